This is an optimization exercise on Yosys and OpenROAD, whose aim is small area, not a production implementation. The RTL was checked by simulation tests, not by an equivalence proof against the original design. The runs stand in the order in which they began. Some may have run side by side, so a run need not build on the results above it, and the first need not be the original design. Some runs may be left out. An edit can pass the tests and still lose a function that they never use. Power figures rest on the tool's default switching activity, not on a simulated workload.

===== flow/config.mk =====
export PLATFORM = sky130hd
export DESIGN_NAME = convPoolTop
export DESIGN_NICKNAME = convPoolTop
export VERILOG_FILES = /design/flow/design.v
export SDC_FILE = /design/flow/constraint.sdc
export NUM_CORES = 4
export LEC_CHECK = 0
export CAP_MARGIN = 20
export CORE_MARGIN = 2
export CORE_UTILIZATION = 40
export SLEW_MARGIN = 20

===== flow/constraint.sdc =====
create_clock -name core_clock -period 7.5 [get_ports {clk}]
set_input_delay 1.5000 -clock core_clock [delete_from_list [all_inputs] [get_ports {clk}]]
set_output_delay 1.5000 -clock core_clock [all_outputs]
set_load 0.01 [all_outputs]

===== flow/design.v =====
`timescale 1ns/1ps
module lineWindow (
    input  logic        clk,
    input  logic        rst,
    input  logic        pixValid,
    input  logic [7:0]  pix,
    output logic        winValid,
    output logic [71:0] win,
    output logic [6:0]  winPos
);
    localparam int imgSize = 8;
    localparam int kerSize = 3;
    localparam int convSize = imgSize - kerSize + 1;
    logic [7:0] rowBufNear [0:imgSize-1];
    logic [7:0] rowBufFar  [0:imgSize-1];
    logic [2:0] row;
    logic [2:0] col;
    logic [7:0] newCol0, newCol1, newCol2;
    logic       fullWin;
    logic [2:0] nextRow, nextCol;
    logic       nextLast;
    always_comb begin
        newCol0 = rowBufFar[col];
        newCol1 = rowBufNear[col];
        newCol2 = pix;
        fullWin = (row >= 3'(kerSize - 1)) && (col >= 3'(kerSize - 1));
        nextRow = row - 3'(kerSize - 1);
        nextCol = col - 3'(kerSize - 1);
        nextLast = (nextRow == 3'(convSize - 1)) && (nextCol == 3'(convSize - 1));
    end
    always_ff @(posedge clk) begin
        if (rst) begin
            row <= '0;
            col <= '0;
            winValid <= 1'b0;
        end else begin
            winValid <= pixValid && fullWin;
            if (pixValid) begin
                if (col == 3'(imgSize - 1)) begin
                    col <= '0;
                    if (row == 3'(imgSize - 1)) begin
                        row <= '0;
                    end else begin
                        row <= row + 1'b1;
                    end
                end else begin
                    col <= col + 1'b1;
                end
            end
        end
    end
    always_ff @(posedge clk) begin
        if (pixValid) begin
            rowBufFar[col] <= rowBufNear[col];
            rowBufNear[col] <= pix;
            win[0*8 +: 8] <= win[1*8 +: 8];
            win[1*8 +: 8] <= win[2*8 +: 8];
            win[2*8 +: 8] <= newCol0;
            win[3*8 +: 8] <= win[4*8 +: 8];
            win[4*8 +: 8] <= win[5*8 +: 8];
            win[5*8 +: 8] <= newCol1;
            win[6*8 +: 8] <= win[7*8 +: 8];
            win[7*8 +: 8] <= win[8*8 +: 8];
            win[8*8 +: 8] <= newCol2;
            winPos <= {nextRow, nextCol, nextLast};
        end
    end
endmodule
`timescale 1ns/1ps
module convMac (
    input  logic        clk,
    input  logic        rst,
    input  logic        coefWrite,
    input  logic [3:0]  coefAddr,
    input  logic [15:0] coefData,
    input  logic        winValid,
    input  logic [71:0] win,
    input  logic [6:0]  winPos,
    output logic        convValid,
    output logic [26:0] conv
);
    localparam int kerTaps = 9;
    localparam int biasAddr = kerTaps;
    logic signed [7:0]  kernel [0:kerTaps-1];
    logic signed [15:0] bias;
    logic signed [15:0] prod [0:kerTaps-1];
    logic               prodValid;
    logic [6:0]         prodPos;
    logic signed [19:0] sum;
    always_ff @(posedge clk) begin
        if (coefWrite) begin
            for (int k = 0; k < kerTaps; k++) begin
                if (coefAddr == 4'(k)) begin
                    kernel[k] <= coefData[7:0];
                end
            end
            if (coefAddr == 4'(biasAddr)) begin
                bias <= coefData;
            end
        end
    end
    always_ff @(posedge clk) begin
        if (rst) begin
            prodValid <= 1'b0;
        end else begin
            prodValid <= winValid;
        end
    end
    always_ff @(posedge clk) begin
        if (winValid) begin
            for (int k = 0; k < kerTaps; k++) begin
                prod[k] <= $signed(win[k*8 +: 8]) * kernel[k];
            end
            prodPos <= winPos;
        end
    end
    always_comb begin
        sum = 20'(bias);
        for (int k = 0; k < kerTaps; k++) begin
            sum = sum + 20'(prod[k]);
        end
    end
    always_ff @(posedge clk) begin
        if (rst) begin
            convValid <= 1'b0;
        end else begin
            convValid <= prodValid;
        end
    end
    always_ff @(posedge clk) begin
        if (prodValid) begin
            conv <= {sum, prodPos};
        end
    end
endmodule
`timescale 1ns/1ps
module maxPool (
    input  logic        clk,
    input  logic        rst,
    input  logic        convValid,
    input  logic [26:0] conv,
    output logic        poolValid,
    output logic [20:0] pool
);
    localparam int poolSize = 3;
    logic signed [19:0] convValue;
    logic [2:0]         convRow;
    logic [2:0]         convCol;
    logic               convLast;
    logic signed [19:0] partial [0:poolSize-1];
    logic signed [19:0] pairHold;
    logic signed [19:0] pairBest;
    logic signed [19:0] blockBest;
    logic [1:0]         pairIdx;
    logic               pairRowEnd;
    logic               pairColEnd;
    always_comb begin
        {convValue, convRow, convCol, convLast} = conv;
        pairRowEnd = convRow[0];
        pairColEnd = convCol[0];
        pairIdx = 2'(convCol >> 1);
        pairBest = (pairHold > convValue) ? pairHold : convValue;
        blockBest = (pairBest > partial[pairIdx]) ? pairBest : partial[pairIdx];
    end
    always_ff @(posedge clk) begin
        if (rst) begin
            poolValid <= 1'b0;
        end else begin
            poolValid <= convValid && pairRowEnd && pairColEnd;
        end
    end
    always_ff @(posedge clk) begin
        if (convValid) begin
            if (!pairColEnd) begin
                pairHold <= convValue;
            end else if (!pairRowEnd) begin
                partial[pairIdx] <= pairBest;
            end else begin
                pool <= {blockBest, convLast};
            end
        end
    end
endmodule
`timescale 1ns/1ps
module convPoolTop (
    input  logic        clk,
    input  logic        rst,
    input  logic        pixValid,
    input  logic [7:0]  pix,
    input  logic        coefWrite,
    input  logic [3:0]  coefAddr,
    input  logic [15:0] coefData,
    output logic        poolValid,
    output logic [20:0] pool
);
    logic        winValid;
    logic [71:0] win;
    logic [6:0]  winPos;
    logic        convValid;
    logic [26:0] conv;
    lineWindow uLineWindow (
        .clk      (clk),
        .rst      (rst),
        .pixValid (pixValid),
        .pix      (pix),
        .winValid (winValid),
        .win      (win),
        .winPos   (winPos)
    );
    convMac uConvMac (
        .clk       (clk),
        .rst       (rst),
        .coefWrite (coefWrite),
        .coefAddr  (coefAddr),
        .coefData  (coefData),
        .winValid  (winValid),
        .win       (win),
        .winPos    (winPos),
        .convValid (convValid),
        .conv      (conv)
    );
    maxPool uMaxPool (
        .clk       (clk),
        .rst       (rst),
        .convValid (convValid),
        .conv      (conv),
        .poolValid (poolValid),
        .pool      (pool)
    );
endmodule

===== flow/run.sh =====
#!/bin/bash
# synth_recipe.tcl (not shown) runs the flow's synth.tcl, then flattens the netlist and writes it again
# the make line also repeats each setting of config.mk as NAME=value (left out here)
make -C /OpenROAD-flow-scripts/flow DESIGN_CONFIG=/design/flow/config.mk WORK_HOME=/design/flow/orfs CLKGATE_MAP_FILE= SYNTH_SCRIPT=/design/flow/synth_recipe.tcl finish

==> results of run 1 <==
[through the flow]
step	utilization [%]	setup slack (ps)
final	44.4	740
after global routing	44.4	257
after CTS	44.4	711
after detailed placement	42.4	729
after global placement	42.4	830
after floorplan	-	1360
[logic make-up (layout without fill, tap and decap cells)]
family | after synthesis | in the layout
AO/OA/AOI/OAI | 308 | 308
adder cells (fa/ha/maj) | 964 | 964
flip-flops | 583 | 583
buffers and inverters | 901 | 1057
multiplexers | 88 | 88
AND/OR/NAND/NOR | 1077 | 1077
XOR/XNOR | 157 | 157
[registers in the layout (all words and copies together), names as in the netlist, named ones only]
name	flops
uMaxPool.pairHold	20
uMaxPool.poolValid	1
uMaxPool.pool	21
uConvMac.conv	25
uConvMac.prodValid	1
uLineWindow.row	3
uMaxPool.partial	60
uLineWindow.rowBufNear	64
uLineWindow.win	72
uConvMac.convValid	1
uLineWindow.rowBufFar	64
uConvMac.bias	16
uLineWindow.col	3
uLineWindow.winValid	1
uConvMac.prodPos	5
uConvMac.kernel	72
uLineWindow.winPos	5
uConvMac.prod	144
[synthesized netlist by cell type (all sizes together) (5+ instances only)]
cell type  count
xor2          12
mux2i         26
and3          38
edfxtp       568
xnor2        145
a21o          36
buf           17
and2         339
o31a          20
o21a          12
a21boi        26
nand3         21
fa           617
nand4         29
o311a          9
or4           19
nand3b        26
ha           347
nor3          41
mux2          30
a31oi         12
nor2b         26
a22oi         20
a21oi         50
mux4          32
or3           16
o21ai         81
nand2        313
nand2b        81
or2           13
a211oi         6
nor2         101
clkbuf        40
a2111oi        5
dfxtp         15
inv          843
o311ai         8
[layer usage]
| layer | vias up | track usage, % |
|---|---|---|
| li1 | 13400 | - |
| met1 | 14400 | 24.5 |
| met2 | 470 | 29.9 |
| met3 | 129 | 2.17 |
| met4 | 6 | 4.47 |
| met5 | - | 0 |
[layout make-up]
type | instances | area (um^2) | area share [%]
clock buffers | 88 | 1840 | 3.47
clock inverters | 41 | 542 | 1.02
inverters | 844 | 3170 | 5.97
multi-input cells | 2594 | 27400 | 51.6
flip-flops and latches | 583 | 17400 | 32.7
well taps | 1612 | 2020 | 3.80
repair buffers | 84 | 751 | 1.41
[placed cells by master (no fill, tap or decap), types with 32 or more instances in the layout]
master	n
sky130_fd_sc_hd__a21o_1	36
sky130_fd_sc_hd__a21oi_1	50
sky130_fd_sc_hd__and2_1	339
sky130_fd_sc_hd__and3_1	37
sky130_fd_sc_hd__buf_4	32
sky130_fd_sc_hd__clkbuf_16	71
sky130_fd_sc_hd__clkdlybuf4s50_1	50
sky130_fd_sc_hd__edfxtp_1	568
sky130_fd_sc_hd__fa_1	617
sky130_fd_sc_hd__ha_1	346
sky130_fd_sc_hd__inv_1	843
sky130_fd_sc_hd__mux4_2	32
sky130_fd_sc_hd__nand2_1	313
sky130_fd_sc_hd__nand2b_1	81
sky130_fd_sc_hd__nor2_1	98
sky130_fd_sc_hd__nor3_1	39
sky130_fd_sc_hd__o21ai_0	43
sky130_fd_sc_hd__o21ai_1	38
sky130_fd_sc_hd__xnor2_1	145
[worst paths after layout]
check | start | end | depth (start not counted)
min reg2reg | uConvMac.prodPos[4]$_DFFE_PP_ | uConvMac.conv[4]$_DFFE_PP_ | 0
min | uConvMac.prodPos[4]$_DFFE_PP_ | uConvMac.conv[4]$_DFFE_PP_ | 0
max reg2reg | uConvMac.prod[1][1]$_DFFE_PP_ | uConvMac.conv[24]$_DFFE_PP_ | 24
max | uConvMac.prod[1][1]$_DFFE_PP_ | uConvMac.conv[24]$_DFFE_PP_ | 24
[where the power goes]
part / switching [uW] / internal [uW] / leakage (uW) / total [uW]
clock network: 1430 / 2090 / 0.00114 / 3510
registers: 121 / 4010 / 0.00531 / 4130
logic: 3490 / 2690 / 0.0160 / 6180
total: 5040 / 8790 / 0.0224 / 13800
[critical path, delay by kind of cell (launching register included)]
family / cells / cell delay [ps]
xor+xnor: 2 / 300
fa+ha+maj: 8 / 3400
compound gates: 9 / 2090
buf+inv: 3 / 130
flops: 1 / 320
simple gates: 2 / 250
==> tab_implementation.tex, run 1 <==
\begin{tabular}{lr}
\hline
Metric & Value \\
\hline
\multicolumn{2}{l}{\textbf{Cells and area}} \\
Final cell count without fillers & 5846 \\
Non-Filler Cell Area, Final & 53100 um\^{}2 \\
Area growth syn-to-layout & 10.3\% \\
Fill cells & 11000 \\
Number of antenna cells inserted & 0 \\
Layout cell share with drive strength beyond 1 & 5.69\% \\
Nets@finish & 5174 \\
\multicolumn{2}{l}{\textbf{Critical path}} \\
Category of the worst setup path launch point & flop \\
Worst reg-to-reg setup slack & 740 ps \\
Peak per-stage delay on the critical path & 530 ps \\
Crit path cell chain & inv\_1, fa\_1, inv\_1, ha\_1, fa\_1, a21o\_1, a21oi\_1, o21bai\_1, a21oi\_1, xor2\_1, fa\_1, fa\_1, fa\_1, fa\_1, inv\_1, ha\_1, a21oi\_1, nand2\_1, o21ai\_1, o21ai\_1, o41ai\_1, o311a\_1, nor2b\_1, xnor2\_1 \\
Cell with the biggest individual delay on the critical path & sky130\_fd\_sc\_hd\_\_fa\_1 \\
Setup Crit Path Kind & reg2reg \\
Critical path required time & 7890 ps \\
Most numerous cell on the critical path & sky130\_fd\_sc\_hd\_\_fa\_1 \\
Crit path arrival time & 7150 ps \\
Endpoint class of the critical path & flop \\
Largest fanout on the critical path & 4 \\
\multicolumn{2}{l}{\textbf{Clocking}} \\
Total of cells resized after clock tree synthesis & 0 \\
Setup fix buffers added after clock tree synthesis & 0 \\
CTS root buf & sky130\_fd\_sc\_hd\_\_clkbuf\_16 \\
TritonCTS clock tree & built \\
Number of clock sinks & 583 \\
Clk Latency, worst-skew pair & 640 ps \\
Clock slew at reported path FFs & 60 ps \\
Maximum number of buffers from clock root to sink & 3 \\
Number of levels the H-tree was split into & 3 \\
Number of hold buffers added after CTS & 0 \\
Clock buffers created by TritonCTS & 71 \\
\multicolumn{2}{l}{\textbf{Yosys}} \\
Largest family of logic cells by synthesized area & adder cells \\
Post-synth EDFFs & 568 \\
Synth Warn \# & 5 \\
Multiplexer fraction of the synthesized cell area & 2.81\% \\
Count of cell types in the netlist & 76 \\
Fraction of the yosys area taken by sequential cells & 36.1\% \\
XOR/XNOR share of the synthesized area & 2.86\% \\
Post-synthesis cell type with the largest combined area & sky130\_fd\_sc\_hd\_\_edfxtp\_1 \\
Dominant cells by area after synthesis & sky130\_fd\_sc\_hd\_\_edfxtp\_1 35\%, sky130\_fd\_sc\_hd\_\_fa\_1 26\%, sky130\_fd\_sc\_hd\_\_ha\_1 9.0\% \\
Area share of the leading cell type in the synthesized netlist & 35.4\% \\
Post-synthesis compound-gate area fraction & 4.31\% \\
Post-synthesis share of cell area spent on and, or, nand and nor gates & 12.2\% \\
Fraction of synthesis flops using an asynchronous set or reset pin & 0\% \\
Adder-cell area share of the yosys netlist & 34.7\% \\
Most used flip-flop cell after synthesis & sky130\_fd\_sc\_hd\_\_edfxtp\_1 \\
Netlist Area Pre-Place & 48100 um\^{}2 \\
Flop and latch count out of synthesis & 583 \\
Syn avg cell area & 11.8 um\^{}2 \\
Count of mapped cells out of synthesis & 4078 \\
Number of nets produced by synthesis & 5074 \\
\multicolumn{2}{l}{\textbf{Global routing}} \\
Global-route wire length before repair & 169000 um \\
Via count of the first global-routing pass & 29700 \\
Global-route usage over all layers & 17.8\% \\
GR Overflow Total & 0 \\
Initial antenna violation count & 5 \\
Pin count of the biggest net entering global routing & 82 \\
\multicolumn{2}{l}{\textbf{Floorplan}} \\
Initial Util & 40.2\% \\
Top Ports & 54 \\
Core Box Area & 120000 um\^{}2 \\
Die Footprint & 123000 um\^{}2 \\
Overall die height & 351 um \\
Num rows & 127 \\
Die extent in x & 351 um \\
\multicolumn{2}{l}{\textbf{Detailed routing}} \\
Number of vias per cell after detailed routing & 4.87 \\
Highest metal used & met5 \\
WL/cell & 18.0 um \\
Initial DRC count & 1772 \\
Total routed wirelength & 106000 um \\
Pre-Repair DR Iteration Count & 5 \\
Overall via count from detail\_route & 28500 \\
Antenna violation net count after detailed routing & 0 \\
Met2 wire length & 50800 um \\
Wire length on met3 & 3720 um \\
Metal1 wirelength & 48500 um \\
Remaining DRCs & 0 \\
\multicolumn{2}{l}{\textbf{Timing}} \\
Crit path time final & 6760 ps \\
Transition time at the pin with the least slew margin & 1140 ps \\
Final cycle utilization of the critical path & 90.1\% \\
Final setup violation count & 0 \\
Setup TNS & 0 ps \\
Final number of max-transition violations & 0 \\
Number of failing hold endpoints at the final stage & 0 \\
Layout Skew & 19.7 ps \\
Smallest hold slack & 422 ps \\
RSZ-0062 raised after global routing & false \\
Tightest slew margin relative to the limit & 24.1\% \\
Fmax achieved & 0.148 GHz \\
\multicolumn{2}{l}{\textbf{Placed design}} \\
Final GP Congestion & 0.876 \\
Port Buffers & 53 \\
Placement-stage cell area & 50700 um\^{}2 \\
Half-perimeter wire length after detailed placement & 81600 um \\
Cell count after placement & 5717 \\
\multicolumn{2}{l}{\textbf{Min path}} \\
Classification of the worst-slack hold path & reg2reg \\
\multicolumn{2}{l}{\textbf{Pwr}} \\
Pwr Density & 260 nW/um\^{}2 \\
Maximum ir drop on the vdd rail & 243 uV \\
Leakage & 0.0224 uW \\
Final Total Pwr & 13800 uW \\
\multicolumn{2}{l}{\textbf{Job}} \\
Max-cap viol count & 0 \\
\multicolumn{2}{l}{\textbf{Run status}} \\
Status & no timing/DRC/antenna violations \\
\hline
\end{tabular}
==> run 2: too many edits to list; what changed since run 1 <==
flow/design.v: 230 -> 2038 lines; modules unchanged: 0
  lineWindow: edited, 67 -> 44 lines
  convMac: edited, 66 -> 1895 lines, shown in part
  maxPool: edited, 47 -> 38 lines
  convPoolTop: edited, 46 -> 57 lines
==> module lineWindow as of run 2 <==
module lineWindow (
    input  logic        clk,
    input  logic        rst,
    input  logic        pixValid,
    input  logic [7:0]  pix,
    output logic        winValid,
    output logic [71:0] win,
    output logic        winXodd,
    output logic        winYodd,
    output logic        winLast
);
    localparam int imgSize = 8;
    logic [8*19-1:0] hist;
    logic [2:0] row;
    logic [2:0] col;
    always_ff @(posedge clk) begin
        if (rst) begin
            row <= '0;
            col <= '0;
            winValid <= 1'b0;
        end else begin
            winValid <= pixValid && row >= 3'd2 && col >= 3'd2;
            if (pixValid) begin
                col <= col + 1'b1;
                if (col == 3'(imgSize - 1)) row <= row + 1'b1;
            end
        end
    end
    always_ff @(posedge clk) begin
        winXodd <= col[0];
        winYodd <= row[0];
        winLast <= row == 3'd7 && col == 3'd7;
    end
    always_ff @(posedge clk) begin
        if (pixValid) hist <= {hist[8*18-1:0], pix};
    end
    always_comb begin
        for (int i = 0; i < 3; i++) begin
            for (int j = 0; j < 3; j++) begin
                win[(i*3+j)*8 +: 8] = hist[((2-i)*8 + (2-j))*8 +: 8];
            end
        end
    end
endmodule
==> module convMac, changes in run 2, first 56 of 1937 lines <==
@@ -6,61 +6,1890 @@
     input  logic [15:0] coefData,
     input  logic        winValid,
     input  logic [71:0] win,
-    input  logic [6:0]  winPos,
+    input  logic        winXodd,
+    input  logic        winYodd,
+    input  logic        winLast,
     output logic        convValid,
-    output logic [26:0] conv
+    output logic [18:0] convValue,
+    output logic        convXodd,
+    output logic        convYodd,
+    output logic        convLast
 );
-    localparam int kerTaps = 9;
-    localparam int biasAddr = kerTaps;
-    logic signed [7:0]  kernel [0:kerTaps-1];
-    logic signed [15:0] bias;
-    logic signed [15:0] prod [0:kerTaps-1];
-    logic               prodValid;
-    logic [6:0]         prodPos;
-    logic signed [19:0] sum;
+    logic [71:0] kernel;
+    logic [15:0] bias;
     always_ff @(posedge clk) begin
         if (coefWrite) begin
-            for (int k = 0; k < kerTaps; k++) begin
-                if (coefAddr == 4'(k)) begin
-                    kernel[k] <= coefData[7:0];
-                end
+            for (int k = 0; k < 9; k++) begin
+                if (coefAddr == 4'(k)) kernel[k*8 +: 8] <= coefData[7:0];
             end
-            if (coefAddr == 4'(biasAddr)) begin
-                bias <= coefData;
-            end
-        end
-    end
-    always_ff @(posedge clk) begin
-        if (rst) begin
-            prodValid <= 1'b0;
-        end else begin
-            prodValid <= winValid;
-        end
-    end
-    always_ff @(posedge clk) begin
-        if (winValid) begin
-            for (int k = 0; k < kerTaps; k++) begin
-                prod[k] <= $signed(win[k*8 +: 8]) * kernel[k];
-            end
-            prodPos <= winPos;
-        end
-    end
-    always_comb begin
-        sum = 20'(bias);
==> module maxPool as of run 2 <==
module maxPool (
    input  logic        clk,
    input  logic        rst,
    input  logic        convValid,
    input  logic [18:0] convValue,
    input  logic        convXodd,
    input  logic        convYodd,
    input  logic        convLast,
    output logic        poolValid,
    output logic [20:0] pool
);
    logic signed [18:0] acc;
    logic signed [18:0] upper0, upper1;
    logic signed [18:0] other;
    logic               last;
    always_comb begin
        other = convXodd ? acc : upper0;
    end
    always_ff @(posedge clk) begin
        if (rst) poolValid <= 1'b0;
        else     poolValid <= convValid && convXodd && convYodd;
    end
    always_ff @(posedge clk) begin
        last <= convLast;
    end
    always_ff @(posedge clk) begin
        if (convValid) begin
            if (!convXodd) begin
                upper0 <= upper1;
                upper1 <= acc;
            end
            if (!convXodd && !convYodd) acc <= convValue;
            else if (other > $signed(convValue)) acc <= other;
            else acc <= convValue;
        end
    end
    assign pool = {acc[18], acc, last};
endmodule
==> module convPoolTop as of run 2 <==
module convPoolTop (
    input  logic        clk,
    input  logic        rst,
    input  logic        pixValid,
    input  logic [7:0]  pix,
    input  logic        coefWrite,
    input  logic [3:0]  coefAddr,
    input  logic [15:0] coefData,
    output logic        poolValid,
    output logic [20:0] pool
);
    logic        winValid;
    logic [71:0] win;
    logic        winXodd, winYodd, winLast;
    logic        convValid;
    logic [18:0] convValue;
    logic        convXodd, convYodd, convLast;
    lineWindow uLineWindow (
        .clk      (clk),
        .rst      (rst),
        .pixValid (pixValid),
        .pix      (pix),
        .winValid (winValid),
        .win      (win),
        .winXodd  (winXodd),
        .winYodd  (winYodd),
        .winLast  (winLast)
    );
    convMac uConvMac (
        .clk       (clk),
        .rst       (rst),
        .coefWrite (coefWrite),
        .coefAddr  (coefAddr),
        .coefData  (coefData),
        .winValid  (winValid),
        .win       (win),
        .winXodd   (winXodd),
        .winYodd   (winYodd),
        .winLast   (winLast),
        .convValid (convValid),
        .convValue (convValue),
        .convXodd  (convXodd),
        .convYodd  (convYodd),
        .convLast  (convLast)
    );
    maxPool uMaxPool (
        .clk       (clk),
        .rst       (rst),
        .convValid (convValid),
        .convValue (convValue),
        .convXodd  (convXodd),
        .convYodd  (convYodd),
        .convLast  (convLast),
        .poolValid (poolValid),
        .pool      (pool)
    );
endmodule
==> tab_implementation.tex, run 2 <==
\begin{tabular}{lr}
\hline
Metric & Value \\
\hline
\multicolumn{2}{l}{\textbf{Placed design}} \\
Setup slack at placement & 346 ps \\
Final GP Congestion & 0.976 \\
Port Buffers & 53 \\
Placement-stage cell area & 31100 um\^{}2 \\
Half-perimeter wire length after detailed placement & 72600 um \\
\multicolumn{2}{l}{\textbf{Floorplan}} \\
Die Footprint & 75900 um\^{}2 \\
Initial Util & 40.4\% \\
Top Ports & 54 \\
Overall die height & 275 um \\
Num rows & 99 \\
Die extent in x & 275 um \\
Core Box Area & 73000 um\^{}2 \\
\multicolumn{2}{l}{\textbf{Cells and area}} \\
Fill cells & 6881 \\
Nets@finish & 3430 \\
Non-Filler Cell Area, Final & 32400 um\^{}2 \\
Commonest cells after routing, fill and taps aside & 412 x sky130\_fd\_sc\_hd\_\_inv\_1, 350 x sky130\_fd\_sc\_hd\_\_fa\_1, 347 x sky130\_fd\_sc\_hd\_\_nand2\_1 \\
Largest registers ranked by flip-flop count & uLineWindow.hist: 152 flops, uConvMac.kernel: 72 flops \\
Register name with the most flops & uLineWindow.hist \\
Max reg flops & 152 \\
Area growth syn-to-layout & 10.0\% \\
Layout cell share with drive strength beyond 1 & 7.52\% \\
Most frequent standard cell in the layout excluding fill and tap cells & sky130\_fd\_sc\_hd\_\_inv\_1 \\
\multicolumn{2}{l}{\textbf{Yosys}} \\
Fraction of synthesis flops using an asynchronous set or reset pin & 0\% \\
Largest family of logic cells by synthesized area & adder cells \\
Post-synth EDFFs & 297 \\
Area share of the leading cell type in the synthesized netlist & 30.3\% \\
Count of cell types in the netlist & 59 \\
Flop and latch count out of synthesis & 332 \\
Most used flip-flop cell after synthesis & sky130\_fd\_sc\_hd\_\_edfxtp\_1 \\
Post-synthesis cell type with the largest combined area & sky130\_fd\_sc\_hd\_\_edfxtp\_1 \\
Multiplexer fraction of the synthesized cell area & 1.95\% \\
Syn avg cell area & 9.68 um\^{}2 \\
Post-synthesis share of cell area spent on and, or, nand and nor gates & 11.4\% \\
Netlist Area Pre-Place & 29500 um\^{}2 \\
Post-synthesis compound-gate area fraction & 14.5\% \\
Count of mapped cells out of synthesis & 3045 \\
Dominant cells by area after synthesis & sky130\_fd\_sc\_hd\_\_edfxtp\_1 30\%, sky130\_fd\_sc\_hd\_\_fa\_1 24\%, sky130\_fd\_sc\_hd\_\_inv\_1 5.2\% \\
XOR/XNOR share of the synthesized area & 3.71\% \\
Number of nets produced by synthesis & 3463 \\
Synth Warn \# & 3 \\
Adder-cell area share of the yosys netlist & 27.3\% \\
Ranking of synthesized cells by instance count & 412 x sky130\_fd\_sc\_hd\_\_inv\_1, 350 x sky130\_fd\_sc\_hd\_\_fa\_1, 347 x sky130\_fd\_sc\_hd\_\_nand2\_1 \\
Fraction of the yosys area taken by sequential cells & 32.6\% \\
Dominant cell by count in the synthesized netlist & sky130\_fd\_sc\_hd\_\_inv\_1 \\
\multicolumn{2}{l}{\textbf{Clocking}} \\
CTS root buf & sky130\_fd\_sc\_hd\_\_clkbuf\_16 \\
Clock buffers created by TritonCTS & 41 \\
Maximum number of buffers from clock root to sink & 3 \\
Clk Latency, worst-skew pair & 590 ps \\
Number of clock sinks & 332 \\
Number of hold buffers added after CTS & 0 \\
Clock slew at reported path FFs & 60 ps \\
TritonCTS clock tree & built \\
Number of levels the H-tree was split into & 2 \\
\multicolumn{2}{l}{\textbf{Timing}} \\
Final cycle utilization of the critical path & 95.4\% \\
Setup TNS & 0 ps \\
RSZ-0062 raised after global routing & false \\
Layout Skew & 22.0 ps \\
Fmax achieved & 0.140 GHz \\
Tightest slew margin relative to the limit & 20.3\% \\
Final setup violation count & 0 \\
Crit path time final & 7150 ps \\
Transition time at the pin with the least slew margin & 1190 ps \\
Number of failing hold endpoints at the final stage & 0 \\
Worst Slack Setup Final & 348 ps \\
Final number of max-transition violations & 0 \\
\multicolumn{2}{l}{\textbf{Detailed routing}} \\
Pre-Repair DR Iteration Count & 8 \\
Initial DRC count & 2724 \\
Antenna violation net count after detailed routing & 0 \\
Overall via count from detail\_route & 22600 \\
WL/cell & 23.2 um \\
Number of vias per cell after detailed routing & 5.65 \\
Remaining DRCs & 0 \\
Total routed wirelength & 93000 um \\
\multicolumn{2}{l}{\textbf{Run status}} \\
Status & no timing/DRC/antenna violations \\
\multicolumn{2}{l}{\textbf{Critical path}} \\
Category of the worst setup path launch point & flop \\
Setup Crit Path Kind & reg2reg \\
Endpoint class of the critical path & flop \\
Critical path required time & 8000 ps \\
Crit path arrival time & 7660 ps \\
Largest fanout on the critical path & 10 \\
\multicolumn{2}{l}{\textbf{Global routing}} \\
Initial antenna violation count & 3 \\
Global-route wire length before repair & 139000 um \\
Global-route usage over all layers & 24.7\% \\
Via count of the first global-routing pass & 21700 \\
GR Overflow Total & 0 \\
Pin count of the biggest net entering global routing & 159 \\
\multicolumn{2}{l}{\textbf{Job}} \\
Max-cap viol count & 0 \\
\multicolumn{2}{l}{\textbf{Min path}} \\
Classification of the worst-slack hold path & reg2reg \\
\hline
\end{tabular}
## run 2: cell count changes after synthesis, sizes merged, moves of 172 or more
| cell | before | now |
|---|---|---|
| edfxtp | 568 | 297 |
| fa | 617 | 350 |
| a21oi | 50 | 224 |
| inv | 843 | 412 |
| and2 | 339 | 42 |
| clkbuf | 40 | 212 |
| ha | 347 | 36 |
## run 2: routing by layer
layer	global-route usage, %	routed length [um]
met2	40.0	43500
met5	0	0
met4	6.02	2360
met3	3.15	7330
met1	35.3	39800
## run 2: worst paths after layout
| kind | depth (start not counted) | slack (ps) | to | from |
|---|---|---|---|---|
| max | 22 | 350 | uConvMac.convValue[18]$_DFF_P_ | uConvMac.kernel[13]$_DFFE_PP_ |
| min | 0 | 320 | uMaxPool.last$_DFF_P_ | uConvMac.convLast$_DFF_P_ |
| max reg2reg | 22 | 350 | uConvMac.convValue[18]$_DFF_P_ | uConvMac.kernel[13]$_DFFE_PP_ |
| min reg2reg | 0 | 320 | uMaxPool.last$_DFF_P_ | uConvMac.convLast$_DFF_P_ |
## run 2: what timing repair did
action,CTS,global route
resized for setup,0,4
endpoints found under the setup margin,0,4
setup buffers,0,8
## run 2: cell families (layout without fill, tap and decap cells)
| group | Yosys count | after routing |
|---|---|---|
| compound gates | 690 | 690 |
| xor+xnor | 125 | 125 |
| buf+inv | 660 | 660 |
| flops | 332 | 332 |
| other cells | 0 | 1 |
| simple gates | 743 | 743 |
| mux | 49 | 49 |
| fa+ha+maj | 446 | 446 |
## run 2: per-stage QoR
stage	util [%]	cells	hold WS, ps
after floorplan	-	3045	310
after global placement	42.6	3918	311
after detailed placement	42.6	3918	312
after CTS	44.3	3994	327
after global routing	44.4	4004	339
final	44.5	4005	325
## run 2: area by class of cell
cell class                      instances  area (um^2)  share of cell area (%)
Timing Repair Buffer                  170         1420                    4.38
Multi-Input combinational cell       2053        17400                    53.6
Clock buffer                           53         1080                    3.33
Sequential cell                       332         9620                    29.7
Tap cell                              959         1200                    3.70
Antenna cell                            1         2.50                 0.00772
Clock inverter                         23          168                   0.517
Inverter                              414         1550                    4.79
## run 2: critical path, cell delays in order, from the launching register on
cell and delay [ps]:
sky130_fd_sc_hd__edfxtp_1 560, sky130_fd_sc_hd__nand2_1 240, sky130_fd_sc_hd__nor2_1 60, sky130_fd_sc_hd__a211oi_1 290
sky130_fd_sc_hd__nor2_1 70, sky130_fd_sc_hd__a221oi_1 530, sky130_fd_sc_hd__fa_1 550, sky130_fd_sc_hd__inv_1 180
sky130_fd_sc_hd__fa_1 430, sky130_fd_sc_hd__inv_1 90, sky130_fd_sc_hd__fa_1 440, sky130_fd_sc_hd__fa_1 500
sky130_fd_sc_hd__fa_1 500, sky130_fd_sc_hd__fa_1 400, sky130_fd_sc_hd__fa_1 430, sky130_fd_sc_hd__fa_1 390
sky130_fd_sc_hd__ha_1 340, sky130_fd_sc_hd__a21o_1 190, sky130_fd_sc_hd__a21o_1 190, sky130_fd_sc_hd__a21oi_1 170
sky130_fd_sc_hd__o21ai_0 130, sky130_fd_sc_hd__a21o_1 200, sky130_fd_sc_hd__a21oi_1 160
Power of run 2 is not shown: the default activity estimate is doubtful for this run.
==> inputs of run 3 (changes only) <==
--- a/flow/config.mk
+++ b/flow/config.mk
@@ -5,7 +5,9 @@
 export SDC_FILE = /design/flow/constraint.sdc
 export NUM_CORES = 4
 export LEC_CHECK = 0
+export ABC_AREA = 1
 export CAP_MARGIN = 20
 export CORE_MARGIN = 2
 export CORE_UTILIZATION = 40
+export CTS_BUF_LIST = sky130_fd_sc_hd__clkbuf_4
 export SLEW_MARGIN = 20
==> tab_implementation.tex, run 3 <==
\begin{tabular}{lr}
\hline
Metric & Value \\
\hline
\multicolumn{2}{l}{\textbf{Run status}} \\
Status & no timing/DRC/antenna violations \\
\multicolumn{2}{l}{\textbf{Critical path}} \\
Setup Crit Path Kind & reg2reg \\
Crit path arrival time & 7940 ps \\
Category of the worst setup path launch point & flop \\
Largest fanout on the critical path & 7 \\
Critical path required time & 8280 ps \\
Endpoint class of the critical path & flop \\
\multicolumn{2}{l}{\textbf{Yosys}} \\
Post-synth EDFFs & 297 \\
Post-synthesis cell type with the largest combined area & sky130\_fd\_sc\_hd\_\_edfxtp\_1 \\
Count of mapped cells out of synthesis & 2398 \\
Flop and latch count out of synthesis & 332 \\
Fraction of synthesis flops using an asynchronous set or reset pin & 0\% \\
Number of nets produced by synthesis & 2816 \\
Synth Warn \# & 3 \\
Fraction of the yosys area taken by sequential cells & 37.2\% \\
Netlist Area Pre-Place & 25900 um\^{}2 \\
Dominant cell by count in the synthesized netlist & sky130\_fd\_sc\_hd\_\_inv\_1 \\
Most used flip-flop cell after synthesis & sky130\_fd\_sc\_hd\_\_edfxtp\_1 \\
Syn avg cell area & 10.8 um\^{}2 \\
Ranking of synthesized cells by instance count & 555 x sky130\_fd\_sc\_hd\_\_inv\_1, 350 x sky130\_fd\_sc\_hd\_\_fa\_1, 297 x sky130\_fd\_sc\_hd\_\_edfxtp\_1 \\
Dominant cells by area after synthesis & sky130\_fd\_sc\_hd\_\_edfxtp\_1 34\%, sky130\_fd\_sc\_hd\_\_fa\_1 27\%, sky130\_fd\_sc\_hd\_\_xor2\_1 9.7\% \\
Area share of the leading cell type in the synthesized netlist & 34.5\% \\
Count of cell types in the netlist & 38 \\
\multicolumn{2}{l}{\textbf{Cells and area}} \\
Max reg flops & 152 \\
Area growth syn-to-layout & 11.3\% \\
Largest registers ranked by flip-flop count & uLineWindow.hist: 152 flops, uConvMac.kernel: 72 flops \\
Commonest cells after routing, fill and taps aside & 555 x sky130\_fd\_sc\_hd\_\_inv\_1, 350 x sky130\_fd\_sc\_hd\_\_fa\_1, 297 x sky130\_fd\_sc\_hd\_\_edfxtp\_1 \\
Most frequent standard cell in the layout excluding fill and tap cells & sky130\_fd\_sc\_hd\_\_inv\_1 \\
Final cell count without fillers & 3477 \\
Nets@finish & 2963 \\
Layout cell share with drive strength beyond 1 & 8.75\% \\
Fill cells & 6123 \\
Register name with the most flops & uLineWindow.hist \\
\multicolumn{2}{l}{\textbf{Timing}} \\
Final cycle utilization of the critical path & 95.4\% \\
Setup TNS & 0 ps \\
RSZ-0062 raised after global routing & false \\
Fmax achieved & 0.140 GHz \\
Transition time at the pin with the least slew margin & 1190 ps \\
Layout Skew & 66.2 ps \\
Crit path time final & 7160 ps \\
Smallest hold slack & 314 ps \\
Number of failing hold endpoints at the final stage & 0 \\
Tightest slew margin relative to the limit & 20.5\% \\
Final number of max-transition violations & 0 \\
Final setup violation count & 0 \\
\multicolumn{2}{l}{\textbf{Clocking}} \\
TritonCTS clock tree & built \\
Number of clock sinks & 332 \\
Clock slew at reported path FFs & 70 ps \\
Clock buffers created by TritonCTS & 92 \\
CTS root buf & sky130\_fd\_sc\_hd\_\_clkbuf\_4 \\
Clk Latency, worst-skew pair & 910 ps \\
Number of levels the H-tree was split into & 3 \\
Maximum number of buffers from clock root to sink & 3 \\
\multicolumn{2}{l}{\textbf{Global routing}} \\
Initial antenna violation count & 7 \\
Via count of the first global-routing pass & 18400 \\
Global-route usage over all layers & 23.8\% \\
GR Overflow Total & 0 \\
Global-route wire length before repair & 116000 um \\
Pin count of the biggest net entering global routing & 84 \\
\multicolumn{2}{l}{\textbf{Floorplan}} \\
Die Footprint & 66800 um\^{}2 \\
Top Ports & 54 \\
Die extent in x & 258 um \\
Num rows & 93 \\
Overall die height & 258 um \\
Initial Util & 40.3\% \\
Core Box Area & 64200 um\^{}2 \\
\multicolumn{2}{l}{\textbf{Placed design}} \\
Half-perimeter wire length after detailed placement & 63000 um \\
Port Buffers & 53 \\
Cell count after placement & 3300 \\
Final GP Congestion & 0.976 \\
\multicolumn{2}{l}{\textbf{Detailed routing}} \\
Total routed wirelength & 78300 um \\
Number of vias per cell after detailed routing & 5.14 \\
Remaining DRCs & 0 \\
Overall via count from detail\_route & 17900 \\
Pre-Repair DR Iteration Count & 7 \\
Antenna violation net count after detailed routing & 0 \\
Initial DRC count & 1998 \\
WL/cell & 22.5 um \\
\multicolumn{2}{l}{\textbf{Min path}} \\
Classification of the worst-slack hold path & reg2reg \\
\multicolumn{2}{l}{\textbf{Job}} \\
Max-cap viol count & 0 \\
\hline
\end{tabular}
-- run 3: cell types whose count changed after synthesis, sizes merged, moves of 100 or more --
cell	previous run	this run
a21oi	224	34
clkbuf	212	5
inv	412	562
o21ai	169	69
o22ai	39	243
xor2	81	286
-- run 3: cell type report --
cell class / instances / area [um^2] / share of cell area [%]
multi-input combinational: 1439 / 13800 / 48.0
sequential: 332 / 9620 / 33.4
inverter: 578 / 2170 / 7.55
tap: 855 / 1070 / 3.71
clock buffer: 142 / 1070 / 3.70
timing repair buffer: 102 / 902 / 3.13
clock inverter: 24 / 128 / 0.443
antenna: 5 / 12.5 / 0.0434
-- run 3: logic make-up after synthesis --
| logic type | synth area share, % |
|---|---|
| compound gates | 8.72 |
| xor+xnor | 9.71 |
| fa+ha+maj | 28.8 |
| buf+inv | 9.51 |
| flops | 37.2 |
| simple gates | 6.09 |
-- run 3: worst paths after layout --
| check | start | depth (start not counted) | slack (ps) | end |
|---|---|---|---|---|
| worst min-delay path | uConvMac.convLast$_DFF_P_ | 0 | 310 | uMaxPool.last$_DFF_P_ |
| worst min register to register | uConvMac.convLast$_DFF_P_ | 0 | 310 | uMaxPool.last$_DFF_P_ |
| worst max register to register | uConvMac.kernel[11]$_DFFE_PP_ | 23 | 340 | uConvMac.convValue[18]$_DFF_P_ |
| worst max-delay path | uConvMac.kernel[11]$_DFFE_PP_ | 23 | 340 | uConvMac.convValue[18]$_DFF_P_ |
-- run 3: what timing repair did --
item / 4_1_cts / 5_1_grt
setup endpoints to repair: 0 / 2
setup buffers: 0 / 5
gates resized for setup: 0 / 5
hold buffers: 0 / 0
-- run 3: metal layers --
| layer | routed length [um] | vias to the layer above | part of all wire (%) | GRT usage [%] |
|---|---|---|---|---|
| li1 | - | 8056 | - | - |
| met1 | 33000 | 8965 | 42 | 31.7 |
| met2 | 36900 | 714 | 47 | 38.4 |
| met3 | 5160 | 148 | 6.6 | 4.32 |
| met4 | 3240 | 2 | 4.1 | 10.4 |
| met5 | 13 | - | 0.017 | 0 |
-- run 3: through the flow --
stage / area (um^2) / utilization, % / worst slack [ps]
after floorplan: 25900 / - / 968
after global placement: 27500 / 42.9 / 455
after detailed placement: 27500 / 42.8 / 332
after CTS: 28700 / 44.7 / 272
after global routing: 28800 / 44.8 / 9.22
final: 28800 / 44.8 / 344
-- run 3: critical path, cell delays in order (launching register included) --
cell,delay [ps]
sky130_fd_sc_hd__edfxtp_1,520
sky130_fd_sc_hd__inv_2,180
sky130_fd_sc_hd__o21ai_1,480
sky130_fd_sc_hd__o22ai_1,150
sky130_fd_sc_hd__xor2_1,200
sky130_fd_sc_hd__fa_1,510
sky130_fd_sc_hd__inv_1,60
sky130_fd_sc_hd__fa_1,420
sky130_fd_sc_hd__inv_1,120
sky130_fd_sc_hd__fa_1,430
sky130_fd_sc_hd__fa_1,400
sky130_fd_sc_hd__fa_1,430
sky130_fd_sc_hd__fa_1,490
sky130_fd_sc_hd__fa_1,430
sky130_fd_sc_hd__fa_1,450
sky130_fd_sc_hd__fa_1,400
sky130_fd_sc_hd__ha_1,370
sky130_fd_sc_hd__nand3_1,110
sky130_fd_sc_hd__nand2_1,80
sky130_fd_sc_hd__a21boi_0,270
sky130_fd_sc_hd__nor2_1,100
sky130_fd_sc_hd__o21ai_0,230
sky130_fd_sc_hd__nand2_1,80
sky130_fd_sc_hd__a21oi_1,130
Power of run 3 is not shown: default switching activity piles up to over one toggle a cycle in this logic, so the estimate is an artifact.
==> inputs of run 4 (changes only) <==
--- a/flow/design.v
+++ b/flow/design.v
@@ -11,16 +11,19 @@
     output logic        winLast
 );
     localparam int imgSize = 8;
-    logic [8*19-1:0] hist;
+    logic [8*18-1:0] hist;
+    logic [8*19-1:0] taps;
     logic [2:0] row;
     logic [2:0] col;
+    assign winValid = pixValid && row >= 3'd2 && col >= 3'd2;
+    assign winXodd = col[0];
+    assign winYodd = row[0];
+    assign winLast = row == 3'd7 && col == 3'd7;
     always_ff @(posedge clk) begin
         if (rst) begin
             row <= '0;
             col <= '0;
-            winValid <= 1'b0;
         end else begin
-            winValid <= pixValid && row >= 3'd2 && col >= 3'd2;
             if (pixValid) begin
                 col <= col + 1'b1;
                 if (col == 3'(imgSize - 1)) row <= row + 1'b1;
@@ -28,17 +31,13 @@
         end
     end
     always_ff @(posedge clk) begin
-        winXodd <= col[0];
-        winYodd <= row[0];
-        winLast <= row == 3'd7 && col == 3'd7;
-    end
-    always_ff @(posedge clk) begin
-        if (pixValid) hist <= {hist[8*18-1:0], pix};
+        if (pixValid) hist <= {hist[8*17-1:0], pix};
     end
+    assign taps = {hist, pix};
     always_comb begin
         for (int i = 0; i < 3; i++) begin
             for (int j = 0; j < 3; j++) begin
-                win[(i*3+j)*8 +: 8] = hist[((2-i)*8 + (2-j))*8 +: 8];
+                win[(i*3+j)*8 +: 8] = taps[((2-i)*8 + (2-j))*8 +: 8];
             end
         end
     end
@@ -1231,28 +1230,28 @@
     assign fc4 = (pp2_0_0 & pp3_0_0) | (pp2_0_0 & pp4_0_0) | (pp3_0_0 & pp4_0_0);
     assign fs5 = pp5_0_0 ^ pp6_0_0 ^ pp7_0_0;
     assign fc5 = (pp5_0_0 & pp6_0_0) | (pp5_0_0 & pp7_0_0) | (pp6_0_0 & pp7_0_0);
-    assign fs6 = pp8_0_0 ^ fs0 ^ fs1;
-    assign fc6 = (pp8_0_0 & fs0) | (pp8_0_0 & fs1) | (fs0 & fs1);
-    assign fs7 = fs2 ^ fs3 ^ fs4;
-    assign fc7 = (fs2 & fs3) | (fs2 & fs4) | (fs3 & fs4);
-    assign fs8 = fs5 ^ fs6 ^ fs7;
-    assign fc8 = (fs5 & fs6) | (fs5 & fs7) | (fs6 & fs7);
+    assign fs6 = fs0 ^ fs1 ^ fs2;
+    assign fc6 = (fs0 & fs1) | (fs0 & fs2) | (fs1 & fs2);
+    assign fs7 = fs3 ^ fs4 ^ fs5;
+    assign fc7 = (fs3 & fs4) | (fs3 & fs5) | (fs4 & fs5);
+    assign fs8 = fs6 ^ fs7 ^ pp8_0_0;
+    assign fc8 = (fs6 & fs7) | (fs6 & pp8_0_0) | (fs7 & pp8_0_0);
     assign fs9 = bias[1] ^ pp0_0_1 ^ pp1_0_1;
     assign fc9 = (bias[1] & pp0_0_1) | (bias[1] & pp1_0_1) | (pp0_0_1 & pp1_0_1);
     assign fs10 = pp2_0_1 ^ pp3_0_1 ^ pp4_0_1;
     assign fc10 = (pp2_0_1 & pp3_0_1) | (pp2_0_1 & pp4_0_1) | (pp3_0_1 & pp4_0_1);
     assign fs11 = pp5_0_1 ^ pp6_0_1 ^ pp7_0_1;
     assign fc11 = (pp5_0_1 & pp6_0_1) | (pp5_0_1 & pp7_0_1) | (pp6_0_1 & pp7_0_1);
-    assign fs12 = pp8_0_1 ^ fc0 ^ fc1;
-    assign fc12 = (pp8_0_1 & fc0) | (pp8_0_1 & fc1) | (fc0 & fc1);
-    assign fs13 = fc2 ^ fc3 ^ fc4;
-    assign fc13 = (fc2 & fc3) | (fc2 & fc4) | (fc3 & fc4);
-    assign fs14 = fc5 ^ fs9 ^ fs10;
-    assign fc14 = (fc5 & fs9) | (fc5 & fs10) | (fs9 & fs10);
-    assign fs15 = fs11 ^ fs12 ^ fc6;
-    assign fc15 = (fs11 & fs12) | (fs11 & fc6) | (fs12 & fc6);
-    assign fs16 = fc7 ^ fs13 ^ fs14;
-    assign fc16 = (fc7 & fs13) | (fc7 & fs14) | (fs13 & fs14);
+    assign fs12 = fc0 ^ fc1 ^ fc2;
+    assign fc12 = (fc0 & fc1) | (fc0 & fc2) | (fc1 & fc2);
+    assign fs13 = fc3 ^ fc4 ^ fc5;
+    assign fc13 = (fc3 & fc4) | (fc3 & fc5) | (fc4 & fc5);
+    assign fs14 = fs9 ^ fs10 ^ fs11;
+    assign fc14 = (fs9 & fs10) | (fs9 & fs11) | (fs10 & fs11);
+    assign fs15 = fs12 ^ fc6 ^ fc7;
+    assign fc15 = (fs12 & fc6) | (fs12 & fc7) | (fc6 & fc7);
+    assign fs16 = fs13 ^ fs14 ^ pp8_0_1;
+    assign fc16 = (fs13 & fs14) | (fs13 & pp8_0_1) | (fs14 & pp8_0_1);
     assign fs17 = fs15 ^ fc8 ^ fs16;
     assign fc17 = (fs15 & fc8) | (fs15 & fs16) | (fc8 & fs16);
     assign fs18 = bias[2] ^ bk0_1_neg ^ bk1_1_neg;
@@ -1271,24 +1270,24 @@
     assign fc24 = (pp4_0_2 & pp4_1_0) | (pp4_0_2 & pp5_0_2) | (pp4_1_0 & pp5_0_2);
     assign fs25 = pp5_1_0 ^ pp6_0_2 ^ pp6_1_0;
     assign fc25 = (pp5_1_0 & pp6_0_2) | (pp5_1_0 & pp6_1_0) | (pp6_0_2 & pp6_1_0);
-    assign fs26 = pp7_0_2 ^ pp7_1_0 ^ pp8_0_2;
-    assign fc26 = (pp7_0_2 & pp7_1_0) | (pp7_0_2 & pp8_0_2) | (pp7_1_0 & pp8_0_2);
-    assign fs27 = pp8_1_0 ^ fs18 ^ fs19;
-    assign fc27 = (pp8_1_0 & fs18) | (pp8_1_0 & fs19) | (fs18 & fs19);
-    assign fs28 = fs20 ^ fc9 ^ fc10;
-    assign fc28 = (fs20 & fc9) | (fs20 & fc10) | (fc9 & fc10);
-    assign fs29 = fc11 ^ fc12 ^ fs21;
-    assign fc29 = (fc11 & fc12) | (fc11 & fs21) | (fc12 & fs21);
-    assign fs30 = fs22 ^ fs23 ^ fs24;
-    assign fc30 = (fs22 & fs23) | (fs22 & fs24) | (fs23 & fs24);
-    assign fs31 = fs25 ^ fs26 ^ fs27;
-    assign fc31 = (fs25 & fs26) | (fs25 & fs27) | (fs26 & fs27);
-    assign fs32 = fc13 ^ fc14 ^ fc15;
-    assign fc32 = (fc13 & fc14) | (fc13 & fc15) | (fc14 & fc15);
-    assign fs33 = fs28 ^ fs29 ^ fs30;
-    assign fc33 = (fs28 & fs29) | (fs28 & fs30) | (fs29 & fs30);
-    assign fs34 = fs31 ^ fc16 ^ fs32;
-    assign fc34 = (fs31 & fc16) | (fs31 & fs32) | (fc16 & fs32);
+    assign fs26 = pp7_0_2 ^ pp7_1_0 ^ fs18;
+    assign fc26 = (pp7_0_2 & pp7_1_0) | (pp7_0_2 & fs18) | (pp7_1_0 & fs18);
+    assign fs27 = fs19 ^ fs20 ^ fc9;
+    assign fc27 = (fs19 & fs20) | (fs19 & fc9) | (fs20 & fc9);
+    assign fs28 = fc10 ^ fc11 ^ fc12;
+    assign fc28 = (fc10 & fc11) | (fc10 & fc12) | (fc11 & fc12);
+    assign fs29 = fs21 ^ fs22 ^ fs23;
+    assign fc29 = (fs21 & fs22) | (fs21 & fs23) | (fs22 & fs23);
+    assign fs30 = fs24 ^ fs25 ^ fs26;
+    assign fc30 = (fs24 & fs25) | (fs24 & fs26) | (fs25 & fs26);
+    assign fs31 = fc13 ^ fc14 ^ fs27;
+    assign fc31 = (fc13 & fc14) | (fc13 & fs27) | (fc14 & fs27);
+    assign fs32 = fs28 ^ fs29 ^ fs30;
+    assign fc32 = (fs28 & fs29) | (fs28 & fs30) | (fs29 & fs30);
+    assign fs33 = pp8_0_2 ^ pp8_1_0 ^ fc15;
+    assign fc33 = (pp8_0_2 & pp8_1_0) | (pp8_0_2 & fc15) | (pp8_1_0 & fc15);
+    assign fs34 = fs31 ^ fs32 ^ fc16;
+    assign fc34 = (fs31 & fs32) | (fs31 & fc16) | (fs32 & fc16);
     assign fs35 = fs33 ^ fc17 ^ fs34;
     assign fc35 = (fs33 & fc17) | (fs33 & fs34) | (fc17 & fs34);
     assign fs36 = bias[3] ^ pp0_0_3 ^ pp0_1_1;
@@ -1301,28 +1300,28 @@
     assign fc39 = (pp4_0_3 & pp4_1_1) | (pp4_0_3 & pp5_0_3) | (pp4_1_1 & pp5_0_3);
     assign fs40 = pp5_1_1 ^ pp6_0_3 ^ pp6_1_1;
     assign fc40 = (pp5_1_1 & pp6_0_3) | (pp5_1_1 & pp6_1_1) | (pp6_0_3 & pp6_1_1);
-    assign fs41 = pp7_0_3 ^ pp7_1_1 ^ pp8_0_3;
-    assign fc41 = (pp7_0_3 & pp7_1_1) | (pp7_0_3 & pp8_0_3) | (pp7_1_1 & pp8_0_3);
-    assign fs42 = pp8_1_1 ^ fc18 ^ fc19;
-    assign fc42 = (pp8_1_1 & fc18) | (pp8_1_1 & fc19) | (fc18 & fc19);
-    assign fs43 = fc20 ^ fc21 ^ fc22;
-    assign fc43 = (fc20 & fc21) | (fc20 & fc22) | (fc21 & fc22);
-    assign fs44 = fc23 ^ fc24 ^ fc25;
-    assign fc44 = (fc23 & fc24) | (fc23 & fc25) | (fc24 & fc25);
-    assign fs45 = fc26 ^ fs36 ^ fs37;
-    assign fc45 = (fc26 & fs36) | (fc26 & fs37) | (fs36 & fs37);
-    assign fs46 = fs38 ^ fs39 ^ fs40;
-    assign fc46 = (fs38 & fs39) | (fs38 & fs40) | (fs39 & fs40);
-    assign fs47 = fs41 ^ fs42 ^ fc27;
-    assign fc47 = (fs41 & fs42) | (fs41 & fc27) | (fs42 & fc27);
-    assign fs48 = fc28 ^ fc29 ^ fc30;
-    assign fc48 = (fc28 & fc29) | (fc28 & fc30) | (fc29 & fc30);
-    assign fs49 = fs43 ^ fs44 ^ fc31;
-    assign fc49 = (fs43 & fs44) | (fs43 & fc31) | (fs44 & fc31);
-    assign fs50 = fs45 ^ fs46 ^ fs47;
-    assign fc50 = (fs45 & fs46) | (fs45 & fs47) | (fs46 & fs47);
-    assign fs51 = fc32 ^ fc33 ^ fs48;
-    assign fc51 = (fc32 & fc33) | (fc32 & fs48) | (fc33 & fs48);
+    assign fs41 = pp7_0_3 ^ pp7_1_1 ^ fc18;
+    assign fc41 = (pp7_0_3 & pp7_1_1) | (pp7_0_3 & fc18) | (pp7_1_1 & fc18);
+    assign fs42 = fc19 ^ fc20 ^ fc21;
+    assign fc42 = (fc19 & fc20) | (fc19 & fc21) | (fc20 & fc21);
+    assign fs43 = fc22 ^ fc23 ^ fc24;
+    assign fc43 = (fc22 & fc23) | (fc22 & fc24) | (fc23 & fc24);
+    assign fs44 = fc25 ^ fs36 ^ fs37;
+    assign fc44 = (fc25 & fs36) | (fc25 & fs37) | (fs36 & fs37);
+    assign fs45 = fs38 ^ fs39 ^ fs40;
+    assign fc45 = (fs38 & fs39) | (fs38 & fs40) | (fs39 & fs40);
+    assign fs46 = fs41 ^ fc26 ^ fc27;
+    assign fc46 = (fs41 & fc26) | (fs41 & fc27) | (fc26 & fc27);
+    assign fs47 = fc28 ^ fc29 ^ fs42;
+    assign fc47 = (fc28 & fc29) | (fc28 & fs42) | (fc29 & fs42);
+    assign fs48 = fs43 ^ fc30 ^ fs44;
+    assign fc48 = (fs43 & fc30) | (fs43 & fs44) | (fc30 & fs44);
+    assign fs49 = fs45 ^ pp8_0_3 ^ pp8_1_1;
+    assign fc49 = (fs45 & pp8_0_3) | (fs45 & pp8_1_1) | (pp8_0_3 & pp8_1_1);
+    assign fs50 = fc31 ^ fs46 ^ fs47;
+    assign fc50 = (fc31 & fs46) | (fc31 & fs47) | (fs46 & fs47);
+    assign fs51 = fs48 ^ fc32 ^ fc33;
+    assign fc51 = (fs48 & fc32) | (fs48 & fc33) | (fc32 & fc33);
     assign fs52 = fs49 ^ fs50 ^ fc34;
     assign fc52 = (fs49 & fs50) | (fs49 & fc34) | (fs50 & fc34);
     assign fs53 = fs51 ^ fc35 ^ fs52;
@@ -1349,38 +1348,38 @@
     assign fc63 = (pp5_2_0 & pp6_0_4) | (pp5_2_0 & pp6_1_2) | (pp6_0_4 & pp6_1_2);
     assign fs64 = pp6_2_0 ^ pp7_0_4 ^ pp7_1_2;
     assign fc64 = (pp6_2_0 & pp7_0_4) | (pp6_2_0 & pp7_1_2) | (pp7_0_4 & pp7_1_2);
-    assign fs65 = pp7_2_0 ^ pp8_0_4 ^ pp8_1_2;
-    assign fc65 = (pp7_2_0 & pp8_0_4) | (pp7_2_0 & pp8_1_2) | (pp8_0_4 & pp8_1_2);
-    assign fs66 = pp8_2_0 ^ fs54 ^ fs55;
-    assign fc66 = (pp8_2_0 & fs54) | (pp8_2_0 & fs55) | (fs54 & fs55);
-    assign fs67 = fs56 ^ fc36 ^ fc37;
-    assign fc67 = (fs56 & fc36) | (fs56 & fc37) | (fc36 & fc37);
-    assign fs68 = fc38 ^ fc39 ^ fc40;
-    assign fc68 = (fc38 & fc39) | (fc38 & fc40) | (fc39 & fc40);
-    assign fs69 = fc41 ^ fc42 ^ fs57;
-    assign fc69 = (fc41 & fc42) | (fc41 & fs57) | (fc42 & fs57);
-    assign fs70 = fs58 ^ fs59 ^ fs60;
-    assign fc70 = (fs58 & fs59) | (fs58 & fs60) | (fs59 & fs60);
-    assign fs71 = fs61 ^ fs62 ^ fs63;
-    assign fc71 = (fs61 & fs62) | (fs61 & fs63) | (fs62 & fs63);
-    assign fs72 = fs64 ^ fs65 ^ fs66;
-    assign fc72 = (fs64 & fs65) | (fs64 & fs66) | (fs65 & fs66);
-    assign fs73 = fc43 ^ fc44 ^ fc45;
-    assign fc73 = (fc43 & fc44) | (fc43 & fc45) | (fc44 & fc45);
-    assign fs74 = fc46 ^ fc47 ^ fs67;
-    assign fc74 = (fc46 & fc47) | (fc46 & fs67) | (fc47 & fs67);
-    assign fs75 = fs68 ^ fs69 ^ fs70;
-    assign fc75 = (fs68 & fs69) | (fs68 & fs70) | (fs69 & fs70);
-    assign fs76 = fs71 ^ fs72 ^ fc48;
-    assign fc76 = (fs71 & fs72) | (fs71 & fc48) | (fs72 & fc48);
-    assign fs77 = fc49 ^ fs73 ^ fs74;
-    assign fc77 = (fc49 & fs73) | (fc49 & fs74) | (fs73 & fs74);
-    assign fs78 = fc50 ^ fs75 ^ fc51;
-    assign fc78 = (fc50 & fs75) | (fc50 & fc51) | (fs75 & fc51);
-    assign fs79 = fs76 ^ fs77 ^ fc52;
-    assign fc79 = (fs76 & fs77) | (fs76 & fc52) | (fs77 & fc52);
-    assign fs80 = fs78 ^ fc53 ^ fs79;
-    assign fc80 = (fs78 & fc53) | (fs78 & fs79) | (fc53 & fs79);
+    assign fs65 = pp7_2_0 ^ fs54 ^ fs55;
+    assign fc65 = (pp7_2_0 & fs54) | (pp7_2_0 & fs55) | (fs54 & fs55);
+    assign fs66 = fs56 ^ fc36 ^ fc37;
+    assign fc66 = (fs56 & fc36) | (fs56 & fc37) | (fc36 & fc37);
+    assign fs67 = fc38 ^ fc39 ^ fc40;
+    assign fc67 = (fc38 & fc39) | (fc38 & fc40) | (fc39 & fc40);
+    assign fs68 = fc41 ^ fs57 ^ fs58;
+    assign fc68 = (fc41 & fs57) | (fc41 & fs58) | (fs57 & fs58);
+    assign fs69 = fs59 ^ fs60 ^ fs61;
+    assign fc69 = (fs59 & fs60) | (fs59 & fs61) | (fs60 & fs61);
+    assign fs70 = fs62 ^ fs63 ^ fs64;
+    assign fc70 = (fs62 & fs63) | (fs62 & fs64) | (fs63 & fs64);
+    assign fs71 = fs65 ^ fc42 ^ fc43;
+    assign fc71 = (fs65 & fc42) | (fs65 & fc43) | (fc42 & fc43);
+    assign fs72 = fc44 ^ fc45 ^ fs66;
+    assign fc72 = (fc44 & fc45) | (fc44 & fs66) | (fc45 & fs66);
+    assign fs73 = fs67 ^ fs68 ^ fs69;
+    assign fc73 = (fs67 & fs68) | (fs67 & fs69) | (fs68 & fs69);
+    assign fs74 = fs70 ^ pp8_0_4 ^ pp8_1_2;
+    assign fc74 = (fs70 & pp8_0_4) | (fs70 & pp8_1_2) | (pp8_0_4 & pp8_1_2);
+    assign fs75 = pp8_2_0 ^ fc46 ^ fc47;
+    assign fc75 = (pp8_2_0 & fc46) | (pp8_2_0 & fc47) | (fc46 & fc47);
+    assign fs76 = fs71 ^ fc48 ^ fs72;
+    assign fc76 = (fs71 & fc48) | (fs71 & fs72) | (fc48 & fs72);
+    assign fs77 = fs73 ^ fc49 ^ fs74;
+    assign fc77 = (fs73 & fc49) | (fs73 & fs74) | (fc49 & fs74);
+    assign fs78 = fc50 ^ fs75 ^ fs76;
+    assign fc78 = (fc50 & fs75) | (fc50 & fs76) | (fs75 & fs76);
+    assign fs79 = fc51 ^ fs77 ^ fs78;
+    assign fc79 = (fc51 & fs77) | (fc51 & fs78) | (fs77 & fs78);
+    assign fs80 = fc52 ^ fs79 ^ fc53;
+    assign fc80 = (fc52 & fs79) | (fc52 & fc53) | (fs79 & fc53);
     assign fs81 = bias[5] ^ pp0_0_5 ^ pp0_1_3;
     assign fc81 = (bias[5] & pp0_0_5) | (bias[5] & pp0_1_3) | (pp0_0_5 & pp0_1_3);
     assign fs82 = pp0_2_1 ^ pp1_0_5 ^ pp1_1_3;
@@ -1397,40 +1396,40 @@
     assign fc87 = (pp5_2_1 & pp6_0_5) | (pp5_2_1 & pp6_1_3) | (pp6_0_5 & pp6_1_3);
     assign fs88 = pp6_2_1 ^ pp7_0_5 ^ pp7_1_3;
     assign fc88 = (pp6_2_1 & pp7_0_5) | (pp6_2_1 & pp7_1_3) | (pp7_0_5 & pp7_1_3);
-    assign fs89 = pp7_2_1 ^ pp8_0_5 ^ pp8_1_3;
-    assign fc89 = (pp7_2_1 & pp8_0_5) | (pp7_2_1 & pp8_1_3) | (pp8_0_5 & pp8_1_3);
-    assign fs90 = pp8_2_1 ^ fc54 ^ fc55;
-    assign fc90 = (pp8_2_1 & fc54) | (pp8_2_1 & fc55) | (fc54 & fc55);
-    assign fs91 = fc56 ^ fc57 ^ fc58;
-    assign fc91 = (fc56 & fc57) | (fc56 & fc58) | (fc57 & fc58);
-    assign fs92 = fc59 ^ fc60 ^ fc61;
-    assign fc92 = (fc59 & fc60) | (fc59 & fc61) | (fc60 & fc61);
-    assign fs93 = fc62 ^ fc63 ^ fc64;
-    assign fc93 = (fc62 & fc63) | (fc62 & fc64) | (fc63 & fc64);
-    assign fs94 = fc65 ^ fs81 ^ fs82;
-    assign fc94 = (fc65 & fs81) | (fc65 & fs82) | (fs81 & fs82);
-    assign fs95 = fs83 ^ fs84 ^ fs85;
-    assign fc95 = (fs83 & fs84) | (fs83 & fs85) | (fs84 & fs85);
-    assign fs96 = fs86 ^ fs87 ^ fs88;
-    assign fc96 = (fs86 & fs87) | (fs86 & fs88) | (fs87 & fs88);
-    assign fs97 = fs89 ^ fs90 ^ fc66;
-    assign fc97 = (fs89 & fs90) | (fs89 & fc66) | (fs90 & fc66);
-    assign fs98 = fc67 ^ fc68 ^ fc69;
-    assign fc98 = (fc67 & fc68) | (fc67 & fc69) | (fc68 & fc69);
-    assign fs99 = fc70 ^ fc71 ^ fs91;
-    assign fc99 = (fc70 & fc71) | (fc70 & fs91) | (fc71 & fs91);
-    assign fs100 = fs92 ^ fs93 ^ fc72;
-    assign fc100 = (fs92 & fs93) | (fs92 & fc72) | (fs93 & fc72);
-    assign fs101 = fs94 ^ fs95 ^ fs96;
-    assign fc101 = (fs94 & fs95) | (fs94 & fs96) | (fs95 & fs96);
-    assign fs102 = fs97 ^ fc73 ^ fc74;
-    assign fc102 = (fs97 & fc73) | (fs97 & fc74) | (fc73 & fc74);
-    assign fs103 = fc75 ^ fs98 ^ fs99;
-    assign fc103 = (fc75 & fs98) | (fc75 & fs99) | (fs98 & fs99);
-    assign fs104 = fs100 ^ fs101 ^ fc76;
-    assign fc104 = (fs100 & fs101) | (fs100 & fc76) | (fs101 & fc76);
-    assign fs105 = fc77 ^ fs102 ^ fs103;
-    assign fc105 = (fc77 & fs102) | (fc77 & fs103) | (fs102 & fs103);
+    assign fs89 = pp7_2_1 ^ fc54 ^ fc55;
+    assign fc89 = (pp7_2_1 & fc54) | (pp7_2_1 & fc55) | (fc54 & fc55);
+    assign fs90 = fc56 ^ fc57 ^ fc58;
+    assign fc90 = (fc56 & fc57) | (fc56 & fc58) | (fc57 & fc58);
+    assign fs91 = fc59 ^ fc60 ^ fc61;
+    assign fc91 = (fc59 & fc60) | (fc59 & fc61) | (fc60 & fc61);
+    assign fs92 = fc62 ^ fc63 ^ fc64;
+    assign fc92 = (fc62 & fc63) | (fc62 & fc64) | (fc63 & fc64);
+    assign fs93 = fs81 ^ fs82 ^ fs83;
+    assign fc93 = (fs81 & fs82) | (fs81 & fs83) | (fs82 & fs83);
+    assign fs94 = fs84 ^ fs85 ^ fs86;
+    assign fc94 = (fs84 & fs85) | (fs84 & fs86) | (fs85 & fs86);
+    assign fs95 = fs87 ^ fs88 ^ fs89;
+    assign fc95 = (fs87 & fs88) | (fs87 & fs89) | (fs88 & fs89);
+    assign fs96 = fc65 ^ fc66 ^ fc67;
+    assign fc96 = (fc65 & fc66) | (fc65 & fc67) | (fc66 & fc67);
+    assign fs97 = fc68 ^ fc69 ^ fc70;
+    assign fc97 = (fc68 & fc69) | (fc68 & fc70) | (fc69 & fc70);
+    assign fs98 = fs90 ^ fs91 ^ fs92;
+    assign fc98 = (fs90 & fs91) | (fs90 & fs92) | (fs91 & fs92);
+    assign fs99 = fs93 ^ fs94 ^ fs95;
+    assign fc99 = (fs93 & fs94) | (fs93 & fs95) | (fs94 & fs95);
+    assign fs100 = pp8_0_5 ^ pp8_1_3 ^ pp8_2_1;
+    assign fc100 = (pp8_0_5 & pp8_1_3) | (pp8_0_5 & pp8_2_1) | (pp8_1_3 & pp8_2_1);
+    assign fs101 = fc71 ^ fc72 ^ fs96;
+    assign fc101 = (fc71 & fc72) | (fc71 & fs96) | (fc72 & fs96);
+    assign fs102 = fc73 ^ fs97 ^ fs98;
+    assign fc102 = (fc73 & fs97) | (fc73 & fs98) | (fs97 & fs98);
+    assign fs103 = fs99 ^ fc74 ^ fc75;
+    assign fc103 = (fs99 & fc74) | (fs99 & fc75) | (fc74 & fc75);
+    assign fs104 = fs100 ^ fc76 ^ fs101;
+    assign fc104 = (fs100 & fc76) | (fs100 & fs101) | (fc76 & fs101);
+    assign fs105 = fs102 ^ fc77 ^ fs103;
+    assign fc105 = (fs102 & fc77) | (fs102 & fs103) | (fc77 & fs103);
     assign fs106 = fc78 ^ fs104 ^ fs105;
     assign fc106 = (fc78 & fs104) | (fc78 & fs105) | (fs104 & fs105);
     assign fs107 = fc79 ^ fs106 ^ fc80;
@@ -1463,46 +1462,46 @@
     assign fc120 = (pp6_2_2 & pp6_3_0) | (pp6_2_2 & pp7_0_6) | (pp6_3_0 & pp7_0_6);
     assign fs121 = pp7_1_4 ^ pp7_2_2 ^ pp7_3_0;
     assign fc121 = (pp7_1_4 & pp7_2_2) | (pp7_1_4 & pp7_3_0) | (pp7_2_2 & pp7_3_0);
-    assign fs122 = pp8_0_6 ^ pp8_1_4 ^ pp8_2_2;
-    assign fc122 = (pp8_0_6 & pp8_1_4) | (pp8_0_6 & pp8_2_2) | (pp8_1_4 & pp8_2_2);
-    assign fs123 = pp8_3_0 ^ fs108 ^ fs109;
-    assign fc123 = (pp8_3_0 & fs108) | (pp8_3_0 & fs109) | (fs108 & fs109);
-    assign fs124 = fs110 ^ fc81 ^ fc82;
-    assign fc124 = (fs110 & fc81) | (fs110 & fc82) | (fc81 & fc82);
-    assign fs125 = fc83 ^ fc84 ^ fc85;
-    assign fc125 = (fc83 & fc84) | (fc83 & fc85) | (fc84 & fc85);
-    assign fs126 = fc86 ^ fc87 ^ fc88;
-    assign fc126 = (fc86 & fc87) | (fc86 & fc88) | (fc87 & fc88);
-    assign fs127 = fc89 ^ fc90 ^ fs111;
-    assign fc127 = (fc89 & fc90) | (fc89 & fs111) | (fc90 & fs111);
-    assign fs128 = fs112 ^ fs113 ^ fs114;
-    assign fc128 = (fs112 & fs113) | (fs112 & fs114) | (fs113 & fs114);
-    assign fs129 = fs115 ^ fs116 ^ fs117;
-    assign fc129 = (fs115 & fs116) | (fs115 & fs117) | (fs116 & fs117);
-    assign fs130 = fs118 ^ fs119 ^ fs120;
-    assign fc130 = (fs118 & fs119) | (fs118 & fs120) | (fs119 & fs120);
-    assign fs131 = fs121 ^ fs122 ^ fs123;
-    assign fc131 = (fs121 & fs122) | (fs121 & fs123) | (fs122 & fs123);
-    assign fs132 = fc91 ^ fc92 ^ fc93;
-    assign fc132 = (fc91 & fc92) | (fc91 & fc93) | (fc92 & fc93);
-    assign fs133 = fc94 ^ fc95 ^ fc96;
-    assign fc133 = (fc94 & fc95) | (fc94 & fc96) | (fc95 & fc96);
-    assign fs134 = fc97 ^ fs124 ^ fs125;
-    assign fc134 = (fc97 & fs124) | (fc97 & fs125) | (fs124 & fs125);
-    assign fs135 = fs126 ^ fs127 ^ fs128;
-    assign fc135 = (fs126 & fs127) | (fs126 & fs128) | (fs127 & fs128);
-    assign fs136 = fs129 ^ fs130 ^ fs131;
-    assign fc136 = (fs129 & fs130) | (fs129 & fs131) | (fs130 & fs131);
-    assign fs137 = fc98 ^ fc99 ^ fs132;
-    assign fc137 = (fc98 & fc99) | (fc98 & fs132) | (fc99 & fs132);
-    assign fs138 = fc100 ^ fc101 ^ fs133;
-    assign fc138 = (fc100 & fc101) | (fc100 & fs133) | (fc101 & fs133);
-    assign fs139 = fs134 ^ fs135 ^ fs136;
-    assign fc139 = (fs134 & fs135) | (fs134 & fs136) | (fs135 & fs136);
-    assign fs140 = fc102 ^ fc103 ^ fs137;
-    assign fc140 = (fc102 & fc103) | (fc102 & fs137) | (fc103 & fs137);
-    assign fs141 = fs138 ^ fs139 ^ fc104;
-    assign fc141 = (fs138 & fs139) | (fs138 & fc104) | (fs139 & fc104);
+    assign fs122 = fs108 ^ fs109 ^ fs110;
+    assign fc122 = (fs108 & fs109) | (fs108 & fs110) | (fs109 & fs110);
+    assign fs123 = fc81 ^ fc82 ^ fc83;
+    assign fc123 = (fc81 & fc82) | (fc81 & fc83) | (fc82 & fc83);
+    assign fs124 = fc84 ^ fc85 ^ fc86;
+    assign fc124 = (fc84 & fc85) | (fc84 & fc86) | (fc85 & fc86);
+    assign fs125 = fc87 ^ fc88 ^ fc89;
+    assign fc125 = (fc87 & fc88) | (fc87 & fc89) | (fc88 & fc89);
+    assign fs126 = fs111 ^ fs112 ^ fs113;
+    assign fc126 = (fs111 & fs112) | (fs111 & fs113) | (fs112 & fs113);
+    assign fs127 = fs114 ^ fs115 ^ fs116;
+    assign fc127 = (fs114 & fs115) | (fs114 & fs116) | (fs115 & fs116);
+    assign fs128 = fs117 ^ fs118 ^ fs119;
+    assign fc128 = (fs117 & fs118) | (fs117 & fs119) | (fs118 & fs119);
+    assign fs129 = fs120 ^ fs121 ^ fs122;
+    assign fc129 = (fs120 & fs121) | (fs120 & fs122) | (fs121 & fs122);
+    assign fs130 = fc90 ^ fc91 ^ fc92;
+    assign fc130 = (fc90 & fc91) | (fc90 & fc92) | (fc91 & fc92);
+    assign fs131 = fc93 ^ fc94 ^ fc95;
+    assign fc131 = (fc93 & fc94) | (fc93 & fc95) | (fc94 & fc95);
+    assign fs132 = fs123 ^ fs124 ^ fs125;
+    assign fc132 = (fs123 & fs124) | (fs123 & fs125) | (fs124 & fs125);
+    assign fs133 = fs126 ^ fs127 ^ fs128;
+    assign fc133 = (fs126 & fs127) | (fs126 & fs128) | (fs127 & fs128);
+    assign fs134 = fs129 ^ pp8_0_6 ^ pp8_1_4;
+    assign fc134 = (fs129 & pp8_0_6) | (fs129 & pp8_1_4) | (pp8_0_6 & pp8_1_4);
+    assign fs135 = pp8_2_2 ^ pp8_3_0 ^ fc96;
+    assign fc135 = (pp8_2_2 & pp8_3_0) | (pp8_2_2 & fc96) | (pp8_3_0 & fc96);
+    assign fs136 = fc97 ^ fc98 ^ fs130;
+    assign fc136 = (fc97 & fc98) | (fc97 & fs130) | (fc98 & fs130);
+    assign fs137 = fc99 ^ fs131 ^ fs132;
+    assign fc137 = (fc99 & fs131) | (fc99 & fs132) | (fs131 & fs132);
+    assign fs138 = fs133 ^ fc100 ^ fc101;
+    assign fc138 = (fs133 & fc100) | (fs133 & fc101) | (fc100 & fc101);
+    assign fs139 = fs134 ^ fs135 ^ fc102;
+    assign fc139 = (fs134 & fs135) | (fs134 & fc102) | (fs135 & fc102);
+    assign fs140 = fs136 ^ fs137 ^ fc103;
+    assign fc140 = (fs136 & fs137) | (fs136 & fc103) | (fs137 & fc103);
+    assign fs141 = fc104 ^ fs138 ^ fs139;
+    assign fc141 = (fc104 & fs138) | (fc104 & fs139) | (fs138 & fs139);
     assign fs142 = fc105 ^ fs140 ^ fs141;
     assign fc142 = (fc105 & fs140) | (fc105 & fs141) | (fs140 & fs141);
     assign fs143 = fc106 ^ fs142 ^ fc107;
@@ -1529,54 +1528,54 @@
     assign fc153 = (pp6_2_3 & pp6_3_1) | (pp6_2_3 & pp7_0_7) | (pp6_3_1 & pp7_0_7);
     assign fs154 = pp7_1_5 ^ pp7_2_3 ^ pp7_3_1;
     assign fc154 = (pp7_1_5 & pp7_2_3) | (pp7_1_5 & pp7_3_1) | (pp7_2_3 & pp7_3_1);
-    assign fs155 = pp8_0_7 ^ pp8_1_5 ^ pp8_2_3;
-    assign fc155 = (pp8_0_7 & pp8_1_5) | (pp8_0_7 & pp8_2_3) | (pp8_1_5 & pp8_2_3);
-    assign fs156 = pp8_3_1 ^ fc108 ^ fc109;
-    assign fc156 = (pp8_3_1 & fc108) | (pp8_3_1 & fc109) | (fc108 & fc109);
-    assign fs157 = fc110 ^ fc111 ^ fc112;
-    assign fc157 = (fc110 & fc111) | (fc110 & fc112) | (fc111 & fc112);
-    assign fs158 = fc113 ^ fc114 ^ fc115;
-    assign fc158 = (fc113 & fc114) | (fc113 & fc115) | (fc114 & fc115);
-    assign fs159 = fc116 ^ fc117 ^ fc118;
-    assign fc159 = (fc116 & fc117) | (fc116 & fc118) | (fc117 & fc118);
-    assign fs160 = fc119 ^ fc120 ^ fc121;
-    assign fc160 = (fc119 & fc120) | (fc119 & fc121) | (fc120 & fc121);
-    assign fs161 = fc122 ^ fs144 ^ fs145;
-    assign fc161 = (fc122 & fs144) | (fc122 & fs145) | (fs144 & fs145);
-    assign fs162 = fs146 ^ fs147 ^ fs148;
-    assign fc162 = (fs146 & fs147) | (fs146 & fs148) | (fs147 & fs148);
-    assign fs163 = fs149 ^ fs150 ^ fs151;
-    assign fc163 = (fs149 & fs150) | (fs149 & fs151) | (fs150 & fs151);
-    assign fs164 = fs152 ^ fs153 ^ fs154;
-    assign fc164 = (fs152 & fs153) | (fs152 & fs154) | (fs153 & fs154);
-    assign fs165 = fs155 ^ fs156 ^ fc123;
-    assign fc165 = (fs155 & fs156) | (fs155 & fc123) | (fs156 & fc123);
-    assign fs166 = fc124 ^ fc125 ^ fc126;
-    assign fc166 = (fc124 & fc125) | (fc124 & fc126) | (fc125 & fc126);
-    assign fs167 = fc127 ^ fc128 ^ fc129;
-    assign fc167 = (fc127 & fc128) | (fc127 & fc129) | (fc128 & fc129);
-    assign fs168 = fc130 ^ fs157 ^ fs158;
-    assign fc168 = (fc130 & fs157) | (fc130 & fs158) | (fs157 & fs158);
-    assign fs169 = fs159 ^ fs160 ^ fc131;
-    assign fc169 = (fs159 & fs160) | (fs159 & fc131) | (fs160 & fc131);
-    assign fs170 = fs161 ^ fs162 ^ fs163;
-    assign fc170 = (fs161 & fs162) | (fs161 & fs163) | (fs162 & fs163);
-    assign fs171 = fs164 ^ fs165 ^ fc132;
-    assign fc171 = (fs164 & fs165) | (fs164 & fc132) | (fs165 & fc132);
-    assign fs172 = fc133 ^ fc134 ^ fs166;
-    assign fc172 = (fc133 & fc134) | (fc133 & fs166) | (fc134 & fs166);
-    assign fs173 = fc135 ^ fs167 ^ fs168;
-    assign fc173 = (fc135 & fs167) | (fc135 & fs168) | (fs167 & fs168);
-    assign fs174 = fs169 ^ fs170 ^ fc136;
-    assign fc174 = (fs169 & fs170) | (fs169 & fc136) | (fs170 & fc136);
-    assign fs175 = fc137 ^ fs171 ^ fc138;
-    assign fc175 = (fc137 & fs171) | (fc137 & fc138) | (fs171 & fc138);
-    assign fs176 = fs172 ^ fs173 ^ fc139;
-    assign fc176 = (fs172 & fs173) | (fs172 & fc139) | (fs173 & fc139);
-    assign fs177 = fs174 ^ fc140 ^ fs175;
-    assign fc177 = (fs174 & fc140) | (fs174 & fs175) | (fc140 & fs175);
-    assign fs178 = fs176 ^ fc141 ^ fs177;
-    assign fc178 = (fs176 & fc141) | (fs176 & fs177) | (fc141 & fs177);
+    assign fs155 = fc108 ^ fc109 ^ fc110;
+    assign fc155 = (fc108 & fc109) | (fc108 & fc110) | (fc109 & fc110);
+    assign fs156 = fc111 ^ fc112 ^ fc113;
+    assign fc156 = (fc111 & fc112) | (fc111 & fc113) | (fc112 & fc113);
+    assign fs157 = fc114 ^ fc115 ^ fc116;
+    assign fc157 = (fc114 & fc115) | (fc114 & fc116) | (fc115 & fc116);
+    assign fs158 = fc117 ^ fc118 ^ fc119;
+    assign fc158 = (fc117 & fc118) | (fc117 & fc119) | (fc118 & fc119);
+    assign fs159 = fc120 ^ fc121 ^ fs144;
+    assign fc159 = (fc120 & fc121) | (fc120 & fs144) | (fc121 & fs144);
+    assign fs160 = fs145 ^ fs146 ^ fs147;
+    assign fc160 = (fs145 & fs146) | (fs145 & fs147) | (fs146 & fs147);
+    assign fs161 = fs148 ^ fs149 ^ fs150;
+    assign fc161 = (fs148 & fs149) | (fs148 & fs150) | (fs149 & fs150);
+    assign fs162 = fs151 ^ fs152 ^ fs153;
+    assign fc162 = (fs151 & fs152) | (fs151 & fs153) | (fs152 & fs153);
+    assign fs163 = fs154 ^ fs155 ^ fc122;
+    assign fc163 = (fs154 & fs155) | (fs154 & fc122) | (fs155 & fc122);
+    assign fs164 = fc123 ^ fc124 ^ fc125;
+    assign fc164 = (fc123 & fc124) | (fc123 & fc125) | (fc124 & fc125);
+    assign fs165 = fc126 ^ fc127 ^ fc128;
+    assign fc165 = (fc126 & fc127) | (fc126 & fc128) | (fc127 & fc128);
+    assign fs166 = fs156 ^ fs157 ^ fs158;
+    assign fc166 = (fs156 & fs157) | (fs156 & fs158) | (fs157 & fs158);
+    assign fs167 = fc129 ^ fs159 ^ fs160;
+    assign fc167 = (fc129 & fs159) | (fc129 & fs160) | (fs159 & fs160);
+    assign fs168 = fs161 ^ fs162 ^ fs163;
+    assign fc168 = (fs161 & fs162) | (fs161 & fs163) | (fs162 & fs163);
+    assign fs169 = pp8_0_7 ^ pp8_1_5 ^ pp8_2_3;
+    assign fc169 = (pp8_0_7 & pp8_1_5) | (pp8_0_7 & pp8_2_3) | (pp8_1_5 & pp8_2_3);
+    assign fs170 = pp8_3_1 ^ fc130 ^ fc131;
+    assign fc170 = (pp8_3_1 & fc130) | (pp8_3_1 & fc131) | (fc130 & fc131);
+    assign fs171 = fc132 ^ fs164 ^ fc133;
+    assign fc171 = (fc132 & fs164) | (fc132 & fc133) | (fs164 & fc133);
+    assign fs172 = fs165 ^ fs166 ^ fs167;
+    assign fc172 = (fs165 & fs166) | (fs165 & fs167) | (fs166 & fs167);
+    assign fs173 = fs168 ^ fc134 ^ fc135;
+    assign fc173 = (fs168 & fc134) | (fs168 & fc135) | (fc134 & fc135);
+    assign fs174 = fc136 ^ fs169 ^ fc137;
+    assign fc174 = (fc136 & fs169) | (fc136 & fc137) | (fs169 & fc137);
+    assign fs175 = fs170 ^ fs171 ^ fs172;
+    assign fc175 = (fs170 & fs171) | (fs170 & fs172) | (fs171 & fs172);
+    assign fs176 = fc138 ^ fs173 ^ fc139;
+    assign fc176 = (fc138 & fs173) | (fc138 & fc139) | (fs173 & fc139);
+    assign fs177 = fs174 ^ fs175 ^ fc140;
+    assign fc177 = (fs174 & fs175) | (fs174 & fc140) | (fs175 & fc140);
+    assign fs178 = fc141 ^ fs176 ^ fs177;
+    assign fc178 = (fc141 & fs176) | (fc141 & fs177) | (fs176 & fs177);
     assign fs179 = fc142 ^ fs178 ^ fc143;
     assign fc179 = (fc142 & fs178) | (fc142 & fc143) | (fs178 & fc143);
     assign fs180 = bias[8] ^ 1'b1 ^ pp0_0_8;
@@ -1601,56 +1600,56 @@
     assign fc189 = (pp6_1_6 & pp6_2_4) | (pp6_1_6 & pp6_3_2) | (pp6_2_4 & pp6_3_2);
     assign fs190 = pp7_0_8 ^ pp7_1_6 ^ pp7_2_4;
     assign fc190 = (pp7_0_8 & pp7_1_6) | (pp7_0_8 & pp7_2_4) | (pp7_1_6 & pp7_2_4);
-    assign fs191 = pp7_3_2 ^ pp8_0_8 ^ pp8_1_6;
-    assign fc191 = (pp7_3_2 & pp8_0_8) | (pp7_3_2 & pp8_1_6) | (pp8_0_8 & pp8_1_6);
-    assign fs192 = pp8_2_4 ^ pp8_3_2 ^ fc144;
-    assign fc192 = (pp8_2_4 & pp8_3_2) | (pp8_2_4 & fc144) | (pp8_3_2 & fc144);
-    assign fs193 = fc145 ^ fc146 ^ fc147;
-    assign fc193 = (fc145 & fc146) | (fc145 & fc147) | (fc146 & fc147);
-    assign fs194 = fc148 ^ fc149 ^ fc150;
-    assign fc194 = (fc148 & fc149) | (fc148 & fc150) | (fc149 & fc150);
-    assign fs195 = fc151 ^ fc152 ^ fc153;
-    assign fc195 = (fc151 & fc152) | (fc151 & fc153) | (fc152 & fc153);
-    assign fs196 = fc154 ^ fc155 ^ fc156;
-    assign fc196 = (fc154 & fc155) | (fc154 & fc156) | (fc155 & fc156);
-    assign fs197 = fs180 ^ fs181 ^ fs182;
-    assign fc197 = (fs180 & fs181) | (fs180 & fs182) | (fs181 & fs182);
-    assign fs198 = fs183 ^ fs184 ^ fs185;
-    assign fc198 = (fs183 & fs184) | (fs183 & fs185) | (fs184 & fs185);
-    assign fs199 = fs186 ^ fs187 ^ fs188;
-    assign fc199 = (fs186 & fs187) | (fs186 & fs188) | (fs187 & fs188);
-    assign fs200 = fs189 ^ fs190 ^ fs191;
-    assign fc200 = (fs189 & fs190) | (fs189 & fs191) | (fs190 & fs191);
-    assign fs201 = fc157 ^ fc158 ^ fc159;
-    assign fc201 = (fc157 & fc158) | (fc157 & fc159) | (fc158 & fc159);
-    assign fs202 = fc160 ^ fc161 ^ fc162;
-    assign fc202 = (fc160 & fc161) | (fc160 & fc162) | (fc161 & fc162);
-    assign fs203 = fc163 ^ fc164 ^ fc165;
-    assign fc203 = (fc163 & fc164) | (fc163 & fc165) | (fc164 & fc165);
-    assign fs204 = fs192 ^ fs193 ^ fs194;
-    assign fc204 = (fs192 & fs193) | (fs192 & fs194) | (fs193 & fs194);
-    assign fs205 = fs195 ^ fs196 ^ fs197;
-    assign fc205 = (fs195 & fs196) | (fs195 & fs197) | (fs196 & fs197);
-    assign fs206 = fs198 ^ fs199 ^ fs200;
-    assign fc206 = (fs198 & fs199) | (fs198 & fs200) | (fs199 & fs200);
-    assign fs207 = fc166 ^ fc167 ^ fc168;
-    assign fc207 = (fc166 & fc167) | (fc166 & fc168) | (fc167 & fc168);
-    assign fs208 = fs201 ^ fc169 ^ fc170;
-    assign fc208 = (fs201 & fc169) | (fs201 & fc170) | (fc169 & fc170);
-    assign fs209 = fs202 ^ fs203 ^ fs204;
-    assign fc209 = (fs202 & fs203) | (fs202 & fs204) | (fs203 & fs204);
-    assign fs210 = fs205 ^ fs206 ^ fc171;
-    assign fc210 = (fs205 & fs206) | (fs205 & fc171) | (fs206 & fc171);
-    assign fs211 = fc172 ^ fc173 ^ fs207;
-    assign fc211 = (fc172 & fc173) | (fc172 & fs207) | (fc173 & fs207);
-    assign fs212 = fc174 ^ fs208 ^ fs209;
-    assign fc212 = (fc174 & fs208) | (fc174 & fs209) | (fs208 & fs209);
+    assign fs191 = pp7_3_2 ^ fc144 ^ fc145;
+    assign fc191 = (pp7_3_2 & fc144) | (pp7_3_2 & fc145) | (fc144 & fc145);
+    assign fs192 = fc146 ^ fc147 ^ fc148;
+    assign fc192 = (fc146 & fc147) | (fc146 & fc148) | (fc147 & fc148);
+    assign fs193 = fc149 ^ fc150 ^ fc151;
+    assign fc193 = (fc149 & fc150) | (fc149 & fc151) | (fc150 & fc151);
+    assign fs194 = fc152 ^ fc153 ^ fc154;
+    assign fc194 = (fc152 & fc153) | (fc152 & fc154) | (fc153 & fc154);
+    assign fs195 = fc155 ^ fs180 ^ fs181;
+    assign fc195 = (fc155 & fs180) | (fc155 & fs181) | (fs180 & fs181);
+    assign fs196 = fs182 ^ fs183 ^ fs184;
+    assign fc196 = (fs182 & fs183) | (fs182 & fs184) | (fs183 & fs184);
+    assign fs197 = fs185 ^ fs186 ^ fs187;
+    assign fc197 = (fs185 & fs186) | (fs185 & fs187) | (fs186 & fs187);
+    assign fs198 = fs188 ^ fs189 ^ fs190;
+    assign fc198 = (fs188 & fs189) | (fs188 & fs190) | (fs189 & fs190);
+    assign fs199 = fc156 ^ fc157 ^ fc158;
+    assign fc199 = (fc156 & fc157) | (fc156 & fc158) | (fc157 & fc158);
+    assign fs200 = fc159 ^ fc160 ^ fc161;
+    assign fc200 = (fc159 & fc160) | (fc159 & fc161) | (fc160 & fc161);
+    assign fs201 = fc162 ^ fc163 ^ fs191;
+    assign fc201 = (fc162 & fc163) | (fc162 & fs191) | (fc163 & fs191);
+    assign fs202 = fs192 ^ fs193 ^ fs194;
+    assign fc202 = (fs192 & fs193) | (fs192 & fs194) | (fs193 & fs194);
+    assign fs203 = fs195 ^ fs196 ^ fs197;
+    assign fc203 = (fs195 & fs196) | (fs195 & fs197) | (fs196 & fs197);
+    assign fs204 = fs198 ^ pp8_0_8 ^ pp8_1_6;
+    assign fc204 = (fs198 & pp8_0_8) | (fs198 & pp8_1_6) | (pp8_0_8 & pp8_1_6);
+    assign fs205 = pp8_2_4 ^ pp8_3_2 ^ fc164;
+    assign fc205 = (pp8_2_4 & pp8_3_2) | (pp8_2_4 & fc164) | (pp8_3_2 & fc164);
+    assign fs206 = fc165 ^ fc166 ^ fs199;
+    assign fc206 = (fc165 & fc166) | (fc165 & fs199) | (fc166 & fs199);
+    assign fs207 = fc167 ^ fs200 ^ fs201;
+    assign fc207 = (fc167 & fs200) | (fc167 & fs201) | (fs200 & fs201);
+    assign fs208 = fs202 ^ fc168 ^ fs203;
+    assign fc208 = (fs202 & fc168) | (fs202 & fs203) | (fc168 & fs203);
+    assign fs209 = fc169 ^ fc170 ^ fs204;
+    assign fc209 = (fc169 & fc170) | (fc169 & fs204) | (fc170 & fs204);
+    assign fs210 = fs205 ^ fc171 ^ fs206;
+    assign fc210 = (fs205 & fc171) | (fs205 & fs206) | (fc171 & fs206);
+    assign fs211 = fc172 ^ fs207 ^ fs208;
+    assign fc211 = (fc172 & fs207) | (fc172 & fs208) | (fs207 & fs208);
+    assign fs212 = fc173 ^ fc174 ^ fs209;
+    assign fc212 = (fc173 & fc174) | (fc173 & fs209) | (fc174 & fs209);
     assign fs213 = fs210 ^ fc175 ^ fs211;
     assign fc213 = (fs210 & fc175) | (fs210 & fs211) | (fc175 & fs211);
-    assign fs214 = fc176 ^ fs212 ^ fc177;
-    assign fc214 = (fc176 & fs212) | (fc176 & fc177) | (fs212 & fc177);
-    assign fs215 = fs213 ^ fc178 ^ fs214;
-    assign fc215 = (fs213 & fc178) | (fs213 & fs214) | (fc178 & fs214);
+    assign fs214 = fc176 ^ fs212 ^ fs213;
+    assign fc214 = (fc176 & fs212) | (fc176 & fs213) | (fs212 & fs213);
+    assign fs215 = fc177 ^ fs214 ^ fc178;
+    assign fc215 = (fc177 & fs214) | (fc177 & fc178) | (fs214 & fc178);
     assign fs216 = bias[9] ^ 1'b1 ^ pp0_1_7;
     assign fc216 = (bias[9] & 1'b1) | (bias[9] & pp0_1_7) | (1'b1 & pp0_1_7);
     assign fs217 = pp0_2_5 ^ pp0_3_3 ^ pp1_1_7;
@@ -1667,50 +1666,50 @@
     assign fc222 = (pp5_2_5 & pp5_3_3) | (pp5_2_5 & pp6_1_7) | (pp5_3_3 & pp6_1_7);
     assign fs223 = pp6_2_5 ^ pp6_3_3 ^ pp7_1_7;
     assign fc223 = (pp6_2_5 & pp6_3_3) | (pp6_2_5 & pp7_1_7) | (pp6_3_3 & pp7_1_7);
-    assign fs224 = pp7_2_5 ^ pp7_3_3 ^ pp8_1_7;
-    assign fc224 = (pp7_2_5 & pp7_3_3) | (pp7_2_5 & pp8_1_7) | (pp7_3_3 & pp8_1_7);
-    assign fs225 = pp8_2_5 ^ pp8_3_3 ^ fc180;
-    assign fc225 = (pp8_2_5 & pp8_3_3) | (pp8_2_5 & fc180) | (pp8_3_3 & fc180);
-    assign fs226 = fc181 ^ fc182 ^ fc183;
-    assign fc226 = (fc181 & fc182) | (fc181 & fc183) | (fc182 & fc183);
-    assign fs227 = fc184 ^ fc185 ^ fc186;
-    assign fc227 = (fc184 & fc185) | (fc184 & fc186) | (fc185 & fc186);
-    assign fs228 = fc187 ^ fc188 ^ fc189;
-    assign fc228 = (fc187 & fc188) | (fc187 & fc189) | (fc188 & fc189);
-    assign fs229 = fc190 ^ fc191 ^ fs216;
-    assign fc229 = (fc190 & fc191) | (fc190 & fs216) | (fc191 & fs216);
-    assign fs230 = fs217 ^ fs218 ^ fs219;
-    assign fc230 = (fs217 & fs218) | (fs217 & fs219) | (fs218 & fs219);
-    assign fs231 = fs220 ^ fs221 ^ fs222;
-    assign fc231 = (fs220 & fs221) | (fs220 & fs222) | (fs221 & fs222);
-    assign fs232 = fs223 ^ fs224 ^ fc192;
-    assign fc232 = (fs223 & fs224) | (fs223 & fc192) | (fs224 & fc192);
-    assign fs233 = fc193 ^ fc194 ^ fc195;
-    assign fc233 = (fc193 & fc194) | (fc193 & fc195) | (fc194 & fc195);
-    assign fs234 = fc196 ^ fc197 ^ fc198;
-    assign fc234 = (fc196 & fc197) | (fc196 & fc198) | (fc197 & fc198);
-    assign fs235 = fc199 ^ fc200 ^ fs225;
-    assign fc235 = (fc199 & fc200) | (fc199 & fs225) | (fc200 & fs225);
-    assign fs236 = fs226 ^ fs227 ^ fs228;
-    assign fc236 = (fs226 & fs227) | (fs226 & fs228) | (fs227 & fs228);
-    assign fs237 = fs229 ^ fs230 ^ fs231;
-    assign fc237 = (fs229 & fs230) | (fs229 & fs231) | (fs230 & fs231);
-    assign fs238 = fc201 ^ fc202 ^ fc203;
-    assign fc238 = (fc201 & fc202) | (fc201 & fc203) | (fc202 & fc203);
-    assign fs239 = fc204 ^ fs232 ^ fs233;
-    assign fc239 = (fc204 & fs232) | (fc204 & fs233) | (fs232 & fs233);
-    assign fs240 = fc205 ^ fc206 ^ fs234;
-    assign fc240 = (fc205 & fc206) | (fc205 & fs234) | (fc206 & fs234);
-    assign fs241 = fs235 ^ fs236 ^ fs237;
-    assign fc241 = (fs235 & fs236) | (fs235 & fs237) | (fs236 & fs237);
-    assign fs242 = fc207 ^ fc208 ^ fc209;
-    assign fc242 = (fc207 & fc208) | (fc207 & fc209) | (fc208 & fc209);
-    assign fs243 = fs238 ^ fs239 ^ fs240;
-    assign fc243 = (fs238 & fs239) | (fs238 & fs240) | (fs239 & fs240);
-    assign fs244 = fs241 ^ fc210 ^ fc211;
-    assign fc244 = (fs241 & fc210) | (fs241 & fc211) | (fc210 & fc211);
-    assign fs245 = fc212 ^ fs242 ^ fs243;
-    assign fc245 = (fc212 & fs242) | (fc212 & fs243) | (fs242 & fs243);
+    assign fs224 = pp7_2_5 ^ pp7_3_3 ^ fc180;
+    assign fc224 = (pp7_2_5 & pp7_3_3) | (pp7_2_5 & fc180) | (pp7_3_3 & fc180);
+    assign fs225 = fc181 ^ fc182 ^ fc183;
+    assign fc225 = (fc181 & fc182) | (fc181 & fc183) | (fc182 & fc183);
+    assign fs226 = fc184 ^ fc185 ^ fc186;
+    assign fc226 = (fc184 & fc185) | (fc184 & fc186) | (fc185 & fc186);
+    assign fs227 = fc187 ^ fc188 ^ fc189;
+    assign fc227 = (fc187 & fc188) | (fc187 & fc189) | (fc188 & fc189);
+    assign fs228 = fc190 ^ fs216 ^ fs217;
+    assign fc228 = (fc190 & fs216) | (fc190 & fs217) | (fs216 & fs217);
+    assign fs229 = fs218 ^ fs219 ^ fs220;
+    assign fc229 = (fs218 & fs219) | (fs218 & fs220) | (fs219 & fs220);
+    assign fs230 = fs221 ^ fs222 ^ fs223;
+    assign fc230 = (fs221 & fs222) | (fs221 & fs223) | (fs222 & fs223);
+    assign fs231 = fc191 ^ fc192 ^ fc193;
+    assign fc231 = (fc191 & fc192) | (fc191 & fc193) | (fc192 & fc193);
+    assign fs232 = fc194 ^ fc195 ^ fc196;
+    assign fc232 = (fc194 & fc195) | (fc194 & fc196) | (fc195 & fc196);
+    assign fs233 = fc197 ^ fc198 ^ fs224;
+    assign fc233 = (fc197 & fc198) | (fc197 & fs224) | (fc198 & fs224);
+    assign fs234 = fs225 ^ fs226 ^ fs227;
+    assign fc234 = (fs225 & fs226) | (fs225 & fs227) | (fs226 & fs227);
+    assign fs235 = fs228 ^ fs229 ^ fs230;
+    assign fc235 = (fs228 & fs229) | (fs228 & fs230) | (fs229 & fs230);
+    assign fs236 = pp8_1_7 ^ pp8_2_5 ^ pp8_3_3;
+    assign fc236 = (pp8_1_7 & pp8_2_5) | (pp8_1_7 & pp8_3_3) | (pp8_2_5 & pp8_3_3);
+    assign fs237 = fc199 ^ fc200 ^ fc201;
+    assign fc237 = (fc199 & fc200) | (fc199 & fc201) | (fc200 & fc201);
+    assign fs238 = fc202 ^ fs231 ^ fc203;
+    assign fc238 = (fc202 & fs231) | (fc202 & fc203) | (fs231 & fc203);
+    assign fs239 = fs232 ^ fs233 ^ fs234;
+    assign fc239 = (fs232 & fs233) | (fs232 & fs234) | (fs233 & fs234);
+    assign fs240 = fs235 ^ fc204 ^ fc205;
+    assign fc240 = (fs235 & fc204) | (fs235 & fc205) | (fc204 & fc205);
+    assign fs241 = fc206 ^ fs236 ^ fc207;
+    assign fc241 = (fc206 & fs236) | (fc206 & fc207) | (fs236 & fc207);
+    assign fs242 = fs237 ^ fc208 ^ fs238;
+    assign fc242 = (fs237 & fc208) | (fs237 & fs238) | (fc208 & fs238);
+    assign fs243 = fs239 ^ fc209 ^ fs240;
+    assign fc243 = (fs239 & fc209) | (fs239 & fs240) | (fc209 & fs240);
+    assign fs244 = fc210 ^ fs241 ^ fc211;
+    assign fc244 = (fc210 & fs241) | (fc210 & fc211) | (fs241 & fc211);
+    assign fs245 = fs242 ^ fc212 ^ fs243;
+    assign fc245 = (fs242 & fc212) | (fs242 & fs243) | (fc212 & fs243);
     assign fs246 = fc213 ^ fs244 ^ fs245;
     assign fc246 = (fc213 & fs244) | (fc213 & fs245) | (fs244 & fs245);
     assign fs247 = fc214 ^ fs246 ^ fc215;
@@ -1731,42 +1730,42 @@
     assign fc254 = (pp5_3_4 & pp6_1_8) | (pp5_3_4 & pp6_2_6) | (pp6_1_8 & pp6_2_6);
     assign fs255 = pp6_3_4 ^ pp7_1_8 ^ pp7_2_6;
     assign fc255 = (pp6_3_4 & pp7_1_8) | (pp6_3_4 & pp7_2_6) | (pp7_1_8 & pp7_2_6);
-    assign fs256 = pp7_3_4 ^ pp8_1_8 ^ pp8_2_6;
-    assign fc256 = (pp7_3_4 & pp8_1_8) | (pp7_3_4 & pp8_2_6) | (pp8_1_8 & pp8_2_6);
-    assign fs257 = pp8_3_4 ^ fc216 ^ fc217;
-    assign fc257 = (pp8_3_4 & fc216) | (pp8_3_4 & fc217) | (fc216 & fc217);
-    assign fs258 = fc218 ^ fc219 ^ fc220;
-    assign fc258 = (fc218 & fc219) | (fc218 & fc220) | (fc219 & fc220);
-    assign fs259 = fc221 ^ fc222 ^ fc223;
-    assign fc259 = (fc221 & fc222) | (fc221 & fc223) | (fc222 & fc223);
-    assign fs260 = fc224 ^ fs248 ^ fs249;
-    assign fc260 = (fc224 & fs248) | (fc224 & fs249) | (fs248 & fs249);
-    assign fs261 = fs250 ^ fs251 ^ fs252;
-    assign fc261 = (fs250 & fs251) | (fs250 & fs252) | (fs251 & fs252);
-    assign fs262 = fs253 ^ fs254 ^ fs255;
-    assign fc262 = (fs253 & fs254) | (fs253 & fs255) | (fs254 & fs255);
-    assign fs263 = fs256 ^ fc225 ^ fc226;
-    assign fc263 = (fs256 & fc225) | (fs256 & fc226) | (fc225 & fc226);
-    assign fs264 = fc227 ^ fc228 ^ fc229;
-    assign fc264 = (fc227 & fc228) | (fc227 & fc229) | (fc228 & fc229);
-    assign fs265 = fc230 ^ fc231 ^ fs257;
-    assign fc265 = (fc230 & fc231) | (fc230 & fs257) | (fc231 & fs257);
-    assign fs266 = fs258 ^ fs259 ^ fs260;
-    assign fc266 = (fs258 & fs259) | (fs258 & fs260) | (fs259 & fs260);
-    assign fs267 = fs261 ^ fs262 ^ fc232;
-    assign fc267 = (fs261 & fs262) | (fs261 & fc232) | (fs262 & fc232);
-    assign fs268 = fc233 ^ fc234 ^ fc235;
-    assign fc268 = (fc233 & fc234) | (fc233 & fc235) | (fc234 & fc235);
-    assign fs269 = fc236 ^ fs263 ^ fc237;
-    assign fc269 = (fc236 & fs263) | (fc236 & fc237) | (fs263 & fc237);
-    assign fs270 = fs264 ^ fs265 ^ fs266;
-    assign fc270 = (fs264 & fs265) | (fs264 & fs266) | (fs265 & fs266);
+    assign fs256 = pp7_3_4 ^ fc216 ^ fc217;
+    assign fc256 = (pp7_3_4 & fc216) | (pp7_3_4 & fc217) | (fc216 & fc217);
+    assign fs257 = fc218 ^ fc219 ^ fc220;
+    assign fc257 = (fc218 & fc219) | (fc218 & fc220) | (fc219 & fc220);
+    assign fs258 = fc221 ^ fc222 ^ fc223;
+    assign fc258 = (fc221 & fc222) | (fc221 & fc223) | (fc222 & fc223);
+    assign fs259 = fs248 ^ fs249 ^ fs250;
+    assign fc259 = (fs248 & fs249) | (fs248 & fs250) | (fs249 & fs250);
+    assign fs260 = fs251 ^ fs252 ^ fs253;
+    assign fc260 = (fs251 & fs252) | (fs251 & fs253) | (fs252 & fs253);
+    assign fs261 = fs254 ^ fs255 ^ fc224;
+    assign fc261 = (fs254 & fs255) | (fs254 & fc224) | (fs255 & fc224);
+    assign fs262 = fc225 ^ fc226 ^ fc227;
+    assign fc262 = (fc225 & fc226) | (fc225 & fc227) | (fc226 & fc227);
+    assign fs263 = fc228 ^ fc229 ^ fc230;
+    assign fc263 = (fc228 & fc229) | (fc228 & fc230) | (fc229 & fc230);
+    assign fs264 = fs256 ^ fs257 ^ fs258;
+    assign fc264 = (fs256 & fs257) | (fs256 & fs258) | (fs257 & fs258);
+    assign fs265 = fs259 ^ fs260 ^ pp8_1_8;
+    assign fc265 = (fs259 & fs260) | (fs259 & pp8_1_8) | (fs260 & pp8_1_8);
+    assign fs266 = pp8_2_6 ^ pp8_3_4 ^ fc231;
+    assign fc266 = (pp8_2_6 & pp8_3_4) | (pp8_2_6 & fc231) | (pp8_3_4 & fc231);
+    assign fs267 = fc232 ^ fc233 ^ fc234;
+    assign fc267 = (fc232 & fc233) | (fc232 & fc234) | (fc233 & fc234);
+    assign fs268 = fs261 ^ fs262 ^ fc235;
+    assign fc268 = (fs261 & fs262) | (fs261 & fc235) | (fs262 & fc235);
+    assign fs269 = fs263 ^ fs264 ^ fc236;
+    assign fc269 = (fs263 & fs264) | (fs263 & fc236) | (fs264 & fc236);
+    assign fs270 = fc237 ^ fs265 ^ fs266;
+    assign fc270 = (fc237 & fs265) | (fc237 & fs266) | (fs265 & fs266);
     assign fs271 = fc238 ^ fc239 ^ fs267;
     assign fc271 = (fc238 & fc239) | (fc238 & fs267) | (fc239 & fs267);
-    assign fs272 = fc240 ^ fs268 ^ fc241;
-    assign fc272 = (fc240 & fs268) | (fc240 & fc241) | (fs268 & fc241);
-    assign fs273 = fs269 ^ fs270 ^ fc242;
-    assign fc273 = (fs269 & fs270) | (fs269 & fc242) | (fs270 & fc242);
+    assign fs272 = fs268 ^ fc240 ^ fs269;
+    assign fc272 = (fs268 & fc240) | (fs268 & fs269) | (fc240 & fs269);
+    assign fs273 = fc241 ^ fs270 ^ fc242;
+    assign fc273 = (fc241 & fs270) | (fc241 & fc242) | (fs270 & fc242);
     assign fs274 = fs271 ^ fc243 ^ fs272;
     assign fc274 = (fs271 & fc243) | (fs271 & fs272) | (fc243 & fs272);
     assign fs275 = fc244 ^ fs273 ^ fc245;
@@ -1783,34 +1782,34 @@
     assign fc280 = (pp4_2_7 & pp4_3_5) | (pp4_2_7 & pp5_2_7) | (pp4_3_5 & pp5_2_7);
     assign fs281 = pp5_3_5 ^ pp6_2_7 ^ pp6_3_5;
     assign fc281 = (pp5_3_5 & pp6_2_7) | (pp5_3_5 & pp6_3_5) | (pp6_2_7 & pp6_3_5);
-    assign fs282 = pp7_2_7 ^ pp7_3_5 ^ pp8_2_7;
-    assign fc282 = (pp7_2_7 & pp7_3_5) | (pp7_2_7 & pp8_2_7) | (pp7_3_5 & pp8_2_7);
-    assign fs283 = pp8_3_5 ^ fc248 ^ fc249;
-    assign fc283 = (pp8_3_5 & fc248) | (pp8_3_5 & fc249) | (fc248 & fc249);
-    assign fs284 = fc250 ^ fc251 ^ fc252;
-    assign fc284 = (fc250 & fc251) | (fc250 & fc252) | (fc251 & fc252);
-    assign fs285 = fc253 ^ fc254 ^ fc255;
-    assign fc285 = (fc253 & fc254) | (fc253 & fc255) | (fc254 & fc255);
-    assign fs286 = fc256 ^ fs277 ^ fs278;
-    assign fc286 = (fc256 & fs277) | (fc256 & fs278) | (fs277 & fs278);
-    assign fs287 = fs279 ^ fs280 ^ fs281;
-    assign fc287 = (fs279 & fs280) | (fs279 & fs281) | (fs280 & fs281);
-    assign fs288 = fs282 ^ fc257 ^ fc258;
-    assign fc288 = (fs282 & fc257) | (fs282 & fc258) | (fc257 & fc258);
-    assign fs289 = fc259 ^ fc260 ^ fc261;
-    assign fc289 = (fc259 & fc260) | (fc259 & fc261) | (fc260 & fc261);
-    assign fs290 = fc262 ^ fs283 ^ fs284;
-    assign fc290 = (fc262 & fs283) | (fc262 & fs284) | (fs283 & fs284);
-    assign fs291 = fs285 ^ fs286 ^ fs287;
-    assign fc291 = (fs285 & fs286) | (fs285 & fs287) | (fs286 & fs287);
-    assign fs292 = fc263 ^ fc264 ^ fc265;
-    assign fc292 = (fc263 & fc264) | (fc263 & fc265) | (fc264 & fc265);
-    assign fs293 = fs288 ^ fc266 ^ fs289;
-    assign fc293 = (fs288 & fc266) | (fs288 & fs289) | (fc266 & fs289);
-    assign fs294 = fs290 ^ fs291 ^ fc267;
-    assign fc294 = (fs290 & fs291) | (fs290 & fc267) | (fs291 & fc267);
-    assign fs295 = fc268 ^ fc269 ^ fs292;
-    assign fc295 = (fc268 & fc269) | (fc268 & fs292) | (fc269 & fs292);
+    assign fs282 = pp7_2_7 ^ pp7_3_5 ^ fc248;
+    assign fc282 = (pp7_2_7 & pp7_3_5) | (pp7_2_7 & fc248) | (pp7_3_5 & fc248);
+    assign fs283 = fc249 ^ fc250 ^ fc251;
+    assign fc283 = (fc249 & fc250) | (fc249 & fc251) | (fc250 & fc251);
+    assign fs284 = fc252 ^ fc253 ^ fc254;
+    assign fc284 = (fc252 & fc253) | (fc252 & fc254) | (fc253 & fc254);
+    assign fs285 = fc255 ^ fs277 ^ fs278;
+    assign fc285 = (fc255 & fs277) | (fc255 & fs278) | (fs277 & fs278);
+    assign fs286 = fs279 ^ fs280 ^ fs281;
+    assign fc286 = (fs279 & fs280) | (fs279 & fs281) | (fs280 & fs281);
+    assign fs287 = fc256 ^ fc257 ^ fc258;
+    assign fc287 = (fc256 & fc257) | (fc256 & fc258) | (fc257 & fc258);
+    assign fs288 = fc259 ^ fc260 ^ fs282;
+    assign fc288 = (fc259 & fc260) | (fc259 & fs282) | (fc260 & fs282);
+    assign fs289 = fs283 ^ fs284 ^ fs285;
+    assign fc289 = (fs283 & fs284) | (fs283 & fs285) | (fs284 & fs285);
+    assign fs290 = fs286 ^ pp8_2_7 ^ pp8_3_5;
+    assign fc290 = (fs286 & pp8_2_7) | (fs286 & pp8_3_5) | (pp8_2_7 & pp8_3_5);
+    assign fs291 = fc261 ^ fc262 ^ fc263;
+    assign fc291 = (fc261 & fc262) | (fc261 & fc263) | (fc262 & fc263);
+    assign fs292 = fc264 ^ fs287 ^ fs288;
+    assign fc292 = (fc264 & fs287) | (fc264 & fs288) | (fs287 & fs288);
+    assign fs293 = fs289 ^ fc265 ^ fc266;
+    assign fc293 = (fs289 & fc265) | (fs289 & fc266) | (fc265 & fc266);
+    assign fs294 = fc267 ^ fs290 ^ fc268;
+    assign fc294 = (fc267 & fs290) | (fc267 & fc268) | (fs290 & fc268);
+    assign fs295 = fs291 ^ fs292 ^ fc269;
+    assign fc295 = (fs291 & fs292) | (fs291 & fc269) | (fs292 & fc269);
     assign fs296 = fc270 ^ fs293 ^ fc271;
     assign fc296 = (fc270 & fs293) | (fc270 & fc271) | (fs293 & fc271);
     assign fs297 = fs294 ^ fc272 ^ fs295;
@@ -1829,34 +1828,34 @@
     assign fc303 = (pp4_2_8 & pp4_3_6) | (pp4_2_8 & pp5_2_8) | (pp4_3_6 & pp5_2_8);
     assign fs304 = pp5_3_6 ^ pp6_2_8 ^ pp6_3_6;
     assign fc304 = (pp5_3_6 & pp6_2_8) | (pp5_3_6 & pp6_3_6) | (pp6_2_8 & pp6_3_6);
-    assign fs305 = pp7_2_8 ^ pp7_3_6 ^ pp8_2_8;
-    assign fc305 = (pp7_2_8 & pp7_3_6) | (pp7_2_8 & pp8_2_8) | (pp7_3_6 & pp8_2_8);
-    assign fs306 = pp8_3_6 ^ fc277 ^ fc278;
-    assign fc306 = (pp8_3_6 & fc277) | (pp8_3_6 & fc278) | (fc277 & fc278);
-    assign fs307 = fc279 ^ fc280 ^ fc281;
-    assign fc307 = (fc279 & fc280) | (fc279 & fc281) | (fc280 & fc281);
-    assign fs308 = fc282 ^ fs300 ^ fs301;
-    assign fc308 = (fc282 & fs300) | (fc282 & fs301) | (fs300 & fs301);
-    assign fs309 = fs302 ^ fs303 ^ fs304;
-    assign fc309 = (fs302 & fs303) | (fs302 & fs304) | (fs303 & fs304);
-    assign fs310 = fs305 ^ fc283 ^ fc284;
-    assign fc310 = (fs305 & fc283) | (fs305 & fc284) | (fc283 & fc284);
-    assign fs311 = fc285 ^ fc286 ^ fc287;
-    assign fc311 = (fc285 & fc286) | (fc285 & fc287) | (fc286 & fc287);
-    assign fs312 = fs306 ^ fs307 ^ fs308;
-    assign fc312 = (fs306 & fs307) | (fs306 & fs308) | (fs307 & fs308);
-    assign fs313 = fs309 ^ fc288 ^ fc289;
-    assign fc313 = (fs309 & fc288) | (fs309 & fc289) | (fc288 & fc289);
-    assign fs314 = fc290 ^ fs310 ^ fc291;
-    assign fc314 = (fc290 & fs310) | (fc290 & fc291) | (fs310 & fc291);
-    assign fs315 = fs311 ^ fs312 ^ fc292;
-    assign fc315 = (fs311 & fs312) | (fs311 & fc292) | (fs312 & fc292);
-    assign fs316 = fc293 ^ fs313 ^ fs314;
-    assign fc316 = (fc293 & fs313) | (fc293 & fs314) | (fs313 & fs314);
-    assign fs317 = fc294 ^ fc295 ^ fs315;
-    assign fc317 = (fc294 & fc295) | (fc294 & fs315) | (fc295 & fs315);
-    assign fs318 = fs316 ^ fc296 ^ fc297;
-    assign fc318 = (fs316 & fc296) | (fs316 & fc297) | (fc296 & fc297);
+    assign fs305 = pp7_2_8 ^ pp7_3_6 ^ fc277;
+    assign fc305 = (pp7_2_8 & pp7_3_6) | (pp7_2_8 & fc277) | (pp7_3_6 & fc277);
+    assign fs306 = fc278 ^ fc279 ^ fc280;
+    assign fc306 = (fc278 & fc279) | (fc278 & fc280) | (fc279 & fc280);
+    assign fs307 = fc281 ^ fs300 ^ fs301;
+    assign fc307 = (fc281 & fs300) | (fc281 & fs301) | (fs300 & fs301);
+    assign fs308 = fs302 ^ fs303 ^ fs304;
+    assign fc308 = (fs302 & fs303) | (fs302 & fs304) | (fs303 & fs304);
+    assign fs309 = fc282 ^ fc283 ^ fc284;
+    assign fc309 = (fc282 & fc283) | (fc282 & fc284) | (fc283 & fc284);
+    assign fs310 = fc285 ^ fc286 ^ fs305;
+    assign fc310 = (fc285 & fc286) | (fc285 & fs305) | (fc286 & fs305);
+    assign fs311 = fs306 ^ fs307 ^ fs308;
+    assign fc311 = (fs306 & fs307) | (fs306 & fs308) | (fs307 & fs308);
+    assign fs312 = pp8_2_8 ^ pp8_3_6 ^ fc287;
+    assign fc312 = (pp8_2_8 & pp8_3_6) | (pp8_2_8 & fc287) | (pp8_3_6 & fc287);
+    assign fs313 = fc288 ^ fs309 ^ fc289;
+    assign fc313 = (fc288 & fs309) | (fc288 & fc289) | (fs309 & fc289);
+    assign fs314 = fs310 ^ fs311 ^ fc290;
+    assign fc314 = (fs310 & fs311) | (fs310 & fc290) | (fs311 & fc290);
+    assign fs315 = fc291 ^ fs312 ^ fc292;
+    assign fc315 = (fc291 & fs312) | (fc291 & fc292) | (fs312 & fc292);
+    assign fs316 = fs313 ^ fc293 ^ fs314;
+    assign fc316 = (fs313 & fc293) | (fs313 & fs314) | (fc293 & fs314);
+    assign fs317 = fc294 ^ fs315 ^ fc295;
+    assign fc317 = (fc294 & fs315) | (fc294 & fc295) | (fs315 & fc295);
+    assign fs318 = fc296 ^ fs316 ^ fc297;
+    assign fc318 = (fc296 & fs316) | (fc296 & fc297) | (fs316 & fc297);
     assign fs319 = fs317 ^ fc298 ^ fs318;
     assign fc319 = (fs317 & fc298) | (fs317 & fs318) | (fc298 & fs318);
     assign fs320 = bias[13] ^ pp0_3_7 ^ pp1_3_7;
@@ -1865,46 +1864,46 @@
     assign fc321 = (pp2_3_7 & pp3_3_7) | (pp2_3_7 & pp4_3_7) | (pp3_3_7 & pp4_3_7);
     assign fs322 = pp5_3_7 ^ pp6_3_7 ^ pp7_3_7;
     assign fc322 = (pp5_3_7 & pp6_3_7) | (pp5_3_7 & pp7_3_7) | (pp6_3_7 & pp7_3_7);
-    assign fs323 = pp8_3_7 ^ fc300 ^ fc301;
-    assign fc323 = (pp8_3_7 & fc300) | (pp8_3_7 & fc301) | (fc300 & fc301);
-    assign fs324 = fc302 ^ fc303 ^ fc304;
-    assign fc324 = (fc302 & fc303) | (fc302 & fc304) | (fc303 & fc304);
-    assign fs325 = fc305 ^ fs320 ^ fs321;
-    assign fc325 = (fc305 & fs320) | (fc305 & fs321) | (fs320 & fs321);
-    assign fs326 = fs322 ^ fc306 ^ fc307;
-    assign fc326 = (fs322 & fc306) | (fs322 & fc307) | (fc306 & fc307);
-    assign fs327 = fc308 ^ fc309 ^ fs323;
-    assign fc327 = (fc308 & fc309) | (fc308 & fs323) | (fc309 & fs323);
-    assign fs328 = fs324 ^ fs325 ^ fc310;
-    assign fc328 = (fs324 & fs325) | (fs324 & fc310) | (fs325 & fc310);
+    assign fs323 = fc300 ^ fc301 ^ fc302;
+    assign fc323 = (fc300 & fc301) | (fc300 & fc302) | (fc301 & fc302);
+    assign fs324 = fc303 ^ fc304 ^ fs320;
+    assign fc324 = (fc303 & fc304) | (fc303 & fs320) | (fc304 & fs320);
+    assign fs325 = fs321 ^ fs322 ^ fc305;
+    assign fc325 = (fs321 & fs322) | (fs321 & fc305) | (fs322 & fc305);
+    assign fs326 = fc306 ^ fc307 ^ fc308;
+    assign fc326 = (fc306 & fc307) | (fc306 & fc308) | (fc307 & fc308);
+    assign fs327 = fs323 ^ fs324 ^ pp8_3_7;
+    assign fc327 = (fs323 & fs324) | (fs323 & pp8_3_7) | (fs324 & pp8_3_7);
+    assign fs328 = fc309 ^ fc310 ^ fs325;
+    assign fc328 = (fc309 & fc310) | (fc309 & fs325) | (fc310 & fs325);
     assign fs329 = fc311 ^ fs326 ^ fc312;
     assign fc329 = (fc311 & fs326) | (fc311 & fc312) | (fs326 & fc312);
     assign fs330 = fs327 ^ fc313 ^ fs328;
     assign fc330 = (fs327 & fc313) | (fs327 & fs328) | (fc313 & fs328);
     assign fs331 = fc314 ^ fs329 ^ fc315;
     assign fc331 = (fc314 & fs329) | (fc314 & fc315) | (fs329 & fc315);
-    assign fs332 = fs330 ^ fc316 ^ fc317;
-    assign fc332 = (fs330 & fc316) | (fs330 & fc317) | (fc316 & fc317);
-    assign fs333 = fs331 ^ fc318 ^ fs332;
-    assign fc333 = (fs331 & fc318) | (fs331 & fs332) | (fc318 & fs332);
+    assign fs332 = fs330 ^ fc316 ^ fs331;
+    assign fc332 = (fs330 & fc316) | (fs330 & fs331) | (fc316 & fs331);
+    assign fs333 = fc317 ^ fs332 ^ fc318;
+    assign fc333 = (fc317 & fs332) | (fc317 & fc318) | (fs332 & fc318);
     assign fs334 = bias[14] ^ pp0_3_8 ^ pp1_3_8;
     assign fc334 = (bias[14] & pp0_3_8) | (bias[14] & pp1_3_8) | (pp0_3_8 & pp1_3_8);
     assign fs335 = pp2_3_8 ^ pp3_3_8 ^ pp4_3_8;
     assign fc335 = (pp2_3_8 & pp3_3_8) | (pp2_3_8 & pp4_3_8) | (pp3_3_8 & pp4_3_8);
     assign fs336 = pp5_3_8 ^ pp6_3_8 ^ pp7_3_8;
     assign fc336 = (pp5_3_8 & pp6_3_8) | (pp5_3_8 & pp7_3_8) | (pp6_3_8 & pp7_3_8);
-    assign fs337 = pp8_3_8 ^ fc320 ^ fc321;
-    assign fc337 = (pp8_3_8 & fc320) | (pp8_3_8 & fc321) | (fc320 & fc321);
-    assign fs338 = fc322 ^ fs334 ^ fs335;
-    assign fc338 = (fc322 & fs334) | (fc322 & fs335) | (fs334 & fs335);
-    assign fs339 = fs336 ^ fc323 ^ fc324;
-    assign fc339 = (fs336 & fc323) | (fs336 & fc324) | (fc323 & fc324);
-    assign fs340 = fc325 ^ fs337 ^ fs338;
-    assign fc340 = (fc325 & fs337) | (fc325 & fs338) | (fs337 & fs338);
-    assign fs341 = fc326 ^ fc327 ^ fs339;
-    assign fc341 = (fc326 & fc327) | (fc326 & fs339) | (fc327 & fs339);
-    assign fs342 = fs340 ^ fc328 ^ fc329;
-    assign fc342 = (fs340 & fc328) | (fs340 & fc329) | (fc328 & fc329);
+    assign fs337 = fc320 ^ fc321 ^ fc322;
+    assign fc337 = (fc320 & fc321) | (fc320 & fc322) | (fc321 & fc322);
+    assign fs338 = fs334 ^ fs335 ^ fs336;
+    assign fc338 = (fs334 & fs335) | (fs334 & fs336) | (fs335 & fs336);
+    assign fs339 = fc323 ^ fc324 ^ fs337;
+    assign fc339 = (fc323 & fc324) | (fc323 & fs337) | (fc324 & fs337);
+    assign fs340 = fs338 ^ pp8_3_8 ^ fc325;
+    assign fc340 = (fs338 & pp8_3_8) | (fs338 & fc325) | (pp8_3_8 & fc325);
+    assign fs341 = fc326 ^ fs339 ^ fc327;
+    assign fc341 = (fc326 & fs339) | (fc326 & fc327) | (fs339 & fc327);
+    assign fs342 = fc328 ^ fs340 ^ fc329;
+    assign fc342 = (fc328 & fs340) | (fc328 & fc329) | (fs340 & fc329);
     assign fs343 = fs341 ^ fc330 ^ fs342;
     assign fc343 = (fs341 & fc330) | (fs341 & fs342) | (fc330 & fs342);
     assign fs344 = fc331 ^ fs343 ^ fc332;
@@ -1915,18 +1914,18 @@
     assign fc346 = (fc335 & fc336) | (fc335 & fc337) | (fc336 & fc337);
     assign fs347 = fc338 ^ fs345 ^ fc339;
     assign fc347 = (fc338 & fs345) | (fc338 & fc339) | (fs345 & fc339);
-    assign fs348 = fs346 ^ fc340 ^ fc341;
-    assign fc348 = (fs346 & fc340) | (fs346 & fc341) | (fc340 & fc341);
-    assign fs349 = fs347 ^ fc342 ^ fs348;
-    assign fc349 = (fs347 & fc342) | (fs347 & fs348) | (fc342 & fs348);
+    assign fs348 = fs346 ^ fc340 ^ fs347;
+    assign fc348 = (fs346 & fc340) | (fs346 & fs347) | (fc340 & fs347);
+    assign fs349 = fc341 ^ fs348 ^ fc342;
+    assign fc349 = (fc341 & fs348) | (fc341 & fc342) | (fs348 & fc342);
     assign fs350 = fc343 ^ fs349 ^ fc344;
     assign fc350 = (fc343 & fs349) | (fc343 & fc344) | (fs349 & fc344);
     assign fs351 = fc345 ^ fc346 ^ fc347;
     assign fc351 = (fc345 & fc346) | (fc345 & fc347) | (fc346 & fc347);
     assign fs352 = fc348 ^ fs351 ^ fc349;
     assign fc352 = (fc348 & fs351) | (fc348 & fc349) | (fs351 & fc349);
-    assign rowA = {1'b1, fc351, fs352, fs350, fc333, fc319, fc299, fc276, fs276, fs247, fs215, fs179, fs143, fs107, fs80, fs53, fs35, fs17, fs8};
-    assign rowB = {1'b0, fc352, fc350, 1'b0, fs344, fs333, fs319, fs299, fc247, 1'b0, fc179, 1'b0, 1'b0, 1'b0, 1'b0, 1'b0, 1'b0, 1'b0, 1'b0};
+    assign rowA = {1'b1, fc351, fs352, fs350, fs344, fc319, fs319, fc276, fs276, fs247, fs215, fs179, fs143, fs107, fs80, fs53, fs35, fs17, fs8};
+    assign rowB = {1'b0, fc352, fc350, 1'b0, fc333, fs333, fc299, fs299, fc247, 1'b0, fc179, 1'b0, 1'b0, 1'b0, 1'b0, 1'b0, 1'b0, 1'b0, 1'b0};
     assign sum = rowA + rowB;
     always_ff @(posedge clk) begin
         if (rst) convValid <= 1'b0;
==> tab_implementation.tex, run 4 <==
\begin{tabular}{lr}
\hline
Metric & Value \\
\hline
\multicolumn{2}{l}{\textbf{Clocking}} \\
Maximum number of buffers from clock root to sink & 3 \\
Clk Latency, worst-skew pair & 870 ps \\
Clock slew at reported path FFs & 60 ps \\
TritonCTS clock tree & built \\
Clock buffers created by TritonCTS & 87 \\
Number of clock sinks & 320 \\
Number of levels the H-tree was split into & 3 \\
CTS root buf & sky130\_fd\_sc\_hd\_\_clkbuf\_4 \\
\multicolumn{2}{l}{\textbf{Yosys}} \\
Dominant cells by area after synthesis & sky130\_fd\_sc\_hd\_\_edfxtp\_1 34\%, sky130\_fd\_sc\_hd\_\_fa\_1 27\%, sky130\_fd\_sc\_hd\_\_xor2\_1 9.7\% \\
Count of mapped cells out of synthesis & 2374 \\
Ranking of synthesized cells by instance count & 528 x sky130\_fd\_sc\_hd\_\_inv\_1, 350 x sky130\_fd\_sc\_hd\_\_fa\_1, 289 x sky130\_fd\_sc\_hd\_\_edfxtp\_1 \\
Count of cell types in the netlist & 40 \\
Syn avg cell area & 10.7 um\^{}2 \\
Synth Warn \# & 3 \\
Post-synthesis cell type with the largest combined area & sky130\_fd\_sc\_hd\_\_edfxtp\_1 \\
Number of nets produced by synthesis & 2792 \\
Flop and latch count out of synthesis & 320 \\
Most used flip-flop cell after synthesis & sky130\_fd\_sc\_hd\_\_edfxtp\_1 \\
Netlist Area Pre-Place & 25500 um\^{}2 \\
Dominant cell by count in the synthesized netlist & sky130\_fd\_sc\_hd\_\_inv\_1 \\
Fraction of the yosys area taken by sequential cells & 36.5\% \\
Post-synth EDFFs & 289 \\
Fraction of synthesis flops using an asynchronous set or reset pin & 0\% \\
Area share of the leading cell type in the synthesized netlist & 34.0\% \\
\multicolumn{2}{l}{\textbf{Timing}} \\
Final setup violation count & 0 \\
Smallest hold slack & 326 ps \\
Crit path time final & 7190 ps \\
Final number of max-transition violations & 0 \\
Fmax achieved & 0.139 GHz \\
Transition time at the pin with the least slew margin & 1230 ps \\
Final cycle utilization of the critical path & 95.9\% \\
Number of failing hold endpoints at the final stage & 0 \\
Tightest slew margin relative to the limit & 17.9\% \\
Layout Skew & 41.6 ps \\
\multicolumn{2}{l}{\textbf{Critical path}} \\
Setup Crit Path Kind & reg2reg \\
Largest fanout on the critical path & 8 \\
Crit path arrival time & 7980 ps \\
Crit path buf inv count & 5 \\
Critical path required time & 8290 ps \\
Category of the worst setup path launch point & flop \\
Family with the most delay on the worst path & adder cells \\
Peak per-stage delay on the critical path & 550 ps \\
Cell with the biggest individual delay on the critical path & sky130\_fd\_sc\_hd\_\_edfxtp\_1 \\
Endpoint class of the critical path & flop \\
Most numerous cell on the critical path & sky130\_fd\_sc\_hd\_\_fa\_1 \\
\multicolumn{2}{l}{\textbf{Run status}} \\
Status & no timing/DRC/antenna violations \\
\multicolumn{2}{l}{\textbf{Detailed routing}} \\
Pre-Repair DR Iteration Count & 6 \\
Initial DRC count & 1610 \\
Remaining DRCs & 0 \\
Antenna violation net count after detailed routing & 0 \\
Overall via count from detail\_route & 17700 \\
Number of vias per cell after detailed routing & 5.11 \\
Total routed wirelength & 79300 um \\
WL/cell & 22.8 um \\
\multicolumn{2}{l}{\textbf{Placed design}} \\
Port Buffers & 53 \\
Cell count after placement & 3306 \\
Half-perimeter wire length after detailed placement & 64100 um \\
Final GP Congestion & 0.956 \\
\multicolumn{2}{l}{\textbf{Cells and area}} \\
Area growth syn-to-layout & 12.3\% \\
Nets@finish & 2977 \\
Area of the multi-input gates & 13900 um\^{}2 \\
Final cell count without fillers & 3473 \\
Max reg flops & 144 \\
Storage element area & 9300 um\^{}2 \\
Register name with the most flops & uLineWindow.hist \\
Fill cells & 6103 \\
Commonest cells after routing, fill and taps aside & 526 x sky130\_fd\_sc\_hd\_\_inv\_1, 349 x sky130\_fd\_sc\_hd\_\_fa\_1, 289 x sky130\_fd\_sc\_hd\_\_edfxtp\_1 \\
Most frequent standard cell in the layout excluding fill and tap cells & sky130\_fd\_sc\_hd\_\_inv\_1 \\
Largest registers ranked by flip-flop count & uLineWindow.hist: 144 flops, uConvMac.kernel: 72 flops \\
Layout cell share with drive strength beyond 1 & 10.0\% \\
\multicolumn{2}{l}{\textbf{Job}} \\
Max-cap viol count & 0 \\
\multicolumn{2}{l}{\textbf{Floorplan}} \\
Top Ports & 54 \\
Die extent in x & 257 um \\
Num rows & 92 \\
Core Box Area & 63100 um\^{}2 \\
Overall die height & 257 um \\
Die Footprint & 65800 um\^{}2 \\
Initial Util & 40.4\% \\
\multicolumn{2}{l}{\textbf{Global routing}} \\
Global-route usage over all layers & 24.6\% \\
Pin count of the biggest net entering global routing & 79 \\
Initial antenna violation count & 4 \\
Via count of the first global-routing pass & 18500 \\
GR Overflow Total & 0 \\
Global-route wire length before repair & 118000 um \\
\multicolumn{2}{l}{\textbf{Min path}} \\
Classification of the worst-slack hold path & reg2reg \\
\hline
\end{tabular}
==> run 4: worst paths after layout <==
path,startpoint,end,slack [ps],cells after the start
worst max-delay path,uConvMac.kernel[3]$_DFFE_PP_,uConvMac.convValue[18]$_DFF_P_,310,27
worst min-delay path,uConvMac.convLast$_DFF_P_,uMaxPool.last$_DFF_P_,330,0
worst max register to register,uConvMac.kernel[3]$_DFFE_PP_,uConvMac.convValue[18]$_DFF_P_,310,27
worst min register to register,uConvMac.convLast$_DFF_P_,uMaxPool.last$_DFF_P_,330,0
==> run 4: final cells by class <==
type,instances,area share (%)
clock buffer,118,3.09
antenna,4,0.0349
timing repair buffer,146,4.27
tap,846,3.69
clock inverter,35,0.764
sequential,320,32.4
inverter,559,7.34
multi-input combinational,1445,48.4
==> run 4: stage by stage <==
stage	area (um^2)	util, %	TNS (ps)	setup slack, ps
final	28700	45.4	0	306
after CTS	28500	45.2	0	152
after floorplan	25500	-	0	626
after global placement	27400	43.5	0	215
after global routing	28700	45.4	-20.1	-20.1
after detailed placement	27400	43.5	0	202
==> run 4: worst reg2reg max path, stage by stage, from the launching register on <==
cell and delay (ps):
sky130_fd_sc_hd__edfxtp_1 550, sky130_fd_sc_hd__nand2_1 180, sky130_fd_sc_hd__nand2_1 70, sky130_fd_sc_hd__o21ai_1 170, sky130_fd_sc_hd__o22ai_1 140, sky130_fd_sc_hd__xor2_1 190, sky130_fd_sc_hd__fa_1 530, sky130_fd_sc_hd__inv_1 90
sky130_fd_sc_hd__fa_1 500, sky130_fd_sc_hd__inv_1 70, sky130_fd_sc_hd__fa_1 540, sky130_fd_sc_hd__inv_1 50, sky130_fd_sc_hd__fa_1 480, sky130_fd_sc_hd__fa_1 490, sky130_fd_sc_hd__inv_1 50, sky130_fd_sc_hd__fa_1 490
sky130_fd_sc_hd__fa_1 500, sky130_fd_sc_hd__inv_1 50, sky130_fd_sc_hd__fa_1 400, sky130_fd_sc_hd__fa_1 390, sky130_fd_sc_hd__ha_1 360, sky130_fd_sc_hd__nand3_1 100, sky130_fd_sc_hd__nand2_1 100, sky130_fd_sc_hd__a21boi_2 180
sky130_fd_sc_hd__nor2_1 70, sky130_fd_sc_hd__o21ai_0 190, sky130_fd_sc_hd__nand2_1 70, sky130_fd_sc_hd__a21oi_1 120
==> run 4: metal layers <==
metal	vias up	track usage [%]	share of wire (%)
met2	634	39.2	46
li1	8058	-	-
met4	0	7.28	2.8
met1	8947	34.6	45
met3	110	3.96	5.8
met5	-	0	0
==> run 4: cells by family (layout without fill, tap and decap cells) <==
kind of cell	count (synthesis)	in the layout	synth area share (%)
buffers and inverters	609	858	9.41
AOI/OAI and AO/OA	372	372	8.78
xor gates and xnor gates	284	284	9.75
DFF	320	320	36.5
and+or+nand+nor	403	403	6.38
adders and majority gates	386	386	29.2
other	0	4	0
==> run 4: what timing repair did <==
| item | in CTS | in global routing |
|---|---|---|
| hold endpoints to repair | 0 | 0 |
| hold buffers | 0 | 0 |
| setup buffers | 0 | 10 |
| endpoints found under the setup margin | 0 | 3 |
| gates resized for setup | 0 | 17 |
Power of run 4 is left out for the same reason.
==> inputs of run 5 (changes only) <==
==> flow/flow/run.sh (new file) <==
#!/bin/bash
# Standard synthesis, then the combinational logic mapped again for area
# (flip-flops kept as synthesis made them), then the standard layout.
set -euo pipefail
R=orfs/results/${FLOW_PLATFORM}/convPoolTop/base
LIB=${FLOW_HOME}/platforms/${FLOW_PLATFORM}/lib/sky130_fd_sc_hd__tt_025C_1v80.lib
bash standard.sh synth > synth.log 2>&1
cp $R/1_2_yosys.v std_1_2_yosys.v
python3 flow/netopt.py $LIB std_1_2_yosys.v opt.v > netopt.log 2>&1
DU=""
for c in $(cat flow/dont_use.txt); do DU="$DU -dont_use $c"; done
cat > remap.ys <<EOS
read_liberty -lib $LIB
read_verilog opt.v
hierarchy -top ${FLOW_TOP}
proc; opt_clean
techmap
opt -fast
abc -liberty $LIB $DU -script flow/remap.abc
opt_clean -purge
hilomap -singleton -hicell sky130_fd_sc_hd__conb_1 HI -locell sky130_fd_sc_hd__conb_1 LO
splitnets
opt_clean -purge
insbuf -buf sky130_fd_sc_hd__buf_4 A X
write_verilog -noattr -noexpr -nohex -nodec remap.v
stat -liberty $LIB
EOS
yosys -s remap.ys > remap.log 2>&1
cp remap.v $R/1_2_yosys.v
rm -f $R/1_synth.odb $R/1_synth.sdc
bash standard.sh "BUFFER_PORTS_ARGS=-buffer_cell sky130_fd_sc_hd__buf_1" finish > layout.log 2>&1
==> flow/flow/dont_use.txt (new file) <==
sky130_fd_sc_hd__lpflow_bleeder_1
sky130_fd_sc_hd__lpflow_clkbufkapwr_1
sky130_fd_sc_hd__lpflow_clkbufkapwr_16
sky130_fd_sc_hd__lpflow_clkbufkapwr_2
sky130_fd_sc_hd__lpflow_clkbufkapwr_4
sky130_fd_sc_hd__lpflow_clkbufkapwr_8
sky130_fd_sc_hd__lpflow_clkinvkapwr_1
sky130_fd_sc_hd__lpflow_clkinvkapwr_16
sky130_fd_sc_hd__lpflow_clkinvkapwr_2
sky130_fd_sc_hd__lpflow_clkinvkapwr_4
sky130_fd_sc_hd__lpflow_clkinvkapwr_8
sky130_fd_sc_hd__lpflow_decapkapwr_12
sky130_fd_sc_hd__lpflow_decapkapwr_3
sky130_fd_sc_hd__lpflow_decapkapwr_4
sky130_fd_sc_hd__lpflow_decapkapwr_6
sky130_fd_sc_hd__lpflow_decapkapwr_8
sky130_fd_sc_hd__lpflow_inputiso0n_1
sky130_fd_sc_hd__lpflow_inputiso0p_1
sky130_fd_sc_hd__lpflow_inputiso1n_1
sky130_fd_sc_hd__lpflow_inputiso1p_1
sky130_fd_sc_hd__lpflow_inputisolatch_1
sky130_fd_sc_hd__lpflow_isobufsrc_1
sky130_fd_sc_hd__lpflow_isobufsrc_16
sky130_fd_sc_hd__lpflow_isobufsrc_2
sky130_fd_sc_hd__lpflow_isobufsrc_4
sky130_fd_sc_hd__lpflow_isobufsrc_8
sky130_fd_sc_hd__lpflow_isobufsrckapwr_16
sky130_fd_sc_hd__lpflow_lsbuf_lh_hl_isowell_tap_1
sky130_fd_sc_hd__lpflow_lsbuf_lh_hl_isowell_tap_2
sky130_fd_sc_hd__lpflow_lsbuf_lh_hl_isowell_tap_4
sky130_fd_sc_hd__lpflow_lsbuf_lh_isowell_4
sky130_fd_sc_hd__lpflow_lsbuf_lh_isowell_tap_1
sky130_fd_sc_hd__lpflow_lsbuf_lh_isowell_tap_2
sky130_fd_sc_hd__lpflow_lsbuf_lh_isowell_tap_4
sky130_fd_sc_hd__probe_p_8
sky130_fd_sc_hd__probec_p_8
==> flow/flow/netopt.py (new file) <==
#!/usr/bin/env python3
"""Rewrites a mapped flat netlist for re-mapping: full adders get the input/output
polarity that needs the fewest inverters (a full adder of inverted inputs gives
inverted outputs), inverters are dropped, and every other combinational cell
but full and half adders becomes an assign of its liberty function, for abc to
map again. Flip-flops, adders and tie cells stay as they are, with their names.
usage: netopt.py LIB IN.v OUT.v"""
import re, sys, collections

lib_path, in_path, out_path = sys.argv[1:4]

# ---- liberty: pin directions and functions
lib = open(lib_path).read()
cells = {}
for m in re.finditer(r'\n\s*cell \("(\w+)"\)\s*\{', lib):
    start = m.end()
    depth, i = 1, start
    while depth:
        c = lib[i]
        if c == '{': depth += 1
        elif c == '}': depth -= 1
        i += 1
    body = lib[start:i]
    pins = {}
    for pm in re.finditer(r'\n\s*pin \("(\w+)"\)\s*\{', body):
        ps = pm.end(); d, j = 1, ps
        while d:
            c = body[j]
            if c == '{': d += 1
            elif c == '}': d -= 1
            j += 1
        pb = body[ps:j]
        # only top-level attributes of the pin (before nested groups)
        top = re.sub(r'\{[^{}]*\}', '', pb)
        while re.search(r'\{[^{}]*\}', top):
            top = re.sub(r'\{[^{}]*\}', '', top)
        dm = re.search(r'direction\s*:\s*"?(\w+)"?', top)
        fm = re.search(r'function\s*:\s*"([^"]*)"', top)
        pins[pm.group(1)] = (dm.group(1) if dm else None, fm.group(1) if fm else None)
    ff = bool(re.search(r'\n\s*(ff|latch|statetable)\s*\(', body))
    cells[m.group(1)] = (pins, ff)

# ---- netlist
src = open(in_path).read()
hdr = re.search(r'module\s+(\w+)\s*\((.*?)\);', src, re.S)
top = hdr.group(1)
portlist = hdr.group(2)
decls = re.findall(r'^\s*(input|output)\s*(\[\d+:\d+\])?\s*([^;]+?)\s*;', src, re.M)
ports = []
for d, rng, name in decls:
    ports.append((d, rng or '', name.strip()))
NET = r'(\\\S+\s|[A-Za-z_][\w$]*(?:\[\d+\])?|\d+\'[bh][0-9a-fA-FxXzZ]+)'
insts = []
for m in re.finditer(r'^\s*(sky130_fd_sc_hd__\w+)\s+(\\\S+\s|[A-Za-z_][\w$]*)\s*\((.*?)\);', src, re.M | re.S):
    typ, name, body = m.group(1), m.group(2).strip(), m.group(3)
    conns = {}
    for pm in re.finditer(r'\.(\w+)\(\s*' + NET + r'\s*\)', body):
        conns[pm.group(1)] = pm.group(2).strip()
    insts.append([typ, name, conns])
assert 'assign' not in src, 'assigns not handled'

def is_inv(t): return re.match(r'sky130_fd_sc_hd__(clk)?inv_\d+$', t) is not None
def is_buf(t): return re.match(r'sky130_fd_sc_hd__(clk)?buf_\d+$', t) is not None
def is_fa(t): return re.match(r'sky130_fd_sc_hd__fa_\d+$', t) is not None
def outs_of(t): return [p for p, (d, f) in cells[t][0].items() if d == 'output']

driver = {}
loads = collections.defaultdict(list)
for idx, (t, n, c) in enumerate(insts):
    o = outs_of(t)
    for p, net in c.items():
        if p in o: driver[net] = (idx, p)
        else: loads[net].append((idx, p))
portnets = set()
outports = set()
for d, rng, name in ports:
    if rng:
        hi, lo = map(int, rng[1:-1].split(':'))
        bits = [f'{name}[{k}]' for k in range(lo, hi + 1)]
    else:
        bits = [name]
    portnets.update(bits)
    if d == 'output': outports.update(bits)

# literal of a net through inverters and buffers: (root, parity)
def lit(net):
    par = 0
    seen = 0
    while net in driver and seen < 100:
        idx, p = driver[net]
        t = insts[idx][0]
        if is_inv(t): par ^= 1; net = insts[idx][2]['A']
        elif is_buf(t): net = insts[idx][2]['A']
        else: break
        seen += 1
    return net, par

fas = [i for i, x in enumerate(insts) if is_fa(x[0])]
faout = {}   # net -> fa index
for i in fas:
    for p in ('SUM', 'COUT'):
        if p in insts[i][2]: faout[insts[i][2][p]] = i
pol = {i: 0 for i in fas}

# uses of roots: (root, parity, user fa or None)
def fa_inputs(i):
    return [lit(insts[i][2][p]) for p in ('A', 'B', 'CIN')]
other_uses = []   # literals needed by non-fa, non-inverter/buffer cells and ports
for idx, (t, n, c) in enumerate(insts):
    if is_fa(t) or is_inv(t) or is_buf(t): continue
    o = outs_of(t)
    for p, net in c.items():
        if p not in o: other_uses.append(lit(net))
for net in outports:
    other_uses.append(lit(net))

def cost():
    need = set()
    for i in fas:
        for r, par in fa_inputs(i):
            q = pol[faout[r]] if r in faout else 0
            if par ^ pol[i] ^ q: need.add((r,))
    oc = 0
    for r, par in other_uses:
        q = pol[faout[r]] if r in faout else 0
        if par ^ q and (r, 'o') not in need: need.add((r, 'o'))
    return len(need)

# greedy local search with incremental evaluation per fa neighbourhood
users = collections.defaultdict(list)
for i in fas:
    for r, par in fa_inputs(i):
        users[r].append(i)
otheruse_by_root = collections.defaultdict(list)
for r, par in other_uses:
    otheruse_by_root[r].append(par)
fain = {i: fa_inputs(i) for i in fas}

def comb_root(r):
    if r not in driver: return False
    t = insts[driver[r][0]][0]
    pins, ff = cells[t]
    return not ff and not is_fa(t) and not re.match(r'sky130_fd_sc_hd__(ha|conb)_', t)
combr = {}
def root_cost(r):
    # 1 if some fa input needs r inverted (physically), + 0.6 if non-fa use needs it
    if r not in combr: combr[r] = comb_root(r)
    w = 0.2 if combr[r] else 1
    q = pol[faout[r]] if r in faout else 0
    c = 0
    if any(par ^ pol[i] ^ q for i in users[r] for (rr, par) in fain[i] if rr == r): c += w
    elif any(par ^ q for par in otheruse_by_root[r]): c += 0.6
    return c

def local(i):
    rs = set(r for r, par in fain[i])
    for p in ('SUM', 'COUT'):
        if p in insts[i][2]: rs.add(insts[i][2][p])
    return sum(root_cost(r) for r in rs)

before = cost()
for it in range(20):
    changed = 0
    for i in fas:
        c0 = local(i)
        pol[i] ^= 1
        c1 = local(i)
        if c1 < c0: changed += 1
        else: pol[i] ^= 1
    if not changed: break
after = cost()
print(f'fa {len(fas)} flipped {sum(pol.values())} inverted roots {before} -> {after}', file=sys.stderr)

# ---- emit
out = []
wires = set()
assigns = []
newc = [0]
def fresh(base):
    newc[0] += 1
    return f'_no{newc[0]}_'
phys = {}    # root -> (net, q)
def physof(r):
    if r in faout and pol[faout[r]]:
        return phys[r]
    return (r, 0)
for i in fas:
    if pol[i]:
        for p in ('SUM', 'COUT'):
            if p in insts[i][2]:
                r = insts[i][2][p]
                nn = fresh(r); wires.add(nn)
                phys[r] = (nn, 1)
invnet = {}
def literal_net(r, par):
    net, q = physof(r)
    if par == q: return net
    if net not in invnet:
        nn = fresh(net); wires.add(nn)
        assigns.append(f'  assign {nn} = ~{net}{" " if net.startswith(chr(92)) else ""};')
        invnet[net] = nn
    return invnet[net]

keep = []
for idx, (t, n, c) in enumerate(insts):
    if is_inv(t) or is_buf(t):
        continue
    if is_fa(t):
        nc = {}
        for p in ('A', 'B', 'CIN'):
            r, par = lit(c[p])
            nc[p] = literal_net(r, par ^ pol[idx])
        for p in ('SUM', 'COUT'):
            if p in c:
                nc[p] = phys[c[p]][0] if pol[idx] else c[p]
        keep.append((t, n, nc))
        continue
    pins, ff = cells[t]
    o = outs_of(t)
    funcs = [pins[p][1] for p in o]
    if ff or any(f is None for f in funcs) or re.match(r'sky130_fd_sc_hd__(ha|conb)_', t):
        nc = {}
        for p, net in c.items():
            nc[p] = net if p in o else literal_net(*lit(net))
        keep.append((t, n, nc))
        continue
    for p in o:
        if p not in c: continue
        f = pins[p][1]
        def sub(mm):
            v = literal_net(*lit(c[mm.group(0)]))
            return v + ' ' if v.startswith('\\') else v
        e = re.sub(r'\b[A-Za-z_]\w*\b', sub, f)
        e = e.replace('!', '~').replace('+', '|').replace('*', '&')
        e = re.sub(r'(\\\S+)\s', r'\1 ', e)
        lhs = c[p] + ' ' if c[p].startswith('\\') else c[p]
        assigns.append(f'  assign {lhs} = {e};')

# nets that were driven by dropped inverters/buffers but still needed by name:
# output ports and the logical value of flipped adder outputs
for net in sorted(outports):
    r, par = lit(net)
    ln = literal_net(r, par)
    if ln != net:
        assigns.append(f'  assign {net} = {ln}{" " if ln.startswith(chr(92)) else ""};')
for r, (nn, q) in phys.items():
    # the logical net, if anything refers to it by name in the kept logic
    pass

def declnet(n):
    return n if n.startswith('\\') else n
used = set()
for t, n, c in keep:
    used.update(c.values())
for a in assigns:
    for x in re.findall(r'(\\\S+\s|[A-Za-z_][\w$]*(?:\[\d+\])?)', a[len('  assign '):]):
        used.add(x.strip())
out.append(f'module {top}({portlist});')
for d, rng, name in ports:
    out.append(f'  {d} {rng} {name};')
for w in sorted(used - portnets):
    if w.startswith('\\'): out.append(f'  wire {w} ;')
    elif re.match(r'[A-Za-z_][\w$]*$', w): out.append(f'  wire {w};')
for t, n, c in keep:
    pc = ', '.join(f'.{p}({v}{" " if v.startswith(chr(92)) else ""})' for p, v in c.items())
    nn = n + ' ' if n.startswith('\\') else n
    out.append(f'  {t} {nn} ({pc});')
out += assigns
out.append('endmodule')
open(out_path, 'w').write('\n'.join(out) + '\n')
==> flow/flow/remap.abc (new file) <==
strash
dch
amap
topo
==> flow/standard.sh (new file) <==
#!/bin/bash
# synth_recipe.tcl (not shown) runs the flow's synth.tcl, then flattens the netlist and writes it again
# the make line also repeats each setting of config.mk as NAME=value (left out here)
make -C /OpenROAD-flow-scripts/flow DESIGN_CONFIG=/design/flow/config.mk WORK_HOME=/design/flow/orfs CLKGATE_MAP_FILE= SYNTH_SCRIPT=/design/flow/synth_recipe.tcl "${@:-finish}"
--- a/flow/config.mk
+++ b/flow/config.mk
@@ -9,5 +9,8 @@
 export CAP_MARGIN = 20
 export CORE_MARGIN = 2
 export CORE_UTILIZATION = 40
-export CTS_BUF_LIST = sky130_fd_sc_hd__clkbuf_4
+export CTS_BUF_LIST = sky130_fd_sc_hd__clkbuf_8
+export CTS_CLUSTER_DIAMETER = 60
+export CTS_CLUSTER_SIZE = 15
+export GPL_TIMING_DRIVEN = 0
 export SLEW_MARGIN = 20
removed: flow/run.sh
==> tab_implementation.tex, run 5 <==
\begin{tabular}{lr}
\hline
Metric & Value \\
\hline
\multicolumn{2}{l}{\textbf{Run status}} \\
Status & no timing/DRC/antenna violations \\
\multicolumn{2}{l}{\textbf{Cells and area}} \\
Max reg flops & 144 \\
Most frequent standard cell in the layout excluding fill and tap cells & sky130\_fd\_sc\_hd\_\_fa\_1 \\
Layout cell share with drive strength beyond 1 & 17.5\% \\
Register name with the most flops & uLineWindow.hist \\
Fill cells & 5326 \\
Area growth syn-to-layout & 17.0\% \\
Largest registers ranked by flip-flop count & uLineWindow.hist: 144 flops, uConvMac.kernel: 72 flops \\
Commonest cells after routing, fill and taps aside & 317 x sky130\_fd\_sc\_hd\_\_fa\_1, 289 x sky130\_fd\_sc\_hd\_\_edfxtp\_1, 255 x sky130\_fd\_sc\_hd\_\_o22ai\_1 \\
Nets@finish & 2742 \\
Final core area utilization & 47.2\% \\
Non-Filler Cell Area, Final & 27800 um\^{}2 \\
\multicolumn{2}{l}{\textbf{Critical path}} \\
Worst reg-to-reg setup slack & 170 ps \\
Crit path arrival time & 7870 ps \\
Endpoint class of the critical path & flop \\
Cell with the biggest individual delay on the critical path & sky130\_fd\_sc\_hd\_\_fa\_1 \\
Category of the worst setup path launch point & flop \\
Critical path required time & 8040 ps \\
Most numerous cell on the critical path & sky130\_fd\_sc\_hd\_\_fa\_1 \\
Peak per-stage delay on the critical path & 550 ps \\
Largest fanout on the critical path & 8 \\
Setup Crit Path Kind & reg2reg \\
\multicolumn{2}{l}{\textbf{Timing}} \\
Transition time at the pin with the least slew margin & 1030 ps \\
Crit path time final & 7330 ps \\
Setup TNS & 0 ps \\
RSZ-0062 raised after global routing & true \\
Worst Slack Setup Final & 172 ps \\
Tightest slew margin relative to the limit & 31.2\% \\
Final setup violation count & 0 \\
Final cycle utilization of the critical path & 97.7\% \\
Fmax achieved & 0.136 GHz \\
Number of failing hold endpoints at the final stage & 0 \\
Layout Skew & 47.4 ps \\
Final number of max-transition violations & 0 \\
\multicolumn{2}{l}{\textbf{Global routing}} \\
GR Overflow Total & 0 \\
Global-route usage over all layers & 26.4\% \\
Pin count of the biggest net entering global routing & 36 \\
Via count of the first global-routing pass & 17700 \\
Initial antenna violation count & 7 \\
Global-route wire length before repair & 116000 um \\
\multicolumn{2}{l}{\textbf{Placed design}} \\
Setup slack at placement & -1200 ps \\
Final GP Congestion & 0.983 \\
Placement-stage cell area & 25100 um\^{}2 \\
Port Buffers & 53 \\
Half-perimeter wire length after detailed placement & 61100 um \\
\multicolumn{2}{l}{\textbf{Detailed routing}} \\
Remaining DRCs & 0 \\
Total routed wirelength & 78300 um \\
WL/cell & 25.1 um \\
Number of vias per cell after detailed routing & 5.73 \\
Pre-Repair DR Iteration Count & 5 \\
Overall via count from detail\_route & 17900 \\
Antenna violation net count after detailed routing & 0 \\
Initial DRC count & 1942 \\
\multicolumn{2}{l}{\textbf{Clocking}} \\
Clock buffers created by TritonCTS & 37 \\
TritonCTS clock tree & built \\
Number of hold buffers added after CTS & 0 \\
Clock slew at reported path FFs & 100 ps \\
Maximum number of buffers from clock root to sink & 3 \\
Number of levels the H-tree was split into & 2 \\
CTS root buf & sky130\_fd\_sc\_hd\_\_clkbuf\_8 \\
Number of clock sinks & 320 \\
Clk Latency, worst-skew pair & 640 ps \\
\multicolumn{2}{l}{\textbf{Floorplan}} \\
Core Box Area & 58900 um\^{}2 \\
Num rows & 89 \\
Overall die height & 248 um \\
Initial Util & 40.3\% \\
Die extent in x & 248 um \\
Die Footprint & 61300 um\^{}2 \\
Top Ports & 54 \\
\multicolumn{2}{l}{\textbf{Yosys}} \\
Netlist Area Pre-Place & 23700 um\^{}2 \\
Syn avg cell area & 11.1 um\^{}2 \\
Count of mapped cells out of synthesis & 2138 \\
Number of nets produced by synthesis & 2556 \\
Synth Warn \# & 3 \\
\multicolumn{2}{l}{\textbf{Min path}} \\
Classification of the worst-slack hold path & reg2reg \\
\multicolumn{2}{l}{\textbf{Job}} \\
Max-cap viol count & 0 \\
\hline
\end{tabular}
==> run 5: cell types whose count changed in the layout (fill, tap and decap cells not counted), sizes merged, moves of 29 or more <==
cell and delta:
clkinv +194, o21ai +55, inv -521, o22ai +72, clkdlybuf4s50 -51, xor2 -282
buf +54, nand2 -144, nor2 +205, clkbuf -78, a21oi +152, nor2b +29
==> run 5: layout make-up <==
class | instances | area (um^2) | share of cell area [%]
diodes | 2 | 5.00 | 0.0180
plain buffers | 2 | 15.0 | 0.0540
clock buffers | 40 | 551 | 1.98
clock inverters | 24 | 260 | 0.937
inverters | 252 | 1040 | 3.75
multi-input cells | 1564 | 14600 | 52.5
flip-flops and latches | 320 | 9300 | 33.5
well taps | 773 | 967 | 3.48
repair buffers | 147 | 1060 | 3.80
==> run 5: per-stage QoR <==
step / hold slack (ps) / instances
after detailed placement: 315 / 2972
after global placement: 316 / 2964
after floorplan: 310 / 2138
final: 334 / 3124
after CTS: 337 / 3080
after global routing: 345 / 3123
==> run 5: per-layer routing <==
layer / vias to the layer above / track usage [%] / routed length (um)
met1: 8923 / 36.7 / 32400
met3: 144 / 4.62 / 6400
met5: - / 0 / 0
met2: 726 / 42.4 / 36300
met4: 0 / 7.87 / 3090
li1: 8097 / - / -
==> run 5: path summary, 6_finish.rpt <==
path	endpoint	startpoint	cells past startpoint
max	uConvMac.convValue[15]$_DFF_P_	uConvMac.kernel[1]$_DFFE_PP_	27
min	uMaxPool.last$_DFF_P_	uConvMac.convLast$_DFF_P_	0
max reg2reg	uConvMac.convValue[15]$_DFF_P_	uConvMac.kernel[1]$_DFFE_PP_	27
min reg2reg	uMaxPool.last$_DFF_P_	uConvMac.convLast$_DFF_P_	0
==> run 5: what timing repair did <==
action                     4_1_cts  5_1_grt
setup endpoints to repair        9        5
cloned                           0        0
setup buffers                   44       42
pin swaps                       19       51
gates resized for setup        175      180
==> run 5: critical path, delay by kind of cell, from the launching register on <==
kind | cells | cell delay (ps)
buffers and inverters | 7 | 760
AO/OA/AOI/OAI | 7 | 1080
adder cells (fa/ha/maj) | 10 | 4550
flip-flops | 1 | 390
AND/OR/NAND/NOR | 3 | 440
Power of run 5 is left out for the same reason.
==> inputs of run 6 (changes only) <==
--- a/flow/design.v
+++ b/flow/design.v
@@ -784,7 +784,7 @@
     logic fs350, fc350;
     logic fs351, fc351;
     logic fs352, fc352;
-    logic [18:0] rowA, rowB, sum;
+    logic [18:0] rowA, rowB, sumA, sumB;
     assign bk0_0_one = kernel[0] ^ 1'b0;
     assign bk0_0_two = (kernel[1] & ~kernel[0] & ~1'b0) | (~kernel[1] & kernel[0] & 1'b0);
     assign bk0_0_neg = kernel[1];
@@ -1926,13 +1926,29 @@
     assign fc352 = (fc348 & fs351) | (fc348 & fc349) | (fs351 & fc349);
     assign rowA = {1'b1, fc351, fs352, fs350, fs344, fc319, fs319, fc276, fs276, fs247, fs215, fs179, fs143, fs107, fs80, fs53, fs35, fs17, fs8};
     assign rowB = {1'b0, fc352, fc350, 1'b0, fc333, fs333, fc299, fs299, fc247, 1'b0, fc179, 1'b0, 1'b0, 1'b0, 1'b0, 1'b0, 1'b0, 1'b0, 1'b0};
-    assign sum = rowA + rowB;
+    logic [7:0] carryBits;
+    assign carryBits = {rowB[17], rowB[16], rowB[14], rowB[13], rowB[12], rowB[11], rowB[10], rowB[8]};
+    assign sumA[18] = 1'b1;
+    assign convValue = sumA + sumB;
+    logic [8-1:0] sumBBits;
+    always_ff @(posedge clk) sumBBits <= carryBits;
+    always_comb begin
+        sumB = '0;
+        sumB[8] = sumBBits[0];
+        sumB[10] = sumBBits[1];
+        sumB[11] = sumBBits[2];
+        sumB[12] = sumBBits[3];
+        sumB[13] = sumBBits[4];
+        sumB[14] = sumBBits[5];
+        sumB[16] = sumBBits[6];
+        sumB[17] = sumBBits[7];
+    end
     always_ff @(posedge clk) begin
         if (rst) convValid <= 1'b0;
         else     convValid <= winValid;
     end
     always_ff @(posedge clk) begin
-        convValue <= sum;
+        sumA[17:0] <= rowA[17:0];
         convXodd  <= winXodd;
         convYodd  <= winYodd;
         convLast  <= winLast;
--- a/flow/config.mk
+++ b/flow/config.mk
@@ -12,5 +12,4 @@
 export CTS_BUF_LIST = sky130_fd_sc_hd__clkbuf_8
 export CTS_CLUSTER_DIAMETER = 60
 export CTS_CLUSTER_SIZE = 15
-export GPL_TIMING_DRIVEN = 0
 export SLEW_MARGIN = 20
==> tab_implementation.tex, run 6 <==
\begin{tabular}{lr}
\hline
Metric & Value \\
\hline
\multicolumn{2}{l}{\textbf{Run status}} \\
Status & no timing/DRC/antenna violations \\
\multicolumn{2}{l}{\textbf{Cells and area}} \\
Max reg flops & 144 \\
Non-Filler Cell Area, Final & 26100 um\^{}2 \\
Most frequent standard cell in the layout excluding fill and tap cells & sky130\_fd\_sc\_hd\_\_fa\_1 \\
Layout cell share with drive strength beyond 1 & 4.31\% \\
Nets@finish & 2690 \\
Largest registers ranked by flip-flop count & uLineWindow.hist: 144 flops, uConvMac.kernel: 72 flops \\
Commonest cells after routing, fill and taps aside & 350 x sky130\_fd\_sc\_hd\_\_fa\_1, 309 x sky130\_fd\_sc\_hd\_\_o22ai\_1, 289 x sky130\_fd\_sc\_hd\_\_edfxtp\_1 \\
Register name with the most flops & uLineWindow.hist \\
Area growth syn-to-layout & 9.33\% \\
Final core area utilization & 44.3\% \\
\multicolumn{2}{l}{\textbf{Global routing}} \\
Most used routing layer & met2 \\
M1 GR Usage & 37.5\% \\
M3 GR Usage & 3.76\% \\
Pin count of the biggest net entering global routing & 63 \\
GR Overflow Total & 0 \\
Via count of the first global-routing pass & 16800 \\
Initial antenna violation count & 6 \\
Global-route wire length before repair & 116000 um \\
Met2 Track Usage GR & 40.6\% \\
Global-route usage over all layers & 25.8\% \\
\multicolumn{2}{l}{\textbf{Clocking}} \\
Setup fix buffers added after clock tree synthesis & 0 \\
Maximum number of buffers from clock root to sink & 3 \\
Clock slew at reported path FFs & 90 ps \\
TritonCTS clock tree & built \\
Number of hold buffers added after CTS & 0 \\
Total of cells resized after clock tree synthesis & 0 \\
Clock buffers created by TritonCTS & 37 \\
Clk Latency, worst-skew pair & 630 ps \\
Number of levels the H-tree was split into & 2 \\
Number of clock sinks & 327 \\
CTS root buf & sky130\_fd\_sc\_hd\_\_clkbuf\_8 \\
\multicolumn{2}{l}{\textbf{Yosys}} \\
Netlist Area Pre-Place & 23900 um\^{}2 \\
Synth Warn \# & 3 \\
Number of nets produced by synthesis & 2566 \\
Syn avg cell area & 11.1 um\^{}2 \\
Count of mapped cells out of synthesis & 2148 \\
\multicolumn{2}{l}{\textbf{Floorplan}} \\
Num rows & 89 \\
Top Ports & 54 \\
Initial Util & 40.5\% \\
Core Box Area & 59000 um\^{}2 \\
Die extent in x & 248 um \\
Overall die height & 248 um \\
Die Footprint & 61700 um\^{}2 \\
\multicolumn{2}{l}{\textbf{Placed design}} \\
Half-perimeter wire length after detailed placement & 63300 um \\
Placement-stage cell area & 25300 um\^{}2 \\
Final GP Congestion & 0.941 \\
Port Buffers & 53 \\
\multicolumn{2}{l}{\textbf{Detailed routing}} \\
Antenna violation net count after detailed routing & 0 \\
WL/cell & 25.6 um \\
Pre-Repair DR Iteration Count & 6 \\
Initial DRC count & 2116 \\
Remaining DRCs & 0 \\
Total routed wirelength & 78600 um \\
Overall via count from detail\_route & 17300 \\
Number of vias per cell after detailed routing & 5.65 \\
\multicolumn{2}{l}{\textbf{Min path}} \\
Hold path depth & 0 \\
Classification of the worst-slack hold path & reg2reg \\
\multicolumn{2}{l}{\textbf{Timing}} \\
Crit path time final & 6860 ps \\
Tightest slew margin relative to the limit & 25.8\% \\
Setup TNS & 0 ps \\
Number of failing hold endpoints at the final stage & 0 \\
Layout Skew & 35.0 ps \\
Smallest hold slack & 334 ps \\
Final setup violation count & 0 \\
Final number of max-transition violations & 0 \\
Fmax achieved & 0.146 GHz \\
Final cycle utilization of the critical path & 91.5\% \\
RSZ-0062 raised after global routing & false \\
Transition time at the pin with the least slew margin & 1110 ps \\
\multicolumn{2}{l}{\textbf{Critical path}} \\
Largest fanout on the critical path & 11 \\
Crit path arrival time & 7360 ps \\
Endpoint class of the critical path & flop \\
Worst reg-to-reg path cell count & 16 \\
Setup Crit Path Kind & reg2reg \\
Category of the worst setup path launch point & flop \\
Critical path required time & 8000 ps \\
\multicolumn{2}{l}{\textbf{Pwr}} \\
Final Total Pwr & 10600 uW \\
Maximum ir drop on the vdd rail & 791 uV \\
Leakage & 0.00877 uW \\
Pwr Density & 405 nW/um\^{}2 \\
\multicolumn{2}{l}{\textbf{Job}} \\
Max-cap viol count & 0 \\
\hline
\end{tabular}
==> run 6: final timing paths <==
path                                                   start                       end  slack (ps)
worst max-delay path            uConvMac.kernel[1]$_DFFE_PP_  uConvMac.sumA[7]$_DFF_P_         640
worst min-delay path               uConvMac.convLast$_DFF_P_     uMaxPool.last$_DFF_P_         330
worst max register to register  uConvMac.kernel[1]$_DFFE_PP_  uConvMac.sumA[7]$_DFF_P_         640
worst min register to register     uConvMac.convLast$_DFF_P_     uMaxPool.last$_DFF_P_         330
==> run 6: where the power goes <==
group / internal [uW] / switching, uW / total [uW] / leakage, uW
registers: 2350 / 73.3 / 2430 / 0.00303
logic: 3020 / 3820 / 6840 / 0.00532
clock network: 564 / 746 / 1310 / 0.000413
total: 5940 / 4640 / 10600 / 0.00877
==> run 6: routing by layer <==
metal  part of all wire [%]  wire (um)  up-vias
met4                    3.0       2340        0
met2                     46      36200      665
met5                      0          0        -
met3                    6.7       5290      113
li1                       -          -     7985
met1                     44      34800     8586
==> run 6: critical path, stage by stage, from the launching register on <==
cell and delay [ps]:
sky130_fd_sc_hd__edfxtp_1 570, sky130_fd_sc_hd__clkinv_1 340, sky130_fd_sc_hd__nor2b_1 300, sky130_fd_sc_hd__or2_0 370, sky130_fd_sc_hd__o22ai_1 160, sky130_fd_sc_hd__o21ai_0 380, sky130_fd_sc_hd__fa_1 520, sky130_fd_sc_hd__fa_1 430
sky130_fd_sc_hd__fa_1 510, sky130_fd_sc_hd__fa_1 520, sky130_fd_sc_hd__clkinv_1 80, sky130_fd_sc_hd__fa_1 500, sky130_fd_sc_hd__fa_1 440, sky130_fd_sc_hd__fa_1 420, sky130_fd_sc_hd__fa_1 390, sky130_fd_sc_hd__fa_1 390
sky130_fd_sc_hd__fa_1 430
==> run 6: layout make-up <==
cell class | count | area [um^2]
Inverter | 246 | 923
Multi-Input combinational cell | 1573 | 13500
Tap cell | 773 | 967
Antenna cell | 1 | 2.50
Sequential cell | 327 | 9440
Timing Repair Buffer | 87 | 460
Fill cell | 5546 | 32900
Clock buffer | 39 | 537
Clock inverter | 23 | 255
==> run 6: metrics by stage <==
stage | worst slack (ps) | std cells
after detailed placement | 680 | 3006
after global routing | 294 | 3069
after global placement | 753 | 3006
after floorplan | 1300 | 2148
final | 636 | 3069
after CTS | 665 | 3068
==> inputs of run 7 (changes only) <==
--- a/flow/flow/netopt.py
+++ b/flow/flow/netopt.py
@@ -159,6 +159,38 @@
     return sum(root_cost(r) for r in rs)
 
 before = cost()
+# parity union-find over adders: an adder-to-adder edge of parity par wants
+# pol[src] ^ pol[dst] == par, which needs no inverter
+parent = {i: i for i in fas}
+rel = {i: 0 for i in fas}      # parity to parent
+def find(x):
+    if parent[x] == x: return x, 0
+    r, pr = find(parent[x])
+    parent[x] = r; rel[x] ^= pr
+    return r, rel[x]
+import sys as _s
+_s.setrecursionlimit(10000)
+conflicts = 0
+for i in fas:
+    for r, par in fain[i]:
+        if r in faout:
+            g = faout[r]
+            ri, pi = find(i); rg, pg = find(g)
+            if ri == rg:
+                if pi ^ pg != par: conflicts += 1
+            else:
+                parent[ri] = rg; rel[ri] = pi ^ pg ^ par
+comps = collections.defaultdict(list)
+for i in fas:
+    r, pr = find(i)
+    comps[r].append((i, pr))
+for r, members in comps.items():
+    best = None
+    for flip in (0, 1):
+        for i, pr in members: pol[i] = pr ^ flip
+        c = sum(local(i) for i, pr in members)
+        if best is None or c < best[0]: best = (c, flip)
+    for i, pr in members: pol[i] = pr ^ best[1]
 for it in range(20):
     changed = 0
     for i in fas:
@@ -169,6 +201,7 @@
         else: pol[i] ^= 1
     if not changed: break
 after = cost()
+print(f'components {len(comps)} conflicts {conflicts}', file=sys.stderr)
 print(f'fa {len(fas)} flipped {sum(pol.values())} inverted roots {before} -> {after}', file=sys.stderr)
 
 # ---- emit
--- a/flow/config.mk
+++ b/flow/config.mk
@@ -9,7 +9,7 @@
 export CAP_MARGIN = 20
 export CORE_MARGIN = 2
 export CORE_UTILIZATION = 40
-export CTS_BUF_LIST = sky130_fd_sc_hd__clkbuf_8
-export CTS_CLUSTER_DIAMETER = 60
-export CTS_CLUSTER_SIZE = 15
+export CTS_BUF_LIST = sky130_fd_sc_hd__clkbuf_16
+export CTS_CLUSTER_DIAMETER = 100
+export CTS_CLUSTER_SIZE = 30
 export SLEW_MARGIN = 20
==> tab_implementation.tex, run 7 <==
\begin{tabular}{lr}
\hline
Metric & Value \\
\hline
\multicolumn{2}{l}{\textbf{Critical path}} \\
FF-to-FF Start & uConvMac.kernel[57]\$\_DFFE\_PP\_ \\
Critical path required time & 7980 ps \\
Family with the most delay on the worst path & adder cells \\
Crit path arrival time & 7280 ps \\
Cell with the biggest individual delay on the critical path & sky130\_fd\_sc\_hd\_\_edfxtp\_1 \\
Setup Crit Path Kind & reg2reg \\
Crit path cell chain & clkinv\_1, nor2b\_1, or2\_0, nor2\_1, a21oi\_1, fa\_1, fa\_1, fa\_1, fa\_1, fa\_1, fa\_1, fa\_1, fa\_1, fa\_1, fa\_1 \\
Endpoint class of the critical path & flop \\
Crit path buf inv count & 1 \\
Peak per-stage delay on the critical path & 690 ps \\
Worst reg-to-reg setup slack & 700 ps \\
Worst flop-to-flop path endpoint & uConvMac.sumA[7]\$\_DFF\_P\_ \\
Worst reg-to-reg path cell count & 15 \\
Largest fanout on the critical path & 15 \\
Category of the worst setup path launch point & flop \\
Most numerous cell on the critical path & sky130\_fd\_sc\_hd\_\_fa\_1 \\
\multicolumn{2}{l}{\textbf{Floorplan}} \\
Initial Util & 40.2\% \\
Die extent in x & 247 um \\
Core Box Area & 58700 um\^{}2 \\
Num rows & 89 \\
Top Ports & 54 \\
Die Footprint & 61000 um\^{}2 \\
Overall die height & 247 um \\
\multicolumn{2}{l}{\textbf{Pwr}} \\
Maximum ir drop on the vdd rail & 781 uV \\
Pwr Density & 387 nW/um\^{}2 \\
Leakage & 0.00858 uW \\
Final Total Pwr & 9930 uW \\
\multicolumn{2}{l}{\textbf{Clocking}} \\
Clk Latency, worst-skew pair & 580 ps \\
Setup fix buffers added after clock tree synthesis & 0 \\
CTS root buf & sky130\_fd\_sc\_hd\_\_clkbuf\_16 \\
Maximum number of buffers from clock root to sink & 3 \\
TritonCTS clock tree & built \\
Clock buffers created by TritonCTS & 18 \\
Number of levels the H-tree was split into & 1 \\
Total of cells resized after clock tree synthesis & 0 \\
Number of clock sinks & 327 \\
Number of hold buffers added after CTS & 0 \\
Clock slew at reported path FFs & 120 ps \\
\multicolumn{2}{l}{\textbf{Timing}} \\
Tightest slew margin relative to the limit & 31.8\% \\
Final number of max-transition violations & 0 \\
Layout Skew & 38.5 ps \\
Final cycle utilization of the critical path & 90.7\% \\
Crit path time final & 6800 ps \\
Smallest hold slack & 346 ps \\
Final setup violation count & 0 \\
Transition time at the pin with the least slew margin & 1020 ps \\
Fmax achieved & 0.147 GHz \\
Setup TNS & 0 ps \\
RSZ-0062 raised after global routing & false \\
Number of failing hold endpoints at the final stage & 0 \\
\multicolumn{2}{l}{\textbf{Global routing}} \\
GR Overflow Total & 0 \\
Via count of the first global-routing pass & 16500 \\
Pin count of the biggest net entering global routing & 67 \\
Global-route usage over all layers & 25.1\% \\
Global-route wire length before repair & 109000 um \\
Initial antenna violation count & 4 \\
\multicolumn{2}{l}{\textbf{Cells and area}} \\
Area of the multi-input gates & 13500 um\^{}2 \\
Layout cell share with drive strength beyond 1 & 2.93\% \\
Non-Filler Cell Area, Final & 25700 um\^{}2 \\
Fill cells & 5398 \\
Most frequent standard cell in the layout excluding fill and tap cells & sky130\_fd\_sc\_hd\_\_fa\_1 \\
Register name with the most flops & uLineWindow.hist \\
Max reg flops & 144 \\
Final core area utilization & 43.7\% \\
Commonest cells after routing, fill and taps aside & 350 x sky130\_fd\_sc\_hd\_\_fa\_1, 309 x sky130\_fd\_sc\_hd\_\_o22ai\_1, 289 x sky130\_fd\_sc\_hd\_\_edfxtp\_1 \\
Largest registers ranked by flip-flop count & uLineWindow.hist: 144 flops, uConvMac.kernel: 72 flops \\
Area growth syn-to-layout & 8.69\% \\
Nets@finish & 2595 \\
Storage element area & 9440 um\^{}2 \\
\multicolumn{2}{l}{\textbf{Placed design}} \\
Half-perimeter wire length after detailed placement & 61300 um \\
Placement-stage cell area & 25000 um\^{}2 \\
Final GP Congestion & 1.01 \\
Port Buffers & 53 \\
\multicolumn{2}{l}{\textbf{Detailed routing}} \\
Pre-Repair DR Iteration Count & 5 \\
Overall via count from detail\_route & 17200 \\
Remaining DRCs & 0 \\
Antenna violation net count after detailed routing & 0 \\
Initial DRC count & 2023 \\
WL/cell & 25.3 um \\
Number of vias per cell after detailed routing & 5.81 \\
Total routed wirelength & 75000 um \\
\multicolumn{2}{l}{\textbf{Yosys}} \\
Number of nets produced by synthesis & 2496 \\
Count of mapped cells out of synthesis & 2078 \\
Syn avg cell area & 11.4 um\^{}2 \\
Netlist Area Pre-Place & 23600 um\^{}2 \\
Synth Warn \# & 3 \\
\multicolumn{2}{l}{\textbf{Min path}} \\
Classification of the worst-slack hold path & reg2reg \\
Hold Crit Start & uConvMac.convLast\$\_DFF\_P\_ \\
Hold path depth & 0 \\
Endpoint, Worst Hold & uMaxPool.last\$\_DFF\_P\_ \\
\multicolumn{2}{l}{\textbf{Job}} \\
Max-cap viol count & 0 \\
\multicolumn{2}{l}{\textbf{Run status}} \\
Status & no timing/DRC/antenna violations \\
\hline
\end{tabular}
==> run 7: area by class of cell <==
type	count	share of cell area (%)
Timing Repair Buffer	81	1.61
Inverter	175	2.56
Tap cell	773	3.77
Sequential cell	327	36.8
Clock inverter	10	0.712
Antenna cell	1	0.00975
Multi-Input combinational cell	1574	52.7
Clock buffer	19	1.85
==> run 7: metal layers <==
metal	GRT usage (%)	part of all wire, %	vias to the layer above
met1	35.4	42	8522
li1	-	-	7795
met5	0	0	-
met4	7.25	3.0	0
met3	3.52	8.0	126
met2	40.3	47	757
==> run 7: how the worst max path moves through the flow <==
stage                                        from                        to  slack (ps)  cells past startpoint
floorplan           uConvMac.kernel[17]$_DFFE_PP_  uConvMac.sumA[7]$_DFF_P_        1340                     16
global placement    uConvMac.kernel[25]$_DFFE_PP_  uConvMac.sumA[7]$_DFF_P_         820                     15
detailed placement  uConvMac.kernel[25]$_DFFE_PP_  uConvMac.sumA[7]$_DFF_P_         700                     15
CTS                 uConvMac.kernel[25]$_DFFE_PP_  uConvMac.sumA[7]$_DFF_P_         710                     15
global route        uConvMac.kernel[25]$_DFFE_PP_  uConvMac.sumA[7]$_DFF_P_         400                     15
finish              uConvMac.kernel[57]$_DFFE_PP_  uConvMac.sumA[7]$_DFF_P_         700                     15
==> run 7: power breakdown <==
| part | switching (uW) | internal [uW] |
|---|---|---|
| Combinational | 3420 | 2850 |
| Sequential | 80.3 | 2350 |
| Clock | 696 | 539 |
| Total | 4190 | 5740 |
==> run 7: through the flow <==
| step | setup WS, ps | instances |
|---|---|---|
| 6_report | 697 | 2960 |
| 5_1_grt | 400 | 2959 |
| 4_1_cts | 710 | 2959 |
| 3_5_place_dp | 705 | 2930 |
| 3_3_place_gp | 820 | 2930 |
| 2_1_floorplan | 1340 | 2078 |
==> run 7: worst register-to-register path, stage by stage, from the launching register on <==
cell and delay (ps):
sky130_fd_sc_hd__edfxtp_1 690, sky130_fd_sc_hd__clkinv_1 350, sky130_fd_sc_hd__nor2b_1 270, sky130_fd_sc_hd__or2_0 410, sky130_fd_sc_hd__nor2_1 120, sky130_fd_sc_hd__a21oi_1 400
sky130_fd_sc_hd__fa_1 520, sky130_fd_sc_hd__fa_1 420, sky130_fd_sc_hd__fa_1 440, sky130_fd_sc_hd__fa_1 530, sky130_fd_sc_hd__fa_1 430, sky130_fd_sc_hd__fa_1 480
sky130_fd_sc_hd__fa_1 430, sky130_fd_sc_hd__fa_1 390, sky130_fd_sc_hd__fa_1 390, sky130_fd_sc_hd__fa_1 430
==> inputs of run 8 (changes only) <==
--- a/flow/design.v
+++ b/flow/design.v
@@ -6,9 +6,9 @@
     input  logic [7:0]  pix,
     output logic        winValid,
     output logic [71:0] win,
-    output logic        winXodd,
-    output logic        winYodd,
-    output logic        winLast
+    output logic        convXodd,
+    output logic        convYodd,
+    output logic        poolLast
 );
     localparam int imgSize = 8;
     logic [8*18-1:0] hist;
@@ -16,9 +16,9 @@
     logic [2:0] row;
     logic [2:0] col;
     assign winValid = pixValid && row >= 3'd2 && col >= 3'd2;
-    assign winXodd = col[0];
-    assign winYodd = row[0];
-    assign winLast = row == 3'd7 && col == 3'd7;
+    assign convXodd = !col[0];
+    assign convYodd = row[0] ^ (col == 3'd0);
+    assign poolLast = row == 3'd0;
     always_ff @(posedge clk) begin
         if (rst) begin
             row <= '0;
@@ -51,14 +51,8 @@
     input  logic [15:0] coefData,
     input  logic        winValid,
     input  logic [71:0] win,
-    input  logic        winXodd,
-    input  logic        winYodd,
-    input  logic        winLast,
     output logic        convValid,
-    output logic [18:0] convValue,
-    output logic        convXodd,
-    output logic        convYodd,
-    output logic        convLast
+    output logic [18:0] convValue
 );
     logic [71:0] kernel;
     logic [15:0] bias;
@@ -1949,9 +1943,6 @@
     end
     always_ff @(posedge clk) begin
         sumA[17:0] <= rowA[17:0];
-        convXodd  <= winXodd;
-        convYodd  <= winYodd;
-        convLast  <= winLast;
     end
 endmodule
 `timescale 1ns/1ps
@@ -1962,14 +1953,13 @@
     input  logic [18:0] convValue,
     input  logic        convXodd,
     input  logic        convYodd,
-    input  logic        convLast,
+    input  logic        poolLast,
     output logic        poolValid,
     output logic [20:0] pool
 );
     logic signed [18:0] acc;
     logic signed [18:0] upper0, upper1;
     logic signed [18:0] other;
-    logic               last;
     always_comb begin
         other = convXodd ? acc : upper0;
     end
@@ -1978,9 +1968,6 @@
         else     poolValid <= convValid && convXodd && convYodd;
     end
     always_ff @(posedge clk) begin
-        last <= convLast;
-    end
-    always_ff @(posedge clk) begin
         if (convValid) begin
             if (!convXodd) begin
                 upper0 <= upper1;
@@ -1991,7 +1978,7 @@
             else acc <= convValue;
         end
     end
-    assign pool = {acc[18], acc, last};
+    assign pool = {acc[18], acc, poolLast};
 endmodule
 `timescale 1ns/1ps
 module convPoolTop (
@@ -2007,10 +1994,9 @@
 );
     logic        winValid;
     logic [71:0] win;
-    logic        winXodd, winYodd, winLast;
     logic        convValid;
     logic [18:0] convValue;
-    logic        convXodd, convYodd, convLast;
+    logic        convXodd, convYodd, poolLast;
     lineWindow uLineWindow (
         .clk      (clk),
         .rst      (rst),
@@ -2018,9 +2004,9 @@
         .pix      (pix),
         .winValid (winValid),
         .win      (win),
-        .winXodd  (winXodd),
-        .winYodd  (winYodd),
-        .winLast  (winLast)
+        .convXodd (convXodd),
+        .convYodd (convYodd),
+        .poolLast (poolLast)
     );
     convMac uConvMac (
         .clk       (clk),
@@ -2030,14 +2016,8 @@
         .coefData  (coefData),
         .winValid  (winValid),
         .win       (win),
-        .winXodd   (winXodd),
-        .winYodd   (winYodd),
-        .winLast   (winLast),
         .convValid (convValid),
-        .convValue (convValue),
-        .convXodd  (convXodd),
-        .convYodd  (convYodd),
-        .convLast  (convLast)
+        .convValue (convValue)
     );
     maxPool uMaxPool (
         .clk       (clk),
@@ -2046,7 +2026,7 @@
         .convValue (convValue),
         .convXodd  (convXodd),
         .convYodd  (convYodd),
-        .convLast  (convLast),
+        .poolLast  (poolLast),
         .poolValid (poolValid),
         .pool      (pool)
     );
==> tab_implementation.tex, run 8 <==
\begin{tabular}{lr}
\hline
Metric & Value \\
\hline
\multicolumn{2}{l}{\textbf{Placed design}} \\
Port Buffers & 53 \\
Cell count after placement & 2911 \\
Half-perimeter wire length after detailed placement & 62900 um \\
Final GP Congestion & 0.960 \\
\multicolumn{2}{l}{\textbf{Critical path}} \\
Setup Crit Path Kind & reg2reg \\
Crit path arrival time & 7210 ps \\
Category of the worst setup path launch point & flop \\
Critical path required time & 7940 ps \\
Endpoint class of the critical path & flop \\
Largest fanout on the critical path & 14 \\
\multicolumn{2}{l}{\textbf{Floorplan}} \\
Core Box Area & 57900 um\^{}2 \\
Overall die height & 247 um \\
Num rows & 88 \\
Top Ports & 54 \\
Die Footprint & 60800 um\^{}2 \\
Die extent in x & 247 um \\
Initial Util & 40.7\% \\
\multicolumn{2}{l}{\textbf{Detailed routing}} \\
Pre-Repair DR Iteration Count & 5 \\
WL/cell & 26.1 um \\
Remaining DRCs & 0 \\
Antenna violation net count after detailed routing & 0 \\
Initial DRC count & 1782 \\
Number of vias per cell after detailed routing & 5.82 \\
Overall via count from detail\_route & 17100 \\
Total routed wirelength & 76700 um \\
\multicolumn{2}{l}{\textbf{Timing}} \\
Number of failing hold endpoints at the final stage & 0 \\
Crit path time final & 6770 ps \\
Final setup violation count & 0 \\
Fmax achieved & 0.148 GHz \\
Layout Skew & 24.2 ps \\
Smallest hold slack & 418 ps \\
Transition time at the pin with the least slew margin & 1120 ps \\
Final cycle utilization of the critical path & 90.3\% \\
Tightest slew margin relative to the limit & 25.0\% \\
Final number of max-transition violations & 0 \\
RSZ-0062 raised after global routing & false \\
Setup TNS & 0 ps \\
\multicolumn{2}{l}{\textbf{Cells and area}} \\
Layout cell share with drive strength beyond 1 & 2.80\% \\
Final cell count without fillers & 2943 \\
Register name with the most flops & uLineWindow.hist \\
Fill cells & 5462 \\
Most frequent standard cell in the layout excluding fill and tap cells & sky130\_fd\_sc\_hd\_\_fa\_1 \\
Commonest cells after routing, fill and taps aside & 350 x sky130\_fd\_sc\_hd\_\_fa\_1, 312 x sky130\_fd\_sc\_hd\_\_o22ai\_1, 289 x sky130\_fd\_sc\_hd\_\_edfxtp\_1 \\
Storage element area & 9360 um\^{}2 \\
Max reg flops & 144 \\
Area growth syn-to-layout & 8.36\% \\
Largest registers ranked by flip-flop count & uLineWindow.hist: 144 flops, uConvMac.kernel: 72 flops \\
Area of the multi-input gates & 13600 um\^{}2 \\
Nets@finish & 2585 \\
\multicolumn{2}{l}{\textbf{Clocking}} \\
Clock slew at reported path FFs & 120 ps \\
Setup fix buffers added after clock tree synthesis & 0 \\
Clk Latency, worst-skew pair & 560 ps \\
Maximum number of buffers from clock root to sink & 3 \\
Clock buffers created by TritonCTS & 17 \\
Number of clock sinks & 323 \\
Total of cells resized after clock tree synthesis & 0 \\
TritonCTS clock tree & built \\
Number of levels the H-tree was split into & 1 \\
CTS root buf & sky130\_fd\_sc\_hd\_\_clkbuf\_16 \\
Number of hold buffers added after CTS & 0 \\
\multicolumn{2}{l}{\textbf{Yosys}} \\
Synth Warn \# & 3 \\
Number of nets produced by synthesis & 2487 \\
Netlist Area Pre-Place & 23600 um\^{}2 \\
Syn avg cell area & 11.4 um\^{}2 \\
Count of mapped cells out of synthesis & 2067 \\
\multicolumn{2}{l}{\textbf{Job}} \\
Max-cap viol count & 0 \\
\multicolumn{2}{l}{\textbf{Min path}} \\
Classification of the worst-slack hold path & reg2reg \\
\multicolumn{2}{l}{\textbf{Run status}} \\
Status & no timing/DRC/antenna violations \\
\multicolumn{2}{l}{\textbf{Global routing}} \\
Pin count of the biggest net entering global routing & 65 \\
Global-route wire length before repair & 112000 um \\
M1 GR Usage & 37.8\% \\
Met2 Track Usage GR & 41.3\% \\
GR Overflow Total & 0 \\
Via count of the first global-routing pass & 16500 \\
Initial antenna violation count & 3 \\
M3 GR Usage & 3.05\% \\
Most used routing layer & met2 \\
Global-route usage over all layers & 25.8\% \\
\multicolumn{2}{l}{\textbf{Pwr}} \\
Leakage & 0.00851 uW \\
Pwr Density & 391 nW/um\^{}2 \\
Maximum ir drop on the vdd rail & 590 uV \\
\hline
\end{tabular}
-- run 8: routing by layer --
layer	vias to the layer above	routed length, um	share of wire, %
met1	8583	33700	44
met2	701	35500	46
met5	-	0	0
met4	0	1970	2.6
li1	7767	-	-
met3	85	5490	7.2
-- run 8: power breakdown --
group	switching [uW]	leakage (uW)	internal, uW
combinational	3530	0.00522	2890
clock	656	0.000295	473
sequential	87.4	0.00300	2340
-- run 8: area by class of cell --
cell class	count	share of cell area [%]
multi-input cells	1569	53.1
flip-flops and latches	323	36.7
well taps	765	3.75
inverters	173	2.54
clock buffers	18	1.76
repair buffers	81	1.62
clock inverters	12	0.524
diodes	2	0.0196
-- run 8: worst paths after layout --
path,startpoint,end,slack [ps],cells past startpoint
worst max-delay path,uConvMac.kernel[29]$_DFFE_PP_,uConvMac.sumA[9]$_DFF_P_,730,14
worst max register to register,uConvMac.kernel[29]$_DFFE_PP_,uConvMac.sumA[9]$_DFF_P_,730,14
worst min-delay path,uLineWindow.hist[46]$_DFFE_PP_,uLineWindow.hist[54]$_DFFE_PP_,420,0
worst min register to register,uLineWindow.hist[46]$_DFFE_PP_,uLineWindow.hist[54]$_DFFE_PP_,420,0
-- run 8: critical path, stage by stage, from the launching register on --
cell                       delay, ps
sky130_fd_sc_hd__edfxtp_1        640
sky130_fd_sc_hd__clkinv_1        420
sky130_fd_sc_hd__nor2b_1         300
sky130_fd_sc_hd__or2_0           390
sky130_fd_sc_hd__o22ai_1         140
sky130_fd_sc_hd__o21ai_0         450
sky130_fd_sc_hd__fa_1            550
sky130_fd_sc_hd__fa_1            500
sky130_fd_sc_hd__fa_1            460
sky130_fd_sc_hd__fa_1            540
sky130_fd_sc_hd__fa_1            450
sky130_fd_sc_hd__fa_1            520
sky130_fd_sc_hd__fa_1            440
sky130_fd_sc_hd__fa_1            420
sky130_fd_sc_hd__fa_1            440
-- run 8: per-stage QoR --
step,utilization [%],area [um^2],setup slack (ps),power (uW)
after floorplan,-,23600,1340,6770
after global placement,43.0,24900,850,8770
after detailed placement,43.1,24900,798,9040
after CTS,44.1,25500,749,10200
after global routing,44.1,25500,381,10900
final,44.1,25500,730,9980
==> inputs of run 9 (changes only) <==
--- a/flow/flow/run.sh
+++ b/flow/flow/run.sh
@@ -28,4 +28,4 @@
 yosys -s remap.ys > remap.log 2>&1
 cp remap.v $R/1_2_yosys.v
 rm -f $R/1_synth.odb $R/1_synth.sdc
-bash standard.sh "BUFFER_PORTS_ARGS=-buffer_cell sky130_fd_sc_hd__buf_1" finish > layout.log 2>&1
+bash standard.sh "BUFFER_PORTS_ARGS=-buffer_cell sky130_fd_sc_hd__buf_1" "CTS_ARGS=-sink_clustering_enable -repair_clock_nets -dont_use_dummy_load -sink_clustering_size 30 -sink_clustering_max_diameter 100 -buf_list sky130_fd_sc_hd__clkbuf_16" finish > layout.log 2>&1
==> tab_implementation.tex, run 9 <==
\begin{tabular}{lr}
\hline
Metric & Value \\
\hline
\multicolumn{2}{l}{\textbf{Critical path}} \\
Crit path arrival time & 7230 ps \\
Peak per-stage delay on the critical path & 640 ps \\
Family with the most delay on the worst path & adder cells \\
Crit path cell chain & clkinv\_1, nor2b\_1, or2\_0, o22ai\_1, o21ai\_0, fa\_1, fa\_1, fa\_1, fa\_1, fa\_1, fa\_1, fa\_1, fa\_1, fa\_1 \\
Setup Crit Path Kind & reg2reg \\
Most numerous cell on the critical path & sky130\_fd\_sc\_hd\_\_fa\_1 \\
Largest fanout on the critical path & 14 \\
Crit path buf inv count & 1 \\
Endpoint class of the critical path & flop \\
Critical path required time & 7920 ps \\
Cell with the biggest individual delay on the critical path & sky130\_fd\_sc\_hd\_\_edfxtp\_1 \\
Category of the worst setup path launch point & flop \\
\multicolumn{2}{l}{\textbf{Clocking}} \\
Clk Latency, worst-skew pair & 560 ps \\
Number of hold buffers added after CTS & 0 \\
Number of clock sinks & 323 \\
Number of levels the H-tree was split into & 1 \\
Total of cells resized after clock tree synthesis & 0 \\
CTS root buf & sky130\_fd\_sc\_hd\_\_clkbuf\_16 \\
TritonCTS clock tree & built \\
Clock buffers created by TritonCTS & 17 \\
Clock slew at reported path FFs & 110 ps \\
Maximum number of buffers from clock root to sink & 3 \\
Setup fix buffers added after clock tree synthesis & 0 \\
\multicolumn{2}{l}{\textbf{Pwr}} \\
Maximum ir drop on the vdd rail & 569 uV \\
Logic pwr share & 65.4\% \\
Part of the total power dissipated in sequential elements & 24.7\% \\
Pwr Density & 388 nW/um\^{}2 \\
Part of the power in the clock network & 9.9\% \\
Leakage & 0.00843 uW \\
Sw frac & 42.6\% \\
Final Total Pwr & 9840 uW \\
Power Internal & 5650 uW \\
Switching component of the power & 4190 uW \\
\multicolumn{2}{l}{\textbf{Timing}} \\
Transition time at the pin with the least slew margin & 1160 ps \\
Number of failing hold endpoints at the final stage & 0 \\
Final number of max-transition violations & 0 \\
Setup TNS & 0 ps \\
Layout Skew & 50.9 ps \\
Tightest slew margin relative to the limit & 22.3\% \\
Final cycle utilization of the critical path & 90.8\% \\
Worst Slack Setup Final & 691 ps \\
RSZ-0062 raised after global routing & false \\
Final setup violation count & 0 \\
Fmax achieved & 0.147 GHz \\
Crit path time final & 6810 ps \\
\multicolumn{2}{l}{\textbf{Cells and area}} \\
Commonest cells after routing, fill and taps aside & 350 x sky130\_fd\_sc\_hd\_\_fa\_1, 312 x sky130\_fd\_sc\_hd\_\_o22ai\_1, 289 x sky130\_fd\_sc\_hd\_\_edfxtp\_1 \\
Most frequent standard cell in the layout excluding fill and tap cells & sky130\_fd\_sc\_hd\_\_fa\_1 \\
Register name with the most flops & uLineWindow.hist \\
Max reg flops & 144 \\
Final core area utilization & 43.8\% \\
Area growth syn-to-layout & 7.68\% \\
Nets@finish & 2585 \\
Layout cell share with drive strength beyond 1 & 2.36\% \\
Largest registers ranked by flip-flop count & uLineWindow.hist: 144 flops, uConvMac.kernel: 72 flops \\
\multicolumn{2}{l}{\textbf{Global routing}} \\
Global-route wire length before repair & 112000 um \\
Pin count of the biggest net entering global routing & 65 \\
Initial antenna violation count & 4 \\
GR Overflow Total & 0 \\
Global-route usage over all layers & 25.8\% \\
Via count of the first global-routing pass & 16500 \\
\multicolumn{2}{l}{\textbf{Detailed routing}} \\
Wire length on met3 & 5620 um \\
Number of vias per cell after detailed routing & 5.87 \\
WL/cell & 26.2 um \\
Initial DRC count & 1720 \\
Metal1 wirelength & 33400 um \\
Remaining DRCs & 0 \\
Pre-Repair DR Iteration Count & 5 \\
Overall via count from detail\_route & 17200 \\
Antenna violation net count after detailed routing & 0 \\
Highest metal used & met4 \\
Met2 wire length & 35800 um \\
Total routed wirelength & 76700 um \\
\multicolumn{2}{l}{\textbf{Yosys}} \\
Synth Warn \# & 3 \\
Number of nets produced by synthesis & 2487 \\
Netlist Area Pre-Place & 23600 um\^{}2 \\
Count of mapped cells out of synthesis & 2067 \\
Syn avg cell area & 11.4 um\^{}2 \\
\multicolumn{2}{l}{\textbf{Run status}} \\
Status & no timing/DRC/antenna violations \\
\multicolumn{2}{l}{\textbf{Placed design}} \\
Setup slack at placement & 798 ps \\
Port Buffers & 53 \\
Half-perimeter wire length after detailed placement & 62900 um \\
Final GP Congestion & 0.960 \\
\multicolumn{2}{l}{\textbf{Floorplan}} \\
Initial Util & 40.7\% \\
Core Box Area & 57900 um\^{}2 \\
Top Ports & 54 \\
Num rows & 88 \\
Die extent in x & 247 um \\
Overall die height & 247 um \\
Die Footprint & 60800 um\^{}2 \\
\multicolumn{2}{l}{\textbf{Job}} \\
Max-cap viol count & 0 \\
\multicolumn{2}{l}{\textbf{Min path}} \\
Classification of the worst-slack hold path & reg2reg \\
\hline
\end{tabular}
## run 9: power groups by stage
stage | sequential [uW] | clock, uW | combinational (uW)
floorplan | 2430 | 0 | 4340
global placement | 2470 | 0 | 6300
detailed placement | 2470 | 0 | 6570
CTS | 2430 | 1010 | 6570
global route | 2440 | 1070 | 7260
finish | 2430 | 978 | 6430
## run 9: metal layers
metal	up-vias	global-route usage, %
met5	-	0
met4	0	5.60
met3	73	3.00
met2	735	41.4
met1	8617	37.8
li1	7754	-
## run 9: area by class of cell
cell class / count / area, um^2
timing repair buffer: 81 / 413
antenna: 1 / 2.50
multi-input combinational: 1569 / 13600
fill: 5473 / 32600
tap: 765 / 957
sequential: 323 / 9360
inverter: 173 / 649
clock buffer: 17 / 425
## run 9: path summary, 6_finish.rpt
path                                                      from                             end  slack [ps]  cells after the start
worst min-delay path            uLineWindow.hist[46]$_DFFE_PP_  uLineWindow.hist[54]$_DFFE_PP_         410                      0
worst max-delay path             uConvMac.kernel[29]$_DFFE_PP_        uConvMac.sumA[9]$_DFF_P_         690                     14
worst max register to register   uConvMac.kernel[29]$_DFFE_PP_        uConvMac.sumA[9]$_DFF_P_         690                     14
worst min register to register  uLineWindow.hist[46]$_DFFE_PP_  uLineWindow.hist[54]$_DFFE_PP_         410                      0
## run 9: through the flow
step,cells,cell area (um^2),hold WS (ps)
floorplan,2067,23600,400
global placement,2911,24900,400
detailed placement,2911,24900,405
CTS,2928,25400,418
global route,2928,25400,422
finish,2929,25400,413
==> inputs of run 10 (changes only) <==
--- a/flow/config.mk
+++ b/flow/config.mk
@@ -12,4 +12,5 @@
 export CTS_BUF_LIST = sky130_fd_sc_hd__clkbuf_16
 export CTS_CLUSTER_DIAMETER = 100
 export CTS_CLUSTER_SIZE = 30
+export GPL_TIMING_DRIVEN = 0
 export SLEW_MARGIN = 20
==> tab_implementation.tex, run 10 <==
\begin{tabular}{lr}
\hline
Metric & Value \\
\hline
\multicolumn{2}{l}{\textbf{Timing}} \\
Final number of max-transition violations & 0 \\
Smallest hold slack & 422 ps \\
Final setup violation count & 0 \\
Tightest slew margin relative to the limit & 21.1\% \\
RSZ-0062 raised after global routing & false \\
Setup TNS & 0 ps \\
Fmax achieved & 0.140 GHz \\
Layout Skew & 67.9 ps \\
Number of failing hold endpoints at the final stage & 0 \\
Final cycle utilization of the critical path & 95.4\% \\
Transition time at the pin with the least slew margin & 1180 ps \\
Crit path time final & 7150 ps \\
\multicolumn{2}{l}{\textbf{Detailed routing}} \\
Initial DRC count & 2028 \\
Remaining DRCs & 0 \\
Antenna violation net count after detailed routing & 0 \\
Number of vias per cell after detailed routing & 5.83 \\
WL/cell & 25.9 um \\
Pre-Repair DR Iteration Count & 6 \\
Total routed wirelength & 75400 um \\
Metal1 wirelength & 33300 um \\
Overall via count from detail\_route & 17000 \\
Highest metal used & met4 \\
Met2 wire length & 34900 um \\
Wire length on met3 & 4880 um \\
\multicolumn{2}{l}{\textbf{Yosys}} \\
Syn avg cell area & 11.4 um\^{}2 \\
Netlist Area Pre-Place & 23600 um\^{}2 \\
Count of mapped cells out of synthesis & 2067 \\
Synth Warn \# & 3 \\
Number of nets produced by synthesis & 2487 \\
\multicolumn{2}{l}{\textbf{Clocking}} \\
CTS root buf & sky130\_fd\_sc\_hd\_\_clkbuf\_16 \\
Number of clock sinks & 323 \\
TritonCTS clock tree & built \\
Maximum number of buffers from clock root to sink & 3 \\
Number of levels the H-tree was split into & 1 \\
Clock slew at reported path FFs & 110 ps \\
Total of cells resized after clock tree synthesis & 0 \\
Number of hold buffers added after CTS & 0 \\
Clock buffers created by TritonCTS & 18 \\
Setup fix buffers added after clock tree synthesis & 0 \\
Clk Latency, worst-skew pair & 550 ps \\
\multicolumn{2}{l}{\textbf{Min path}} \\
Hold Crit Start & uLineWindow.hist[38]\$\_DFFE\_PP\_ \\
Classification of the worst-slack hold path & reg2reg \\
Hold path depth & 0 \\
Endpoint, Worst Hold & uLineWindow.hist[46]\$\_DFFE\_PP\_ \\
\multicolumn{2}{l}{\textbf{Cells and area}} \\
Nets@finish & 2569 \\
Layout cell share with drive strength beyond 1 & 2.05\% \\
Final core area utilization & 43.8\% \\
Most frequent standard cell in the layout excluding fill and tap cells & sky130\_fd\_sc\_hd\_\_fa\_1 \\
Non-Filler Cell Area, Final & 25400 um\^{}2 \\
Number of antenna cells inserted & 0 \\
Commonest cells after routing, fill and taps aside & 350 x sky130\_fd\_sc\_hd\_\_fa\_1, 312 x sky130\_fd\_sc\_hd\_\_o22ai\_1, 289 x sky130\_fd\_sc\_hd\_\_edfxtp\_1 \\
Area growth syn-to-layout & 7.66\% \\
Register name with the most flops & uLineWindow.hist \\
Largest registers ranked by flip-flop count & uLineWindow.hist: 144 flops, uConvMac.kernel: 72 flops \\
Max reg flops & 144 \\
\multicolumn{2}{l}{\textbf{Pwr}} \\
Leakage & 0.00840 uW \\
Maximum ir drop on the vdd rail & 741 uV \\
Pwr Density & 410 nW/um\^{}2 \\
\multicolumn{2}{l}{\textbf{Critical path}} \\
Critical path required time & 7920 ps \\
Setup Crit Path Kind & reg2reg \\
Worst reg-to-reg setup slack & 350 ps \\
Largest fanout on the critical path & 11 \\
Crit path arrival time & 7580 ps \\
Worst flop-to-flop path endpoint & uConvMac.sumA[7]\$\_DFF\_P\_ \\
Endpoint class of the critical path & flop \\
Worst reg-to-reg path cell count & 15 \\
Category of the worst setup path launch point & flop \\
FF-to-FF Start & uConvMac.kernel[41]\$\_DFFE\_PP\_ \\
\multicolumn{2}{l}{\textbf{Global routing}} \\
GR Overflow Total & 0 \\
Global-route usage over all layers & 25.4\% \\
Pin count of the biggest net entering global routing & 37 \\
Initial antenna violation count & 2 \\
Global-route wire length before repair & 111000 um \\
Via count of the first global-routing pass & 16500 \\
\multicolumn{2}{l}{\textbf{Run status}} \\
Status & no timing/DRC/antenna violations \\
\multicolumn{2}{l}{\textbf{Placed design}} \\
Final GP Congestion & 0.970 \\
Port Buffers & 53 \\
Placement-stage cell area & 24900 um\^{}2 \\
Half-perimeter wire length after detailed placement & 61000 um \\
\multicolumn{2}{l}{\textbf{Floorplan}} \\
Die Footprint & 60800 um\^{}2 \\
Num rows & 88 \\
Top Ports & 54 \\
Initial Util & 40.7\% \\
Core Box Area & 57900 um\^{}2 \\
Die extent in x & 247 um \\
Overall die height & 247 um \\
\multicolumn{2}{l}{\textbf{Job}} \\
Max-cap viol count & 0 \\
\hline
\end{tabular}
==> run 10: report_power, final <==
| part | switching, uW | internal [uW] |
|---|---|---|
| clock network | 576 | 430 |
| registers | 85.8 | 2340 |
| logic | 3840 | 3130 |
| total | 4500 | 5900 |
==> run 10: metrics by stage <==
| stage | setup WS (ps) | instances | total power, uW |
|---|---|---|---|
| 3_5_place_dp | 397 | 2894 | 9620 |
| 5_1_grt | 169 | 2912 | 11300 |
| 6_report | 346 | 2912 | 10400 |
| 2_1_floorplan | 1340 | 2067 | 6770 |
| 4_1_cts | 398 | 2912 | 10600 |
| 3_3_place_gp | -1590 | 2885 | 9470 |
==> run 10: cell type report <==
| class | count | area, um^2 |
|---|---|---|
| inverter | 173 | 649 |
| fill | 5418 | 32600 |
| clock buffer | 18 | 450 |
| sequential | 323 | 9360 |
| multi-input combinational | 1569 | 13600 |
| buffer | 2 | 15.0 |
| tap | 765 | 957 |
| timing repair buffer | 62 | 358 |
==> run 10: per-layer routing <==
layer,global-route usage (%),up-vias
met4,6.73,0
met1,37.1,8526
met5,0,-
met2,40.3,645
met3,3.03,92
li1,-,7723
==> run 10: worst max-delay path, cell delays in order (launching register included) <==
cell	delay (ps)
sky130_fd_sc_hd__edfxtp_1	720
sky130_fd_sc_hd__clkinv_1	420
sky130_fd_sc_hd__nor2b_1	280
sky130_fd_sc_hd__or2_0	410
sky130_fd_sc_hd__nor2_1	100
sky130_fd_sc_hd__o21ai_0	450
sky130_fd_sc_hd__fa_1	620
sky130_fd_sc_hd__fa_1	470
sky130_fd_sc_hd__fa_1	420
sky130_fd_sc_hd__fa_1	550
sky130_fd_sc_hd__fa_1	440
sky130_fd_sc_hd__fa_1	470
sky130_fd_sc_hd__fa_1	420
sky130_fd_sc_hd__fa_1	390
sky130_fd_sc_hd__fa_1	390
sky130_fd_sc_hd__fa_1	470
==> run 10: worst max-delay path by stage <==
stage / slack, ps / from / endpoint
after floorplan: 1340 / uConvMac.kernel[17]$_DFFE_PP_ / uConvMac.sumA[7]$_DFF_P_
after global placement: -1590 / pixValid / uLineWindow.col[2]$_SDFFE_PP0P_
after detailed placement: 400 / uConvMac.kernel[41]$_DFFE_PP_ / uConvMac.sumA[7]$_DFF_P_
after CTS: 400 / uConvMac.kernel[41]$_DFFE_PP_ / uConvMac.sumA[7]$_DFF_P_
after global routing: 170 / uConvMac.kernel[41]$_DFFE_PP_ / uConvMac.sumA[7]$_DFF_P_
final: 350 / uConvMac.kernel[41]$_DFFE_PP_ / uConvMac.sumA[7]$_DFF_P_
==> inputs of run 11 (changes only) <==
--- a/flow/config.mk
+++ b/flow/config.mk
@@ -6,11 +6,10 @@
 export NUM_CORES = 4
 export LEC_CHECK = 0
 export ABC_AREA = 1
-export CAP_MARGIN = 20
+export CAP_MARGIN = 5
 export CORE_MARGIN = 2
 export CORE_UTILIZATION = 40
 export CTS_BUF_LIST = sky130_fd_sc_hd__clkbuf_16
 export CTS_CLUSTER_DIAMETER = 100
 export CTS_CLUSTER_SIZE = 30
-export GPL_TIMING_DRIVEN = 0
-export SLEW_MARGIN = 20
+export SLEW_MARGIN = 5
==> tab_implementation.tex, run 11 <==
\begin{tabular}{lr}
\hline
Metric & Value \\
\hline
\multicolumn{2}{l}{\textbf{Run status}} \\
Status & no timing/DRC/antenna violations \\
\multicolumn{2}{l}{\textbf{Placed design}} \\
Final GP Congestion & 0.960 \\
Half-perimeter wire length after detailed placement & 62900 um \\
Port Buffers & 53 \\
\multicolumn{2}{l}{\textbf{Pwr}} \\
Pwr Density & 388 nW/um\^{}2 \\
Maximum ir drop on the vdd rail & 567 uV \\
Leakage & 0.00845 uW \\
\multicolumn{2}{l}{\textbf{Critical path}} \\
Worst reg-to-reg path cell count & 14 \\
Critical path required time & 7930 ps \\
Crit path cell chain & clkinv\_1, nor2b\_1, or2\_0, o22ai\_1, o21ai\_0, fa\_1, fa\_1, fa\_1, fa\_1, fa\_1, fa\_1, fa\_1, fa\_1, fa\_1 \\
Setup Crit Path Kind & reg2reg \\
Category of the worst setup path launch point & flop \\
Family with the most delay on the worst path & adder cells \\
Worst flop-to-flop path endpoint & uConvMac.sumA[9]\$\_DFF\_P\_ \\
Crit path buf inv count & 1 \\
Worst reg-to-reg setup slack & 710 ps \\
Endpoint class of the critical path & flop \\
Most numerous cell on the critical path & sky130\_fd\_sc\_hd\_\_fa\_1 \\
Cell with the biggest individual delay on the critical path & sky130\_fd\_sc\_hd\_\_edfxtp\_1 \\
Crit path arrival time & 7230 ps \\
FF-to-FF Start & uConvMac.kernel[29]\$\_DFFE\_PP\_ \\
Largest fanout on the critical path & 14 \\
Peak per-stage delay on the critical path & 630 ps \\
\multicolumn{2}{l}{\textbf{Timing}} \\
Final setup violation count & 0 \\
Setup TNS & 0 ps \\
RSZ-0062 raised after global routing & false \\
Fmax achieved & 0.147 GHz \\
Crit path time final & 6790 ps \\
Final number of max-transition violations & 0 \\
Transition time at the pin with the least slew margin & 1100 ps \\
Number of failing hold endpoints at the final stage & 0 \\
Tightest slew margin relative to the limit & 26.2\% \\
Final cycle utilization of the critical path & 90.6\% \\
Layout Skew & 59.4 ps \\
\multicolumn{2}{l}{\textbf{Global routing}} \\
Pin count of the biggest net entering global routing & 65 \\
Via count of the first global-routing pass & 16600 \\
Initial antenna violation count & 5 \\
GR Overflow Total & 0 \\
Global-route wire length before repair & 112000 um \\
Global-route usage over all layers & 25.8\% \\
\multicolumn{2}{l}{\textbf{Min path}} \\
Classification of the worst-slack hold path & reg2reg \\
Hold Crit Start & uMaxPool.upper1[14]\$\_DFFE\_PP\_ \\
Endpoint, Worst Hold & uMaxPool.upper0[14]\$\_DFFE\_PP\_ \\
Hold path depth & 0 \\
\multicolumn{2}{l}{\textbf{Cells and area}} \\
Commonest cells after routing, fill and taps aside & 350 x sky130\_fd\_sc\_hd\_\_fa\_1, 312 x sky130\_fd\_sc\_hd\_\_o22ai\_1, 289 x sky130\_fd\_sc\_hd\_\_edfxtp\_1 \\
Area growth syn-to-layout & 7.77\% \\
Final core area utilization & 43.8\% \\
Most frequent standard cell in the layout excluding fill and tap cells & sky130\_fd\_sc\_hd\_\_fa\_1 \\
Largest registers ranked by flip-flop count & uLineWindow.hist: 144 flops, uConvMac.kernel: 72 flops \\
Max reg flops & 144 \\
Fill cells & 5480 \\
Layout cell share with drive strength beyond 1 & 2.40\% \\
Number of antenna cells inserted & 0 \\
Register name with the most flops & uLineWindow.hist \\
Nets@finish & 2587 \\
\multicolumn{2}{l}{\textbf{Job}} \\
Max-cap viol count & 0 \\
\multicolumn{2}{l}{\textbf{Floorplan}} \\
Initial Util & 40.7\% \\
Num rows & 88 \\
Die extent in x & 247 um \\
Die Footprint & 60800 um\^{}2 \\
Top Ports & 54 \\
Core Box Area & 57900 um\^{}2 \\
Overall die height & 247 um \\
\multicolumn{2}{l}{\textbf{Yosys}} \\
Netlist Area Pre-Place & 23600 um\^{}2 \\
Number of nets produced by synthesis & 2487 \\
Syn avg cell area & 11.4 um\^{}2 \\
Count of mapped cells out of synthesis & 2067 \\
Synth Warn \# & 3 \\
\multicolumn{2}{l}{\textbf{Detailed routing}} \\
Initial DRC count & 1986 \\
Overall via count from detail\_route & 17200 \\
Pre-Repair DR Iteration Count & 7 \\
WL/cell & 26.2 um \\
Antenna violation net count after detailed routing & 0 \\
Remaining DRCs & 0 \\
Total routed wirelength & 76800 um \\
Number of vias per cell after detailed routing & 5.89 \\
\multicolumn{2}{l}{\textbf{Clocking}} \\
Total of cells resized after clock tree synthesis & 0 \\
TritonCTS clock tree & built \\
Clk Latency, worst-skew pair & 570 ps \\
Setup fix buffers added after clock tree synthesis & 0 \\
Number of clock sinks & 323 \\
Maximum number of buffers from clock root to sink & 3 \\
Clock buffers created by TritonCTS & 18 \\
Number of levels the H-tree was split into & 1 \\
Clock slew at reported path FFs & 110 ps \\
CTS root buf & sky130\_fd\_sc\_hd\_\_clkbuf\_16 \\
Number of hold buffers added after CTS & 0 \\
\hline
\end{tabular}
## run 11: how the worst max path moves through the flow
stage / from / endpoint / slack, ps / cells past startpoint
4_1_cts: uConvMac.kernel[25]$_DFFE_PP_ / uConvMac.sumA[7]$_DFF_P_ / 770 / 15
6_report: uConvMac.kernel[29]$_DFFE_PP_ / uConvMac.sumA[9]$_DFF_P_ / 710 / 14
3_3_place_gp: uConvMac.kernel[29]$_DFFE_PP_ / uConvMac.sumA[9]$_DFF_P_ / 850 / 14
3_5_place_dp: uConvMac.kernel[25]$_DFFE_PP_ / uConvMac.sumA[7]$_DFF_P_ / 750 / 15
5_1_grt: uConvMac.kernel[25]$_DFFE_PP_ / uConvMac.sumA[7]$_DFF_P_ / 430 / 15
2_1_floorplan: uConvMac.kernel[17]$_DFFE_PP_ / uConvMac.sumA[7]$_DFF_P_ / 1340 / 16
## run 11: per-stage QoR
stage                     hold WS, ps  power, uW  instance area [um^2]  worst slack (ps)  cells
after floorplan                   400       6770                 23600              1340   2067
after global placement            400       8770                 24900               850   2911
after detailed placement          405       9020                 24900               755   2912
after CTS                         391      10000                 25400               767   2930
after global routing              380      10800                 25400               429   2930
final                             394       9840                 25400               706   2930
## run 11: area by class of cell
type / instances / area [um^2] / area share (%)
Multi-Input combinational cell: 1569 / 13600 / 53.4
Inverter: 173 / 649 / 2.56
Tap cell: 765 / 957 / 3.77
Clock buffer: 18 / 450 / 1.77
Sequential cell: 323 / 9360 / 36.9
Timing Repair Buffer: 82 / 418 / 1.65
## run 11: routing by layer
layer	track usage [%]	up-vias	wire length, um
met5	0	-	0
met4	7.30	0	2370
met3	3.32	105	5650
met2	40.9	721	35400
met1	37.4	8656	33300
li1	-	7763	-
## run 11: power breakdown
part	internal (uW)	switching (uW)
registers	2340	87.6
clock network	431	578
logic	2890	3520
total	5660	4180
==> inputs of run 12 (changes only) <==
--- a/flow/flow/run.sh
+++ b/flow/flow/run.sh
@@ -28,4 +28,4 @@
 yosys -s remap.ys > remap.log 2>&1
 cp remap.v $R/1_2_yosys.v
 rm -f $R/1_synth.odb $R/1_synth.sdc
-bash standard.sh "BUFFER_PORTS_ARGS=-buffer_cell sky130_fd_sc_hd__buf_1" "CTS_ARGS=-sink_clustering_enable -repair_clock_nets -dont_use_dummy_load -sink_clustering_size 30 -sink_clustering_max_diameter 100 -buf_list sky130_fd_sc_hd__clkbuf_16" finish > layout.log 2>&1
+bash standard.sh "BUFFER_PORTS_ARGS=-buffer_cell sky130_fd_sc_hd__buf_1" "CTS_ARGS=-sink_clustering_enable -repair_clock_nets -dont_use_dummy_load -sink_clustering_size 28 -sink_clustering_max_diameter 100 -buf_list sky130_fd_sc_hd__clkbuf_16" finish > layout.log 2>&1
--- a/flow/config.mk
+++ b/flow/config.mk
@@ -6,10 +6,11 @@
 export NUM_CORES = 4
 export LEC_CHECK = 0
 export ABC_AREA = 1
-export CAP_MARGIN = 5
+export CAP_MARGIN = 20
 export CORE_MARGIN = 2
-export CORE_UTILIZATION = 40
+export CORE_UTILIZATION = 65
 export CTS_BUF_LIST = sky130_fd_sc_hd__clkbuf_16
 export CTS_CLUSTER_DIAMETER = 100
 export CTS_CLUSTER_SIZE = 30
-export SLEW_MARGIN = 5
+export PLACE_DENSITY = 0.75
+export SLEW_MARGIN = 20
==> tab_implementation.tex, run 12 <==
\begin{tabular}{lr}
\hline
Metric & Value \\
\hline
\multicolumn{2}{l}{\textbf{Run status}} \\
Status & no timing/DRC/antenna violations \\
\multicolumn{2}{l}{\textbf{Placed design}} \\
Port Buffers & 53 \\
Cell count after placement & 2595 \\
Half-perimeter wire length after detailed placement & 58000 um \\
Final GP Congestion & 1.01 \\
\multicolumn{2}{l}{\textbf{Clocking}} \\
Total of cells resized after clock tree synthesis & 0 \\
Clock buffers created by TritonCTS & 16 \\
Number of clock sinks & 323 \\
CTS root buf & sky130\_fd\_sc\_hd\_\_clkbuf\_16 \\
Number of levels the H-tree was split into & 1 \\
Clock slew at reported path FFs & 120 ps \\
Maximum number of buffers from clock root to sink & 3 \\
TritonCTS clock tree & built \\
Clk Latency, worst-skew pair & 550 ps \\
Number of hold buffers added after CTS & 0 \\
Setup fix buffers added after clock tree synthesis & 0 \\
\multicolumn{2}{l}{\textbf{Floorplan}} \\
Overall die height & 194 um \\
Die extent in x & 194 um \\
Num rows & 69 \\
Core Box Area & 35700 um\^{}2 \\
Top Ports & 54 \\
Die Footprint & 37800 um\^{}2 \\
Initial Util & 66.1\% \\
\multicolumn{2}{l}{\textbf{Cells and area}} \\
Largest registers ranked by flip-flop count & uLineWindow.hist: 144 flops, uConvMac.kernel: 72 flops \\
Final core area utilization & 69.8\% \\
Fill cells & 2586 \\
Area growth syn-to-layout & 5.66\% \\
Final cell count without fillers & 2613 \\
Nets@finish & 2573 \\
Layout cell share with drive strength beyond 1 & 1.86\% \\
Register name with the most flops & uLineWindow.hist \\
Commonest cells after routing, fill and taps aside & 350 x sky130\_fd\_sc\_hd\_\_fa\_1, 312 x sky130\_fd\_sc\_hd\_\_o22ai\_1, 289 x sky130\_fd\_sc\_hd\_\_edfxtp\_1 \\
Most frequent standard cell in the layout excluding fill and tap cells & sky130\_fd\_sc\_hd\_\_fa\_1 \\
Max reg flops & 144 \\
\multicolumn{2}{l}{\textbf{Timing}} \\
Final number of max-transition violations & 0 \\
Layout Skew & 48.4 ps \\
Number of failing hold endpoints at the final stage & 0 \\
Crit path time final & 6740 ps \\
Transition time at the pin with the least slew margin & 1310 ps \\
Fmax achieved & 0.148 GHz \\
Final setup violation count & 0 \\
Setup TNS & 0 ps \\
Final cycle utilization of the critical path & 89.9\% \\
Smallest hold slack & 408 ps \\
RSZ-0062 raised after global routing & false \\
Tightest slew margin relative to the limit & 12.7\% \\
\multicolumn{2}{l}{\textbf{Yosys}} \\
Synth Warn \# & 3 \\
Count of mapped cells out of synthesis & 2067 \\
Netlist Area Pre-Place & 23600 um\^{}2 \\
Number of nets produced by synthesis & 2487 \\
Syn avg cell area & 11.4 um\^{}2 \\
\multicolumn{2}{l}{\textbf{Pwr}} \\
Sw frac & 42.9\% \\
Logic pwr share & 66.4\% \\
Switching component of the power & 4290 uW \\
Part of the power in the clock network & 9.2\% \\
Final Total Pwr & 9980 uW \\
Part of the total power dissipated in sequential elements & 24.3\% \\
Pwr Density & 401 nW/um\^{}2 \\
Power Internal & 5690 uW \\
Maximum ir drop on the vdd rail & 875 uV \\
Leakage & 0.00837 uW \\
\multicolumn{2}{l}{\textbf{Global routing}} \\
Global-route wire length before repair & 106000 um \\
Via count of the first global-routing pass & 16800 \\
Pin count of the biggest net entering global routing & 72 \\
Global-route usage over all layers & 39.3\% \\
GR Overflow Total & 0 \\
Initial antenna violation count & 4 \\
\multicolumn{2}{l}{\textbf{Critical path}} \\
Critical path required time & 7940 ps \\
Setup Crit Path Kind & reg2reg \\
Worst reg-to-reg setup slack & 760 ps \\
FF-to-FF Start & uConvMac.kernel[3]\$\_DFFE\_PP\_ \\
Worst reg-to-reg path cell count & 14 \\
Category of the worst setup path launch point & flop \\
Endpoint class of the critical path & flop \\
Crit path arrival time & 7180 ps \\
Largest fanout on the critical path & 16 \\
Worst flop-to-flop path endpoint & uConvMac.sumA[9]\$\_DFF\_P\_ \\
\multicolumn{2}{l}{\textbf{Detailed routing}} \\
WL/cell & 27.4 um \\
Pre-Repair DR Iteration Count & 16 \\
Total routed wirelength & 71500 um \\
Antenna violation net count after detailed routing & 0 \\
Initial DRC count & 2613 \\
Number of vias per cell after detailed routing & 6.72 \\
Overall via count from detail\_route & 17600 \\
Remaining DRCs & 0 \\
\multicolumn{2}{l}{\textbf{Job}} \\
Max-cap viol count & 0 \\
\multicolumn{2}{l}{\textbf{Min path}} \\
Hold Crit Start & uLineWindow.hist[96]\$\_DFFE\_PP\_ \\
Endpoint, Worst Hold & uLineWindow.hist[104]\$\_DFFE\_PP\_ \\
Hold path depth & 0 \\
Classification of the worst-slack hold path & reg2reg \\
\hline
\end{tabular}
## run 12: worst max-delay path, stage by stage, from the launching register on
cell and delay (ps):
sky130_fd_sc_hd__edfxtp_1 690, sky130_fd_sc_hd__clkinv_1 330, sky130_fd_sc_hd__nor2b_1 260, sky130_fd_sc_hd__or2_0 390, sky130_fd_sc_hd__o22ai_1 140, sky130_fd_sc_hd__o21ai_0 430, sky130_fd_sc_hd__fa_1 500, sky130_fd_sc_hd__fa_1 490
sky130_fd_sc_hd__fa_1 480, sky130_fd_sc_hd__fa_1 570, sky130_fd_sc_hd__fa_1 450, sky130_fd_sc_hd__fa_1 570, sky130_fd_sc_hd__fa_1 440, sky130_fd_sc_hd__fa_1 420, sky130_fd_sc_hd__fa_1 450
## run 12: final cells by class
type / count / area (um^2) / area share [%]
Antenna cell: 1 / 2.50 / 0.0101
Multi-Input combinational cell: 1569 / 13600 / 54.5
Clock buffer: 16 / 400 / 1.61
Tap cell: 461 / 577 / 2.32
Timing Repair Buffer: 70 / 344 / 1.38
Inverter: 173 / 649 / 2.61
Sequential cell: 323 / 9360 / 37.6
## run 12: power by group through the flow
| stage | registers, uW | logic [uW] | clock network, uW |
|---|---|---|---|
| after floorplan | 2430 | 4340 | 0 |
| after global placement | 2460 | 6200 | 0 |
| after detailed placement | 2470 | 6570 | 0 |
| after CTS | 2430 | 6560 | 928 |
| after global routing | 2440 | 7330 | 975 |
| final | 2430 | 6630 | 919 |
## run 12: metal layers
metal | vias to the layer above | wire (um) | GRT usage, %
met2 | 1179 | 32000 | 59.5
li1 | 7752 | - | -
met4 | 2 | 3850 | 17.0
met1 | 8427 | 26900 | 55.3
met3 | 202 | 8760 | 9.20
met5 | - | 10 | 0
## run 12: how the worst max path moves through the flow
stage | startpoint | to | slack (ps)
final | uConvMac.kernel[3]$_DFFE_PP_ | uConvMac.sumA[9]$_DFF_P_ | 760
after global routing | uConvMac.kernel[3]$_DFFE_PP_ | uConvMac.sumA[9]$_DFF_P_ | 430
after CTS | uConvMac.kernel[33]$_DFFE_PP_ | uConvMac.sumA[7]$_DFF_P_ | 810
after detailed placement | uConvMac.kernel[33]$_DFFE_PP_ | uConvMac.sumA[7]$_DFF_P_ | 810
after global placement | uConvMac.kernel[33]$_DFFE_PP_ | uConvMac.sumA[7]$_DFF_P_ | 890
after floorplan | uConvMac.kernel[17]$_DFFE_PP_ | uConvMac.sumA[7]$_DFF_P_ | 1340
## run 12: metrics by stage
stage | worst slack (ps) | cell area (um^2)
after floorplan | 1340 | 23600
after global placement | 894 | 24500
after detailed placement | 807 | 24500
after CTS | 813 | 24900
after global routing | 425 | 24900
final | 760 | 24900
==> inputs of run 13 (changes only) <==
--- a/flow/flow/run.sh
+++ b/flow/flow/run.sh
@@ -28,4 +28,4 @@
 yosys -s remap.ys > remap.log 2>&1
 cp remap.v $R/1_2_yosys.v
 rm -f $R/1_synth.odb $R/1_synth.sdc
-bash standard.sh "BUFFER_PORTS_ARGS=-buffer_cell sky130_fd_sc_hd__buf_1" "CTS_ARGS=-sink_clustering_enable -repair_clock_nets -dont_use_dummy_load -sink_clustering_size 28 -sink_clustering_max_diameter 100 -buf_list sky130_fd_sc_hd__clkbuf_16" finish > layout.log 2>&1
+bash standard.sh "BUFFER_PORTS_ARGS=-buffer_cell sky130_fd_sc_hd__buf_1" "CTS_ARGS=-sink_clustering_enable -repair_clock_nets -dont_use_dummy_load -sink_clustering_size 30 -sink_clustering_max_diameter 100 -buf_list sky130_fd_sc_hd__clkbuf_16" finish > layout.log 2>&1
--- a/flow/flow/netopt.py
+++ b/flow/flow/netopt.py
@@ -140,7 +140,7 @@
     if r not in driver: return False
     t = insts[driver[r][0]][0]
     pins, ff = cells[t]
-    return not ff and not is_fa(t) and not re.match(r'sky130_fd_sc_hd__(ha|conb)_', t)
+    return not ff and not is_fa(t) and not re.match(r'sky130_fd_sc_hd__(conb)_', t)
 combr = {}
 def root_cost(r):
     # 1 if some fa input needs r inverted (physically), + 0.6 if non-fa use needs it
@@ -251,7 +251,7 @@
     pins, ff = cells[t]
     o = outs_of(t)
     funcs = [pins[p][1] for p in o]
-    if ff or any(f is None for f in funcs) or re.match(r'sky130_fd_sc_hd__(ha|conb)_', t):
+    if ff or any(f is None for f in funcs) or re.match(r'sky130_fd_sc_hd__(conb)_', t):
         nc = {}
         for p, net in c.items():
             nc[p] = net if p in o else literal_net(*lit(net))
--- a/flow/config.mk
+++ b/flow/config.mk
@@ -8,9 +8,8 @@
 export ABC_AREA = 1
 export CAP_MARGIN = 20
 export CORE_MARGIN = 2
-export CORE_UTILIZATION = 65
+export CORE_UTILIZATION = 40
 export CTS_BUF_LIST = sky130_fd_sc_hd__clkbuf_16
 export CTS_CLUSTER_DIAMETER = 100
 export CTS_CLUSTER_SIZE = 30
-export PLACE_DENSITY = 0.75
 export SLEW_MARGIN = 20
==> tab_implementation.tex, run 13 <==
\begin{tabular}{lr}
\hline
Metric & Value \\
\hline
\multicolumn{2}{l}{\textbf{Clocking}} \\
Number of levels the H-tree was split into & 1 \\
Number of clock sinks & 323 \\
Clk Latency, worst-skew pair & 560 ps \\
TritonCTS clock tree & built \\
Setup fix buffers added after clock tree synthesis & 0 \\
Total of cells resized after clock tree synthesis & 0 \\
Clock buffers created by TritonCTS & 19 \\
CTS root buf & sky130\_fd\_sc\_hd\_\_clkbuf\_16 \\
Number of hold buffers added after CTS & 0 \\
Maximum number of buffers from clock root to sink & 3 \\
Clock slew at reported path FFs & 110 ps \\
\multicolumn{2}{l}{\textbf{Pwr}} \\
Pwr Density & 391 nW/um\^{}2 \\
Maximum ir drop on the vdd rail & 754 uV \\
Leakage & 0.00827 uW \\
Final Total Pwr & 9840 uW \\
\multicolumn{2}{l}{\textbf{Critical path}} \\
Largest fanout on the critical path & 11 \\
Launching element of the worst setup path & uConvMac.kernel[41]\$\_DFFE\_PP\_ \\
FF-to-FF Start & uConvMac.kernel[41]\$\_DFFE\_PP\_ \\
Setup Crit Path Kind & reg2reg \\
Category of the worst setup path launch point & flop \\
Crit path arrival time & 7290 ps \\
Critical path required time & 7890 ps \\
Worst reg-to-reg path cell count & 16 \\
Endpoint class of the critical path & flop \\
\multicolumn{2}{l}{\textbf{Detailed routing}} \\
Overall via count from detail\_route & 17200 \\
Remaining DRCs & 0 \\
Pre-Repair DR Iteration Count & 6 \\
WL/cell & 26.1 um \\
Initial DRC count & 2126 \\
Total routed wirelength & 76800 um \\
Antenna violation net count after detailed routing & 0 \\
Number of vias per cell after detailed routing & 5.86 \\
\multicolumn{2}{l}{\textbf{Timing}} \\
Final setup violation count & 0 \\
Number of failing hold endpoints at the final stage & 0 \\
RSZ-0062 raised after global routing & false \\
Crit path time final & 6910 ps \\
Tightest slew margin relative to the limit & 29.0\% \\
Layout Skew & 57.0 ps \\
Final cycle utilization of the critical path & 92.1\% \\
Final number of max-transition violations & 0 \\
Fmax achieved & 0.145 GHz \\
Transition time at the pin with the least slew margin & 1060 ps \\
Setup TNS & 0 ps \\
\multicolumn{2}{l}{\textbf{Min path}} \\
Classification of the worst-slack hold path & reg2reg \\
Hold path depth & 0 \\
Hold Crit Start & uLineWindow.hist[34]\$\_DFFE\_PP\_ \\
\multicolumn{2}{l}{\textbf{Cells and area}} \\
Layout cell share with drive strength beyond 1 & 2.49\% \\
Number of antenna cells inserted & 0 \\
Commonest cells after routing, fill and taps aside & 350 x sky130\_fd\_sc\_hd\_\_fa\_1, 310 x sky130\_fd\_sc\_hd\_\_o22ai\_1, 289 x sky130\_fd\_sc\_hd\_\_edfxtp\_1 \\
Nets@finish & 2557 \\
Area growth syn-to-layout & 8.06\% \\
Fill cells & 5326 \\
Most frequent standard cell in the layout excluding fill and tap cells & sky130\_fd\_sc\_hd\_\_fa\_1 \\
Register name with the most flops & uLineWindow.hist \\
Max reg flops & 144 \\
Largest registers ranked by flip-flop count & uLineWindow.hist: 144 flops, uConvMac.kernel: 72 flops \\
\multicolumn{2}{l}{\textbf{Floorplan}} \\
Die extent in x & 245 um \\
Overall die height & 245 um \\
Num rows & 88 \\
Core Box Area & 57600 um\^{}2 \\
Die Footprint & 60200 um\^{}2 \\
Initial Util & 40.4\% \\
Top Ports & 54 \\
\multicolumn{2}{l}{\textbf{Global routing}} \\
GR Overflow Total & 0 \\
Pin count of the biggest net entering global routing & 73 \\
Global-route usage over all layers & 25.9\% \\
Global-route wire length before repair & 112000 um \\
Initial antenna violation count & 7 \\
Via count of the first global-routing pass & 16400 \\
\multicolumn{2}{l}{\textbf{Job}} \\
Max-cap viol count & 0 \\
\multicolumn{2}{l}{\textbf{Yosys}} \\
Netlist Area Pre-Place & 23300 um\^{}2 \\
Synth Warn \# & 3 \\
Syn avg cell area & 11.2 um\^{}2 \\
Count of mapped cells out of synthesis & 2075 \\
Number of nets produced by synthesis & 2457 \\
\multicolumn{2}{l}{\textbf{Run status}} \\
Status & no timing/DRC/antenna violations \\
\multicolumn{2}{l}{\textbf{Placed design}} \\
Half-perimeter wire length after detailed placement & 61800 um \\
Final GP Congestion & 1.00 \\
Port Buffers & 53 \\
\hline
\end{tabular}
-- run 13: cell type report --
type                       instances  area [um^2]  area share [%]
timing repair buffer              81          425            1.69
tap                              765          957            3.80
multi-input combinational       1601        13400            53.2
inverter                         149          559            2.22
clock buffer                      19          475            1.89
sequential                       323         9360            37.2
-- run 13: final timing paths --
check / end / slack, ps
max reg2reg: uConvMac.sumA[7]$_DFF_P_ / 590
min: uLineWindow.hist[42]$_DFFE_PP_ / 390
min reg2reg: uLineWindow.hist[42]$_DFFE_PP_ / 390
max: uConvMac.sumA[7]$_DFF_P_ / 590
-- run 13: power breakdown --
| part | switching, uW | internal (uW) |
|---|---|---|
| Clock | 593 | 453 |
| Combinational | 3500 | 2870 |
| Sequential | 101 | 2330 |
-- run 13: through the flow --
step | setup slack (ps) | cell area, um^2 | std cells | hold slack [ps] | utilization, %
4_1_cts | 696 | 25100 | 2937 | 396 | 43.6
6_report | 595 | 25200 | 2938 | 393 | 43.7
2_1_floorplan | 1340 | 23300 | 2075 | 400 | -
3_5_place_dp | 769 | 24700 | 2918 | 405 | 42.8
3_3_place_gp | 895 | 24700 | 2918 | 400 | 42.8
5_1_grt | 302 | 25200 | 2938 | 405 | 43.7
-- run 13: per-layer routing --
metal / part of all wire [%] / wire [um] / vias up / GRT usage [%]
li1: - / - / 7779 / -
met1: 42 / 32100 / 8515 / 36.9
met2: 46 / 35500 / 813 / 41.3
met3: 8.4 / 6470 / 122 / 3.71
met4: 3.5 / 2710 / 0 / 8.03
met5: 0 / 0 / - / 0
-- run 13: worst max-delay path: stages (launching register included) --
cell and delay [ps]:
sky130_fd_sc_hd__edfxtp_1 600, sky130_fd_sc_hd__clkinv_1 360, sky130_fd_sc_hd__nor2b_1 280, sky130_fd_sc_hd__or2_0 380
sky130_fd_sc_hd__o22ai_1 160, sky130_fd_sc_hd__nand2_1 100, sky130_fd_sc_hd__o21ai_0 140, sky130_fd_sc_hd__fa_1 630
sky130_fd_sc_hd__fa_1 440, sky130_fd_sc_hd__fa_1 540, sky130_fd_sc_hd__fa_1 440, sky130_fd_sc_hd__fa_1 550
sky130_fd_sc_hd__fa_1 450, sky130_fd_sc_hd__fa_1 410, sky130_fd_sc_hd__fa_1 390, sky130_fd_sc_hd__fa_1 390
sky130_fd_sc_hd__fa_1 470
==> inputs of run 14 (changes only) <==
--- a/flow/flow/run.sh
+++ b/flow/flow/run.sh
@@ -28,4 +28,4 @@
 yosys -s remap.ys > remap.log 2>&1
 cp remap.v $R/1_2_yosys.v
 rm -f $R/1_synth.odb $R/1_synth.sdc
-bash standard.sh "BUFFER_PORTS_ARGS=-buffer_cell sky130_fd_sc_hd__buf_1" "CTS_ARGS=-sink_clustering_enable -repair_clock_nets -dont_use_dummy_load -sink_clustering_size 30 -sink_clustering_max_diameter 100 -buf_list sky130_fd_sc_hd__clkbuf_16" finish > layout.log 2>&1
+bash standard.sh "BUFFER_PORTS_ARGS=-buffer_cell sky130_fd_sc_hd__buf_1" "CTS_ARGS=-sink_clustering_enable -repair_clock_nets -dont_use_dummy_load -sink_clustering_size 28 -sink_clustering_max_diameter 100 -buf_list sky130_fd_sc_hd__clkbuf_16" finish > layout.log 2>&1
--- a/flow/flow/netopt.py
+++ b/flow/flow/netopt.py
@@ -2,8 +2,8 @@
 """Rewrites a mapped flat netlist for re-mapping: full adders get the input/output
 polarity that needs the fewest inverters (a full adder of inverted inputs gives
 inverted outputs), inverters are dropped, and every other combinational cell
-but full and half adders becomes an assign of its liberty function, for abc to
-map again. Flip-flops, adders and tie cells stay as they are, with their names.
+but full adders becomes an assign of its liberty function, for abc to
+map again. Flip-flops, full adders and tie cells stay as they are, with their names.
 usage: netopt.py LIB IN.v OUT.v"""
 import re, sys, collections
 
--- a/flow/config.mk
+++ b/flow/config.mk
@@ -8,8 +8,9 @@
 export ABC_AREA = 1
 export CAP_MARGIN = 20
 export CORE_MARGIN = 2
-export CORE_UTILIZATION = 40
+export CORE_UTILIZATION = 65
 export CTS_BUF_LIST = sky130_fd_sc_hd__clkbuf_16
 export CTS_CLUSTER_DIAMETER = 100
 export CTS_CLUSTER_SIZE = 30
+export PLACE_DENSITY = 0.75
 export SLEW_MARGIN = 20
==> tab_implementation.tex, run 14 <==
\begin{tabular}{lr}
\hline
Metric & Value \\
\hline
\multicolumn{2}{l}{\textbf{Critical path}} \\
Launching element of the worst setup path & uConvMac.kernel[25]\$\_DFFE\_PP\_ \\
Cell with the biggest individual delay on the critical path & sky130\_fd\_sc\_hd\_\_edfxtp\_1 \\
Peak per-stage delay on the critical path & 600 ps \\
Crit path arrival time & 7200 ps \\
Endpoint class of the critical path & flop \\
Most numerous cell on the critical path & sky130\_fd\_sc\_hd\_\_fa\_1 \\
Largest fanout on the critical path & 11 \\
Category of the worst setup path launch point & flop \\
Setup Crit Path Kind & reg2reg \\
FF-to-FF Start & uConvMac.kernel[25]\$\_DFFE\_PP\_ \\
Critical path required time & 7930 ps \\
Crit path cell chain & clkinv\_1, nor2b\_1, or2\_0, o22ai\_1, o21ai\_0, fa\_1, fa\_1, fa\_1, fa\_1, fa\_1, fa\_1, fa\_1, fa\_1, fa\_1, fa\_1 \\
\multicolumn{2}{l}{\textbf{Yosys}} \\
Syn avg cell area & 11.2 um\^{}2 \\
Synth Warn \# & 3 \\
Netlist Area Pre-Place & 23300 um\^{}2 \\
Number of nets produced by synthesis & 2457 \\
Count of mapped cells out of synthesis & 2075 \\
\multicolumn{2}{l}{\textbf{Pwr}} \\
Pwr Density & 395 nW/um\^{}2 \\
Maximum ir drop on the vdd rail & 761 uV \\
Leakage & 0.00819 uW \\
\multicolumn{2}{l}{\textbf{Timing}} \\
RSZ-0062 raised after global routing & false \\
Number of failing hold endpoints at the final stage & 0 \\
Final cycle utilization of the critical path & 90.2\% \\
Setup TNS & 0 ps \\
Final setup violation count & 0 \\
Layout Skew & 49.8 ps \\
Final number of max-transition violations & 0 \\
Crit path time final & 6770 ps \\
Fmax achieved & 0.148 GHz \\
Transition time at the pin with the least slew margin & 1260 ps \\
Tightest slew margin relative to the limit & 16.1\% \\
\multicolumn{2}{l}{\textbf{Detailed routing}} \\
Pre-Repair DR Iteration Count & 6 \\
Total routed wirelength & 73100 um \\
Number of vias per cell after detailed routing & 6.74 \\
WL/cell & 27.9 um \\
Antenna violation net count after detailed routing & 0 \\
Remaining DRCs & 0 \\
Initial DRC count & 2540 \\
Overall via count from detail\_route & 17700 \\
\multicolumn{2}{l}{\textbf{Min path}} \\
Hold Crit Start & uLineWindow.hist[40]\$\_DFFE\_PP\_ \\
Classification of the worst-slack hold path & reg2reg \\
\multicolumn{2}{l}{\textbf{Clocking}} \\
TritonCTS clock tree & built \\
Total of cells resized after clock tree synthesis & 0 \\
Number of levels the H-tree was split into & 1 \\
Setup fix buffers added after clock tree synthesis & 0 \\
CTS root buf & sky130\_fd\_sc\_hd\_\_clkbuf\_16 \\
Clk Latency, worst-skew pair & 540 ps \\
Clock buffers created by TritonCTS & 16 \\
Clock slew at reported path FFs & 120 ps \\
Number of clock sinks & 323 \\
Maximum number of buffers from clock root to sink & 3 \\
Number of hold buffers added after CTS & 0 \\
\multicolumn{2}{l}{\textbf{Floorplan}} \\
Die Footprint & 37300 um\^{}2 \\
Num rows & 69 \\
Die extent in x & 193 um \\
Initial Util & 65.8\% \\
Top Ports & 54 \\
Overall die height & 193 um \\
Core Box Area & 35400 um\^{}2 \\
\multicolumn{2}{l}{\textbf{Global routing}} \\
Initial antenna violation count & 4 \\
GR Overflow Total & 0 \\
Via count of the first global-routing pass & 16900 \\
Pin count of the biggest net entering global routing & 145 \\
Global-route usage over all layers & 40.1\% \\
Global-route wire length before repair & 109000 um \\
\multicolumn{2}{l}{\textbf{Cells and area}} \\
Largest registers ranked by flip-flop count & uLineWindow.hist: 144 flops, uConvMac.kernel: 72 flops \\
Register name with the most flops & uLineWindow.hist \\
Most frequent standard cell in the layout excluding fill and tap cells & sky130\_fd\_sc\_hd\_\_fa\_1 \\
Max reg flops & 144 \\
Non-Filler Cell Area, Final & 24600 um\^{}2 \\
Nets@finish & 2544 \\
Layout cell share with drive strength beyond 1 & 1.99\% \\
Commonest cells after routing, fill and taps aside & 350 x sky130\_fd\_sc\_hd\_\_fa\_1, 310 x sky130\_fd\_sc\_hd\_\_o22ai\_1, 289 x sky130\_fd\_sc\_hd\_\_edfxtp\_1 \\
Area growth syn-to-layout & 5.83\% \\
\multicolumn{2}{l}{\textbf{Job}} \\
Max-cap viol count & 0 \\
\multicolumn{2}{l}{\textbf{Placed design}} \\
Port Buffers & 53 \\
Final GP Congestion & 0.998 \\
Placement-stage cell area & 24200 um\^{}2 \\
Half-perimeter wire length after detailed placement & 59000 um \\
\multicolumn{2}{l}{\textbf{Run status}} \\
Status & no timing/DRC/antenna violations \\
\hline
\end{tabular}
==> run 14: worst paths after layout <==
| kind | endpoint | slack (ps) | cells past startpoint |
|---|---|---|---|
| max | uConvMac.sumA[7]$_DFF_P_ | 730 | 15 |
| min | uLineWindow.hist[48]$_DFFE_PP_ | 390 | 0 |
| max reg2reg | uConvMac.sumA[7]$_DFF_P_ | 730 | 15 |
| min reg2reg | uLineWindow.hist[48]$_DFFE_PP_ | 390 | 0 |
==> run 14: where the power goes <==
group / internal, uW / switching [uW] / leakage, uW / total, uW
registers: 2330 / 107 / 0.00300 / 2430
logic: 2870 / 3510 / 0.00499 / 6390
clock network: 385 / 538 / 0.000197 / 924
==> run 14: area by class of cell <==
class                           count  area, um^2
Multi-Input combinational cell   1601       13400
Fill cell                        2562       10800
Sequential cell                   323        9360
Tap cell                          461         577
Inverter                          149         559
Clock buffer                       16         400
Timing Repair Buffer               71         364
Antenna cell                        1        2.50
==> run 14: worst max-delay path, delay by kind of cell, from the launching register on <==
family,cells,cell delay (ps)
and+or+nand+nor,2,700
adders and majority gates,10,4570
buffers and inverters,1,380
AOI/OAI and AO/OA,2,440
DFF,1,600
==> run 14: per-layer routing <==
layer,up-vias,wire [um],global-route usage [%],part of all wire [%]
met4,0,4570,18.8,6.2
met5,-,0,0,0
met3,239,8740,9.40,12
met1,8501,27400,57.1,38
li1,7771,-,-,-
met2,1174,32300,59.4,44
==> run 14: through the flow <==
step / setup WS (ps) / power (uW) / utilization [%] / instances / hold WS (ps)
3_3_place_gp: 892 / 8590 / 68.4 / 2604 / 400
3_5_place_dp: 819 / 8890 / 68.4 / 2604 / 405
4_1_cts: 778 / 9790 / 69.5 / 2620 / 386
5_1_grt: 404 / 10700 / 69.6 / 2621 / 402
6_report: 732 / 9740 / 69.6 / 2622 / 385
2_1_floorplan: 1340 / 6650 / - / 2075 / 400
==> inputs of run 15 (changes only) <==
--- a/flow/design.v
+++ b/flow/design.v
@@ -1923,7 +1923,14 @@
     logic [7:0] carryBits;
     assign carryBits = {rowB[17], rowB[16], rowB[14], rowB[13], rowB[12], rowB[11], rowB[10], rowB[8]};
     assign sumA[18] = 1'b1;
-    assign convValue = sumA + sumB;
+    logic [19:0] cpaC;
+    assign cpaC[0] = 1'b0;
+    always_comb begin
+        for (int j = 0; j < 19; j++) begin
+            convValue[j] = sumA[j] ^ sumB[j] ^ cpaC[j];
+            cpaC[j+1] = (sumA[j] & sumB[j]) | (sumA[j] & cpaC[j]) | (sumB[j] & cpaC[j]);
+        end
+    end
     logic [8-1:0] sumBBits;
     always_ff @(posedge clk) sumBBits <= carryBits;
     always_comb begin
@@ -1960,6 +1967,15 @@
     logic signed [18:0] acc;
     logic signed [18:0] upper0, upper1;
     logic signed [18:0] other;
+    logic [19:0] cmpC;
+    logic        otherGreater;
+    always_comb begin
+        cmpC[0] = 1'b1;
+        for (int j = 0; j < 19; j++) begin
+            cmpC[j+1] = (convValue[j] & !other[j]) | (convValue[j] & cmpC[j]) | (!other[j] & cmpC[j]);
+        end
+        otherGreater = convValue[18] ^ !other[18] ^ cmpC[19];
+    end
     always_comb begin
         other = convXodd ? acc : upper0;
     end
@@ -1974,7 +1990,7 @@
                 upper1 <= acc;
             end
             if (!convXodd && !convYodd) acc <= convValue;
-            else if (other > $signed(convValue)) acc <= other;
+            else if (otherGreater) acc <= other;
             else acc <= convValue;
         end
     end
==> tab_implementation.tex, run 15 <==
\begin{tabular}{lr}
\hline
Metric & Value \\
\hline
\multicolumn{2}{l}{\textbf{Run status}} \\
Status & no timing/DRC/antenna violations \\
\multicolumn{2}{l}{\textbf{Global routing}} \\
Global-route usage over all layers & 41.2\% \\
Initial antenna violation count & 1 \\
Pin count of the biggest net entering global routing & 83 \\
Global-route wire length before repair & 107000 um \\
GR Overflow Total & 0 \\
Via count of the first global-routing pass & 16900 \\
\multicolumn{2}{l}{\textbf{Pwr}} \\
Power Internal & 5540 uW \\
Leakage & 0.00816 uW \\
Pwr Density & 392 nW/um\^{}2 \\
Part of the power in the clock network & 9.8\% \\
Logic pwr share & 64.8\% \\
Maximum ir drop on the vdd rail & 751 uV \\
Switching component of the power & 4010 uW \\
Part of the total power dissipated in sequential elements & 25.4\% \\
Sw frac & 42.0\% \\
Final Total Pwr & 9550 uW \\
\multicolumn{2}{l}{\textbf{Floorplan}} \\
Top Ports & 54 \\
Die Footprint & 37000 um\^{}2 \\
Overall die height & 192 um \\
Core Box Area & 34700 um\^{}2 \\
Initial Util & 66.4\% \\
Die extent in x & 192 um \\
Num rows & 68 \\
\multicolumn{2}{l}{\textbf{Clocking}} \\
Setup fix buffers added after clock tree synthesis & 0 \\
Clock slew at reported path FFs & 120 ps \\
Clock buffers created by TritonCTS & 16 \\
Number of levels the H-tree was split into & 1 \\
Number of clock sinks & 323 \\
Total of cells resized after clock tree synthesis & 0 \\
CTS root buf & sky130\_fd\_sc\_hd\_\_clkbuf\_16 \\
Number of hold buffers added after CTS & 0 \\
Clk Latency, worst-skew pair & 540 ps \\
Maximum number of buffers from clock root to sink & 3 \\
TritonCTS clock tree & built \\
\multicolumn{2}{l}{\textbf{Timing}} \\
Setup TNS & 0 ps \\
Crit path time final & 6950 ps \\
Number of failing hold endpoints at the final stage & 0 \\
RSZ-0062 raised after global routing & false \\
Final number of max-transition violations & 0 \\
Tightest slew margin relative to the limit & 13.1\% \\
Layout Skew & 40.3 ps \\
Final setup violation count & 0 \\
Final cycle utilization of the critical path & 92.7\% \\
Fmax achieved & 0.144 GHz \\
Transition time at the pin with the least slew margin & 1300 ps \\
\multicolumn{2}{l}{\textbf{Cells and area}} \\
Largest registers ranked by flip-flop count & uLineWindow.hist: 144 flops, uConvMac.kernel: 72 flops \\
Area growth syn-to-layout & 5.76\% \\
Max reg flops & 144 \\
Most frequent standard cell in the layout excluding fill and tap cells & sky130\_fd\_sc\_hd\_\_fa\_1 \\
Layout cell share with drive strength beyond 1 & 1.96\% \\
Register name with the most flops & uLineWindow.hist \\
Nets@finish & 2486 \\
Commonest cells after routing, fill and taps aside & 357 x sky130\_fd\_sc\_hd\_\_fa\_1, 299 x sky130\_fd\_sc\_hd\_\_o22ai\_1, 289 x sky130\_fd\_sc\_hd\_\_edfxtp\_1 \\
\multicolumn{2}{l}{\textbf{Yosys}} \\
Syn avg cell area & 11.5 um\^{}2 \\
Netlist Area Pre-Place & 23000 um\^{}2 \\
Number of nets produced by synthesis & 2400 \\
Synth Warn \# & 3 \\
Count of mapped cells out of synthesis & 2011 \\
\multicolumn{2}{l}{\textbf{Detailed routing}} \\
Initial DRC count & 2313 \\
WL/cell & 28.4 um \\
Total routed wirelength & 72500 um \\
Antenna violation net count after detailed routing & 0 \\
Pre-Repair DR Iteration Count & 9 \\
Overall via count from detail\_route & 17600 \\
Number of vias per cell after detailed routing & 6.88 \\
Remaining DRCs & 0 \\
\multicolumn{2}{l}{\textbf{Critical path}} \\
Largest fanout on the critical path & 15 \\
Category of the worst setup path launch point & flop \\
Critical path required time & 7930 ps \\
Endpoint class of the critical path & flop \\
Crit path arrival time & 7380 ps \\
Setup Crit Path Kind & reg2reg \\
\multicolumn{2}{l}{\textbf{Placed design}} \\
Half-perimeter wire length after detailed placement & 58100 um \\
Port Buffers & 53 \\
Final GP Congestion & 0.994 \\
\multicolumn{2}{l}{\textbf{Job}} \\
Max-cap viol count & 0 \\
\multicolumn{2}{l}{\textbf{Min path}} \\
Classification of the worst-slack hold path & reg2reg \\
\hline
\end{tabular}
run 15: power groups by stage:
stage | logic (uW) | clock network (uW) | registers (uW)
after floorplan | 4160 | 0 | 2430
after global placement | 5870 | 0 | 2460
after detailed placement | 6140 | 0 | 2470
after CTS | 6150 | 941 | 2430
after global routing | 6890 | 989 | 2440
final | 6190 | 935 | 2430
run 15: final cells by class:
type | count | area, um^2
sequential | 323 | 9360
fill | 2489 | 10300
inverter | 135 | 507
tap | 455 | 569
clock buffer | 16 | 400
antenna | 2 | 5.00
timing repair buffer | 70 | 345
multi-input combinational | 1551 | 13200
run 15: worst max-delay path, cell delays in order (launching register included):
cell	delay [ps]
sky130_fd_sc_hd__edfxtp_1	670
sky130_fd_sc_hd__clkinv_1	370
sky130_fd_sc_hd__nor2b_1	310
sky130_fd_sc_hd__or2_0	450
sky130_fd_sc_hd__o22ai_1	150
sky130_fd_sc_hd__o21ai_0	320
sky130_fd_sc_hd__fa_1	490
sky130_fd_sc_hd__fa_1	470
sky130_fd_sc_hd__fa_1	530
sky130_fd_sc_hd__fa_1	460
sky130_fd_sc_hd__fa_1	540
sky130_fd_sc_hd__fa_1	440
sky130_fd_sc_hd__fa_1	420
sky130_fd_sc_hd__fa_1	400
sky130_fd_sc_hd__fa_1	390
sky130_fd_sc_hd__fa_1	430
run 15: path summary, 6_finish.rpt:
kind | from | end | slack (ps) | cells after the start
max | uConvMac.kernel[17]$_DFFE_PP_ | uConvMac.sumA[7]$_DFF_P_ | 550 | 15
min | uLineWindow.hist[46]$_DFFE_PP_ | uLineWindow.hist[54]$_DFFE_PP_ | 410 | 0
max reg2reg | uConvMac.kernel[17]$_DFFE_PP_ | uConvMac.sumA[7]$_DFF_P_ | 550 | 15
min reg2reg | uLineWindow.hist[46]$_DFFE_PP_ | uLineWindow.hist[54]$_DFFE_PP_ | 410 | 0
run 15: metrics by stage:
step	setup slack (ps)	utilization [%]	hold WS [ps]	area, um^2	instances
after global placement	876	69.0	400	23900	2533
after global routing	279	70.2	408	24400	2550
after floorplan	1330	-	400	23000	2011
final	550	70.2	408	24400	2552
after detailed placement	684	69.0	405	23900	2533
after CTS	651	70.1	405	24300	2549
run 15: layer usage:
layer	vias up	routed length [um]	GRT usage, %
met1	8603	26600	56.5
met4	0	4340	19.6
met2	1219	32600	62.6
li1	7513	-	-
met5	-	0	0
met3	234	8970	10.4
==> inputs of run 16 (changes only) <==
--- a/flow/design.v
+++ b/flow/design.v
@@ -11,7 +11,7 @@
     output logic        poolLast
 );
     localparam int imgSize = 8;
-    logic [8*18-1:0] hist;
+    logic [8*18-1:0] histN;
     logic [8*19-1:0] taps;
     logic [2:0] row;
     logic [2:0] col;
@@ -31,9 +31,9 @@
         end
     end
     always_ff @(posedge clk) begin
-        if (pixValid) hist <= {hist[8*17-1:0], pix};
+        if (pixValid) histN <= {histN[8*17-1:0], ~pix};
     end
-    assign taps = {hist, pix};
+    assign taps = {~histN, pix};
     always_comb begin
         for (int i = 0; i < 3; i++) begin
             for (int j = 0; j < 3; j++) begin
==> tab_implementation.tex, run 16 <==
\begin{tabular}{lr}
\hline
Metric & Value \\
\hline
\multicolumn{2}{l}{\textbf{Min path}} \\
Hold Crit Start & uLineWindow.histN[118]\$\_DFFE\_PP\_ \\
Classification of the worst-slack hold path & reg2reg \\
\multicolumn{2}{l}{\textbf{Clocking}} \\
Clock slew at reported path FFs & 110 ps \\
Clock buffers created by TritonCTS & 16 \\
Number of clock sinks & 323 \\
Maximum number of buffers from clock root to sink & 3 \\
CTS root buf & sky130\_fd\_sc\_hd\_\_clkbuf\_16 \\
Number of hold buffers added after CTS & 0 \\
Setup fix buffers added after clock tree synthesis & 0 \\
Clk Latency, worst-skew pair & 530 ps \\
TritonCTS clock tree & built \\
Total of cells resized after clock tree synthesis & 0 \\
Number of levels the H-tree was split into & 1 \\
\multicolumn{2}{l}{\textbf{Floorplan}} \\
Top Ports & 54 \\
Num rows & 68 \\
Initial Util & 66.2\% \\
Die Footprint & 36900 um\^{}2 \\
Die extent in x & 192 um \\
Overall die height & 192 um \\
Core Box Area & 34700 um\^{}2 \\
\multicolumn{2}{l}{\textbf{Critical path}} \\
Cell with the biggest individual delay on the critical path & sky130\_fd\_sc\_hd\_\_edfxtp\_1 \\
Launching element of the worst setup path & uConvMac.kernel[41]\$\_DFFE\_PP\_ \\
Most numerous cell on the critical path & sky130\_fd\_sc\_hd\_\_fa\_1 \\
Largest fanout on the critical path & 13 \\
FF-to-FF Start & uConvMac.kernel[41]\$\_DFFE\_PP\_ \\
Worst reg-to-reg setup slack & 520 ps \\
Worst flop-to-flop path endpoint & uConvMac.sumA[7]\$\_DFF\_P\_ \\
Critical path destination & uConvMac.sumA[7]\$\_DFF\_P\_ \\
Worst reg-to-reg path cell count & 16 \\
Crit path cell chain & clkinv\_1, nor2b\_1, or2\_0, o22ai\_1, nand2\_1, o21ai\_0, fa\_1, fa\_1, fa\_1, fa\_1, fa\_1, fa\_1, fa\_1, fa\_1, fa\_1, fa\_1 \\
Peak per-stage delay on the critical path & 660 ps \\
Crit path arrival time & 7400 ps \\
Setup Crit Path Kind & reg2reg \\
Endpoint class of the critical path & flop \\
Category of the worst setup path launch point & flop \\
Critical path required time & 7920 ps \\
\multicolumn{2}{l}{\textbf{Timing}} \\
Setup TNS & 0 ps \\
Crit path time final & 6980 ps \\
Number of failing hold endpoints at the final stage & 0 \\
Final number of max-transition violations & 0 \\
Final cycle utilization of the critical path & 93.1\% \\
Final setup violation count & 0 \\
Fmax achieved & 0.143 GHz \\
Layout Skew & 42.0 ps \\
RSZ-0062 raised after global routing & false \\
Tightest slew margin relative to the limit & 23.0\% \\
Transition time at the pin with the least slew margin & 1150 ps \\
\multicolumn{2}{l}{\textbf{Yosys}} \\
Syn avg cell area & 11.7 um\^{}2 \\
Synth Warn \# & 3 \\
Count of mapped cells out of synthesis & 1959 \\
Netlist Area Pre-Place & 23000 um\^{}2 \\
Number of nets produced by synthesis & 2348 \\
\multicolumn{2}{l}{\textbf{Global routing}} \\
Via count of the first global-routing pass & 16200 \\
Pin count of the biggest net entering global routing & 66 \\
Global-route wire length before repair & 104000 um \\
Global-route usage over all layers & 40.1\% \\
Initial antenna violation count & 4 \\
GR Overflow Total & 0 \\
\multicolumn{2}{l}{\textbf{Pwr}} \\
Leakage & 0.00804 uW \\
Part of the total power dissipated in sequential elements & 24.7\% \\
Logic pwr share & 66.1\% \\
Sw frac & 42.9\% \\
Pwr Density & 411 nW/um\^{}2 \\
Switching component of the power & 4300 uW \\
Part of the power in the clock network & 9.3\% \\
Maximum ir drop on the vdd rail & 668 uV \\
Power Internal & 5710 uW \\
\multicolumn{2}{l}{\textbf{Detailed routing}} \\
WL/cell & 28.2 um \\
Number of vias per cell after detailed routing & 6.82 \\
Initial DRC count & 2528 \\
Remaining DRCs & 0 \\
Antenna violation net count after detailed routing & 0 \\
Pre-Repair DR Iteration Count & 6 \\
Overall via count from detail\_route & 17100 \\
Total routed wirelength & 70800 um \\
\multicolumn{2}{l}{\textbf{Placed design}} \\
Port Buffers & 53 \\
Half-perimeter wire length after detailed placement & 56100 um \\
Final GP Congestion & 1.01 \\
\multicolumn{2}{l}{\textbf{Cells and area}} \\
Layout cell share with drive strength beyond 1 & 2.24\% \\
Register name with the most flops & uLineWindow.histN \\
Area of the multi-input gates & 13300 um\^{}2 \\
Max reg flops & 144 \\
Storage element area & 9360 um\^{}2 \\
Largest registers ranked by flip-flop count & uLineWindow.histN: 144 flops, uConvMac.kernel: 72 flops \\
Most frequent standard cell in the layout excluding fill and tap cells & sky130\_fd\_sc\_hd\_\_fa\_1 \\
Fill cells & 2454 \\
Area growth syn-to-layout & 5.99\% \\
Nets@finish & 2441 \\
Final core area utilization & 70.1\% \\
Commonest cells after routing, fill and taps aside & 357 x sky130\_fd\_sc\_hd\_\_fa\_1, 302 x sky130\_fd\_sc\_hd\_\_o22ai\_1, 289 x sky130\_fd\_sc\_hd\_\_edfxtp\_1 \\
\multicolumn{2}{l}{\textbf{Run status}} \\
Status & no timing/DRC/antenna violations \\
\multicolumn{2}{l}{\textbf{Job}} \\
Max-cap viol count & 0 \\
\hline
\end{tabular}
-- run 16: worst min-delay path by stage --
stage / endpoint / slack (ps) / cells after the start
2_1_floorplan: uLineWindow.histN[100]$_DFFE_PP_ / 400 / 0
3_3_place_gp: uLineWindow.histN[116]$_DFFE_PP_ / 400 / 0
3_5_place_dp: uLineWindow.histN[119]$_DFFE_PP_ / 400 / 0
4_1_cts: uLineWindow.histN[126]$_DFFE_PP_ / 390 / 0
5_1_grt: uLineWindow.histN[124]$_DFFE_PP_ / 390 / 0
6_report: uLineWindow.histN[126]$_DFFE_PP_ / 390 / 0
-- run 16: stage by stage --
step | power, uW | hold WS [ps] | setup slack [ps] | cells | area, um^2
3_3_place_gp | 8830 | 401 | 782 | 2488 | 23900
4_1_cts | 9980 | 388 | 630 | 2504 | 24300
6_report | 10000 | 388 | 518 | 2507 | 24300
3_5_place_dp | 9040 | 405 | 660 | 2488 | 23900
2_1_floorplan | 6580 | 400 | 1340 | 1959 | 23000
5_1_grt | 10700 | 390 | 209 | 2506 | 24300
-- run 16: power by group through the flow --
stage / clock, uW / sequential, uW / combinational (uW)
after detailed placement: 0 / 2500 / 6540
after CTS: 944 / 2470 / 6570
final: 927 / 2470 / 6610
after floorplan: 0 / 2450 / 4130
after global routing: 982 / 2480 / 7250
after global placement: 0 / 2500 / 6330
-- run 16: layer usage --
metal	vias up	global-route usage, %	wire, um
met5	-	0	0
met4	0	16.6	4070
met3	245	9.57	9300
met2	1263	60.7	31300
met1	8165	56.7	26100
li1	7428	-	-
-- run 16: worst max-delay path, delay by kind of cell, from the launching register on --
kind / cells / cell delay (ps)
AO/OA/AOI/OAI: 2 / 290
AND/OR/NAND/NOR: 3 / 780
buffers and inverters: 1 / 380
flip-flops: 1 / 660
adder cells (fa/ha/maj): 10 / 4760
-- run 16: layout make-up --
cell class,instances,share of cell area [%]
inverters,82,1.26
multi-input cells,1552,54.7
flip-flops and latches,323,38.4
well taps,455,2.34
repair buffers,77,1.63
clock buffers,16,1.64
diodes,2,0.0206
==> inputs of run 17 (changes only) <==
--- a/flow/config.mk
+++ b/flow/config.mk
@@ -8,9 +8,9 @@
 export ABC_AREA = 1
 export CAP_MARGIN = 20
 export CORE_MARGIN = 2
-export CORE_UTILIZATION = 65
+export CORE_UTILIZATION = 75
 export CTS_BUF_LIST = sky130_fd_sc_hd__clkbuf_16
 export CTS_CLUSTER_DIAMETER = 100
 export CTS_CLUSTER_SIZE = 30
-export PLACE_DENSITY = 0.75
+export PLACE_DENSITY = 0.85
 export SLEW_MARGIN = 20
==> tab_implementation.tex, run 17 <==
\begin{tabular}{lr}
\hline
Metric & Value \\
\hline
\multicolumn{2}{l}{\textbf{Run status}} \\
Status & no timing/DRC/antenna violations \\
\multicolumn{2}{l}{\textbf{Cells and area}} \\
Number of antenna cells inserted & 0 \\
Area growth syn-to-layout & 5.53\% \\
Register name with the most flops & uLineWindow.histN \\
Fill cells & 1738 \\
Layout cell share with drive strength beyond 1 & 2.05\% \\
Nets@finish & 2437 \\
Commonest cells after routing, fill and taps aside & 357 x sky130\_fd\_sc\_hd\_\_fa\_1, 302 x sky130\_fd\_sc\_hd\_\_o22ai\_1, 289 x sky130\_fd\_sc\_hd\_\_edfxtp\_1 \\
Max reg flops & 144 \\
Most frequent standard cell in the layout excluding fill and tap cells & sky130\_fd\_sc\_hd\_\_fa\_1 \\
Largest registers ranked by flip-flop count & uLineWindow.histN: 144 flops, uConvMac.kernel: 72 flops \\
Final core area utilization & 79.9\% \\
\multicolumn{2}{l}{\textbf{Detailed routing}} \\
WL/cell & 28.8 um \\
Total routed wirelength & 70300 um \\
Number of vias per cell after detailed routing & 7.25 \\
Pre-Repair DR Iteration Count & 7 \\
Remaining DRCs & 0 \\
Initial DRC count & 3152 \\
Overall via count from detail\_route & 17700 \\
Antenna violation net count after detailed routing & 0 \\
\multicolumn{2}{l}{\textbf{Placed design}} \\
Port Buffers & 53 \\
Setup slack at placement & 577 ps \\
Final GP Congestion & 1.17 \\
Half-perimeter wire length after detailed placement & 55400 um \\
\multicolumn{2}{l}{\textbf{Clocking}} \\
Number of clock sinks & 323 \\
Total of cells resized after clock tree synthesis & 0 \\
Number of levels the H-tree was split into & 1 \\
Clock buffers created by TritonCTS & 16 \\
Clock slew at reported path FFs & 110 ps \\
Clk Latency, worst-skew pair & 540 ps \\
CTS root buf & sky130\_fd\_sc\_hd\_\_clkbuf\_16 \\
TritonCTS clock tree & built \\
Maximum number of buffers from clock root to sink & 3 \\
Setup fix buffers added after clock tree synthesis & 0 \\
Number of hold buffers added after CTS & 0 \\
\multicolumn{2}{l}{\textbf{Yosys}} \\
Netlist Area Pre-Place & 23000 um\^{}2 \\
Number of nets produced by synthesis & 2348 \\
Syn avg cell area & 11.7 um\^{}2 \\
Count of mapped cells out of synthesis & 1959 \\
Synth Warn \# & 3 \\
\multicolumn{2}{l}{\textbf{Critical path}} \\
Critical path required time & 7900 ps \\
Worst reg-to-reg setup slack & 440 ps \\
Category of the worst setup path launch point & flop \\
Worst reg-to-reg path cell count & 15 \\
Crit path arrival time & 7460 ps \\
Largest fanout on the critical path & 15 \\
FF-to-FF Start & uConvMac.kernel[25]\$\_DFFE\_PP\_ \\
Worst flop-to-flop path endpoint & uConvMac.sumA[7]\$\_DFF\_P\_ \\
Setup Crit Path Kind & reg2reg \\
Endpoint class of the critical path & flop \\
\multicolumn{2}{l}{\textbf{Timing}} \\
Crit path time final & 7060 ps \\
Final cycle utilization of the critical path & 94.1\% \\
Number of failing hold endpoints at the final stage & 0 \\
Tightest slew margin relative to the limit & 9.94\% \\
Setup TNS & 0 ps \\
Final number of max-transition violations & 0 \\
Fmax achieved & 0.142 GHz \\
Layout Skew & 54.5 ps \\
Transition time at the pin with the least slew margin & 1350 ps \\
Worst Slack Setup Final & 442 ps \\
RSZ-0062 raised after global routing & false \\
Final setup violation count & 0 \\
\multicolumn{2}{l}{\textbf{Pwr}} \\
Leakage & 0.00802 uW \\
Sw frac & 43.8\% \\
Logic pwr share & 67.0\% \\
Maximum ir drop on the vdd rail & 751 uV \\
Part of the power in the clock network & 9.0\% \\
Switching component of the power & 4510 uW \\
Pwr Density & 425 nW/um\^{}2 \\
Part of the total power dissipated in sequential elements & 24.0\% \\
Power Internal & 5800 uW \\
\multicolumn{2}{l}{\textbf{Global routing}} \\
M3 GR Usage & 14.2\% \\
Met2 Track Usage GR & 67.6\% \\
Most used routing layer & met2 \\
Via count of the first global-routing pass & 16600 \\
Global-route wire length before repair & 103000 um \\
M1 GR Usage & 63.5\% \\
GR Overflow Total & 0 \\
Initial antenna violation count & 2 \\
Global-route usage over all layers & 45.7\% \\
Pin count of the biggest net entering global routing & 85 \\
\multicolumn{2}{l}{\textbf{Min path}} \\
Hold path depth & 0 \\
Classification of the worst-slack hold path & reg2reg \\
Hold Crit Start & uLineWindow.histN[108]\$\_DFFE\_PP\_ \\
Endpoint, Worst Hold & uLineWindow.histN[116]\$\_DFFE\_PP\_ \\
\multicolumn{2}{l}{\textbf{Floorplan}} \\
Top Ports & 54 \\
Initial Util & 75.7\% \\
Die Footprint & 32000 um\^{}2 \\
Die extent in x & 179 um \\
Core Box Area & 30300 um\^{}2 \\
Overall die height & 179 um \\
Num rows & 64 \\
\multicolumn{2}{l}{\textbf{Job}} \\
Max-cap viol count & 0 \\
\hline
\end{tabular}
[run 17: cell type report]
class | instances | area, um^2 | share of cell area (%)
Timing Repair Buffer | 73 | 370 | 1.53
Clock buffer | 16 | 400 | 1.65
Multi-Input combinational cell | 1552 | 13300 | 54.9
Inverter | 82 | 308 | 1.27
Tap cell | 396 | 495 | 2.04
Sequential cell | 323 | 9360 | 38.6
[run 17: layer usage]
layer / routed length, um / vias up
met5: 9 / -
met4: 4320 / 2
met3: 11700 / 332
met2: 30700 / 1618
met1: 23600 / 8347
li1: - / 7405
[run 17: stage by stage]
| step | instance area (um^2) | power [uW] | instances | hold WS, ps |
|---|---|---|---|---|
| 3_5_place_dp | 23800 | 9150 | 2425 | 405 |
| 6_report | 24200 | 10300 | 2442 | 371 |
| 3_3_place_gp | 23800 | 8750 | 2424 | 401 |
| 2_1_floorplan | 23000 | 6580 | 1959 | 400 |
| 4_1_cts | 24200 | 9980 | 2441 | 370 |
| 5_1_grt | 24200 | 11000 | 2442 | 368 |
[run 17: critical path, stage by stage, from the launching register on]
cell                       delay, ps
sky130_fd_sc_hd__edfxtp_1        730
sky130_fd_sc_hd__clkinv_1        400
sky130_fd_sc_hd__nor2b_1         280
sky130_fd_sc_hd__or2_0           370
sky130_fd_sc_hd__o22ai_1         150
sky130_fd_sc_hd__o21ai_0         400
sky130_fd_sc_hd__fa_1            550
sky130_fd_sc_hd__fa_1            530
sky130_fd_sc_hd__fa_1            550
sky130_fd_sc_hd__fa_1            430
sky130_fd_sc_hd__fa_1            510
sky130_fd_sc_hd__fa_1            430
sky130_fd_sc_hd__fa_1            420
sky130_fd_sc_hd__fa_1            400
sky130_fd_sc_hd__fa_1            390
sky130_fd_sc_hd__fa_1            420
[run 17: how the worst max path moves through the flow]
stage	startpoint	endpoint	slack, ps	depth (start not counted)
final	uConvMac.kernel[25]$_DFFE_PP_	uConvMac.sumA[7]$_DFF_P_	440	15
after global routing	uConvMac.kernel[25]$_DFFE_PP_	uConvMac.sumA[7]$_DFF_P_	80	15
after CTS	uConvMac.kernel[25]$_DFFE_PP_	uConvMac.sumA[7]$_DFF_P_	590	15
after detailed placement	uConvMac.kernel[25]$_DFFE_PP_	uConvMac.sumA[7]$_DFF_P_	580	15
after global placement	uConvMac.kernel[25]$_DFFE_PP_	uConvMac.sumA[7]$_DFF_P_	680	15
after floorplan	uConvMac.kernel[33]$_DFFE_PP_	uConvMac.sumA[7]$_DFF_P_	1340	15
[run 17: power by group through the flow]
stage	sequential, uW	clock, uW	combinational (uW)
2_1_floorplan	2450	0	4130
3_3_place_gp	2490	0	6250
3_5_place_dp	2500	0	6650
4_1_cts	2460	922	6600
5_1_grt	2480	980	7560
6_report	2470	930	6910
## Run 18: large edit since run 17, in outline
flow/design.v: 2049 -> 2625 lines; modules unchanged: 3
  convMac: edited, 1909 -> 2485 lines, shown in part
==> module convMac, changes in run 18, first 81 of 1625 lines <==
@@ -20,6 +20,14 @@
         end
     end
     logic bk0_0_one, bk0_0_two, bk0_0_neg;
+    logic bk0_0_c0;
+    logic bk0_0_c1;
+    logic bk0_0_c2;
+    logic bk0_0_c3;
+    logic bk0_0_c4;
+    logic bk0_0_c5;
+    logic bk0_0_c6;
+    logic bk0_0_c7;
     logic pp0_0_0;
     logic pp0_0_1;
     logic pp0_0_2;
@@ -30,6 +38,14 @@
     logic pp0_0_7;
     logic pp0_0_8;
     logic bk0_1_one, bk0_1_two, bk0_1_neg;
+    logic bk0_1_c0;
+    logic bk0_1_c1;
+    logic bk0_1_c2;
+    logic bk0_1_c3;
+    logic bk0_1_c4;
+    logic bk0_1_c5;
+    logic bk0_1_c6;
+    logic bk0_1_c7;
     logic pp0_1_0;
     logic pp0_1_1;
     logic pp0_1_2;
@@ -40,6 +56,14 @@
     logic pp0_1_7;
     logic pp0_1_8;
     logic bk0_2_one, bk0_2_two, bk0_2_neg;
+    logic bk0_2_c0;
+    logic bk0_2_c1;
+    logic bk0_2_c2;
+    logic bk0_2_c3;
+    logic bk0_2_c4;
+    logic bk0_2_c5;
+    logic bk0_2_c6;
+    logic bk0_2_c7;
     logic pp0_2_0;
     logic pp0_2_1;
     logic pp0_2_2;
@@ -50,6 +74,14 @@
     logic pp0_2_7;
     logic pp0_2_8;
     logic bk0_3_one, bk0_3_two, bk0_3_neg;
+    logic bk0_3_c0;
+    logic bk0_3_c1;
+    logic bk0_3_c2;
+    logic bk0_3_c3;
+    logic bk0_3_c4;
+    logic bk0_3_c5;
+    logic bk0_3_c6;
+    logic bk0_3_c7;
     logic pp0_3_0;
     logic pp0_3_1;
     logic pp0_3_2;
@@ -60,6 +92,14 @@
     logic pp0_3_7;
     logic pp0_3_8;
     logic bk1_0_one, bk1_0_two, bk1_0_neg;
+    logic bk1_0_c0;
+    logic bk1_0_c1;
+    logic bk1_0_c2;
+    logic bk1_0_c3;
+    logic bk1_0_c4;
+    logic bk1_0_c5;
+    logic bk1_0_c6;
+    logic bk1_0_c7;
     logic pp1_0_0;
     logic pp1_0_1;
     logic pp1_0_2;
@@ -70,6 +110,14 @@
     logic pp1_0_7;
     logic pp1_0_8;
     logic bk1_1_one, bk1_1_two, bk1_1_neg;
+    logic bk1_1_c0;
+    logic bk1_1_c1;
--- a/flow/config.mk
+++ b/flow/config.mk
@@ -8,9 +8,9 @@
 export ABC_AREA = 1
 export CAP_MARGIN = 20
 export CORE_MARGIN = 2
-export CORE_UTILIZATION = 75
+export CORE_UTILIZATION = 65
 export CTS_BUF_LIST = sky130_fd_sc_hd__clkbuf_16
 export CTS_CLUSTER_DIAMETER = 100
 export CTS_CLUSTER_SIZE = 30
-export PLACE_DENSITY = 0.85
+export PLACE_DENSITY = 0.75
 export SLEW_MARGIN = 20
==> tab_implementation.tex, run 18 <==
\begin{tabular}{lr}
\hline
Metric & Value \\
\hline
\multicolumn{2}{l}{\textbf{Placed design}} \\
Placement-stage cell area & 23600 um\^{}2 \\
Cell count after placement & 2368 \\
Half-perimeter wire length after detailed placement & 60100 um \\
Port Buffers & 53 \\
Final GP Congestion & 1.12 \\
\multicolumn{2}{l}{\textbf{Critical path}} \\
Crit path arrival time & 7520 ps \\
Critical path required time & 7930 ps \\
Endpoint class of the critical path & flop \\
Crit path cell chain & clkinv\_1, nor2\_1, nor2\_1, clkinv\_1, o22ai\_1, o22ai\_1, fa\_1, fa\_1, fa\_1, fa\_1, fa\_1, fa\_1, fa\_1, fa\_1, fa\_1, fa\_1 \\
Most numerous cell on the critical path & sky130\_fd\_sc\_hd\_\_fa\_1 \\
Largest fanout on the critical path & 13 \\
Peak per-stage delay on the critical path & 600 ps \\
Setup Crit Path Kind & reg2reg \\
Category of the worst setup path launch point & flop \\
Cell with the biggest individual delay on the critical path & sky130\_fd\_sc\_hd\_\_edfxtp\_1 \\
\multicolumn{2}{l}{\textbf{Timing}} \\
Fmax achieved & 0.141 GHz \\
Layout Skew & 49.2 ps \\
Tightest slew margin relative to the limit & 26.4\% \\
Setup TNS & 0 ps \\
Number of failing hold endpoints at the final stage & 0 \\
Final setup violation count & 0 \\
Final number of max-transition violations & 0 \\
RSZ-0062 raised after global routing & false \\
Transition time at the pin with the least slew margin & 1100 ps \\
Final cycle utilization of the critical path & 94.5\% \\
Crit path time final & 7090 ps \\
\multicolumn{2}{l}{\textbf{Yosys}} \\
Number of nets produced by synthesis & 2227 \\
Synth Warn \# & 3 \\
Count of mapped cells out of synthesis & 1838 \\
Netlist Area Pre-Place & 22600 um\^{}2 \\
Syn avg cell area & 12.3 um\^{}2 \\
\multicolumn{2}{l}{\textbf{Detailed routing}} \\
WL/cell & 31.1 um \\
Remaining DRCs & 0 \\
Overall via count from detail\_route & 17400 \\
Antenna violation net count after detailed routing & 0 \\
Number of vias per cell after detailed routing & 7.29 \\
Pre-Repair DR Iteration Count & 6 \\
Initial DRC count & 2949 \\
Total routed wirelength & 74200 um \\
\multicolumn{2}{l}{\textbf{Cells and area}} \\
Commonest cells after routing, fill and taps aside & 467 x sky130\_fd\_sc\_hd\_\_o22ai\_1, 357 x sky130\_fd\_sc\_hd\_\_fa\_1, 289 x sky130\_fd\_sc\_hd\_\_edfxtp\_1 \\
Final cell count without fillers & 2386 \\
Nets@finish & 2321 \\
Layout cell share with drive strength beyond 1 & 2.49\% \\
Register name with the most flops & uLineWindow.histN \\
Non-Filler Cell Area, Final & 24000 um\^{}2 \\
Most frequent standard cell in the layout excluding fill and tap cells & sky130\_fd\_sc\_hd\_\_o22ai\_1 \\
Largest registers ranked by flip-flop count & uLineWindow.histN: 144 flops, uConvMac.kernel: 72 flops \\
Max reg flops & 144 \\
Area growth syn-to-layout & 6.14\% \\
\multicolumn{2}{l}{\textbf{Clocking}} \\
Total of cells resized after clock tree synthesis & 0 \\
Maximum number of buffers from clock root to sink & 3 \\
Number of clock sinks & 323 \\
Clock buffers created by TritonCTS & 16 \\
CTS root buf & sky130\_fd\_sc\_hd\_\_clkbuf\_16 \\
Number of levels the H-tree was split into & 1 \\
Number of hold buffers added after CTS & 0 \\
Setup fix buffers added after clock tree synthesis & 0 \\
Clock slew at reported path FFs & 120 ps \\
Clk Latency, worst-skew pair & 540 ps \\
TritonCTS clock tree & built \\
\multicolumn{2}{l}{\textbf{Global routing}} \\
Via count of the first global-routing pass & 16800 \\
GR Overflow Total & 0 \\
Pin count of the biggest net entering global routing & 68 \\
Global-route wire length before repair & 108000 um \\
Global-route usage over all layers & 42.4\% \\
Initial antenna violation count & 3 \\
\multicolumn{2}{l}{\textbf{Pwr}} \\
Pwr Density & 405 nW/um\^{}2 \\
Maximum ir drop on the vdd rail & 692 uV \\
Leakage & 0.00800 uW \\
Switching component of the power & 4120 uW \\
Part of the power in the clock network & 9.5\% \\
Part of the total power dissipated in sequential elements & 25.2\% \\
Power Internal & 5610 uW \\
Logic pwr share & 65.3\% \\
Sw frac & 42.4\% \\
\multicolumn{2}{l}{\textbf{Floorplan}} \\
Top Ports & 54 \\
Die extent in x & 191 um \\
Die Footprint & 36300 um\^{}2 \\
Num rows & 68 \\
Overall die height & 191 um \\
Core Box Area & 34500 um\^{}2 \\
Initial Util & 65.7\% \\
\multicolumn{2}{l}{\textbf{Job}} \\
Max-cap viol count & 0 \\
\multicolumn{2}{l}{\textbf{Min path}} \\
Classification of the worst-slack hold path & reg2reg \\
\multicolumn{2}{l}{\textbf{Run status}} \\
Status & no timing/DRC/antenna violations \\
\hline
\end{tabular}
-- run 18: stage by stage --
stage / worst slack, ps / hold WS (ps) / util, % / power (uW)
3_3_place_gp: 678 / 400 / 68.5 / 8480
3_5_place_dp: 501 / 405 / 68.5 / 8760
5_1_grt: 173 / 393 / 69.8 / 10400
2_1_floorplan: 802 / 400 / - / 6620
4_1_cts: 505 / 393 / 69.7 / 9670
6_report: 414 / 392 / 69.8 / 9740
-- run 18: worst max-delay path, delay by kind of cell (launching register included) --
family	cells	cell delay, ps
adder cells (fa/ha/maj)	10	4640
buffers and inverters	2	660
AND/OR/NAND/NOR	2	630
flip-flops	1	600
AO/OA/AOI/OAI	2	460
-- run 18: final timing paths --
kind / start / to / slack, ps / cells after the start
setup / recovery: uConvMac.kernel[33]$_DFFE_PP_ / uConvMac.sumA[7]$_DFF_P_ / 410 / 16
hold / removal: uLineWindow.histN[83]$_DFFE_PP_ / uLineWindow.histN[91]$_DFFE_PP_ / 390 / 0
setup reg to reg: uConvMac.kernel[33]$_DFFE_PP_ / uConvMac.sumA[7]$_DFF_P_ / 410 / 16
hold reg to reg: uLineWindow.histN[83]$_DFFE_PP_ / uLineWindow.histN[91]$_DFFE_PP_ / 390 / 0
-- run 18: final cells by class --
cell class	count	area [um^2]
multi-input cells	1326	12600
clock buffers	16	400
repair buffers	78	412
flip-flops and latches	323	9360
inverters	187	702
fillers	2455	10400
diodes	1	2.50
well taps	455	569
-- run 18: routing by layer --
layer	GRT usage [%]	wire, um	vias up
met2	64.0	32900	1476
li1	-	-	7201
met5	0	0	-
met1	58.1	26200	8427
met3	11.4	10100	282
met4	20.2	4890	0
-- run 18: power by group through the flow --
stage	clock, uW	combinational, uW	sequential [uW]
floorplan	0	4190	2440
finish	923	6360	2450
global placement	0	5990	2480
detailed placement	0	6270	2490
CTS	934	6290	2450
global route	979	6970	2460
==> inputs of run 19 (changes only) <==
--- a/flow/design.v
+++ b/flow/design.v
@@ -11,7 +11,7 @@
     output logic        poolLast
 );
     localparam int imgSize = 8;
-    logic [8*18-1:0] histN;
+    logic [8*18-1:0] hist;
     logic [8*19-1:0] taps;
     logic [2:0] row;
     logic [2:0] col;
@@ -31,9 +31,9 @@
         end
     end
     always_ff @(posedge clk) begin
-        if (pixValid) histN <= {histN[8*17-1:0], ~pix};
+        if (pixValid) hist <= {hist[8*17-1:0], pix};
     end
-    assign taps = {~histN, pix};
+    assign taps = {hist, pix};
     always_comb begin
         for (int i = 0; i < 3; i++) begin
             for (int j = 0; j < 3; j++) begin
==> tab_implementation.tex, run 19 <==
\begin{tabular}{lr}
\hline
Metric & Value \\
\hline
\multicolumn{2}{l}{\textbf{Run status}} \\
Status & no timing/DRC/antenna violations \\
\multicolumn{2}{l}{\textbf{Timing}} \\
Final number of max-transition violations & 0 \\
RSZ-0062 raised after global routing & false \\
Final cycle utilization of the critical path & 94.4\% \\
Transition time at the pin with the least slew margin & 1200 ps \\
Tightest slew margin relative to the limit & 20.1\% \\
Crit path time final & 7080 ps \\
Number of failing hold endpoints at the final stage & 0 \\
Final setup violation count & 0 \\
Layout Skew & 40.9 ps \\
Fmax achieved & 0.141 GHz \\
Setup TNS & 0 ps \\
\multicolumn{2}{l}{\textbf{Min path}} \\
Classification of the worst-slack hold path & reg2reg \\
\multicolumn{2}{l}{\textbf{Clocking}} \\
Number of levels the H-tree was split into & 1 \\
Number of clock sinks & 323 \\
Total of cells resized after clock tree synthesis & 0 \\
TritonCTS clock tree & built \\
Clock slew at reported path FFs & 100 ps \\
Setup fix buffers added after clock tree synthesis & 0 \\
Maximum number of buffers from clock root to sink & 3 \\
CTS root buf & sky130\_fd\_sc\_hd\_\_clkbuf\_16 \\
Clock buffers created by TritonCTS & 16 \\
Number of hold buffers added after CTS & 0 \\
Clk Latency, worst-skew pair & 550 ps \\
\multicolumn{2}{l}{\textbf{Pwr}} \\
Maximum ir drop on the vdd rail & 634 uV \\
Switching component of the power & 4550 uW \\
Leakage & 0.00797 uW \\
Part of the total power dissipated in sequential elements & 23.8\% \\
Power Internal & 5810 uW \\
Pwr Density & 432 nW/um\^{}2 \\
Sw frac & 43.9\% \\
Part of the power in the clock network & 9.0\% \\
Logic pwr share & 67.2\% \\
\multicolumn{2}{l}{\textbf{Critical path}} \\
Worst reg-to-reg setup slack & 420 ps \\
Endpoint class of the critical path & flop \\
Most numerous cell on the critical path & sky130\_fd\_sc\_hd\_\_fa\_1 \\
Cell with the biggest individual delay on the critical path & sky130\_fd\_sc\_hd\_\_fa\_1 \\
Crit path arrival time & 7500 ps \\
Peak per-stage delay on the critical path & 590 ps \\
Crit path cell chain & clkinv\_1, nor2\_1, nor2\_1, clkinv\_1, o22ai\_1, o22ai\_1, fa\_1, fa\_1, fa\_1, fa\_1, fa\_1, fa\_1, fa\_1, fa\_1, fa\_1, fa\_1 \\
Category of the worst setup path launch point & flop \\
Setup Crit Path Kind & reg2reg \\
Critical path required time & 7920 ps \\
Largest fanout on the critical path & 11 \\
\multicolumn{2}{l}{\textbf{Global routing}} \\
Via count of the first global-routing pass & 16900 \\
Global-route wire length before repair & 109000 um \\
Pin count of the biggest net entering global routing & 119 \\
GR Overflow Total & 0 \\
Global-route usage over all layers & 42.6\% \\
Initial antenna violation count & 5 \\
\multicolumn{2}{l}{\textbf{Cells and area}} \\
Final core area utilization & 69.7\% \\
Most frequent standard cell in the layout excluding fill and tap cells & sky130\_fd\_sc\_hd\_\_o22ai\_1 \\
Area growth syn-to-layout & 6.10\% \\
Max reg flops & 144 \\
Commonest cells after routing, fill and taps aside & 464 x sky130\_fd\_sc\_hd\_\_o22ai\_1, 357 x sky130\_fd\_sc\_hd\_\_fa\_1, 289 x sky130\_fd\_sc\_hd\_\_edfxtp\_1 \\
Register name with the most flops & uLineWindow.hist \\
Largest registers ranked by flip-flop count & uLineWindow.hist: 144 flops, uConvMac.kernel: 72 flops \\
Nets@finish & 2302 \\
Layout cell share with drive strength beyond 1 & 2.30\% \\
\multicolumn{2}{l}{\textbf{Detailed routing}} \\
Overall via count from detail\_route & 17600 \\
WL/cell & 31.6 um \\
Number of vias per cell after detailed routing & 7.43 \\
Antenna violation net count after detailed routing & 0 \\
Remaining DRCs & 0 \\
Initial DRC count & 2950 \\
Total routed wirelength & 74800 um \\
Pre-Repair DR Iteration Count & 14 \\
\multicolumn{2}{l}{\textbf{Placed design}} \\
Final GP Congestion & 1.10 \\
Port Buffers & 53 \\
Half-perimeter wire length after detailed placement & 60200 um \\
\multicolumn{2}{l}{\textbf{Job}} \\
Max-cap viol count & 0 \\
\multicolumn{2}{l}{\textbf{Floorplan}} \\
Die extent in x & 190 um \\
Die Footprint & 36300 um\^{}2 \\
Initial Util & 65.7\% \\
Overall die height & 190 um \\
Num rows & 68 \\
Core Box Area & 34400 um\^{}2 \\
Top Ports & 54 \\
\multicolumn{2}{l}{\textbf{Yosys}} \\
Number of nets produced by synthesis & 2210 \\
Synth Warn \# & 3 \\
Netlist Area Pre-Place & 22600 um\^{}2 \\
Syn avg cell area & 12.4 um\^{}2 \\
Count of mapped cells out of synthesis & 1821 \\
\hline
\end{tabular}
==> run 19: per-layer routing <==
| layer | track usage, % | vias to the layer above | routed length [um] |
|---|---|---|---|
| met2 | 65.2 | 1537 | 33700 |
| met5 | 0 | - | 34 |
| met1 | 57.9 | 8603 | 25900 |
| met3 | 11.4 | 290 | 10800 |
| li1 | - | 7154 | - |
| met4 | 19.8 | 6 | 4340 |
==> run 19: cell type report <==
type / instances / area, um^2
Antenna cell: 1 / 2.50
Clock buffer: 16 / 400
Fill cell: 2457 / 10400
Inverter: 178 / 668
Multi-Input combinational cell: 1318 / 12600
Sequential cell: 323 / 9360
Tap cell: 455 / 569
Timing Repair Buffer: 76 / 400
==> run 19: metrics by stage <==
stage               cell area [um^2]  hold slack (ps)  cells  power [uW]  worst slack [ps]
floorplan                      22600              400   1821        6620               798
global placement               23500              401   2349        8840               690
detailed placement             23500              405   2349        9230               532
CTS                            23900              394   2365       10200               523
global route                   24000              391   2367       11000               124
finish                         24000              391   2367       10400               421
==> run 19: power groups by stage <==
stage / clock [uW] / combinational [uW] / sequential [uW]
floorplan: 0 / 4180 / 2440
global placement: 0 / 6350 / 2490
detailed placement: 0 / 6730 / 2490
CTS: 930 / 6770 / 2460
global route: 985 / 7520 / 2470
finish: 929 / 6970 / 2470
==> run 19: critical path, delay by kind of cell, from the launching register on <==
kind | cells | cell delay (ps)
adder cells (fa/ha/maj) | 10 | 4700
buffers and inverters | 2 | 640
AND/OR/NAND/NOR | 2 | 650
AO/OA/AOI/OAI | 2 | 440
flip-flops | 1 | 540
==> run 19: final timing paths <==
kind	start	endpoint	cells past startpoint
worst min register to register	uLineWindow.hist[84]$_DFFE_PP_	uLineWindow.hist[92]$_DFFE_PP_	0
worst max register to register	uConvMac.kernel[17]$_DFFE_PP_	uConvMac.sumA[7]$_DFF_P_	16
worst max-delay path	uConvMac.kernel[17]$_DFFE_PP_	uConvMac.sumA[7]$_DFF_P_	16
worst min-delay path	uLineWindow.hist[84]$_DFFE_PP_	uLineWindow.hist[92]$_DFFE_PP_	0

[port drivers added, routing unchanged]
The results above use ideal ports. As a check the final layouts listed here were re-extracted and re-timed, cells and wires unchanged.
Step 1 assumes that a clkbuf_16 drives the clock port and a buf_2 every other input.
Step 2 also shifts input and output timing later by t, the mid clock arrival at the registers, as if the neighbouring blocks saw the same clock.
Slacks: ideal / step 1 / step 2; pairs: ideal / step 1.
run	shift t [ns]	setup WS [ns]	hold WS [ns]	worst setup path after step 2
run 1	0.706	0.740 / 0.740 / 0.740	0.422 / 0.422 / 0.422	register to register
run 2	0.647	0.348 / 0.348 / 0.348	0.325 / 0.325 / 0.325	register to register
run 3	0.921	0.344 / 0.344 / 0.344	0.314 / 0.314 / 0.314	register to register
run 4	0.909	0.306 / 0.306 / 0.306	0.326 / 0.326 / 0.326	register to register
run 5	0.679	0.172 / 0.172 / 0.172	0.334 / 0.334 / 0.334	register to register
run 6	0.677	0.636 / 0.636 / 0.636	0.334 / 0.334 / 0.334	register to register
run 7	0.629	0.697 / 0.697 / 0.697	0.346 / 0.346 / 0.346	register to register
run 8	0.609	0.730 / 0.730 / 0.730	0.418 / 0.418 / 0.418	register to register
run 9	0.595	0.691 / 0.691 / 0.691	0.413 / 0.413 / 0.413	register to register
run 10	0.590	0.346 / 0.346 / 0.346	0.422 / 0.422 / 0.422	register to register
run 11	0.599	0.706 / 0.706 / 0.706	0.394 / 0.394 / 0.394	register to register
run 12	0.585	0.760 / 0.760 / 0.760	0.408 / 0.408 / 0.408	register to register
run 13	0.597	0.595 / 0.595 / 0.595	0.393 / 0.393 / 0.393	register to register
run 14	0.573	0.732 / 0.732 / 0.732	0.385 / 0.385 / 0.385	register to register
run 15	0.578	0.550 / 0.550 / 0.550	0.408 / 0.408 / 0.408	register to register
run 16	0.570	0.518 / 0.518 / 0.518	0.388 / 0.388 / 0.388	register to register
run 17	0.564	0.442 / 0.442 / 0.442	0.371 / 0.371 / 0.371	register to register
run 18	0.574	0.414 / 0.414 / 0.414	0.392 / 0.392 / 0.392	register to register
run 19	0.587	0.421 / 0.421 / 0.421	0.391 / 0.391 / 0.391	register to register
After both steps setup and hold are still met in every run listed.
